Source: an optimization exercise on an open RTL-to-GDS flow (aim: small area and a short achievable clock period). Production flows keep margins and buffers that such runs may drop. RTL that was checked went through simulation tests only; none was proved equivalent to the original. Order is by start time. A run may have started before the one above it ended, and the first run may already hold edits. The series may have gaps, and a smaller design here may also do less where the tests do not look. For runs 2, 4 and 6, only the layout was checked, not whether the RTL still works. Power is estimated from default activity; no workload was simulated.

==> flow/design.v <==
`timescale 1ns/1ps
`default_nettype none
module window_multiplier
#(
    parameter int W    = 16,
    parameter int TAPS = 9
)
(
    input  logic                   clk,
    input  logic                   reset,
    input  logic                   conv_en,
    input  logic [TAPS*W-1:0]      filter_taps,
    input  logic [TAPS*W-1:0]      window_taps,
    output logic [TAPS*2*W-1:0]    prod,
    output logic                   prod_valid
);
    logic [TAPS*W-1:0] filter_q;
    logic [TAPS*W-1:0] window_q;
    logic              op_valid;
    always_ff @(posedge clk)
    begin
        if (conv_en)
        begin
            filter_q <= filter_taps;
            window_q <= window_taps;
        end
    end
    always_ff @(posedge clk)
    begin
        if (reset)
            op_valid <= 1'b0;
        else
            op_valid <= conv_en;
    end
    always_ff @(posedge clk)
    begin
        if (op_valid)
        begin
            for (int i = 0; i < TAPS; i++)
                prod[i*2*W +: 2*W] <= (2*W)'($signed(filter_q[i*W +: W])) *
                                      (2*W)'($signed(window_q[i*W +: W]));
        end
    end
    always_ff @(posedge clk)
    begin
        if (reset)
            prod_valid <= 1'b0;
        else
            prod_valid <= op_valid;
    end
endmodule
`default_nettype wire
`timescale 1ns/1ps
`default_nettype none
module tree_add_level
#(
    parameter int IN_W  = 32,
    parameter int OUT_W = 33,
    parameter int N_IN  = 9
)
(
    input  logic                                 clk,
    input  logic                                 reset,
    input  logic                                 in_valid,
    input  logic [N_IN*IN_W-1:0]                 in_sums,
    output logic [((N_IN+1)/2)*OUT_W-1:0]        out_sums,
    output logic                                 out_valid
);
    localparam int N_OUT = (N_IN + 1) / 2;
    logic [N_OUT*OUT_W-1:0] sum_next;
    always_comb
    begin
        for (int i = 0; i < N_IN / 2; i++)
            sum_next[i*OUT_W +: OUT_W] =
                OUT_W'($signed(in_sums[2*i*IN_W +: IN_W])) +
                OUT_W'($signed(in_sums[(2*i+1)*IN_W +: IN_W]));
        if (N_IN % 2 == 1)
            sum_next[(N_OUT-1)*OUT_W +: OUT_W] =
                OUT_W'($signed(in_sums[(N_IN-1)*IN_W +: IN_W]));
    end
    always_ff @(posedge clk)
    begin
        if (in_valid)
            out_sums <= sum_next;
    end
    always_ff @(posedge clk)
    begin
        if (reset)
            out_valid <= 1'b0;
        else
            out_valid <= in_valid;
    end
endmodule
`default_nettype wire
`timescale 1ns/1ps
`default_nettype none
module result_saturate
#(
    parameter int W     = 16,
    parameter int SUM_W = 2*16+4
)
(
    input  logic              clk,
    input  logic              reset,
    input  logic              sum_valid,
    input  logic [SUM_W-1:0]  sum,
    output logic [W-1:0]      out_data,
    output logic              out_we
);
    localparam logic signed [SUM_W-1:0] TAP_MAX = SUM_W'(2 ** (W - 1) - 1);
    localparam logic signed [SUM_W-1:0] TAP_MIN = -TAP_MAX - 1;
    logic signed [SUM_W-1:0] scaled;
    logic        [W-1:0]     clamped;
    assign scaled = $signed(sum) >>> 8;
    always_comb
    begin
        if (scaled > TAP_MAX)
            clamped = TAP_MAX[W-1:0];
        else if (scaled < TAP_MIN)
            clamped = TAP_MIN[W-1:0];
        else
            clamped = scaled[W-1:0];
    end
    always_ff @(posedge clk)
    begin
        if (sum_valid)
            out_data <= clamped;
    end
    always_ff @(posedge clk)
    begin
        if (reset)
            out_we <= 1'b0;
        else
            out_we <= sum_valid;
    end
endmodule
`default_nettype wire
`timescale 1ns/1ps
`default_nettype none
module conv3x3_mac
(
    input  logic                             clk,
    input  logic                             reset,
    input  logic                             conv_en,
    input  logic [9*16-1:0] filter_taps,
    input  logic [9*16-1:0] window_taps,
    output logic [16-1:0]           out_data,
    output logic                             out_we
);
    localparam int W    = 16;
    localparam int P_W  = 2*W;
    localparam int L1_W = 2*W+1;
    localparam int L2_W = 2*W+2;
    localparam int L3_W = 2*W+3;
    localparam int L4_W = 2*W+4;
    logic [9*P_W-1:0]  prod;
    logic              prod_valid;
    logic [5*L1_W-1:0] l1_sums;
    logic              l1_valid;
    logic [3*L2_W-1:0] l2_sums;
    logic              l2_valid;
    logic [2*L3_W-1:0] l3_sums;
    logic              l3_valid;
    logic [L4_W-1:0]   l4_sum;
    logic              l4_valid;
    window_multiplier u_multiplier (
        .clk         (clk),
        .reset       (reset),
        .conv_en     (conv_en),
        .filter_taps (filter_taps),
        .window_taps (window_taps),
        .prod        (prod),
        .prod_valid  (prod_valid)
    );
    tree_add_level #(.IN_W(P_W), .OUT_W(L1_W), .N_IN(9)) level_1 (
        .clk       (clk),
        .reset     (reset),
        .in_valid  (prod_valid),
        .in_sums   (prod),
        .out_sums  (l1_sums),
        .out_valid (l1_valid)
    );
    tree_add_level #(.IN_W(L1_W), .OUT_W(L2_W), .N_IN(5)) level_2 (
        .clk       (clk),
        .reset     (reset),
        .in_valid  (l1_valid),
        .in_sums   (l1_sums),
        .out_sums  (l2_sums),
        .out_valid (l2_valid)
    );
    tree_add_level #(.IN_W(L2_W), .OUT_W(L3_W), .N_IN(3)) level_3 (
        .clk       (clk),
        .reset     (reset),
        .in_valid  (l2_valid),
        .in_sums   (l2_sums),
        .out_sums  (l3_sums),
        .out_valid (l3_valid)
    );
    tree_add_level #(.IN_W(L3_W), .OUT_W(L4_W), .N_IN(2)) level_4 (
        .clk       (clk),
        .reset     (reset),
        .in_valid  (l3_valid),
        .in_sums   (l3_sums),
        .out_sums  (l4_sum),
        .out_valid (l4_valid)
    );
    result_saturate #(.W(W), .SUM_W(L4_W)) u_saturate (
        .clk       (clk),
        .reset     (reset),
        .sum_valid (l4_valid),
        .sum       (l4_sum),
        .out_data  (out_data),
        .out_we    (out_we)
    );
endmodule
`default_nettype wire
==> flow/run.sh <==
#!/bin/bash
# synth_recipe.tcl (not shown) runs the flow's synth.tcl, then flattens the netlist and writes it again
# the make line also repeats each setting of config.mk as NAME=value (left out here)
make -C /OpenROAD-flow-scripts/flow DESIGN_CONFIG=/design/flow/config.mk WORK_HOME=/design/flow/orfs CLKGATE_MAP_FILE= SYNTH_SCRIPT=/design/flow/synth_recipe.tcl finish
==> flow/config.mk <==
export PLATFORM = sky130hd
export DESIGN_NAME = conv3x3_mac
export DESIGN_NICKNAME = conv3x3_mac
export VERILOG_FILES = /design/flow/design.v
export SDC_FILE = /design/flow/constraint.sdc
export NUM_CORES = 4
export LEC_CHECK = 0
export CAP_MARGIN = 20
export CORE_MARGIN = 2
export CORE_UTILIZATION = 40
export SLEW_MARGIN = 20
==> flow/constraint.sdc <==
create_clock -name core_clock -period 8.5 [get_ports {clk}]
set_input_delay 1.7000 -clock core_clock [delete_from_list [all_inputs] [get_ports {clk}]]
set_output_delay 1.7000 -clock core_clock [all_outputs]
set_load 0.01 [all_outputs]
==> results of run 1 <==
-- registers in the layout, summed over array words and instances, names as in the netlist, 16 cells and up --
name and cells:
level_4.out_sums 28, level_1.out_sums 164, u_multiplier.window_q 144, level_2.out_sums 100, level_3.out_sums 67, u_saturate.out_data 16, u_multiplier.filter_q 144, u_multiplier.prod 288
-- per-layer routing --
layer  wire length (um)  global-route usage [%]
met5                 27                       0
met4               6499                   3.998
met3              14340                   2.305
met2             136400                   30.03
met1             143100                   28.44
-- logic make-up (layout without fill, tap and decap cells) --
| family | count (synthesis) | after routing |
|---|---|---|
| adder cells (fa/ha/maj) | 3365 | 3365 |
| AND/OR/NAND/NOR | 3112 | 3112 |
| buffers and inverters | 2990 | 3243 |
| AO/OA/AOI/OAI | 1291 | 1291 |
| flip-flops | 958 | 958 |
| XOR/XNOR | 532 | 532 |
| multiplexers | 3 | 3 |
| other | 0 | 3 |
-- cells in the mapped netlist (55+ instances only) --
master / number / area [um2]
sky130_fd_sc_hd__nor3_1: 55 / 275.3
sky130_fd_sc_hd__edfxtp_1: 951 / 28560
sky130_fd_sc_hd__nand3_1: 76 / 380.4
sky130_fd_sc_hd__fa_1: 2365 / 47350
sky130_fd_sc_hd__nand2b_1: 93 / 581.8
sky130_fd_sc_hd__nand2_1: 1233 / 4628
sky130_fd_sc_hd__xor2_1: 123 / 1077
sky130_fd_sc_hd__o21a_1: 101 / 758.2
sky130_fd_sc_hd__o21bai_1: 69 / 518.0
sky130_fd_sc_hd__inv_1: 2691 / 10100
sky130_fd_sc_hd__and2_1: 1112 / 6957
sky130_fd_sc_hd__nor2_1: 330 / 1239
sky130_fd_sc_hd__nor2b_1: 58 / 362.9
sky130_fd_sc_hd__xnor2_1: 409 / 3582
sky130_fd_sc_hd__a21oi_1: 390 / 1952
sky130_fd_sc_hd__clkbuf_1: 299 / 1122
sky130_fd_sc_hd__a21o_1: 215 / 1614
sky130_fd_sc_hd__ha_1: 1000 / 12510
sky130_fd_sc_hd__o21ai_0: 213 / 1066
-- worst paths after layout --
check | slack (ns) | end | depth (start not counted) | from
worst max-delay path | 1.46 | u_multiplier.prod[159] | 20 | u_multiplier.filter_q[75]
worst min-delay path | 0.38 | level_2.out_sums[74] | 0 | level_1.out_sums[138]
worst min register to register | 0.38 | level_2.out_sums[74] | 0 | level_1.out_sums[138]
worst max register to register | 1.46 | u_multiplier.prod[159] | 20 | u_multiplier.filter_q[75]
-- final cells by class --
class                           count  area share [%]
Sequential cell                   958           20.49
Clock inverter                     95          0.7588
Timing Repair Buffer              323           2.309
Tap cell                         4305           3.843
Inverter                         2691           7.207
Multi-Input combinational cell   8303           63.16
Clock buffer                      134           2.233
Antenna cell                        3        0.005357
-- through the flow --
step	instances	instance area (um2)	hold WS, ns
global route	16810	140200	0.4041
detailed placement	16580	136000	0.4045
CTS	16810	140100	0.3791
finish	16810	140200	0.3779
floorplan	12250	128400	0.4003
global placement	16580	135900	0.4017
-- worst register-to-register path, delay by kind of cell, from the launching register on --
| kind | cells | cell delay [ns] |
|---|---|---|
| fa+ha+maj | 7 | 3.35 |
| compound gates | 7 | 1.76 |
| flops | 1 | 0.83 |
| simple gates | 2 | 0.63 |
| buf+inv | 3 | 0.15 |
| xor+xnor | 1 | 0.12 |
==> summary.txt, run 1 <==
----------------------------------------------------
[Timing]
  Clk_skew ... 0.09365 ns
  Headroom to the max-slew limit ... 21.79%
  Final slew viol count ... 0
  Hold Violations, Final ... 0
  Post-Route Setup TNS ... 0 ns
  RSZ-0062 raised after global routing ... false
  Period minus WS final ... 7.036 ns
  Final setup slack of the worst path ... 1.464 ns
  Tcrit/Tclk final ... 82.78%
  Max Clock Freq ... 142.1 MHz
  Transition time at the pin with the least slew margin ... 1.173 ns
  Final setup fails ... 0

[Clock tree]
  Number of sinks on the clock net ... 958
  CTS clock-pin slew for the worst setup and hold paths ... 0.07 ns
  Post-CTS sizing ... 0
  H-tree depth reported by CTS ... 3
  Number of buffers inserted by post-CTS setup repair ... 0
  Buffer levels on the longest clock path ... 4
  Total of hold buffers inserted after clock tree synthesis ... 0
  Number of buffers added by the clock tree synthesis step ... 123
  Clock root buffer ... sky130_fd_sc_hd__clkbuf_16
  Insertion delay to the later sink of the worst-skew pair ... 0.91 ns
  Clock tree from TritonCTS ... built

[Run status]
  Result of the run ... timing/DRC/antenna clean

[Setup path]
  Crit path max-delay cell type ... sky130_fd_sc_hd__edfxtp_1
  Critical path cell sequence ... nand2_1 > fa_1 > fa_1 > fa_1 > inv_1 > fa_1 > fa_1 > inv_1 > fa_1 > inv_1 > ha_1 > a21oi_1 > o211ai_1 > or4_1 > o21ai_2 > a31oi_1 > a221o_1 > a211o_1 > a21o_1 > xnor2_1
  Required arrival time at the worst endpoint ... 9.13 ns
  Critical path buffer and inverter count ... 3
  CP Capture Type ... flop
  Critical path's top delay family ... adder cells
  Peak fanout along the critical path ... 16
  Arrival time at the worst endpoint ... 7.66 ns
  Type of the setup path with the least slack ... flop to flop
  Startpoint types ... flop
  Most used cell along the critical path ... sky130_fd_sc_hd__fa_1
  Stage delay of the slowest cell on the critical path ... 0.83 ns

[Cells and area]
  Highest-count cells in the layout ignoring fill and taps ... sky130_fd_sc_hd__inv_1 (2691), sky130_fd_sc_hd__fa_1 (2365), sky130_fd_sc_hd__nand2_1 (1233)
  Storage cell area ... 28710 um2
  Area growth syn-to-layout ... 9.131%
  Number of nets in the layout ... 16060
  Area used by multi-input combinational logic ... 88520 um2
  Leading cell type in the layout, fill and taps excluded ... sky130_fd_sc_hd__inv_1
  Filler cell count ... 30410
  Post-Route Utilization ... 43.75%
  Fraction of layout cells with a size suffix above 1 ... 2.175%

[Synth]
  Mapped Cells ... 12250
  Post-Synthesis Cell Area ... 128400 um2
  Largest family of logic cells by synthesized area ... adder cells
  Primary flip-flop cell chosen by synthesis mapping ... sky130_fd_sc_hd__edfxtp_1
  Complex-gate fraction of the synthesized area ... 6.590%
  Share of synthesized cell area in and, or, nand and nor gates ... 12.06%
  Mux share of post-synthesis cell area ... 0.02533%
  Proportion of synthesized chip area in sequential cells ... 22.35%
  Distinct cell type count of the synthesized netlist ... 87
  Fraction of the mapped netlist area in adder cells ... 46.61%
  Number of warnings issued by yosys ... 6
  Syn nets ... 15910
  Yosys reg bits ... 958
  Number of flops mapped to enable cells by yosys ... 951
  Post-Synthesis Mean Instance Area ... 10.48 um2
  Synthesized-area fraction occupied by xor and xnor cells ... 3.628%
  Ys async rst share ... 0%

[Placed design]
  Post-detailed-placement half-perimeter wirelength ... 242000 um
  Placer's final routability congestion estimate ... 0.8629
  Number of buffer cells added on primary ports ... 307
  Place WS ... 1.430 ns

[GRT]
  Global-route wire length before repair ... 493400 um
  Pin count of the biggest net entering global routing ... 136
  Number of global-route vias before repair ... 87780
  Total overflow reported by the global router ... 0
  Initial antenna violation count ... 9
  Global-route usage over all layers ... 19.14%

[Route]
  Remaining DRCs ... 0
  Total via count in the routed design ... 82160
  DRC violation total after the first TritonRoute iteration ... 5061
  Routed Antenna Nets ... 0
  Number of optimization iterations in the first detailed-route pass ... 6
  Routed Wire Length ... 300300 um
  Routed len/inst ... 17.86 um
  Routed via count divided by cell count ... 4.887

[Floorplanning]
  Die Footprint ... 325600 um2
  FP Rows ... 208
  Die Height ... 570.6 um
  Die extent in x ... 570.6 um
  Initial core utilization ... 40.09%
  I/O pin count ... 308
  Placeable core region ... 320400 um2

[Hold path]
  Hold crit path type ... flop to flop

[Run]
  # Max-Cap Violations ... 0

----------------------------------------------------
Power of run 1 is left out: the tool's default activity adds up to more than one toggle a clock period on the data nets, which glitch-free logic cannot reach.
## Run 2: large edit since run 1, in outline
flow/design.v: 216 -> 4510 lines; modules unchanged: 0
  booth_encode: new, 20 lines
  result_saturate: edited, 40 -> 16 lines
  conv3x3_mac: edited, 76 -> 4465 lines, shown in part
  removed: window_multiplier, tree_add_level
  code outside the modules changed too, not shown
==> module booth_encode as of run 2 <==
module booth_encode
(
    input  logic [15:0] b,
    output logic [7:0]  one,
    output logic [7:0]  two,
    output logic [7:0]  neg
);
    logic [16:0] bx;
    assign bx = {b, 1'b0};
    always_comb
    begin
        for (int k = 0; k < 8; k++)
        begin
            one[k] = bx[2*k+1] ^ bx[2*k];
            two[k] = (bx[2*k+2] & ~bx[2*k+1] & ~bx[2*k]) |
                     (~bx[2*k+2] & bx[2*k+1] & bx[2*k]);
            neg[k] = bx[2*k+2];
        end
    end
endmodule
==> module result_saturate as of run 2 <==
module result_saturate
#(
    parameter int W     = 16,
    parameter int SUM_W = 35
)
(
    input  logic [SUM_W-1:0] sum,
    output logic [W-1:0]     clamped
);
    localparam int F = 8;
    logic sign;
    logic fits;
    assign sign = sum[SUM_W-1];
    assign fits = (sum[SUM_W-1:F+W-1] == {(SUM_W-F-W+1){sign}});
    assign clamped = fits ? sum[F+W-1:F] : {sign, {(W-1){~sign}}};
endmodule
==> module conv3x3_mac as of run 2, first 63 of 4465 lines <==
module conv3x3_mac
(
    input  logic                             clk,
    input  logic                             reset,
    input  logic                             conv_en,
    input  logic [9*16-1:0] filter_taps,
    input  logic [9*16-1:0] window_taps,
    output logic [16-1:0]           out_data,
    output logic                             out_we
);
    logic [143:0] f_q, w_q;
    logic [4:0] vld;
    logic [396:0] r2_q;
    logic [110:0] r3_q;
    logic [34:0] sum_a, sum_b;
    logic [7:0] one_0, two_0, neg_0;
    logic [7:0] one_1, two_1, neg_1;
    logic [7:0] one_2, two_2, neg_2;
    logic [7:0] one_3, two_3, neg_3;
    logic [7:0] one_4, two_4, neg_4;
    logic [7:0] one_5, two_5, neg_5;
    logic [7:0] one_6, two_6, neg_6;
    logic [7:0] one_7, two_7, neg_7;
    logic [7:0] one_8, two_8, neg_8;
    logic [16:0] pp_0_0;
    logic [16:0] pp_0_1;
    logic [16:0] pp_0_2;
    logic [16:0] pp_0_3;
    logic [16:0] pp_0_4;
    logic [16:0] pp_0_5;
    logic [16:0] pp_0_6;
    logic [16:0] pp_0_7;
    logic [16:0] pp_1_0;
    logic [16:0] pp_1_1;
    logic [16:0] pp_1_2;
    logic [16:0] pp_1_3;
    logic [16:0] pp_1_4;
    logic [16:0] pp_1_5;
    logic [16:0] pp_1_6;
    logic [16:0] pp_1_7;
    logic [16:0] pp_2_0;
    logic [16:0] pp_2_1;
    logic [16:0] pp_2_2;
    logic [16:0] pp_2_3;
    logic [16:0] pp_2_4;
    logic [16:0] pp_2_5;
    logic [16:0] pp_2_6;
    logic [16:0] pp_2_7;
    logic [16:0] pp_3_0;
    logic [16:0] pp_3_1;
    logic [16:0] pp_3_2;
    logic [16:0] pp_3_3;
    logic [16:0] pp_3_4;
    logic [16:0] pp_3_5;
    logic [16:0] pp_3_6;
    logic [16:0] pp_3_7;
    logic [16:0] pp_4_0;
    logic [16:0] pp_4_1;
    logic [16:0] pp_4_2;
    logic [16:0] pp_4_3;
    logic [16:0] pp_4_4;
    logic [16:0] pp_4_5;
    logic [16:0] pp_4_6;
==> run 2 against run 1 <==
Compared with the run above:
- still clean on timing, DRC and antenna
- global-route usage increased by 15 points
- setup slack improved by 2.3 ns
- sequential share of layout area is 2.6 points lower
- via count rose by 4.5%
- maximum frequency rose by 49%
- hold slack got worse by 0.053 ns
- sequential cell count shrank 73
- critical path depth shrank 11
- area after synthesis is 28% lower
- non-clock buffer count increased by 232
==> summary.txt, run 2 <==
----------------------------------------------------
[Synth]
  Mux share of post-synthesis cell area ... 0.5265% (+0.50 points)
  Distinct cell type count of the synthesized netlist ... 87 (unchanged)
  Number of warnings issued by yosys ... 2 (-4)
  Post-Synthesis Cell Area ... 92210 um2 (-28%)
  Ys async rst share ... 0% (unchanged)
  Proportion of synthesized chip area in sequential cells ... 19.21% (-3.1 points)
  Complex-gate fraction of the synthesized area ... 23.49% (+17 points)
  Fraction of the mapped netlist area in adder cells ... 31.15% (-15 points)
  Syn nets ... 13250 (-17%)
  Count leader, synth ... sky130_fd_sc_hd__nand2_1
  Number of flops mapped to enable cells by yosys ... 0 (-100%)
  Share of synthesized cell area in and, or, nand and nor gates ... 12.92% (+0.86 points)
  Cell type with the largest total area after synthesis ... sky130_fd_sc_hd__fa_1
  Largest family of logic cells by synthesized area ... adder cells
  Fraction of post-synthesis cell area in the top cell type by area ... 26.66% (-10 points)
  Synthesized-area fraction occupied by xor and xnor cells ... 2.156% (-1.5 points)
  Mapped Cells ... 11680 (-4.7%)
  Synth top cells by count ... sky130_fd_sc_hd__nand2_1 (1387), sky130_fd_sc_hd__inv_1 (1230), sky130_fd_sc_hd__fa_1 (1228), sky130_fd_sc_hd__a21oi_1 (1155), sky130_fd_sc_hd__clkbuf_1 (1119)
  Post-Synthesis Mean Instance Area ... 7.897 um2 (-25%)
  Yosys reg bits ... 885 (-7.6%)
  Area contributors post-synth ... sky130_fd_sc_hd__fa_1 (27%), sky130_fd_sc_hd__dfxtp_1 (19%), sky130_fd_sc_hd__a21oi_1 (6.3%)
  Primary flip-flop cell chosen by synthesis mapping ... sky130_fd_sc_hd__dfxtp_1

[Floorplanning]
  I/O pin count ... 308 (unchanged)
  Die Footprint ... 234400 um2 (-28%)
  FP Rows ... 176 (-15%)
  Die Height ... 484.1 um (-15%)
  Initial core utilization ... 40.15% (+0.061 points)
  Placeable core region ... 229700 um2 (-28%)
  Die extent in x ... 484.1 um (-15%)

[Run]
  # Max-Cap Violations ... 0 (unchanged)

[Clock tree]
  Post-CTS sizing ... 0 (unchanged)
  Number of sinks on the clock net ... 885 (-7.6%)
  Clock tree from TritonCTS ... built
  Number of buffers added by the clock tree synthesis step ... 103 (-16%)
  Buffer levels on the longest clock path ... 3 (-1)
  CTS clock-pin slew for the worst setup and hold paths ... 0.06 ns (about the same)
  Clock root buffer ... sky130_fd_sc_hd__clkbuf_16
  H-tree depth reported by CTS ... 3 (unchanged)
  Number of buffers inserted by post-CTS setup repair ... 0 (unchanged)
  Insertion delay to the later sink of the worst-skew pair ... 0.84 ns (-0.07 ns)
  Total of hold buffers inserted after clock tree synthesis ... 0 (unchanged)

[GRT]
  Global-route usage over all layers ... 33.77% (+15 points)
  Global-route wire length before repair ... 574500 um (+16%)
  Total overflow reported by the global router ... 0 (unchanged)
  Pin count of the biggest net entering global routing ... 98 (-28%)
  Number of global-route vias before repair ... 76960 (-12%)
  Initial antenna violation count ... 20 (+11)

[Setup path]
  Critical path buffer and inverter count ... 2 (-1)
  Critical Path Sink ... r2_q[226]
  Reg-to-Reg Start ... w_q[138]
  Number of gates on the worst path with buffers counted ... 9 (-55%)
  Crit path max-delay cell type ... sky130_fd_sc_hd__dfxtp_1
  CP Capture Type ... flop
  Critical path's top delay family ... adder cells
  Reg2reg end ... r2_q[226]
  Slack of the worst reg-to-reg path ... 3.77 ns (+2.31 ns)
  Arrival time at the worst endpoint ... 5.41 ns (-2.25 ns)
  Worst setup path startpoint ... w_q[138]
  Critical path cell sequence ... clkinv_1 > nor2_1 > buf_6 > a22oi_1 > o22ai_1 > a21oi_1 > fa_1 > fa_1 > fa_1
  Logic depth of the worst register-to-register path ... 9 (-55%)
  Most used cell along the critical path ... sky130_fd_sc_hd__fa_1
  Startpoint types ... flop
  Type of the setup path with the least slack ... flop to flop
  Peak fanout along the critical path ... 21 (+5)
  Required arrival time at the worst endpoint ... 9.18 ns (+0.05 ns)
  Stage delay of the slowest cell on the critical path ... 0.95 ns (+0.12 ns)

[Placed design]
  Number of buffer cells added on primary ports ... 307 (unchanged)
  Placer's final routability congestion estimate ... 1.065 (+23%)
  Cell area after placement ... 95960 um2 (-29%)
  Post-detailed-placement half-perimeter wirelength ... 314800 um (+30%)

[Route]
  Routed via count divided by cell count ... 6.083 (+24%)
  Number of optimization iterations in the first detailed-route pass ... 8 (+2)
  Routed Wire Length ... 408900 um (+36%)
  DRC violation total after the first TritonRoute iteration ... 13670 (+170%)
  Routed len/inst ... 28.97 um (+62%)
  Total via count in the routed design ... 85840 (+4.5%)
  Routed Antenna Nets ... 0 (unchanged)
  Remaining DRCs ... 0 (unchanged)

[Timing]
  Post-Route Setup TNS ... 0 ns (unchanged)
  Hold Violations, Final ... 0 (unchanged)
  RSZ-0062 raised after global routing ... false
  Headroom to the max-slew limit ... 18.58% (-3.2 points)
  Transition time at the pin with the least slew margin ... 1.209 ns (+0.03529 ns)
  Max Clock Freq ... 211.5 MHz (+49%)
  Period minus WS final ... 4.728 ns (-2.308 ns)
  Clk_skew ... 0.07964 ns (-0.01400 ns)
  Final setup fails ... 0 (unchanged)
  Final slew viol count ... 0 (unchanged)
  Tcrit/Tclk final ... 55.63% (-27 points)

[Run status]
  Result of the run ... timing/DRC/antenna clean

[Cells and area]
  Largest reg by FF count ... r2_q
  Number of nets in the layout ... 12570 (-22%)
  Flip-flop count of the largest register, all copies and words added ... 397 (+38%)
  Leading cell type in the layout, fill and taps excluded ... sky130_fd_sc_hd__nand2_1
  Highest-count cells in the layout ignoring fill and taps ... sky130_fd_sc_hd__nand2_1 (1387), sky130_fd_sc_hd__inv_1 (1230), sky130_fd_sc_hd__fa_1 (1228)
  Design Area, Final ... 99570 um2 (-29%)
  Area growth syn-to-layout ... 7.976%
  Fraction of layout cells with a size suffix above 1 ... 4.700% (+2.5 points)
  Registers with the most flip-flops ... r2_q: 397 flops, f_q: 144 flops, w_q: 144 flops

[Power]
  Proportion of power drawn by the clock network ... 13.4%
  Areal power density over the cells ... 359.6 nW/um2
  Combinational share of power ... 65.1%
  Switching Share ... 51.50%
  Part of the total power dissipated in sequential elements ... 21.5%
  Leakage dissipation ... 40.18 nW
  Cell-internal power ... 0.01736 W
  Max rail drop VDD ... 0.3683 mV
  Switching Power ... 0.01844 W

[Hold path]
  Hold crit path type ... flop to flop

----------------------------------------------------
## run 2: changes by cell type after synthesis, sizes merged, moves of 608 or more
cell	before	now
a21oi	392	1156
dfxtp	7	885
inv	2691	1231
fa	2365	1228
and2	1112	98
edfxtp	951	0
clkbuf	299	1119
o21ai	221	829
ha	1000	53
## run 2: metrics by stage
| stage | hold slack [ns] | utilization, % | total power [W] | std cells | worst slack [ns] |
|---|---|---|---|---|---|
| finish | 0.3254 | 43.35 | 0.03580 | 14110 | 3.772 |
| global route | 0.3322 | 43.35 | 0.03796 | 14110 | 3.566 |
| CTS | 0.3266 | 43.33 | 0.03509 | 14110 | 3.966 |
| detailed placement | 0.3121 | 41.78 | 0.03018 | 13920 | 3.946 |
| global placement | 0.3138 | 41.77 | 0.02986 | 13920 | 3.630 |
| floorplan | 0.3096 | - | 0.01958 | 11680 | 5.164 |
## run 2: worst min path at each step
stage	startpoint	cells after the start	to
2_1_floorplan	r2_q[393]	0	r3_q[86]
3_3_place_gp	r3_q[110]	0	sum_b[33]
5_1_grt	r3_q[96]	0	sum_a[5]
4_1_cts	r3_q[86]	0	sum_a[0]
6_report	r3_q[101]	0	sum_b[7]
3_5_place_dp	r3_q[86]	0	sum_a[0]
## run 2: layer usage
layer / routed length [um] / global-route usage [%] / vias up
li1: - / - / 37630
met3: 44320 / 6.872 / 863
met5: 138 / 0 / -
met4: 28670 / 19.32 / 22
met2: 174400 / 49.87 / 5448
met1: 161300 / 45.89 / 41890
## run 2: cell type report
cell class | instances | area [um2]
sequential | 885 | 17790
fill | 22750 | 130100
clock inverter | 53 | 678.2
clock buffer | 139 | 2893
multi-input combinational | 8213 | 64820
antenna | 1 | 2.502
tap | 3026 | 3786
inverter | 1241 | 4658
timing repair buffer | 555 | 4938
## run 2: cell families (layout without fill, tap and decap cells)
kind of cell,after synthesis,count (layout)
flip-flops,885,885
multiplexers,47,47
adder cells (fa/ha/maj),1628,1628
buffers and inverters,2579,1988
other,0,1
AND/OR/NAND/NOR,2783,2783
AO/OA/AOI/OAI,3528,3528
XOR/XNOR,227,227
## run 2: power groups by stage
stage	Combinational, W	Sequential, W	Clock, W
6_report	0.0233	0.00771	0.00480
5_1_grt	0.0252	0.00775	0.00501
4_1_cts	0.0226	0.00765	0.00486
3_5_place_dp	0.0225	0.00772	0
3_3_place_gp	0.0221	0.00773	0
2_1_floorplan	0.0127	0.00690	0
==> run 3: too many edits to list; what changed since run 2 <==
flow/design.v: 4510 -> 3061 lines; modules unchanged: 2
  fa_cell: new, 11 lines
  conv3x3_mac: edited, 4465 -> 3002 lines, shown in part
  code outside the modules changed too, not shown
==> module fa_cell as of run 3 <==
module fa_cell
(
    input  logic a,
    input  logic b,
    input  logic c,
    output logic s,
    output logic co
);
    assign s  = a ^ b ^ c;
    assign co = (a & b) | (a & c) | (b & c);
endmodule
==> module conv3x3_mac, changes in run 3, first 38 of 4568 lines <==
@@ -8,10 +8,10 @@
     output logic [16-1:0]           out_data,
     output logic                             out_we
 );
-    logic [143:0] f_q, w_q;
-    logic [4:0] vld;
-    logic [396:0] r2_q;
-    logic [110:0] r3_q;
+    logic [143:0] f_q;
+    logic [143:0] w_q;
+    logic [3:0] vld;
+    logic [275:0] r2_q;
     logic [34:0] sum_a, sum_b;
     logic [7:0] one_0, two_0, neg_0;
     logic [7:0] one_1, two_1, neg_1;
@@ -1352,9 +1352,9 @@
         if (reset)
             vld <= '0;
         else
-            vld <= {vld[3:0], conv_en};
+            vld <= {vld[2:0], conv_en};
     end
-    assign out_we = vld[4];
+    assign out_we = vld[3];
     booth_encode u_booth_0 (.b(w_q[0 +: 16]), .one(one_0), .two(two_0), .neg(neg_0));
     booth_encode u_booth_1 (.b(w_q[16 +: 16]), .one(one_1), .two(two_1), .neg(neg_1));
     booth_encode u_booth_2 (.b(w_q[32 +: 16]), .one(one_2), .two(two_2), .neg(neg_2));
@@ -1436,3020 +1436,1557 @@
     assign pp_8_5 = ({17{one_8[5]}} & {f_q[143], f_q[128 +: 16]} | {17{two_8[5]}} & {f_q[128 +: 16], 1'b0}) ^ {17{neg_8[5]}};
     assign pp_8_6 = ({17{one_8[6]}} & {f_q[143], f_q[128 +: 16]} | {17{two_8[6]}} & {f_q[128 +: 16], 1'b0}) ^ {17{neg_8[6]}};
     assign pp_8_7 = ({17{one_8[7]}} & {f_q[143], f_q[128 +: 16]} | {17{two_8[7]}} & {f_q[128 +: 16], 1'b0}) ^ {17{neg_8[7]}};
-    assign fs0 = neg_0[0] ^ neg_1[0] ^ neg_2[0];
-    assign fc0 = (neg_0[0] & neg_1[0]) | (neg_0[0] & neg_2[0]) | (neg_1[0] & neg_2[0]);
-    assign fs1 = neg_3[0] ^ neg_4[0] ^ neg_5[0];
-    assign fc1 = (neg_3[0] & neg_4[0]) | (neg_3[0] & neg_5[0]) | (neg_4[0] & neg_5[0]);
-    assign fs2 = neg_6[0] ^ neg_7[0] ^ neg_8[0];
-    assign fc2 = (neg_6[0] & neg_7[0]) | (neg_6[0] & neg_8[0]) | (neg_7[0] & neg_8[0]);
-    assign fs3 = fs0 ^ fs1 ^ fs2;
--- a/flow/config.mk
+++ b/flow/config.mk
@@ -5,7 +5,10 @@
 export SDC_FILE = /design/flow/constraint.sdc
 export NUM_CORES = 4
 export LEC_CHECK = 0
+export ABC_AREA = 1
 export CAP_MARGIN = 20
 export CORE_MARGIN = 2
-export CORE_UTILIZATION = 40
+export CORE_UTILIZATION = 55
+export SETUP_SLACK_MARGIN = 5
 export SLEW_MARGIN = 20
+export SYNTH_HIERARCHICAL = 1
==> run 3 against run 2 <==
Compared with the run above:
- setup slack improved by 0.78 ns
- still clean on timing, DRC and antenna
- global-route usage rose by 19 points
- register-to-register slack improved by 0.78 ns
- sequential cell count fell by 233
- sequential share of layout area fell by 2.8 points
- wire length fell by 20%
- hold slack improved by 0.0019 ns
- clock-buffer cell count fell by 37
- non-clock buffer count rose by 523
- maximum frequency rose by 20%
- critical endpoint is now r2_q[85]
- die area fell by 49%
- area after synthesis fell by 31%
==> summary.txt, run 3 <==
----------------------------------------------------
[Cells and area]
  Area growth syn-to-layout ... 37.90%
  Largest reg by FF count ... r2_q
  Number of nets in the layout ... 8321 (-34%)
  Registers with the most flip-flops ... r2_q: 276 flops, f_q: 144 flops, w_q: 144 flops
  Flip-flop count of the largest register, all copies and words added ... 276 (-30%)
  Highest-count cells in the layout ignoring fill and taps ... sky130_fd_sc_hd__xor2_1 (1004), sky130_fd_sc_hd__o22ai_1 (689), sky130_fd_sc_hd__fa_1 (649)
  Leading cell type in the layout, fill and taps excluded ... sky130_fd_sc_hd__xor2_1
  Fraction of layout cells with a size suffix above 1 ... 39.22% (+35 points)

[Timing]
  Final setup fails ... 0 (unchanged)
  Clk_skew ... 0.07180 ns (-0.007849 ns)
  Hold Violations, Final ... 0 (unchanged)
  Tcrit/Tclk final ... 46.49% (-9.1 points)
  Post-Route Setup TNS ... 0 ns (unchanged)
  Transition time at the pin with the least slew margin ... 1.123 ns (-0.08561 ns)
  RSZ-0062 raised after global routing ... true
  Final slew viol count ... 0 (unchanged)
  Period minus WS final ... 3.951 ns (-0.7771 ns)
  Headroom to the max-slew limit ... 25.06% (+6.5 points)
  Max Clock Freq ... 253.1 MHz (+20%)

[Setup path]
  Type of the setup path with the least slack ... flop to flop
  Startpoint types ... flop
  Peak fanout along the critical path ... 5 (-76%)
  Required arrival time at the worst endpoint ... 9.17 ns (about the same)
  CP Capture Type ... flop
  Worst setup path startpoint ... w_q[11]
  Arrival time at the worst endpoint ... 4.62 ns (-0.79 ns)
  Reg-to-Reg Start ... w_q[11]

[Clock tree]
  CTS clock-pin slew for the worst setup and hold paths ... 0.06 ns (about the same)
  Clock root buffer ... sky130_fd_sc_hd__clkbuf_16
  Clock tree from TritonCTS ... built
  Insertion delay to the later sink of the worst-skew pair ... 0.76 ns (-0.08 ns)
  Buffer levels on the longest clock path ... 3 (unchanged)
  H-tree depth reported by CTS ... 3 (unchanged)
  Number of sinks on the clock net ... 652 (-26%)
  Number of buffers added by the clock tree synthesis step ... 76 (-26%)

[GRT]
  Global-route wire length before repair ... 433900 um (-24%)
  Number of global-route vias before repair ... 55330 (-28%)
  Pin count of the biggest net entering global routing ... 21 (-79%)
  Initial antenna violation count ... 15 (-25%)
  Total overflow reported by the global router ... 0 (unchanged)
  Global-route usage over all layers ... 52.77% (+19 points)

[Placed design]
  Number of buffer cells added on primary ports ... 307 (unchanged)
  Post-detailed-placement half-perimeter wirelength ... 228200 um (-28%)
  Placer's final routability congestion estimate ... 1.109 (+4.1%)

[Route]
  DRC violation total after the first TritonRoute iteration ... 9090 (-34%)
  Routed Antenna Nets ... 0 (unchanged)
  Routed Wire Length ... 328300 um (-20%)
  Total via count in the routed design ... 57190 (-33%)
  Routed len/inst ... 39.38 um (+36%)
  Number of optimization iterations in the first detailed-route pass ... 11 (+3)
  Remaining DRCs ... 0 (unchanged)
  Routed via count divided by cell count ... 6.860 (+13%)

[Synth]
  Mapped Cells ... 6077 (-48%)
  Syn nets ... 7651 (-42%)
  Post-Synthesis Cell Area ... 64060 um2 (-31%)
  Post-Synthesis Mean Instance Area ... 10.54 um2 (+33%)
  Number of warnings issued by yosys ... 8 (+6)

[Floorplanning]
  Initial core utilization ... 55.27% (+15 points)
  FP Rows ... 125 (-29%)
  Die extent in x ... 345.3 um (-29%)
  I/O pin count ... 308 (unchanged)
  Placeable core region ... 115900 um2 (-50%)
  Die Footprint ... 119200 um2 (-49%)
  Die Height ... 345.3 um (-29%)

[Run status]
  Result of the run ... timing/DRC/antenna clean

[Hold path]
  Worst hold start ... r2_q[267]
  Hold crit path type ... flop to flop

[Run]
  # Max-Cap Violations ... 0 (unchanged)

----------------------------------------------------
==> run 3: worst paths after layout <==
check                  end  slack [ns]  depth (start not counted)
setup / recovery  r2_q[85]        4.55                          8
hold / removal    sum_a[0]        0.33                          0
setup reg to reg  r2_q[85]        4.55                          8
hold reg to reg   sum_a[0]        0.33                          0
==> run 3: repair_timing <==
action | CTS | global route
setup buffers | 420 | 194
endpoints found under the setup margin | 270 | 222
gates resized for setup | 1643 | 824
pin swaps | 689 | 639
hold buffers | 0 | 0
cloned | 97 | 6
==> run 3: layout make-up <==
type | instances | area, um2
Timing Repair inverter | 21 | 157.7
Antenna cell | 13 | 32.53
Clock inverter | 29 | 334.1
Clock buffer | 102 | 2233
Inverter | 520 | 2909
Timing Repair Buffer | 1078 | 13280
Tap cell | 1524 | 1907
Sequential cell | 652 | 13320
Multi-Input combinational cell | 4398 | 54150
Fill cell | 7135 | 27560
==> run 3: per-stage QoR <==
stage | utilization [%] | hold WS [ns] | worst slack [ns] | instance area (um2) | cells
2_1_floorplan | - | 0.3096 | 5.144 | 64060 | 6077
4_1_cts | 71.18 | 0.3298 | 4.799 | 82490 | 8124
3_5_place_dp | 57.98 | 0.3143 | 4.077 | 67190 | 7476
3_3_place_gp | 57.98 | 0.3118 | 4.111 | 67190 | 7476
5_1_grt | 76.19 | 0.3304 | 4.525 | 88300 | 8326
6_report | 76.22 | 0.3273 | 4.549 | 88330 | 8337
==> run 3: per-layer routing <==
layer,up-vias,track usage [%],wire [um]
li1,21200,-,-
met1,28370,61.35,103600
met2,5702,73.23,130500
met3,1898,26.41,54630
met4,26,42.24,38840
met5,-,2.321,737
==> run 3: critical path, cell delays in order (launching register included) <==
cell and delay, ns:
sky130_fd_sc_hd__dfxtp_2 0.39, sky130_fd_sc_hd__buf_12 0.13, sky130_fd_sc_hd__xor2_2 0.28, sky130_fd_sc_hd__nand2_1 0.13, sky130_fd_sc_hd__xnor2_1 0.78, sky130_fd_sc_hd__fa_1 0.58, sky130_fd_sc_hd__fa_2 0.60, sky130_fd_sc_hd__fa_2 0.45
sky130_fd_sc_hd__fa_2 0.56
Power of run 3 is not shown: the default activity estimate is doubtful for this run.
==> run 4: too many edits to list; what changed since run 3 <==
flow/design.v: 3061 -> 3309 lines; modules unchanged: 3
  conv3x3_mac: edited, 3002 -> 3250 lines, shown in part
==> module conv3x3_mac, changes in run 4, first 60 of 2271 lines <==
@@ -9,19 +9,28 @@
     output logic                             out_we
 );
     logic [143:0] f_q;
-    logic [143:0] w_q;
-    logic [3:0] vld;
-    logic [275:0] r2_q;
+    logic [4:0] vld;
+    logic [396:0] r2_q;
+    logic [88:0] r3_q;
     logic [34:0] sum_a, sum_b;
     logic [7:0] one_0, two_0, neg_0;
+    logic [7:0] one_d0, two_d0, neg_d0;
     logic [7:0] one_1, two_1, neg_1;
+    logic [7:0] one_d1, two_d1, neg_d1;
     logic [7:0] one_2, two_2, neg_2;
+    logic [7:0] one_d2, two_d2, neg_d2;
     logic [7:0] one_3, two_3, neg_3;
+    logic [7:0] one_d3, two_d3, neg_d3;
     logic [7:0] one_4, two_4, neg_4;
+    logic [7:0] one_d4, two_d4, neg_d4;
     logic [7:0] one_5, two_5, neg_5;
+    logic [7:0] one_d5, two_d5, neg_d5;
     logic [7:0] one_6, two_6, neg_6;
+    logic [7:0] one_d6, two_d6, neg_d6;
     logic [7:0] one_7, two_7, neg_7;
+    logic [7:0] one_d7, two_d7, neg_d7;
     logic [7:0] one_8, two_8, neg_8;
+    logic [7:0] one_d8, two_d8, neg_d8;
     logic [16:0] pp_0_0;
     logic [16:0] pp_0_1;
     logic [16:0] pp_0_2;
@@ -1345,25 +1354,51 @@
     always_ff @(posedge clk)
     begin
         f_q <= filter_taps;
-        w_q <= window_taps;
+        one_0 <= one_d0;
+        two_0 <= two_d0;
+        neg_0 <= neg_d0;
+        one_1 <= one_d1;
+        two_1 <= two_d1;
+        neg_1 <= neg_d1;
+        one_2 <= one_d2;
+        two_2 <= two_d2;
+        neg_2 <= neg_d2;
+        one_3 <= one_d3;
+        two_3 <= two_d3;
+        neg_3 <= neg_d3;
+        one_4 <= one_d4;
+        two_4 <= two_d4;
+        neg_4 <= neg_d4;
+        one_5 <= one_d5;
+        two_5 <= two_d5;
+        neg_5 <= neg_d5;
+        one_6 <= one_d6;
+        two_6 <= two_d6;
+        neg_6 <= neg_d6;
+        one_7 <= one_d7;
+        two_7 <= two_d7;
--- a/flow/config.mk
+++ b/flow/config.mk
@@ -9,6 +9,6 @@
 export CAP_MARGIN = 20
 export CORE_MARGIN = 2
 export CORE_UTILIZATION = 55
-export SETUP_SLACK_MARGIN = 5
+export SETUP_SLACK_MARGIN = 4.9
 export SLEW_MARGIN = 20
 export SYNTH_HIERARCHICAL = 1
==> run 4 against run 3 <==
Compared with the run above:
- still clean on timing, DRC and antenna
- via count fell by 8.3%
- maximum frequency rose by 12%
- hold slack got worse by 0.0066 ns
- register-to-register slack improved by 0.41 ns
- non-clock buffer count fell by 704
==> summary.txt, run 4 <==
----------------------------------------------------
[Setup path]
  Required arrival time at the worst endpoint ... 9.13 ns (-0.04 ns)
  Peak fanout along the critical path ... 15 (+10)
  Arrival time at the worst endpoint ... 4.16 ns (-0.46 ns)
  CP Capture Type ... flop
  Startpoint types ... flop
  Type of the setup path with the least slack ... flop to flop

[Run status]
  Result of the run ... timing/DRC/antenna clean

[Synth]
  Post-Synthesis Cell Area ... 69730 um2 (+8.9%)
  Number of warnings issued by yosys ... 8 (unchanged)
  Post-Synthesis Mean Instance Area ... 10.96 um2 (+4.0%)
  Mapped Cells ... 6363 (+4.7%)
  Syn nets ... 7937 (+3.7%)

[Clock tree]
  Insertion delay to the later sink of the worst-skew pair ... 0.76 ns (about the same)
  H-tree depth reported by CTS ... 3 (unchanged)
  Buffer levels on the longest clock path ... 3 (unchanged)
  Number of buffers added by the clock tree synthesis step ... 103 (+36%)
  Total of hold buffers inserted after clock tree synthesis ... 0 (unchanged)
  Number of sinks on the clock net ... 935 (+43%)
  CTS clock-pin slew for the worst setup and hold paths ... 0.07 ns (about the same)
  Clock tree from TritonCTS ... built
  Clock root buffer ... sky130_fd_sc_hd__clkbuf_16

[Floorplanning]
  Die Footprint ... 129700 um2 (+8.8%)
  FP Rows ... 130 (+4.0%)
  I/O pin count ... 308 (unchanged)
  Die extent in x ... 360.1 um (+4.3%)
  Initial core utilization ... 55.46% (+0.19 points)
  Die Height ... 360.1 um (+4.3%)
  Placeable core region ... 125700 um2 (+8.5%)

[Route]
  Routed Antenna Nets ... 0 (unchanged)
  Total via count in the routed design ... 52450 (-8.3%)
  Remaining DRCs ... 0 (unchanged)
  Routed via count divided by cell count ... 6.490 (-5.4%)
  Routed Wire Length ... 302300 um (-7.9%)
  DRC violation total after the first TritonRoute iteration ... 8353 (-8.1%)
  Routed len/inst ... 37.41 um (-5.0%)
  Number of optimization iterations in the first detailed-route pass ... 8 (-3)

[Cells and area]
  Leading cell type in the layout, fill and taps excluded ... sky130_fd_sc_hd__fa_1
  Flip-flop count of the largest register, all copies and words added ... 397 (+44%)
  Fraction of layout cells with a size suffix above 1 ... 4.531% (-35 points)
  Number of nets in the layout ... 7909 (-5.0%)
  Highest-count cells in the layout ignoring fill and taps ... sky130_fd_sc_hd__fa_1 (1229), sky130_fd_sc_hd__xor2_1 (1226), sky130_fd_sc_hd__o22ai_1 (1079)
  Registers with the most flip-flops ... r2_q: 397 flops, f_q: 144 flops, r3_q: 89 flops
  Area growth syn-to-layout ... 9.865%
  Largest reg by FF count ... r2_q

[Placed design]
  Post-detailed-placement half-perimeter wirelength ... 244500 um (+7.2%)
  Placer's final routability congestion estimate ... 1.114 (+0.48%)
  Number of buffer cells added on primary ports ... 307 (unchanged)

[GRT]
  Global-route wire length before repair ... 414000 um (-4.6%)
  Initial antenna violation count ... 10 (-5)
  Global-route usage over all layers ... 46.39% (-6.4 points)
  Total overflow reported by the global router ... 0 (unchanged)
  Pin count of the biggest net entering global routing ... 19 (-9.5%)
  Number of global-route vias before repair ... 51770 (-6.4%)

[Timing]
  Max Clock Freq ... 282.7 MHz (+12%)
  Transition time at the pin with the least slew margin ... 1.143 ns (+0.01985 ns)
  RSZ-0062 raised after global routing ... false
  Period minus WS final ... 3.537 ns (-0.4146 ns)
  Clk_skew ... 0.04343 ns (-0.02837 ns)
  Hold Violations, Final ... 0 (unchanged)
  Final slew viol count ... 0 (unchanged)
  Final setup fails ... 0 (unchanged)
  Post-Route Setup TNS ... 0 ns (unchanged)
  Headroom to the max-slew limit ... 23.56% (-1.5 points)
  Tcrit/Tclk final ... 41.61% (-4.9 points)

[Run]
  # Max-Cap Violations ... 0 (unchanged)

[Hold path]
  Hold crit path type ... flop to flop

----------------------------------------------------
-- run 4: worst paths after layout --
kind / startpoint / endpoint / slack (ns) / cells after the start
worst max-delay path: one_6[1] / r2_q[33] / 4.96 / 6
worst min-delay path: r3_q[60] / sum_b[1] / 0.32 / 0
worst max register to register: one_6[1] / r2_q[33] / 4.96 / 6
worst min register to register: r3_q[60] / sum_b[1] / 0.32 / 0
-- run 4: cell type report --
cell class / count / area [um2]
fill: 10400 / 49120
multi-input combinational: 4399 / 46660
sequential: 935 / 18730
timing repair buffer: 374 / 3576
clock buffer: 135 / 2910
tap: 1650 / 2064
inverter: 522 / 1959
clock inverter: 57 / 690.7
antenna: 9 / 22.52
-- run 4: metal layers --
metal / global-route usage, % / wire length, um
met5: 0 / 27
met4: 30.14 / 25770
met3: 16.31 / 41250
met2: 65.57 / 124500
met1: 60.38 / 110700
-- run 4: worst max-delay path: stages, from the launching register on --
cell                      delay, ns
sky130_fd_sc_hd__dfxtp_1       0.35
sky130_fd_sc_hd__inv_1         0.36
sky130_fd_sc_hd__o22ai_1       0.90
sky130_fd_sc_hd__xor2_1        0.20
sky130_fd_sc_hd__fa_1          0.59
sky130_fd_sc_hd__fa_1          0.59
sky130_fd_sc_hd__fa_1          0.41
-- run 4: through the flow --
stage | instances | utilization, % | area (um2) | setup slack [ns] | hold slack (ns)
after floorplan | 6363 | - | 69730 | 5.682 | 0.3096
after global placement | 7880 | 58.03 | 72970 | 4.735 | 0.3124
after global routing | 8077 | 60.92 | 76600 | 4.928 | 0.3276
after detailed placement | 7880 | 58.03 | 72970 | 4.722 | 0.3121
after CTS | 8072 | 60.90 | 76570 | 4.940 | 0.3258
final | 8081 | 60.93 | 76610 | 4.963 | 0.3207
-- run 4: what timing repair did --
item | CTS | global route
pin swaps | 0 | 0
setup buffers | 0 | 0
setup endpoints to repair | 24 | 4
gates resized for setup | 6 | 3
Power of run 4 is not shown: the default activity estimate is doubtful for this run.
==> run 5, diff against run 4 <==
==> flow/design.v: back to that of run 3 <==
--- a/flow/config.mk
+++ b/flow/config.mk
@@ -9,6 +9,6 @@
 export CAP_MARGIN = 20
 export CORE_MARGIN = 2
 export CORE_UTILIZATION = 55
-export SETUP_SLACK_MARGIN = 4.9
+export SETUP_SLACK_MARGIN = 4
 export SLEW_MARGIN = 20
 export SYNTH_HIERARCHICAL = 1
==> run 5 against run 4 <==
Compared with the run above:
- sequential share of layout area is 5.7 points lower
- critical path depth grew 6
- non-clock buffer count is 8 higher
- register-to-register slack got worse by 0.94 ns
- final cell count is 5.8% lower
- via count decreased by 4.9%
- still clean
- global-route usage rose by 0.85 points
- wire length is 6.8% lower
- die area is 8.1% lower
- area after synthesis decreased by 8.1%
==> summary.txt, run 5 <==
----------------------------------------------------
[Run status]
  Result of the run ... timing/DRC/antenna clean

[Route]
  Routed via count divided by cell count ... 6.554 (+0.98%)
  Routed len/inst ... 37.03 um (-1.0%)
  Remaining DRCs ... 0 (unchanged)
  Routed Antenna Nets ... 0 (unchanged)
  DRC violation total after the first TritonRoute iteration ... 6860 (-18%)
  Routed Wire Length ... 281800 um (-6.8%)
  Total via count in the routed design ... 49870 (-4.9%)
  Number of optimization iterations in the first detailed-route pass ... 8 (unchanged)

[Timing]
  Headroom to the max-slew limit ... 22.31% (-1.3 points)
  Max Clock Freq ... 223.5 MHz (-21%)
  Final slew viol count ... 0 (unchanged)
  Final setup fails ... 0 (unchanged)
  Final setup slack of the worst path ... 4.025 ns (-0.9381 ns)
  Clk_skew ... 0.05161 ns (+0.008179 ns)
  RSZ-0062 raised after global routing ... true
  Post-Route Setup TNS ... 0 ns (unchanged)
  Tcrit/Tclk final ... 52.65% (+11 points)
  Hold Violations, Final ... 0 (unchanged)
  Period minus WS final ... 4.475 ns (+0.9381 ns)
  Transition time at the pin with the least slew margin ... 1.157 ns (+0.01433 ns)

[Placed design]
  Placer's final routability congestion estimate ... 1.109 (-0.48%)
  Post-detailed-placement half-perimeter wirelength ... 228200 um (-6.7%)
  Number of buffer cells added on primary ports ... 307 (unchanged)
  Place WS ... 4.077 ns (-0.6454 ns)

[Clock tree]
  H-tree depth reported by CTS ... 3 (unchanged)
  Insertion delay to the later sink of the worst-skew pair ... 0.73 ns (-0.03 ns)
  Clock root buffer ... sky130_fd_sc_hd__clkbuf_16
  Number of buffers added by the clock tree synthesis step ... 76 (-26%)
  Buffer levels on the longest clock path ... 3 (unchanged)
  Number of sinks on the clock net ... 652 (-30%)
  Total of hold buffers inserted after clock tree synthesis ... 0 (unchanged)
  CTS clock-pin slew for the worst setup and hold paths ... 0.06 ns (about the same)
  Clock tree from TritonCTS ... built

[Setup path]
  Arrival time at the worst endpoint ... 5.05 ns (+0.89 ns)
  Type of the setup path with the least slack ... flop to flop
  Startpoint types ... flop
  Required arrival time at the worst endpoint ... 9.08 ns (-0.05 ns)
  CP Capture Type ... flop
  Reg-to-Reg Start ... w_q[49]
  Worst setup path startpoint ... w_q[49]
  Peak fanout along the critical path ... 21 (+6)

[Synth]
  Syn nets ... 7651 (-3.6%)
  Number of warnings issued by yosys ... 8 (unchanged)
  Post-Synthesis Mean Instance Area ... 10.54 um2 (-3.8%)
  Post-Synthesis Cell Area ... 64060 um2 (-8.1%)
  Mapped Cells ... 6077 (-4.5%)

[Cells and area]
  Fraction of layout cells with a size suffix above 1 ... 3.913% (-0.62 points)
  Flip-flop count of the largest register, all copies and words added ... 276 (-30%)
  Area growth syn-to-layout ... 8.935%
  Largest reg by FF count ... r2_q
  Registers with the most flip-flops ... r2_q: 276 flops, f_q: 144 flops, w_q: 144 flops
  Leading cell type in the layout, fill and taps excluded ... sky130_fd_sc_hd__fa_1
  Number of nets in the layout ... 7604 (-3.9%)
  Highest-count cells in the layout ignoring fill and taps ... sky130_fd_sc_hd__fa_1 (1229), sky130_fd_sc_hd__xor2_1 (1226), sky130_fd_sc_hd__o22ai_1 (1079)

[Floorplanning]
  I/O pin count ... 308 (unchanged)
  Die Height ... 345.3 um (-4.1%)
  Die extent in x ... 345.3 um (-4.1%)
  Placeable core region ... 115900 um2 (-7.8%)
  Die Footprint ... 119200 um2 (-8.1%)
  FP Rows ... 125 (-3.8%)
  Initial core utilization ... 55.27% (-0.19 points)

[GRT]
  Pin count of the biggest net entering global routing ... 23 (+4)
  Total overflow reported by the global router ... 0 (unchanged)
  Global-route wire length before repair ... 390000 um (-5.8%)
  Global-route usage over all layers ... 47.24% (+0.85 points)
  Initial antenna violation count ... 13 (+3)
  Number of global-route vias before repair ... 49670 (-4.1%)

[Hold path]
  Worst hold start ... r2_q[267]
  Hold crit path type ... flop to flop

[Run]
  # Max-Cap Violations ... 0 (unchanged)

----------------------------------------------------
==> run 5: final timing paths <==
kind         slack (ns)   endpoint  depth (start not counted)
min                0.33   sum_a[0]                          0
min reg2reg        0.33   sum_a[0]                          0
max reg2reg        4.03  r2_q[274]                         12
max                4.03  r2_q[274]                         12
==> run 5: stage by stage <==
stage,cells,area (um2),utilization [%],hold WS [ns]
finish,7609,69780,60.21,0.3268
global route,7607,69770,60.21,0.3304
CTS,7607,69760,60.19,0.3298
detailed placement,7476,67190,57.98,0.3143
global placement,7476,67190,57.98,0.3118
floorplan,6077,64060,-,0.3096
==> run 5: layer usage <==
layer	GRT usage (%)	part of all wire [%]	vias up
li1	-	-	19830
met5	0	0.035	-
met3	18.94	14	844
met1	58.25	35	25330
met2	66.96	42	3858
met4	34.71	9.5	16
==> run 5: layout make-up <==
type,instances,area (um2)
Antenna cell,2,5.005
Timing Repair Buffer,382,3636
Fill cell,9824,46110
Inverter,520,1952
Sequential cell,652,13050
Tap cell,1524,1907
Multi-Input combinational cell,4398,46660
Clock inverter,29,334.1
Clock buffer,102,2233
==> run 5: worst max-delay path: stages (launching register included) <==
cell,delay [ns]
sky130_fd_sc_hd__dfxtp_1,0.31
sky130_fd_sc_hd__buf_4,0.35
sky130_fd_sc_hd__inv_1,0.11
sky130_fd_sc_hd__nor2_1,0.13
sky130_fd_sc_hd__inv_1,0.05
sky130_fd_sc_hd__buf_4,0.20
sky130_fd_sc_hd__o22ai_1,0.17
sky130_fd_sc_hd__xor2_1,0.75
sky130_fd_sc_hd__fa_1,0.60
sky130_fd_sc_hd__fa_1,0.49
sky130_fd_sc_hd__fa_1,0.40
sky130_fd_sc_hd__fa_1,0.48
sky130_fd_sc_hd__ha_1,0.29
==> run 5: what timing repair did <==
item                                   CTS  global route
resized for setup                        0             2
setup endpoints to repair                0             7
endpoints found under the hold margin    0             0
setup buffers                            0             0
Power of run 5 is not shown: the default activity estimate is doubtful for this run.
==> run 6, diff against run 5 <==
==> flow/design.v: back to that of run 4 <==
==> flow/flow/run.sh (new file) <==
#!/bin/bash
# Layout flow: the standard ORFS flow (standard synthesis unchanged),
# except that buffer_ports makes the input and output port buffers from the
# smallest buffer, sky130_fd_sc_hd__buf_1, which the resizer may still size
# up where timing needs it. Each ORFS step keeps its own log under
# orfs/logs/; make's own output goes to flow_make.log here.
set -euo pipefail
bash standard.sh BUFFER_PORTS_ARGS="-buffer_cell sky130_fd_sc_hd__buf_1" finish > flow_make.log 2>&1
==> flow/standard.sh (new file) <==
#!/bin/bash
# synth_recipe.tcl (not shown) runs the flow's synth.tcl, then flattens the netlist and writes it again
# the make line also repeats each setting of config.mk as NAME=value (left out here)
make -C /OpenROAD-flow-scripts/flow DESIGN_CONFIG=/design/flow/config.mk WORK_HOME=/design/flow/orfs CLKGATE_MAP_FILE= SYNTH_SCRIPT=/design/flow/synth_recipe.tcl "${@:-finish}"
--- a/flow/config.mk
+++ b/flow/config.mk
@@ -9,6 +9,6 @@
 export CAP_MARGIN = 20
 export CORE_MARGIN = 2
 export CORE_UTILIZATION = 55
-export SETUP_SLACK_MARGIN = 4
+export SETUP_SLACK_MARGIN = 5
 export SLEW_MARGIN = 20
 export SYNTH_HIERARCHICAL = 1
removed: flow/run.sh
==> run 6 against run 5 <==
Compared with the run above:
- global-route usage decreased by 1.0 points
- synthesized cell count is 4.7% higher
- largest cell class unchanged
- setup slack better by 0.96 ns
- area after synthesis up 8.9%
- sequential share of layout area grew 6.4 points
- non-clock buffer count decreased by 6
- clock-buffer cell count is 32 higher
- register-to-register slack improved by 0.96 ns
==> summary.txt, run 6 <==
----------------------------------------------------
[Synth]
  Post-Synthesis Cell Area ... 69730 um2 (+8.9%)
  Post-Synthesis Mean Instance Area ... 10.96 um2 (+4.0%)
  Mapped Cells ... 6363 (+4.7%)
  Number of warnings issued by yosys ... 8 (unchanged)
  Syn nets ... 7937 (+3.7%)

[Hold path]
  Hold endpoint ... sum_b[31]
  Hold-critical path depth ... 0 (unchanged)
  Worst hold start ... r3_q[84]
  Hold crit path type ... flop to flop

[Clock tree]
  CTS clock-pin slew for the worst setup and hold paths ... 0.06 ns (about the same)
  Number of buffers inserted by post-CTS setup repair ... 0 (unchanged)
  Number of buffers added by the clock tree synthesis step ... 104 (+37%)
  Insertion delay to the later sink of the worst-skew pair ... 0.78 ns (+0.05 ns)
  Number of sinks on the clock net ... 935 (+43%)
  Clock root buffer ... sky130_fd_sc_hd__clkbuf_16
  Buffer levels on the longest clock path ... 3 (unchanged)
  Total of hold buffers inserted after clock tree synthesis ... 0 (unchanged)
  H-tree depth reported by CTS ... 3 (unchanged)
  Clock tree from TritonCTS ... built

[Run status]
  Result of the run ... timing/DRC/antenna clean

[Run]
  # Max-Cap Violations ... 0 (unchanged)

[Cells and area]
  Flip-flop count of the largest register, all copies and words added ... 397 (+44%)
  Registers with the most flip-flops ... r2_q: 397 flops, f_q: 144 flops, r3_q: 89 flops
  Fraction of layout cells with a size suffix above 1 ... 4.641% (+0.73 points)
  Largest reg by FF count ... r2_q
  Highest-count cells in the layout ignoring fill and taps ... sky130_fd_sc_hd__fa_1 (1227), sky130_fd_sc_hd__xor2_1 (1224), sky130_fd_sc_hd__o22ai_1 (1077)
  Leading cell type in the layout, fill and taps excluded ... sky130_fd_sc_hd__fa_1
  Area growth syn-to-layout ... 7.139%
  Number of nets in the layout ... 7912 (+4.1%)

[Route]
  Total via count in the routed design ... 52080 (+4.4%)
  Routed Antenna Nets ... 0 (unchanged)
  DRC violation total after the first TritonRoute iteration ... 8122 (+18%)
  Number of optimization iterations in the first detailed-route pass ... 7 (-1)
  Routed via count divided by cell count ... 6.444 (-1.7%)
  Routed Wire Length ... 300700 um (+6.7%)
  Remaining DRCs ... 0 (unchanged)
  Routed len/inst ... 37.21 um (+0.47%)

[GRT]
  Number of global-route vias before repair ... 51350 (+3.4%)
  Global-route wire length before repair ... 412000 um (+5.6%)
  Total overflow reported by the global router ... 0 (unchanged)
  Pin count of the biggest net entering global routing ... 19 (-17%)
  Global-route usage over all layers ... 46.22% (-1.0 points)
  Initial antenna violation count ... 15 (+2)

[Setup path]
  Critical path cell sequence ... inv_1 > o22ai_1 > xor2_1 > fa_1 > fa_1 > fa_1
  Slack of the worst reg-to-reg path ... 4.99 ns (+0.96 ns)
  Type of the setup path with the least slack ... flop to flop
  Required arrival time at the worst endpoint ... 9.13 ns (+0.05 ns)
  Logic depth of the worst register-to-register path ... 6 (-6)
  Crit path max-delay cell type ... sky130_fd_sc_hd__fa_1
  CP Capture Type ... flop
  Most used cell along the critical path ... sky130_fd_sc_hd__fa_1
  Reg2reg end ... r2_q[352]
  Stage delay of the slowest cell on the critical path ... 0.89 ns (+0.14 ns)
  Reg-to-Reg Start ... f_q[15]
  Peak fanout along the critical path ... 9 (-57%)
  Startpoint types ... flop
  Arrival time at the worst endpoint ... 4.14 ns (-0.91 ns)

[Floorplanning]
  Die Footprint ... 129700 um2 (+8.8%)
  Die Height ... 360.1 um (+4.3%)
  Initial core utilization ... 55.46% (+0.19 points)
  Placeable core region ... 125700 um2 (+8.5%)
  I/O pin count ... 308 (unchanged)
  FP Rows ... 130 (+4.0%)
  Die extent in x ... 360.1 um (+4.3%)

[Placed design]
  Number of buffer cells added on primary ports ... 307 (unchanged)
  Placer's final routability congestion estimate ... 1.092 (-1.5%)
  Place WS ... 4.826 ns (+0.7494 ns)
  Post-detailed-placement half-perimeter wirelength ... 244200 um (+7.0%)

[Timing]
  Hold Violations, Final ... 0 (unchanged)
  Final setup fails ... 0 (unchanged)
  Tcrit/Tclk final ... 41.35% (-11 points)
  Worst slack on hold paths ... 0.3269 ns (+0.0001280 ns)
  Clk_skew ... 0.05693 ns (+0.005320 ns)
  Max Clock Freq ... 284.5 MHz (+27%)
  Headroom to the max-slew limit ... 32.55% (+10 points)
  Final setup slack of the worst path ... 4.985 ns (+0.9604 ns)
  Final slew viol count ... 0 (unchanged)
  Post-Route Setup TNS ... 0 ns (unchanged)
  Transition time at the pin with the least slew margin ... 1.005 ns (-0.1525 ns)
  Period minus WS final ... 3.515 ns (-0.9604 ns)
  RSZ-0062 raised after global routing ... false

----------------------------------------------------
[run 6: timing repair]
item / 4_1_cts / 5_1_grt
gates resized for setup: 6 / 8
hold endpoints to repair: 0 / 0
endpoints found under the setup margin: 42 / 14
cloned: 0 / 0
[run 6: worst max path at each step]
| stage | to | cells after the start | from |
|---|---|---|---|
| finish | r2_q[352] | 6 | f_q[15] |
| global route | r2_q[57] | 6 | neg_5[4] |
| CTS | r2_q[33] | 6 | neg_5[3] |
| detailed placement | r2_q[9] | 6 | neg_6[1] |
| global placement | r2_q[9] | 6 | neg_6[1] |
| floorplan | r2_q[118] | 5 | neg_0[6] |
[run 6: final cells by class]
class,instances,area [um2]
fill,10820,51020
sequential,935,18730
timing repair buffer,376,1670
multi-input combinational,4399,46690
antenna,11,27.53
inverter,522,1963
clock buffer,134,2905
tap,1650,2064
clock inverter,55,660.6
[run 6: metal layers]
metal / part of all wire (%) / track usage, % / up-vias
li1: - / - / 20780
met1: 37 / 60.12 / 26480
met2: 40 / 63.91 / 3993
met3: 14 / 16.38 / 814
met4: 9.2 / 33.04 / 8
met5: 0.016 / 0 / -
[run 6: critical path: cells and delay by family (launching register included)]
| family | cells | cell delay (ns) |
|---|---|---|
| XOR/XNOR | 1 | 0.23 |
| adder cells (fa/ha/maj) | 3 | 1.87 |
| buffers and inverters | 1 | 0.33 |
| AO/OA/AOI/OAI | 1 | 0.29 |
| flip-flops | 1 | 0.62 |
[run 6: metrics by stage]
step | std cells | area (um2) | util (%)
3_3_place_gp | 7882 | 71060 | 56.52
4_1_cts | 8071 | 74630 | 59.36
3_5_place_dp | 7882 | 71060 | 56.52
5_1_grt | 8076 | 74700 | 59.41
6_report | 8082 | 74710 | 59.42
2_1_floorplan | 6363 | 69730 | -
Power of run 6 is not shown: the default activity estimate is doubtful for this run.
==> run 7, diff against run 6 <==
--- a/flow/design.v
+++ b/flow/design.v
@@ -67,7 +67,7 @@
     output logic                             out_we
 );
     logic [143:0] f_q;
-    logic [4:0] vld;
+    logic [3:0] vld;
     logic [396:0] r2_q;
     logic [88:0] r3_q;
     logic [34:0] sum_a, sum_b;
@@ -1445,9 +1445,9 @@
         if (reset)
             vld <= '0;
         else
-            vld <= {vld[3:0], conv_en};
+            vld <= {vld[2:0], conv_en};
     end
-    assign out_we = vld[4];
+    assign out_we = vld[3];
     booth_encode u_booth_0 (.b(window_taps[0 +: 16]), .one(one_d0), .two(two_d0), .neg(neg_d0));
     booth_encode u_booth_1 (.b(window_taps[16 +: 16]), .one(one_d1), .two(two_d1), .neg(neg_d1));
     booth_encode u_booth_2 (.b(window_taps[32 +: 16]), .one(one_d2), .two(two_d2), .neg(neg_d2));
@@ -3289,11 +3289,8 @@
         r3_q[87] <= fc1246;
         r3_q[88] <= fc1247;
     end
-    always_ff @(posedge clk)
-    begin
-        sum_a <= {1'b1, r3_q[87], r3_q[85], r3_q[83], r3_q[81], r3_q[79], r3_q[78], fc1177, fc1149, fc1118, fc1081, fs1081, fc995, fc946, fc891, fc833, fc769, fs769, fc631, fc560, fc489, fs488, fs427, fc312, r3_q[77], r3_q[75], r3_q[73], r3_q[71], r3_q[69], r3_q[67], r3_q[65], r3_q[63], r3_q[61], r3_q[59], r3_q[57]};
-        sum_b <= {1'b0, r3_q[88], r3_q[86], r3_q[84], r3_q[82], r3_q[80], fc1199, fs1199, fs1177, fs1149, fs1118, fc1041, fs1041, fs995, fs946, fs891, fs833, fc702, fs702, fs631, fs560, fs489, fs426, fs365, fs312, r3_q[76], r3_q[74], r3_q[72], r3_q[70], r3_q[68], r3_q[66], r3_q[64], r3_q[62], r3_q[60], r3_q[58]};
-    end
+    assign sum_a = {1'b1, r3_q[87], r3_q[85], r3_q[83], r3_q[81], r3_q[79], r3_q[78], fc1177, fc1149, fc1118, fc1081, fs1081, fc995, fc946, fc891, fc833, fc769, fs769, fc631, fc560, fc489, fs488, fs427, fc312, r3_q[77], r3_q[75], r3_q[73], r3_q[71], r3_q[69], r3_q[67], r3_q[65], r3_q[63], r3_q[61], r3_q[59], r3_q[57]};
+    assign sum_b = {1'b0, r3_q[88], r3_q[86], r3_q[84], r3_q[82], r3_q[80], fc1199, fs1199, fs1177, fs1149, fs1118, fc1041, fs1041, fs995, fs946, fs891, fs833, fc702, fs702, fs631, fs560, fs489, fs426, fs365, fs312, r3_q[76], r3_q[74], r3_q[72], r3_q[70], r3_q[68], r3_q[66], r3_q[64], r3_q[62], r3_q[60], r3_q[58]};
     logic [34:0] acc;
     logic [15:0] clamped;
     assign acc = sum_a + sum_b;
==> run 7 against run 6 <==
Compared with the run above:
- clock-buffer cell count is 5 higher
- non-clock buffer count rose by 2
- via count fell by 0.55%
- setup slack lost 0.0025 ns
- critical endpoint is now r2_q[337]
- hold slack gained 0.0012 ns
==> summary.txt, run 7 <==
----------------------------------------------------
[Cells and area]
  Leading cell type in the layout, fill and taps excluded ... sky130_fd_sc_hd__xor2_1
  Post-Route Utilization ... 59.37% (about the same)
  Highest-count cells in the layout ignoring fill and taps ... sky130_fd_sc_hd__xor2_1 (1228), sky130_fd_sc_hd__fa_1 (1224), sky130_fd_sc_hd__o22ai_1 (1079)
  Area growth syn-to-layout ... 7.247%
  Registers with the most flip-flops ... r2_q: 397 flops, f_q: 144 flops, r3_q: 89 flops
  Flip-flop count of the largest register, all copies and words added ... 397 (unchanged)
  Filler cell count ... 10550 (-2.4%)
  Number of nets in the layout ... 7839 (-0.92%)
  Largest reg by FF count ... r2_q
  Fraction of layout cells with a size suffix above 1 ... 4.951% (+0.31 points)

[GRT]
  Pin count of the biggest net entering global routing ... 19 (unchanged)
  Global-route wire length before repair ... 410000 um (-0.48%)
  Number of global-route vias before repair ... 50980 (-0.71%)
  Global-route usage over all layers ... 47.18% (+0.96 points)
  Total overflow reported by the global router ... 0 (unchanged)
  Initial antenna violation count ... 19 (+4)

[Route]
  Routed via count divided by cell count ... 6.481 (+0.59%)
  DRC violation total after the first TritonRoute iteration ... 7980 (-1.7%)
  Routed Antenna Nets ... 0 (unchanged)
  Routed len/inst ... 37.57 um (+0.97%)
  Number of optimization iterations in the first detailed-route pass ... 9 (+2)
  Remaining DRCs ... 0 (unchanged)
  Routed Wire Length ... 300200 um (-0.16%)
  Total via count in the routed design ... 51790 (-0.55%)

[Synth]
  Post-Synthesis Mean Instance Area ... 10.86 um2 (-0.89%)
  Number of warnings issued by yosys ... 8 (unchanged)
  Mapped Cells ... 6293 (-1.1%)
  Post-Synthesis Cell Area ... 68350 um2 (-2.0%)
  Syn nets ... 7867 (-0.88%)

[Run]
  # Max-Cap Violations ... 0 (unchanged)

[Clock tree]
  CTS clock-pin slew for the worst setup and hold paths ... 0.06 ns (about the same)
  Number of sinks on the clock net ... 866 (-7.4%)
  H-tree depth reported by CTS ... 3 (unchanged)
  Insertion delay to the later sink of the worst-skew pair ... 0.74 ns (-0.04 ns)
  Clock root buffer ... sky130_fd_sc_hd__clkbuf_16
  Buffer levels on the longest clock path ... 3 (unchanged)
  Clock tree from TritonCTS ... built
  Number of buffers added by the clock tree synthesis step ... 97 (-6.7%)

[Hold path]
  Worst hold start ... r2_q[393]
  Hold-critical path depth ... 0 (unchanged)
  Hold crit path type ... flop to flop

[Timing]
  Max Clock Freq ... 284.3 MHz (about the same)
  Period minus WS final ... 3.517 ns (+0.002520 ns)
  Headroom to the max-slew limit ... 26.17% (-6.4 points)
  RSZ-0062 raised after global routing ... false
  Post-Route Setup TNS ... 0 ns (unchanged)
  Transition time at the pin with the least slew margin ... 1.104 ns (+0.09915 ns)
  Hold Violations, Final ... 0 (unchanged)
  Tcrit/Tclk final ... 41.38% (about the same)
  Final setup fails ... 0 (unchanged)
  Final slew viol count ... 0 (unchanged)
  Worst slack on hold paths ... 0.3281 ns (+0.001230 ns)
  Clk_skew ... 0.04479 ns (-0.01214 ns)

[Setup path]
  Startpoint types ... flop
  Type of the setup path with the least slack ... flop to flop
  CP Capture Type ... flop
  Logic depth of the worst register-to-register path ... 6 (unchanged)
  Arrival time at the worst endpoint ... 4.10 ns (-0.04 ns)
  Reg-to-Reg Start ... f_q[73]
  Worst setup path startpoint ... f_q[73]
  Required arrival time at the worst endpoint ... 9.08 ns (-0.05 ns)
  Peak fanout along the critical path ... 16 (+7)

[Placed design]
  Number of buffer cells added on primary ports ... 307 (unchanged)
  Post-detailed-placement half-perimeter wirelength ... 241100 um (-1.3%)
  Placer's final routability congestion estimate ... 1.102 (+0.94%)

[Floorplanning]
  I/O pin count ... 308 (unchanged)
  Placeable core region ... 123500 um2 (-1.8%)
  Initial core utilization ... 55.36% (-0.11 points)
  Die Height ... 356.5 um (-0.98%)
  Die extent in x ... 356.5 um (-0.98%)
  Die Footprint ... 127100 um2 (-2.0%)
  FP Rows ... 129 (-0.77%)

[Run status]
  Result of the run ... timing/DRC/antenna clean

----------------------------------------------------
==> run 7: final cells by class <==
| type | instances | area, um2 | area share [%] |
|---|---|---|---|
| multi-input combinational | 4400 | 46940 | 64.03 |
| clock buffer | 139 | 2788 | 3.803 |
| inverter | 522 | 1959 | 2.673 |
| tap | 1637 | 2048 | 2.794 |
| clock inverter | 37 | 504.2 | 0.6879 |
| antenna | 12 | 30.03 | 0.04096 |
| timing repair buffer | 378 | 1697 | 2.315 |
| sequential | 866 | 17340 | 23.66 |
==> run 7: what timing repair did <==
action,4_1_cts,5_1_grt
pin swaps,0,13
gates cloned,0,2
setup buffers,0,2
hold buffers,0,0
resized for setup,8,69
setup endpoints to repair,36,33
==> run 7: worst max-delay path, stage by stage, from the launching register on <==
cell and delay (ns):
sky130_fd_sc_hd__dfxtp_1 0.30, sky130_fd_sc_hd__inv_1 0.61, sky130_fd_sc_hd__o22ai_1 0.20, sky130_fd_sc_hd__xor2_1 0.56, sky130_fd_sc_hd__fa_1 0.60, sky130_fd_sc_hd__fa_1 0.62, sky130_fd_sc_hd__fa_1 0.51
==> run 7: worst paths after layout <==
| kind | slack [ns] | to |
|---|---|---|
| worst max-delay path | 4.98 | r2_q[337] |
| worst min-delay path | 0.33 | r3_q[57] |
| worst max register to register | 4.98 | r2_q[337] |
| worst min register to register | 0.33 | r3_q[57] |
==> run 7: routing by layer <==
layer | track usage (%) | share of wire, % | wire, um
met5 | 0 | 0.025 | 74
met1 | 59.59 | 36 | 107600
met4 | 35.16 | 9.4 | 28240
met3 | 18.27 | 14 | 41950
met2 | 65.50 | 41 | 122300
==> run 7: metrics by stage <==
stage | cell area (um2) | std cells | setup slack (ns)
6_report | 73300 | 7991 | 4.983
5_1_grt | 73290 | 7985 | 4.954
4_1_cts | 72970 | 7975 | 5.007
3_5_place_dp | 69660 | 7799 | 4.832
3_3_place_gp | 69660 | 7799 | 4.864
2_1_floorplan | 68350 | 6293 | 5.403
Power of run 7 is left out: the tool's default activity adds up to more than one toggle a clock period on the data nets, which glitch-free logic cannot reach.
==> run 8, diff against run 7 <==
--- a/flow/config.mk
+++ b/flow/config.mk
@@ -10,5 +10,5 @@
 export CORE_MARGIN = 2
 export CORE_UTILIZATION = 55
 export SETUP_SLACK_MARGIN = 5
-export SLEW_MARGIN = 20
+export SLEW_MARGIN = 60
 export SYNTH_HIERARCHICAL = 1
==> run 8 against run 7 <==
Compared with the run above:
- maximum frequency hardly changed
- clock skew fell by 0.0090 ns
- non-clock buffer count did not move
- final cell count about the same
- via count is 0.42% higher
- die area did not move
- critical path depth did not move
- register-to-register slack barely moved
- global-route usage increased by 0.082 points
- first-iteration DRC count rose by 1.1%
- design area up 0.19%
- critical endpoint is now r2_q[103]
- largest cell class unchanged
==> summary.txt, run 8 <==
----------------------------------------------------
[Timing]
  Hold Violations, Final ... 0 (unchanged)
  Headroom to the max-slew limit ... 54.73% (+29 points)
  Post-Route Setup TNS ... 0 ns (unchanged)
  Final setup fails ... 0 (unchanged)
  Final slew viol count ... 0 (unchanged)
  Clk_skew ... 0.03575 ns (-0.009035 ns)
  Period minus WS final ... 3.519 ns (+0.002240 ns)
  Transition time at the pin with the least slew margin ... 0.6771 ns (-0.4266 ns)
  RSZ-0062 raised after global routing ... true
  Tcrit/Tclk final ... 41.40% (about the same)
  Max Clock Freq ... 284.1 MHz (about the same)

[Clock tree]
  Clock root buffer ... sky130_fd_sc_hd__clkbuf_16
  Number of sinks on the clock net ... 866 (unchanged)
  Insertion delay to the later sink of the worst-skew pair ... 0.76 ns (+0.02 ns)
  Clock tree from TritonCTS ... built
  Total of hold buffers inserted after clock tree synthesis ... 0 (unchanged)
  H-tree depth reported by CTS ... 3 (unchanged)
  Buffer levels on the longest clock path ... 3 (unchanged)
  Number of buffers added by the clock tree synthesis step ... 95 (-2.1%)
  CTS clock-pin slew for the worst setup and hold paths ... 0.06 ns (about the same)

[Synth]
  Post-Synthesis Cell Area ... 68350 um2 (unchanged)
  Syn nets ... 7867 (unchanged)
  Number of warnings issued by yosys ... 8 (unchanged)
  Mapped Cells ... 6293 (unchanged)
  Post-Synthesis Mean Instance Area ... 10.86 um2 (unchanged)

[Setup path]
  Reg2reg end ... r2_q[103]
  Reg-to-Reg Start ... one_4[4]
  CP Capture Type ... flop
  Startpoint types ... flop
  Peak fanout along the critical path ... 15 (-1)
  Logic depth of the worst register-to-register path ... 6 (unchanged)
  Arrival time at the worst endpoint ... 4.12 ns (+0.02 ns)
  Required arrival time at the worst endpoint ... 9.10 ns (+0.02 ns)
  Slack of the worst reg-to-reg path ... 4.98 ns (about the same)
  Type of the setup path with the least slack ... flop to flop

[Route]
  Routed Wire Length ... 300500 um (about the same)
  Routed len/inst ... 37.62 um (+0.15%)
  Number of optimization iterations in the first detailed-route pass ... 7 (-2)
  Total via count in the routed design ... 52010 (+0.42%)
  Routed via count divided by cell count ... 6.513 (+0.48%)
  Routed Antenna Nets ... 0 (unchanged)
  Remaining DRCs ... 0 (unchanged)
  DRC violation total after the first TritonRoute iteration ... 8065 (+1.1%)

[GRT]
  Global-route usage over all layers ... 47.26% (+0.082 points)
  Global-route wire length before repair ... 410100 um (about the same)
  Total overflow reported by the global router ... 0 (unchanged)
  Initial antenna violation count ... 14 (-5)
  Pin count of the biggest net entering global routing ... 19 (unchanged)
  Met3 usage ... 18.39% (+0.12 points)
  GR met1 Demand/Resource ... 60.03% (+0.44 points)
  Number of global-route vias before repair ... 50880 (-0.20%)
  Global routing met2 resource utilization ... 65.81% (+0.30 points)
  Most Crowded Layer GR ... met2

[Cells and area]
  Storage cell area ... 17340 um2 (about the same)
  Area used by multi-input combinational logic ... 47080 um2 (+0.31%)
  Area growth syn-to-layout ... 7.454%
  Largest reg by FF count ... r2_q
  Leading cell type in the layout, fill and taps excluded ... sky130_fd_sc_hd__xor2_1
  Highest-count cells in the layout ignoring fill and taps ... sky130_fd_sc_hd__xor2_1 (1219), sky130_fd_sc_hd__fa_1 (1211), sky130_fd_sc_hd__o22ai_1 (1078)
  Fraction of layout cells with a size suffix above 1 ... 7.981% (+3.0 points)
  Flip-flop count of the largest register, all copies and words added ... 397 (unchanged)
  Registers with the most flip-flops ... r2_q: 397 flops, f_q: 144 flops, r3_q: 89 flops
  Number of nets in the layout ... 7837 (-0.026%)
  Filler cell count ... 10480 (-0.73%)

[Floorplanning]
  I/O pin count ... 308 (unchanged)
  Die Footprint ... 127100 um2 (unchanged)
  FP Rows ... 129 (unchanged)
  Initial core utilization ... 55.36% (unchanged)
  Die Height ... 356.5 um (unchanged)
  Placeable core region ... 123500 um2 (unchanged)
  Die extent in x ... 356.5 um (unchanged)

[Placed design]
  Post-detailed-placement half-perimeter wirelength ... 240900 um (about the same)
  Placer's final routability congestion estimate ... 1.102 (unchanged)
  Number of buffer cells added on primary ports ... 307 (unchanged)

[Run]
  # Max-Cap Violations ... 0 (unchanged)

[Hold path]
  Worst hold start ... r2_q[394]
  Hold-critical path depth ... 0 (unchanged)
  Hold endpoint ... r3_q[58]
  Hold crit path type ... flop to flop

[Run status]
  Result of the run ... timing/DRC/antenna clean

----------------------------------------------------
run 8: how the worst max path moves through the flow:
stage / start / to / slack, ns / depth (start not counted)
floorplan: r3_q[36] / out_data[10] / 5.40 / 16
global placement: r3_q[36] / out_data[0] / 4.86 / 15
detailed placement: r3_q[36] / out_data[6] / 4.84 / 15
CTS: neg_3[3] / r2_q[33] / 5.01 / 6
global route: r3_q[19] / out_data[9] / 5.00 / 19
finish: one_4[4] / r2_q[103] / 4.98 / 6
run 8: critical path, cell delays in order (launching register included):
cell and delay (ns):
sky130_fd_sc_hd__dfxtp_1 0.35, sky130_fd_sc_hd__clkinv_1 0.47, sky130_fd_sc_hd__o22ai_1 0.38, sky130_fd_sc_hd__xor2_1 0.34, sky130_fd_sc_hd__fa_1 0.48, sky130_fd_sc_hd__fa_1 0.83
sky130_fd_sc_hd__fa_1 0.52
run 8: cell type report:
class	count	share of cell area [%]
antenna	9	0.03066
clock buffer	133	3.748
clock inverter	41	0.6899
inverter	522	2.678
multi-input combinational	4400	64.11
sequential	866	23.61
tap	1637	2.789
timing repair buffer	378	2.346
run 8: per-layer routing:
layer  part of all wire [%]  vias up
met4                    9.4        2
met2                     41     4026
met3                     14      922
met1                     36    26520
li1                       -    20540
met5                 0.0043        -
run 8: stage by stage:
stage               hold WS [ns]  worst slack (ns)  std cells  area, um2  utilization [%]
floorplan                 0.3096             5.403       6293      68350                -
global placement          0.3140             4.864       7799      69660            56.42
detailed placement        0.3135             4.841       7799      69800            56.53
CTS                       0.3274             5.005       7973      73080            59.19
global route              0.3411             4.997       7982      73440            59.47
finish                    0.3245             4.981       7986      73450            59.48
run 8: what timing repair did:
item | CTS | global route
endpoints found under the setup margin | 16 | 27
cloned | 0 | 2
gates resized for setup | 5 | 70
pin swaps | 0 | 11
setup buffers | 0 | 2
Power of run 8 is left out for the same reason.
==> run 9, diff against run 8 <==
--- a/flow/config.mk
+++ b/flow/config.mk
@@ -9,6 +9,7 @@
 export CAP_MARGIN = 20
 export CORE_MARGIN = 2
 export CORE_UTILIZATION = 55
+export CTS_BUF_LIST = sky130_fd_sc_hd__clkbuf_8
 export SETUP_SLACK_MARGIN = 5
-export SLEW_MARGIN = 60
+export SLEW_MARGIN = 20
 export SYNTH_HIERARCHICAL = 1
==> run 9 against run 8 <==
Compared with the run above:
- still clean
- die area unchanged
- design area up 0.11%
- clock skew grew 0.010 ns
- register-to-register slack got worse by 0.03 ns
- setup slack got worse by 0.030 ns
- wire length grew 0.52%
- clock-buffer cell count increased by 57
- critical path depth is the same
- hold slack better by 0.0048 ns
- sequential cell count unchanged
- final cell count is 1.5% higher
- non-clock buffer count rose by 1
- largest cell class unchanged
==> summary.txt, run 9 <==
----------------------------------------------------
[Setup path]
  Critical path's top delay family ... adder cells
  CP Capture Type ... flop
  Most used cell along the critical path ... sky130_fd_sc_hd__fa_1
  Critical path cell sequence ... inv_1 > o22ai_1 > xor2_1 > fa_1 > fa_1 > fa_1
  Critical path buffer and inverter count ... 1 (unchanged)
  Required arrival time at the worst endpoint ... 9.27 ns (+0.17 ns)
  Type of the setup path with the least slack ... flop to flop
  Peak fanout along the critical path ... 16 (+1)
  Startpoint types ... flop
  Arrival time at the worst endpoint ... 4.32 ns (+0.20 ns)
  Stage delay of the slowest cell on the critical path ... 0.62 ns (-0.21 ns)
  Crit path max-delay cell type ... sky130_fd_sc_hd__inv_1

[GRT]
  Initial antenna violation count ... 20 (+6)
  Total overflow reported by the global router ... 0 (unchanged)
  Pin count of the biggest net entering global routing ... 19 (unchanged)
  Global-route wire length before repair ... 412200 um (+0.51%)
  Number of global-route vias before repair ... 51710 (+1.6%)
  Global-route usage over all layers ... 47.51% (+0.24 points)

[Synth]
  Post-Synthesis Cell Area ... 68350 um2 (unchanged)
  Syn nets ... 7867 (unchanged)
  Mapped Cells ... 6293 (unchanged)
  Post-Synthesis Mean Instance Area ... 10.86 um2 (unchanged)
  Number of warnings issued by yosys ... 8 (unchanged)

[Placed design]
  Post-detailed-placement half-perimeter wirelength ... 241100 um (about the same)
  Number of buffer cells added on primary ports ... 307 (unchanged)
  Placer's final routability congestion estimate ... 1.102 (unchanged)

[Route]
  Routed len/inst ... 37.26 um (-0.96%)
  Remaining DRCs ... 0 (unchanged)
  Routed via count divided by cell count ... 6.461 (-0.79%)
  Routed length on met3 ... 43230 um (+3.6%)
  Top Metal Used ... met5
  Wire length on met2 ... 123300 um (+0.68%)
  Routed Antenna Nets ... 0 (unchanged)
  Number of optimization iterations in the first detailed-route pass ... 8 (+1)
  Routed Wire Length ... 302000 um (+0.52%)
  Total via count in the routed design ... 52370 (+0.68%)
  Routed met1 length ... 107300 um (-0.69%)
  DRC violation total after the first TritonRoute iteration ... 7332 (-9.1%)

[Floorplanning]
  FP Rows ... 129 (unchanged)
  Die Height ... 356.5 um (unchanged)
  Die extent in x ... 356.5 um (unchanged)
  Placeable core region ... 123500 um2 (unchanged)
  Die Footprint ... 127100 um2 (unchanged)
  Initial core utilization ... 55.36% (unchanged)
  I/O pin count ... 308 (unchanged)

[Timing]
  Period minus WS final ... 3.550 ns (+0.03016 ns)
  Hold Violations, Final ... 0 (unchanged)
  Post-Route Setup TNS ... 0 ns (unchanged)
  RSZ-0062 raised after global routing ... false
  Clk_skew ... 0.04620 ns (+0.01045 ns)
  Transition time at the pin with the least slew margin ... 1.067 ns (+0.3900 ns)
  Worst slack on hold paths ... 0.3293 ns (+0.004819 ns)
  Headroom to the max-slew limit ... 28.62% (-26 points)
  Tcrit/Tclk final ... 41.76% (+0.35 points)
  Max Clock Freq ... 281.7 MHz (-0.85%)
  Final slew viol count ... 0 (unchanged)
  Final setup fails ... 0 (unchanged)

[Cells and area]
  Post-Route Utilization ... 59.55% (+0.066 points)
  Area growth syn-to-layout ... 7.573%
  Leading cell type in the layout, fill and taps excluded ... sky130_fd_sc_hd__xor2_1
  Highest-count cells in the layout ignoring fill and taps ... sky130_fd_sc_hd__xor2_1 (1228), sky130_fd_sc_hd__fa_1 (1224), sky130_fd_sc_hd__o22ai_1 (1080)
  Flip-flop count of the largest register, all copies and words added ... 397 (unchanged)
  Fraction of layout cells with a size suffix above 1 ... 6.423% (-1.6 points)
  Number of nets in the layout ... 7896 (+0.75%)
  Registers with the most flip-flops ... r2_q: 397 flops, f_q: 144 flops, r3_q: 89 flops
  Largest reg by FF count ... r2_q

[Run]
  # Max-Cap Violations ... 0 (unchanged)

[Clock tree]
  H-tree depth reported by CTS ... 4 (+1)
  Number of buffers added by the clock tree synthesis step ... 153 (+61%)
  Insertion delay to the later sink of the worst-skew pair ... 0.95 ns (+0.19 ns)
  Total of hold buffers inserted after clock tree synthesis ... 0 (unchanged)
  Clock tree from TritonCTS ... built
  Clock root buffer ... sky130_fd_sc_hd__clkbuf_8
  Buffer levels on the longest clock path ... 3 (unchanged)
  Number of sinks on the clock net ... 866 (unchanged)
  CTS clock-pin slew for the worst setup and hold paths ... 0.06 ns (about the same)

[Run status]
  Result of the run ... timing/DRC/antenna clean

[Hold path]
  Hold crit path type ... flop to flop

----------------------------------------------------
-- run 9: layout make-up --
type / count / area, um2
Antenna cell: 22 / 55.05
Clock buffer: 190 / 2615
Clock inverter: 89 / 852.1
Fill cell: 10600 / 49950
Inverter: 522 / 1959
Multi-Input combinational cell: 4400 / 46960
Sequential cell: 866 / 17340
Tap cell: 1637 / 2048
Timing Repair Buffer: 379 / 1700
-- run 9: stage by stage --
stage          cell area (um2)  instances  setup WS (ns)
5_1_grt                  73490       8090          4.967
3_3_place_gp             69660       7799          4.864
6_report                 73530       8105          4.950
2_1_floorplan            68350       6293          5.403
3_5_place_dp             69660       7799          4.832
4_1_cts                  73150       8078          4.990
-- run 9: path summary, 6_finish.rpt --
check,start,endpoint,slack (ns),cells after the start
worst max-delay path,f_q[72],r2_q[337],4.95,6
worst min-delay path,r2_q[393],r3_q[57],0.33,0
worst max register to register,f_q[72],r2_q[337],4.95,6
worst min register to register,r2_q[393],r3_q[57],0.33,0
-- run 9: layer usage --
metal	vias to the layer above	global-route usage (%)
met4	10	35.18
met2	4099	65.82
met3	960	20.24
met5	-	0
met1	26600	58.98
li1	20700	-
-- run 9: what timing repair did --
item                       in CTS  in global routing
gates cloned                    0                  2
gates resized for setup         8                 70
setup buffers                   0                  3
setup endpoints to repair      35                 31
pin swaps                       0                 14
Power of run 9 is left out for the same reason.
--- run 10: outline of the changes from run 9 ---
flow/design.v: 3306 -> 3306 lines; modules unchanged: 3
  conv3x3_mac: edited, 3247 -> 3247 lines, shown in part
==> module conv3x3_mac, changes in run 10, first 21 of 1077 lines <==
@@ -1529,15 +1529,15 @@
     fa_cell u_fa52 (.a(neg_6[2]), .b(neg_7[2]), .c(neg_8[2]), .s(fs52), .co(fc52));
     fa_cell u_fa53 (.a(fs50), .b(fs51), .c(fs52), .s(fs53), .co(fc53));
     fa_cell u_fa54 (.a(fc33), .b(fs53), .c(pp_0_0[4]), .s(fs54), .co(fc54));
-    fa_cell u_fa55 (.a(pp_0_1[2]), .b(pp_0_2[0]), .c(pp_1_0[4]), .s(fs55), .co(fc55));
-    fa_cell u_fa56 (.a(pp_1_1[2]), .b(pp_1_2[0]), .c(pp_2_0[4]), .s(fs56), .co(fc56));
-    fa_cell u_fa57 (.a(pp_2_1[2]), .b(pp_2_2[0]), .c(pp_3_0[4]), .s(fs57), .co(fc57));
-    fa_cell u_fa58 (.a(pp_3_1[2]), .b(pp_3_2[0]), .c(pp_4_0[4]), .s(fs58), .co(fc58));
-    fa_cell u_fa59 (.a(pp_4_1[2]), .b(pp_4_2[0]), .c(pp_5_0[4]), .s(fs59), .co(fc59));
-    fa_cell u_fa60 (.a(pp_5_1[2]), .b(pp_5_2[0]), .c(pp_6_0[4]), .s(fs60), .co(fc60));
-    fa_cell u_fa61 (.a(pp_6_1[2]), .b(pp_6_2[0]), .c(pp_7_0[4]), .s(fs61), .co(fc61));
-    fa_cell u_fa62 (.a(pp_7_1[2]), .b(pp_7_2[0]), .c(pp_8_0[4]), .s(fs62), .co(fc62));
-    fa_cell u_fa63 (.a(pp_8_1[2]), .b(pp_8_2[0]), .c(fc34), .s(fs63), .co(fc63));
+    fa_cell u_fa55 (.a(pp_1_0[4]), .b(pp_1_1[2]), .c(pp_1_2[0]), .s(fs55), .co(fc55));
+    fa_cell u_fa56 (.a(pp_2_0[4]), .b(pp_2_1[2]), .c(pp_2_2[0]), .s(fs56), .co(fc56));
+    fa_cell u_fa57 (.a(pp_3_0[4]), .b(pp_3_1[2]), .c(pp_3_2[0]), .s(fs57), .co(fc57));
+    fa_cell u_fa58 (.a(pp_4_0[4]), .b(pp_4_1[2]), .c(pp_4_2[0]), .s(fs58), .co(fc58));
+    fa_cell u_fa59 (.a(pp_5_0[4]), .b(pp_5_1[2]), .c(pp_5_2[0]), .s(fs59), .co(fc59));
+    fa_cell u_fa60 (.a(pp_6_0[4]), .b(pp_6_1[2]), .c(pp_6_2[0]), .s(fs60), .co(fc60));
+    fa_cell u_fa61 (.a(pp_7_0[4]), .b(pp_7_1[2]), .c(pp_7_2[0]), .s(fs61), .co(fc61));
+    fa_cell u_fa62 (.a(pp_8_0[4]), .b(pp_8_1[2]), .c(pp_8_2[0]), .s(fs62), .co(fc62));
--- a/flow/config.mk
+++ b/flow/config.mk
@@ -9,7 +9,7 @@
 export CAP_MARGIN = 20
 export CORE_MARGIN = 2
 export CORE_UTILIZATION = 55
-export CTS_BUF_LIST = sky130_fd_sc_hd__clkbuf_8
+export PLACE_DENSITY = 0.8
 export SETUP_SLACK_MARGIN = 5
 export SLEW_MARGIN = 20
 export SYNTH_HIERARCHICAL = 1
==> run 10 against run 9 <==
Compared with the run above:
- still clean on timing, DRC and antenna
- non-clock buffer count is 4 lower
- area after synthesis stayed put
- die area stayed put
- largest cell class unchanged
==> summary.txt, run 10 <==
----------------------------------------------------
[Synth]
  Post-Synthesis Mean Instance Area ... 10.86 um2 (unchanged)
  Number of warnings issued by yosys ... 8 (unchanged)
  Post-Synthesis Cell Area ... 68350 um2 (unchanged)
  Syn nets ... 7867 (unchanged)
  Mapped Cells ... 6293 (unchanged)

[Timing]
  Transition time at the pin with the least slew margin ... 1.339 ns (+0.2714 ns)
  RSZ-0062 raised after global routing ... true
  Hold Violations, Final ... 0 (unchanged)
  Period minus WS final ... 3.529 ns (-0.02093 ns)
  Worst slack on hold paths ... 0.3369 ns (+0.007666 ns)
  Post-Route Setup TNS ... 0 ns (unchanged)
  Final setup slack of the worst path ... 4.971 ns (+0.02093 ns)
  Headroom to the max-slew limit ... 10.13% (-18 points)
  Tcrit/Tclk final ... 41.51% (-0.25 points)
  Clk_skew ... 0.03123 ns (-0.01497 ns)
  Final setup fails ... 0 (unchanged)
  Final slew viol count ... 0 (unchanged)
  Max Clock Freq ... 283.4 MHz (+0.59%)

[Hold path]
  Hold-critical path depth ... 0 (unchanged)
  Hold crit path type ... flop to flop

[Setup path]
  Crit path max-delay cell type ... sky130_fd_sc_hd__fa_1
  Most used cell along the critical path ... sky130_fd_sc_hd__fa_1
  Critical path cell sequence ... buf_4 > fa_1 > fa_1 > fa_1 > fa_1 > fa_1
  Arrival time at the worst endpoint ... 4.12 ns (-0.20 ns)
  Logic depth of the worst register-to-register path ... 6 (unchanged)
  Type of the setup path with the least slack ... flop to flop
  Stage delay of the slowest cell on the critical path ... 0.82 ns (+0.20 ns)
  CP Capture Type ... flop
  Startpoint types ... flop
  Peak fanout along the critical path ... 17 (+1)
  Required arrival time at the worst endpoint ... 9.09 ns (-0.18 ns)

[Route]
  Routed via count divided by cell count ... 6.507 (+0.72%)
  Remaining DRCs ... 0 (unchanged)
  Routed len/inst ... 36.15 um (-3.0%)
  Routed Antenna Nets ... 0 (unchanged)
  DRC violation total after the first TritonRoute iteration ... 8692 (+19%)
  Total via count in the routed design ... 52000 (-0.70%)
  Number of optimization iterations in the first detailed-route pass ... 9 (+1)
  Routed Wire Length ... 288800 um (-4.4%)

[Clock tree]
  Total of hold buffers inserted after clock tree synthesis ... 0 (unchanged)
  Buffer levels on the longest clock path ... 3 (unchanged)
  Insertion delay to the later sink of the worst-skew pair ... 0.74 ns (-0.21 ns)
  Number of sinks on the clock net ... 866 (unchanged)
  H-tree depth reported by CTS ... 3 (-1)
  Number of buffers added by the clock tree synthesis step ... 97 (-37%)
  Clock root buffer ... sky130_fd_sc_hd__clkbuf_16
  CTS clock-pin slew for the worst setup and hold paths ... 0.06 ns (about the same)
  Clock tree from TritonCTS ... built

[Placed design]
  Post-detailed-placement half-perimeter wirelength ... 234000 um (-2.9%)
  Number of buffer cells added on primary ports ... 307 (unchanged)
  Placer's final routability congestion estimate ... 1.111 (+0.76%)
  Place WS ... 4.640 ns (-0.1914 ns)

[Run]
  # Max-Cap Violations ... 0 (unchanged)

[Run status]
  Result of the run ... timing/DRC/antenna clean

[Floorplanning]
  I/O pin count ... 308 (unchanged)
  Die extent in x ... 356.5 um (unchanged)
  Placeable core region ... 123500 um2 (unchanged)
  Die Footprint ... 127100 um2 (unchanged)
  FP Rows ... 129 (unchanged)
  Die Height ... 356.5 um (unchanged)
  Initial core utilization ... 55.36% (unchanged)

[Cells and area]
  Largest reg by FF count ... r2_q
  Registers with the most flip-flops ... r2_q: 397 flops, f_q: 144 flops, r3_q: 89 flops
  Highest-count cells in the layout ignoring fill and taps ... sky130_fd_sc_hd__xor2_1 (1229), sky130_fd_sc_hd__fa_1 (1227), sky130_fd_sc_hd__o22ai_1 (1079)
  Area growth syn-to-layout ... 7.606% (about the same)
  Flip-flop count of the largest register, all copies and words added ... 397 (unchanged)
  Fraction of layout cells with a size suffix above 1 ... 5.390% (-1.0 points)
  Filler cell count ... 10220 (-3.6%)
  Number of nets in the layout ... 7836 (-0.76%)
  Leading cell type in the layout, fill and taps excluded ... sky130_fd_sc_hd__xor2_1

[GRT]
  Number of global-route vias before repair ... 51080 (-1.2%)
  Pin count of the biggest net entering global routing ... 19 (unchanged)
  Total overflow reported by the global router ... 0 (unchanged)
  Global-route usage over all layers ... 45.34% (-2.2 points)
  Global-route wire length before repair ... 396200 um (-3.9%)
  Initial antenna violation count ... 17 (-15%)

----------------------------------------------------
run 10: worst paths after layout:
check | start | to | slack, ns
worst max-delay path | neg_0[1] | r2_q[4] | 4.97
worst min-delay path | r2_q[393] | r3_q[57] | 0.34
worst max register to register | neg_0[1] | r2_q[4] | 4.97
worst min register to register | r2_q[393] | r3_q[57] | 0.34
run 10: layer usage:
layer  wire [um]  track usage (%)
met1      102400            57.94
met4       27490            33.05
met2      117800            63.45
met5         196                0
met3       40910            16.34
run 10: metrics by stage:
step | instance area [um2] | std cells | util, %
3_5_place_dp | 69640 | 7796 | 56.40
5_1_grt | 73540 | 7988 | 59.56
4_1_cts | 73140 | 7978 | 59.23
6_report | 73550 | 7991 | 59.57
3_3_place_gp | 69640 | 7796 | 56.40
2_1_floorplan | 68350 | 6293 | -
run 10: timing repair:
item                       4_1_cts  5_1_grt
setup buffers                    0        2
pin swaps                        0       21
setup endpoints to repair       55       25
resized for setup               12       86
gates cloned                     0        2
run 10: final cells by class:
type                            count  area, um2  area share, %
Clock buffer                      126       2738          3.722
Inverter                          522       1959          2.664
Sequential cell                   866      17350          23.59
Antenna cell                        9      22.52        0.03062
Tap cell                         1637       2048          2.785
Clock inverter                     56      733.2         0.9969
Multi-Input combinational cell   4400      47020          63.92
Timing Repair Buffer              375       1682          2.286
run 10: worst max-delay path, delay by kind of cell, from the launching register on:
family / cells / cell delay (ns)
flops: 1 / 0.30
fa+ha+maj: 5 / 2.84
buf+inv: 1 / 0.23
Power of run 10 is not shown: the default activity estimate is doubtful for this run.
==> run 11, diff against run 10 <==
--- a/flow/config.mk
+++ b/flow/config.mk
@@ -9,7 +9,6 @@
 export CAP_MARGIN = 20
 export CORE_MARGIN = 2
 export CORE_UTILIZATION = 55
-export PLACE_DENSITY = 0.8
 export SETUP_SLACK_MARGIN = 5
 export SLEW_MARGIN = 20
 export SYNTH_HIERARCHICAL = 1
==> run 11 against run 10 <==
Compared with the run above:
- clock-buffer cell count rose by 8
- highest routed layer unchanged
- critical path type unchanged
- setup slack improved by 0.010 ns
- area after synthesis did not move
- wire length rose by 0.86%
- via count fell by 1.5%
==> summary.txt, run 11 <==
----------------------------------------------------
[Run status]
  Result of the run ... timing/DRC/antenna clean

[Cells and area]
  Highest-count cells in the layout ignoring fill and taps ... sky130_fd_sc_hd__xor2_1 (1228), sky130_fd_sc_hd__fa_1 (1225), sky130_fd_sc_hd__o22ai_1 (1079)
  Fraction of layout cells with a size suffix above 1 ... 5.196% (-0.19 points)
  Number of nets in the layout ... 7842 (+0.077%)
  Leading cell type in the layout, fill and taps excluded ... sky130_fd_sc_hd__xor2_1
  Registers with the most flip-flops ... r2_q: 397 flops, f_q: 144 flops, r3_q: 89 flops
  Flip-flop count of the largest register, all copies and words added ... 397 (unchanged)
  Largest reg by FF count ... r2_q
  Area growth syn-to-layout ... 7.357%

[Setup path]
  CP Capture Type ... flop
  Crit path max-delay cell type ... sky130_fd_sc_hd__fa_1
  Worst setup path startpoint ... f_q[64]
  Critical path cell sequence ... inv_2 > o22ai_1 > xor2_1 > fa_1 > fa_1 > fa_1
  Critical path buffer and inverter count ... 1 (unchanged)
  Stage delay of the slowest cell on the critical path ... 0.82 ns (about the same)
  Critical path's top delay family ... adder cells
  Startpoint types ... flop
  Arrival time at the worst endpoint ... 4.12 ns (about the same)
  Required arrival time at the worst endpoint ... 9.11 ns (+0.02 ns)
  Reg-to-Reg Start ... f_q[64]
  Peak fanout along the critical path ... 9 (-8)
  Type of the setup path with the least slack ... flop to flop
  Most used cell along the critical path ... sky130_fd_sc_hd__fa_1

[Floorplanning]
  Die Footprint ... 127100 um2 (unchanged)
  Die extent in x ... 356.5 um (unchanged)
  Placeable core region ... 123500 um2 (unchanged)
  FP Rows ... 129 (unchanged)
  I/O pin count ... 308 (unchanged)
  Initial core utilization ... 55.36% (unchanged)
  Die Height ... 356.5 um (unchanged)

[Timing]
  Post-Route Setup TNS ... 0 ns (unchanged)
  Hold Violations, Final ... 0 (unchanged)
  Clk_skew ... 0.03687 ns (+0.005642 ns)
  Final setup fails ... 0 (unchanged)
  Tcrit/Tclk final ... 41.39% (-0.12 points)
  Final slew viol count ... 0 (unchanged)
  Max Clock Freq ... 284.2 MHz (+0.29%)
  Period minus WS final ... 3.518 ns (-0.01024 ns)
  Transition time at the pin with the least slew margin ... 1.126 ns (-0.2123 ns)
  Headroom to the max-slew limit ... 24.38% (+14 points)
  RSZ-0062 raised after global routing ... true

[Clock tree]
  Buffer levels on the longest clock path ... 3 (unchanged)
  Number of sinks on the clock net ... 866 (unchanged)
  H-tree depth reported by CTS ... 3 (unchanged)
  Clock tree from TritonCTS ... built
  CTS clock-pin slew for the worst setup and hold paths ... 0.06 ns (about the same)
  Clock root buffer ... sky130_fd_sc_hd__clkbuf_16
  Number of buffers added by the clock tree synthesis step ... 97 (unchanged)
  Total of hold buffers inserted after clock tree synthesis ... 0 (unchanged)
  Insertion delay to the later sink of the worst-skew pair ... 0.74 ns (about the same)

[Route]
  Routed via count divided by cell count ... 6.405 (-1.6%)
  DRC violation total after the first TritonRoute iteration ... 7992 (-8.1%)
  Number of optimization iterations in the first detailed-route pass ... 6 (-3)
  Remaining DRCs ... 0 (unchanged)
  Routed Wire Length ... 291300 um (+0.86%)
  Routed Antenna Nets ... 0 (unchanged)
  Routed len/inst ... 36.41 um (+0.73%)
  Total via count in the routed design ... 51250 (-1.5%)

[Placed design]
  Number of buffer cells added on primary ports ... 307 (unchanged)
  Post-detailed-placement half-perimeter wirelength ... 236800 um (+1.2%)
  Placer's final routability congestion estimate ... 1.117 (+0.60%)

[GRT]
  Total overflow reported by the global router ... 0 (unchanged)
  Initial antenna violation count ... 17 (unchanged)
  Number of global-route vias before repair ... 50590 (-0.96%)
  Global-route usage over all layers ... 45.87% (+0.52 points)
  Global-route wire length before repair ... 398900 um (+0.69%)
  Pin count of the biggest net entering global routing ... 19 (unchanged)

[Synth]
  Post-Synthesis Mean Instance Area ... 10.86 um2 (unchanged)
  Post-Synthesis Cell Area ... 68350 um2 (unchanged)
  Mapped Cells ... 6293 (unchanged)
  Number of warnings issued by yosys ... 8 (unchanged)
  Syn nets ... 7867 (unchanged)

[Hold path]
  Hold crit path type ... flop to flop
  Worst hold start ... r2_q[393]

[Run]
  # Max-Cap Violations ... 0 (unchanged)

----------------------------------------------------
run 11: worst paths after layout:
| check | to | slack (ns) | depth (start not counted) |
|---|---|---|---|
| max reg2reg | r2_q[9] | 4.98 | 6 |
| max | r2_q[9] | 4.98 | 6 |
| min reg2reg | r3_q[57] | 0.33 | 0 |
| min | r3_q[57] | 0.33 | 0 |
run 11: layer usage:
| layer | GRT usage (%) | up-vias | routed length (um) |
|---|---|---|---|
| li1 | - | 20580 | - |
| met2 | 64.84 | 3657 | 120200 |
| met4 | 30.75 | 8 | 25290 |
| met3 | 14.71 | 688 | 37910 |
| met5 | 0 | - | 55 |
| met1 | 60.35 | 26310 | 107900 |
run 11: what timing repair did:
action	CTS	global route
cloned	0	2
setup buffers	0	1
resized for setup	10	55
pin swaps	0	9
endpoints found under the setup margin	55	22
run 11: metrics by stage:
stage                     std cells  hold slack (ns)  instance area [um2]  setup WS, ns  util, %
after floorplan                6293           0.3096                68350         5.403        -
after global placement         7803           0.3117                69690         4.732    56.44
after detailed placement       7803           0.3121                69690         4.659    56.44
after CTS                      7985           0.3282                73090         5.030    59.19
after global routing           7998           0.3316                73370         4.976    59.42
final                          8001           0.3282                73380         4.982    59.43
run 11: area by class of cell:
class                   count  area (um2)
multi-input cells        4400       46910
repair buffers            381        1712
diodes                     13       32.53
clock buffers             134        2819
clock inverters            48       554.3
fillers                 10570       50100
well taps                1637        2048
flip-flops and latches    866       17350
inverters                 522        1959
Power of run 11 is left out: the tool's default activity adds up to more than one toggle a clock period on the data nets, which glitch-free logic cannot reach.
==> run 12, diff against run 11 <==
--- a/flow/config.mk
+++ b/flow/config.mk
@@ -8,7 +8,8 @@
 export ABC_AREA = 1
 export CAP_MARGIN = 20
 export CORE_MARGIN = 2
-export CORE_UTILIZATION = 55
+export CORE_UTILIZATION = 65
+export GPL_ROUTABILITY_DRIVEN = 0
 export SETUP_SLACK_MARGIN = 5
 export SLEW_MARGIN = 20
 export SYNTH_HIERARCHICAL = 1
==> run 12 against run 11 <==
Compared with the run above:
- still clean
- synthesized cell count unchanged
- critical path depth unchanged
- hold slack worse by 0.00053 ns
- area after synthesis unchanged
- global-route usage up 5.5 points
- sequential share of layout area up 0.074 points
- highest routed layer unchanged
==> summary.txt, run 12 <==
----------------------------------------------------
[Synth]
  Post-Synthesis Mean Instance Area ... 10.86 um2 (unchanged)
  Number of warnings issued by yosys ... 8 (unchanged)
  Post-Synthesis Cell Area ... 68350 um2 (unchanged)
  Syn nets ... 7867 (unchanged)
  Mapped Cells ... 6293 (unchanged)

[Floorplanning]
  Placeable core region ... 103900 um2 (-16%)
  Die Height ... 328.3 um (-7.9%)
  FP Rows ... 118 (-8.5%)
  Initial core utilization ... 65.76% (+10 points)
  I/O pin count ... 308 (unchanged)
  Die Footprint ... 107800 um2 (-15%)
  Die extent in x ... 328.3 um (-7.9%)

[Route]
  Total via count in the routed design ... 52470 (+2.4%)
  Routed via count divided by cell count ... 6.784 (+5.9%)
  Routed len/inst ... 35.79 um (-1.7%)
  Routed Wire Length ... 276800 um (-5.0%)
  Remaining DRCs ... 0 (unchanged)
  Routed Antenna Nets ... 0 (unchanged)
  Number of optimization iterations in the first detailed-route pass ... 8 (+2)
  DRC violation total after the first TritonRoute iteration ... 8691 (+8.7%)

[Clock tree]
  Number of sinks on the clock net ... 866 (unchanged)
  Buffer levels on the longest clock path ... 3 (unchanged)
  CTS clock-pin slew for the worst setup and hold paths ... 0.06 ns (about the same)
  Clock root buffer ... sky130_fd_sc_hd__clkbuf_16
  Clock tree from TritonCTS ... built
  Insertion delay to the later sink of the worst-skew pair ... 0.72 ns (-0.02 ns)
  H-tree depth reported by CTS ... 3 (unchanged)
  Number of buffers added by the clock tree synthesis step ... 94 (-3.1%)
  Total of hold buffers inserted after clock tree synthesis ... 0 (unchanged)

[Setup path]
  Startpoint types ... flop
  Stage delay of the slowest cell on the critical path ... 0.79 ns (-0.03 ns)
  Logic depth of the worst register-to-register path ... 6 (unchanged)
  Type of the setup path with the least slack ... flop to flop
  Peak fanout along the critical path ... 15 (+6)
  Critical Path Sink ... r2_q[4]
  Critical path cell sequence ... inv_1 > o22ai_1 > xor2_1 > fa_1 > fa_1 > fa_1
  Reg2reg end ... r2_q[4]
  Arrival time at the worst endpoint ... 4.27 ns (+0.15 ns)
  CP Capture Type ... flop
  Most used cell along the critical path ... sky130_fd_sc_hd__fa_1
  Slack of the worst reg-to-reg path ... 4.82 ns (-0.17 ns)
  Critical path's top delay family ... adder cells
  Reg-to-Reg Start ... one_4[0]
  Critical path buffer and inverter count ... 1 (unchanged)
  Crit path max-delay cell type ... sky130_fd_sc_hd__xor2_1
  Number of gates on the worst path with buffers counted ... 6 (unchanged)
  Worst setup path startpoint ... one_4[0]
  Required arrival time at the worst endpoint ... 9.09 ns (-0.02 ns)

[Timing]
  Post-Route Setup TNS ... 0 ns (unchanged)
  Final setup fails ... 0 (unchanged)
  Transition time at the pin with the least slew margin ... 1.125 ns (-0.001148 ns)
  Period minus WS final ... 3.684 ns (+0.1655 ns)
  Max Clock Freq ... 271.4 MHz (-4.5%)
  Final slew viol count ... 0 (unchanged)
  Hold Violations, Final ... 0 (unchanged)
  RSZ-0062 raised after global routing ... false
  Clk_skew ... 0.02579 ns (-0.01108 ns)
  Headroom to the max-slew limit ... 24.46% (+0.077 points)
  Tcrit/Tclk final ... 43.34% (+1.9 points)

[GRT]
  Total overflow reported by the global router ... 0 (unchanged)
  Global-route wire length before repair ... 383200 um (-3.9%)
  Pin count of the biggest net entering global routing ... 19 (unchanged)
  Initial antenna violation count ... 15 (-2)
  Number of global-route vias before repair ... 51500 (+1.8%)
  Global-route usage over all layers ... 51.37% (+5.5 points)

[Cells and area]
  Flip-flop count of the largest register, all copies and words added ... 397 (unchanged)
  Highest-count cells in the layout ignoring fill and taps ... sky130_fd_sc_hd__xor2_1 (1229), sky130_fd_sc_hd__fa_1 (1227), sky130_fd_sc_hd__o22ai_1 (1079)
  Area growth syn-to-layout ... 6.991%
  Design Area, Final ... 73130 um2 (-0.34%)
  Number of nets in the layout ... 7836 (-0.077%)
  Registers with the most flip-flops ... r2_q: 397 flops, f_q: 144 flops, r3_q: 89 flops
  Leading cell type in the layout, fill and taps excluded ... sky130_fd_sc_hd__xor2_1
  Largest reg by FF count ... r2_q
  Fraction of layout cells with a size suffix above 1 ... 5.125% (-0.071 points)

[Placed design]
  Post-detailed-placement half-perimeter wirelength ... 217700 um (-8.1%)
  Cell area after placement ... 69350 um2 (-0.49%)
  Number of buffer cells added on primary ports ... 307 (unchanged)

[Run status]
  Result of the run ... timing/DRC/antenna clean

[Hold path]
  Hold crit path type ... flop to flop

[Run]
  # Max-Cap Violations ... 0 (unchanged)

----------------------------------------------------
-- run 12: layout make-up --
cell class / instances / area [um2]
multi-input cells: 4400 / 46910
clock buffers: 120 / 2623
flip-flops and latches: 866 / 17340
fillers: 7885 / 30810
well taps: 1380 / 1727
inverters: 522 / 1959
repair buffers: 378 / 1700
clock inverters: 56 / 835.8
diodes: 13 / 32.53
-- run 12: worst min-delay path by stage --
stage          startpoint  endpoint  cells past startpoint
2_1_floorplan   r2_q[393]  r3_q[57]                      0
3_3_place_gp    r2_q[393]  r3_q[57]                      0
3_5_place_dp    r2_q[394]  r3_q[58]                      0
4_1_cts         r2_q[394]  r3_q[58]                      0
5_1_grt         r2_q[393]  r3_q[57]                      0
6_report        r2_q[393]  r3_q[57]                      0
-- run 12: per-layer routing --
| metal | track usage [%] | share of wire [%] | vias up |
|---|---|---|---|
| met4 | 38.30 | 10 | 10 |
| met3 | 25.65 | 17 | 1056 |
| met1 | 62.61 | 33 | 25930 |
| li1 | - | - | 20550 |
| met2 | 69.78 | 40 | 4926 |
| met5 | 0.4437 | 0.043 | - |
-- run 12: metrics by stage --
| stage | std cells | hold WS (ns) | setup WS, ns | utilization (%) |
|---|---|---|---|---|
| floorplan | 6293 | 0.3096 | 5.403 | - |
| global placement | 7543 | 0.3122 | 4.970 | 66.72 |
| detailed placement | 7543 | 0.3121 | 4.863 | 66.72 |
| CTS | 7719 | 0.3295 | 4.970 | 70.05 |
| global route | 7730 | 0.3338 | 4.815 | 70.35 |
| finish | 7735 | 0.3277 | 4.816 | 70.36 |
-- run 12: timing repair --
action                     4_1_cts  5_1_grt
pin swaps                        0       11
setup endpoints to repair        9       22
cloned                           0        2
setup buffers                    0        1
gates resized for setup          4       65
Power of run 12 is left out for the same reason.
==> run 13, diff against run 12 <==
--- a/flow/config.mk
+++ b/flow/config.mk
@@ -8,7 +8,7 @@
 export ABC_AREA = 1
 export CAP_MARGIN = 20
 export CORE_MARGIN = 2
-export CORE_UTILIZATION = 65
+export CORE_UTILIZATION = 55
 export GPL_ROUTABILITY_DRIVEN = 0
 export SETUP_SLACK_MARGIN = 5
 export SLEW_MARGIN = 20
==> run 13 against run 12 <==
Compared with the run above:
- clock-buffer cell count is 8 higher
- die area is 18% higher
- register-to-register slack better by 0.18 ns
- sequential cell count did not move
- clock skew increased by 0.0094 ns
- maximum frequency increased by 5.3%
- first-iteration DRC count is 5.2% lower
- critical path type unchanged
- critical endpoint is now r2_q[45]
- largest cell class unchanged
==> summary.txt, run 13 <==
----------------------------------------------------
[Run status]
  Result of the run ... timing/DRC/antenna clean

[Timing]
  Worst slack on hold paths ... 0.3252 ns (-0.002460 ns)
  Tcrit/Tclk final ... 41.17% (-2.2 points)
  Clk_skew ... 0.03518 ns (+0.009385 ns)
  Hold Violations, Final ... 0 (unchanged)
  Max Clock Freq ... 285.7 MHz (+5.3%)
  RSZ-0062 raised after global routing ... false
  Headroom to the max-slew limit ... 18.67% (-5.8 points)
  Transition time at the pin with the least slew margin ... 1.211 ns (+0.08619 ns)
  Final slew viol count ... 0 (unchanged)
  Final setup fails ... 0 (unchanged)
  Post-Route Setup TNS ... 0 ns (unchanged)
  Period minus WS final ... 3.500 ns (-0.1841 ns)

[Placed design]
  Post-detailed-placement half-perimeter wirelength ... 223800 um (+2.8%)
  Cells after DPL ... 7802 (+3.4%)
  Number of buffer cells added on primary ports ... 307 (unchanged)

[Setup path]
  Required arrival time at the worst endpoint ... 9.11 ns (+0.02 ns)
  Logic depth of the worst register-to-register path ... 6 (unchanged)
  Arrival time at the worst endpoint ... 4.11 ns (-0.16 ns)
  Type of the setup path with the least slack ... flop to flop
  Startpoint types ... flop
  Critical path cell sequence ... buf_4 > fa_1 > fa_1 > fa_1 > fa_1 > fa_1
  Most used cell along the critical path ... sky130_fd_sc_hd__fa_1
  Stage delay of the slowest cell on the critical path ... 0.86 ns (+0.07 ns)
  Crit path max-delay cell type ... sky130_fd_sc_hd__fa_1
  CP Capture Type ... flop
  Peak fanout along the critical path ... 18 (+3)

[Route]
  Routed len/inst ... 34.97 um (-2.3%)
  Number of optimization iterations in the first detailed-route pass ... 6 (-2)
  Routed via count divided by cell count ... 6.430 (-5.2%)
  Routed Wire Length ... 279700 um (+1.0%)
  Remaining DRCs ... 0 (unchanged)
  Routed Antenna Nets ... 0 (unchanged)
  DRC violation total after the first TritonRoute iteration ... 8240 (-5.2%)
  Total via count in the routed design ... 51420 (-2.0%)

[Synth]
  Number of warnings issued by yosys ... 8 (unchanged)
  Post-Synthesis Cell Area ... 68350 um2 (unchanged)
  Mapped Cells ... 6293 (unchanged)
  Post-Synthesis Mean Instance Area ... 10.86 um2 (unchanged)
  Syn nets ... 7867 (unchanged)

[Clock tree]
  Buffer levels on the longest clock path ... 3 (unchanged)
  Clock root buffer ... sky130_fd_sc_hd__clkbuf_16
  Insertion delay to the later sink of the worst-skew pair ... 0.75 ns (+0.03 ns)
  CTS clock-pin slew for the worst setup and hold paths ... 0.06 ns (about the same)
  Number of buffers inserted by post-CTS setup repair ... 0 (unchanged)
  H-tree depth reported by CTS ... 3 (unchanged)
  Number of sinks on the clock net ... 866 (unchanged)
  Number of buffers added by the clock tree synthesis step ... 97 (+3.2%)
  Clock tree from TritonCTS ... built

[GRT]
  Number of global-route vias before repair ... 50500 (-1.9%)
  Pin count of the biggest net entering global routing ... 19 (unchanged)
  Initial antenna violation count ... 9 (-6)
  Global-route usage over all layers ... 44.00% (-7.4 points)
  Global-route wire length before repair ... 387000 um (+0.97%)
  Total overflow reported by the global router ... 0 (unchanged)

[Hold path]
  Hold-critical path depth ... 0 (unchanged)
  Hold crit path type ... flop to flop

[Floorplanning]
  Initial core utilization ... 55.36% (-10 points)
  Die Footprint ... 127100 um2 (+18%)
  Placeable core region ... 123500 um2 (+19%)
  FP Rows ... 129 (+9.3%)
  Die extent in x ... 356.5 um (+8.6%)
  Die Height ... 356.5 um (+8.6%)
  I/O pin count ... 308 (unchanged)

[Cells and area]
  Filler cell count ... 10460 (+33%)
  Number of nets in the layout ... 7839 (+0.038%)
  Registers with the most flip-flops ... r2_q: 397 flops, f_q: 144 flops, r3_q: 89 flops
  Flip-flop count of the largest register, all copies and words added ... 397 (unchanged)
  Final standard cell count with taps included and fillers excluded ... 7997 (+3.4%)
  Largest reg by FF count ... r2_q
  Fraction of layout cells with a size suffix above 1 ... 4.900% (-0.22 points)
  Area growth syn-to-layout ... 7.346%
  Leading cell type in the layout, fill and taps excluded ... sky130_fd_sc_hd__xor2_1
  Highest-count cells in the layout ignoring fill and taps ... sky130_fd_sc_hd__xor2_1 (1229), sky130_fd_sc_hd__fa_1 (1228), sky130_fd_sc_hd__o22ai_1 (1080)

[Run]
  # Max-Cap Violations ... 0 (unchanged)

----------------------------------------------------
[run 13: per-stage QoR]
stage	utilization (%)	instance area [um2]	setup slack [ns]
floorplan	-	68350	5.403
global placement	56.44	69680	4.779
detailed placement	56.44	69680	4.722
CTS	59.23	73140	5.027
global route	59.42	73360	4.979
finish	59.42	73370	5.000
[run 13: area by class of cell]
class | count | area (um2) | area share (%)
Multi-Input combinational cell | 4399 | 46850 | 63.86
Sequential cell | 866 | 17340 | 23.63
Clock buffer | 128 | 2704 | 3.685
Tap cell | 1637 | 2048 | 2.792
Inverter | 522 | 1959 | 2.670
Timing Repair Buffer | 379 | 1697 | 2.312
Clock inverter | 53 | 738.2 | 1.006
Antenna cell | 13 | 32.53 | 0.04434
[run 13: path summary, 6_finish.rpt]
path | slack [ns] | start | endpoint
setup reg to reg | 5.00 | neg_3[3] | r2_q[45]
hold reg to reg | 0.33 | r2_q[394] | r3_q[58]
setup / recovery | 5.00 | neg_3[3] | r2_q[45]
hold / removal | 0.33 | r2_q[394] | r3_q[58]
[run 13: per-layer routing]
layer	routed length [um]	track usage (%)	vias up
li1	-	-	20550
met1	99990	56.17	25930
met2	111700	60.21	4137
met3	41800	18.13	803
met4	26180	31.42	2
met5	11	0	-
[run 13: repair_timing]
action | 4_1_cts | 5_1_grt
resized for setup | 6 | 48
pin swaps | 0 | 5
hold buffers | 0 | 0
endpoints found under the setup margin | 35 | 17
cloned | 0 | 1
[run 13: critical path, delay by kind of cell (launching register included)]
kind                     cells  cell delay (ns)
flip-flops                   1             0.29
adder cells (fa/ha/maj)      5             2.85
buffers and inverters        1             0.24
Power of run 13 is left out for the same reason.
==> run 14, diff against run 13 <==
--- a/flow/config.mk
+++ b/flow/config.mk
@@ -8,7 +8,7 @@
 export ABC_AREA = 1
 export CAP_MARGIN = 20
 export CORE_MARGIN = 2
-export CORE_UTILIZATION = 55
+export CORE_UTILIZATION = 45
 export GPL_ROUTABILITY_DRIVEN = 0
 export SETUP_SLACK_MARGIN = 5
 export SLEW_MARGIN = 20
==> run 14 against run 13 <==
Compared with the run above:
- maximum frequency is 1.4% higher
- design area is 0.72% higher
- setup slack better by 0.048 ns
- final cell count is 5.0% higher
- synthesized cell count stayed put
- via count is 0.45% higher
- highest routed layer unchanged
- still clean
==> summary.txt, run 14 <==
----------------------------------------------------
[Synth]
  Mapped Cells ... 6293 (unchanged)
  Syn nets ... 7867 (unchanged)
  Number of warnings issued by yosys ... 8 (unchanged)
  Post-Synthesis Mean Instance Area ... 10.86 um2 (unchanged)
  Post-Synthesis Cell Area ... 68350 um2 (unchanged)

[Timing]
  Final setup fails ... 0 (unchanged)
  Hold Violations, Final ... 0 (unchanged)
  Final setup slack of the worst path ... 5.049 ns (+0.04831 ns)
  Tcrit/Tclk final ... 40.61% (-0.57 points)
  Clk_skew ... 0.04646 ns (+0.01128 ns)
  RSZ-0062 raised after global routing ... false
  Post-Route Setup TNS ... 0 ns (unchanged)
  Transition time at the pin with the least slew margin ... 1.100 ns (-0.1116 ns)
  Period minus WS final ... 3.451 ns (-0.04831 ns)
  Headroom to the max-slew limit ... 26.16% (+7.5 points)
  Worst slack on hold paths ... 0.3412 ns (+0.01602 ns)
  Final slew viol count ... 0 (unchanged)
  Max Clock Freq ... 289.7 MHz (+1.4%)

[Cells and area]
  Flip-flop count of the largest register, all copies and words added ... 397 (unchanged)
  Number of nets in the layout ... 7840 (+0.013%)
  Registers with the most flip-flops ... r2_q: 397 flops, f_q: 144 flops, r3_q: 89 flops
  Leading cell type in the layout, fill and taps excluded ... sky130_fd_sc_hd__xor2_1
  Highest-count cells in the layout ignoring fill and taps ... sky130_fd_sc_hd__xor2_1 (1229), sky130_fd_sc_hd__fa_1 (1228), sky130_fd_sc_hd__o22ai_1 (1080)
  Area growth syn-to-layout ... 8.119%
  Fraction of layout cells with a size suffix above 1 ... 5.088% (+0.19 points)
  Largest reg by FF count ... r2_q
  Final standard cell count with taps included and fillers excluded ... 8394 (+5.0%)

[GRT]
  Met3 usage ... 16.59% (-1.5 points)
  Number of global-route vias before repair ... 51660 (+2.3%)
  Global routing met2 resource utilization ... 49.22% (-11 points)
  Global-route usage over all layers ... 36.24% (-7.8 points)
  Initial antenna violation count ... 21 (+12)
  Most Crowded Layer GR ... met2
  Total overflow reported by the global router ... 0 (unchanged)
  Global-route wire length before repair ... 394400 um (+1.9%)
  Pin count of the biggest net entering global routing ... 19 (unchanged)
  GR met1 Demand/Resource ... 45.22% (-11 points)

[Route]
  Routed len/inst ... 33.94 um (-2.9%)
  Remaining DRCs ... 0 (unchanged)
  Routed via count divided by cell count ... 6.153 (-4.3%)
  Number of optimization iterations in the first detailed-route pass ... 8 (+2)
  DRC violation total after the first TritonRoute iteration ... 7653 (-7.1%)
  Total via count in the routed design ... 51650 (+0.45%)
  Routed Antenna Nets ... 0 (unchanged)
  Routed Wire Length ... 284900 um (+1.9%)

[Placed design]
  Cells after DPL ... 8190 (+5.0%)
  Number of buffer cells added on primary ports ... 307 (unchanged)
  Post-detailed-placement half-perimeter wirelength ... 227400 um (+1.6%)
  Place WS ... 4.736 ns (+0.01375 ns)

[Setup path]
  Arrival time at the worst endpoint ... 4.10 ns (about the same)
  Peak fanout along the critical path ... 18 (unchanged)
  Startpoint types ... flop
  Required arrival time at the worst endpoint ... 9.15 ns (+0.04 ns)
  Type of the setup path with the least slack ... flop to flop
  CP Capture Type ... flop

[Clock tree]
  CTS clock-pin slew for the worst setup and hold paths ... 0.06 ns (about the same)
  Clock root buffer ... sky130_fd_sc_hd__clkbuf_16
  Buffer levels on the longest clock path ... 3 (unchanged)
  Number of buffers added by the clock tree synthesis step ... 100 (+3.1%)
  H-tree depth reported by CTS ... 3 (unchanged)
  Clock tree from TritonCTS ... built
  Insertion delay to the later sink of the worst-skew pair ... 0.78 ns (+0.03 ns)
  Number of sinks on the clock net ... 866 (unchanged)

[Floorplanning]
  Initial core utilization ... 45.16% (-10 points)
  Die Footprint ... 155000 um2 (+22%)
  Die extent in x ... 393.7 um (+10%)
  Placeable core region ... 151400 um2 (+23%)
  I/O pin count ... 308 (unchanged)
  FP Rows ... 143 (+11%)
  Die Height ... 393.7 um (+10%)

[Hold path]
  Hold crit path type ... flop to flop

[Run status]
  Result of the run ... timing/DRC/antenna clean

[Run]
  # Max-Cap Violations ... 0 (unchanged)

----------------------------------------------------
-- run 14: path summary, 6_finish.rpt --
kind                  start  endpoint  slack [ns]  depth (start not counted)
setup reg to reg   neg_5[3]  r2_q[45]        5.05                          6
hold reg to reg   r2_q[393]  r3_q[57]        0.34                          0
hold / removal    r2_q[393]  r3_q[57]        0.34                          0
setup / recovery   neg_5[3]  r2_q[45]        5.05                          6
-- run 14: repair_timing --
action,CTS,global route
gates resized for setup,7,54
endpoints found under the setup margin,53,16
pin swaps,0,15
setup buffers,0,2
hold buffers,0,0
cloned,0,2
-- run 14: per-layer routing --
layer	vias to the layer above	part of all wire, %
li1	20530	-
met1	25990	35
met2	4230	39
met3	883	16
met4	22	9.1
met5	-	0.12
-- run 14: final cells by class --
class,instances,area (um2)
timing repair buffer,376,1670
tap,2030,2540
clock inverter,54,683.2
multi-input combinational,4400,46900
inverter,522,1959
fill,13900,77470
antenna,16,40.04
clock buffer,130,2765
sequential,866,17340
-- run 14: stage by stage --
stage	instance area (um2)	utilization, %
after floorplan	68350	-
after global placement	70140	46.34
after detailed placement	70140	46.34
after CTS	73600	48.62
after global routing	73880	48.81
final	73900	48.82
-- run 14: critical path: stages (launching register included) --
cell	delay (ns)
sky130_fd_sc_hd__dfxtp_1	0.30
sky130_fd_sc_hd__buf_4	0.35
sky130_fd_sc_hd__fa_1	0.63
sky130_fd_sc_hd__fa_1	0.56
sky130_fd_sc_hd__fa_1	0.50
sky130_fd_sc_hd__fa_1	0.49
sky130_fd_sc_hd__fa_1	0.48
Power of run 14 is left out for the same reason.
==> run 15, diff against run 14 <==
--- a/flow/config.mk
+++ b/flow/config.mk
@@ -8,7 +8,8 @@
 export ABC_AREA = 1
 export CAP_MARGIN = 20
 export CORE_MARGIN = 2
-export CORE_UTILIZATION = 45
+export CORE_UTILIZATION = 55
+export CTS_CLUSTER_SIZE = 40
 export GPL_ROUTABILITY_DRIVEN = 0
 export SETUP_SLACK_MARGIN = 5
 export SLEW_MARGIN = 20
==> run 15 against run 14 <==
Compared with the run above:
- still clean on timing, DRC and antenna
- die area down 18%
- setup slack worse by 0.031 ns
- global-route usage up 7.7 points
- clock skew up 0.0041 ns
- final cell count down 4.7%
- sequential cell count unchanged
- critical endpoint is now r2_q[4]
==> summary.txt, run 15 <==
----------------------------------------------------
[Clock tree]
  Clock root buffer ... sky130_fd_sc_hd__clkbuf_16
  Clock tree from TritonCTS ... built
  CTS clock-pin slew for the worst setup and hold paths ... 0.06 ns (about the same)
  Total of hold buffers inserted after clock tree synthesis ... 0 (unchanged)
  Number of buffers added by the clock tree synthesis step ... 97 (-3.0%)
  H-tree depth reported by CTS ... 3 (unchanged)
  Number of sinks on the clock net ... 866 (unchanged)
  Buffer levels on the longest clock path ... 3 (unchanged)
  Insertion delay to the later sink of the worst-skew pair ... 0.75 ns (-0.03 ns)

[Placed design]
  Cell area after placement ... 69680 um2 (-0.65%)
  Place WS ... 4.722 ns (-0.01375 ns)
  Post-detailed-placement half-perimeter wirelength ... 223800 um (-1.6%)
  Number of buffer cells added on primary ports ... 307 (unchanged)

[Timing]
  Hold Violations, Final ... 0 (unchanged)
  Tcrit/Tclk final ... 40.96% (+0.36 points)
  Period minus WS final ... 3.482 ns (+0.03055 ns)
  Post-Route Setup TNS ... 0 ns (unchanged)
  Max Clock Freq ... 287.2 MHz (-0.88%)
  RSZ-0062 raised after global routing ... false
  Final slew viol count ... 0 (unchanged)
  Transition time at the pin with the least slew margin ... 1.130 ns (+0.03016 ns)
  Clk_skew ... 0.05056 ns (+0.004097 ns)
  Headroom to the max-slew limit ... 24.14% (-2.0 points)
  Final setup fails ... 0 (unchanged)
  Final setup slack of the worst path ... 5.018 ns (-0.03055 ns)

[Synth]
  Post-Synthesis Mean Instance Area ... 10.86 um2 (unchanged)
  Syn nets ... 7867 (unchanged)
  Mapped Cells ... 6293 (unchanged)
  Post-Synthesis Cell Area ... 68350 um2 (unchanged)
  Number of warnings issued by yosys ... 8 (unchanged)

[Cells and area]
  Highest-count cells in the layout ignoring fill and taps ... sky130_fd_sc_hd__xor2_1 (1229), sky130_fd_sc_hd__fa_1 (1226), sky130_fd_sc_hd__o22ai_1 (1080)
  Design Area, Final ... 73450 um2 (-0.60%)
  Flip-flop count of the largest register, all copies and words added ... 397 (unchanged)
  Leading cell type in the layout, fill and taps excluded ... sky130_fd_sc_hd__xor2_1
  Largest reg by FF count ... r2_q
  Area growth syn-to-layout ... 7.465%
  Number of nets in the layout ... 7842 (+0.026%)
  Fraction of layout cells with a size suffix above 1 ... 5.118% (+0.030 points)
  Registers with the most flip-flops ... r2_q: 397 flops, f_q: 144 flops, r3_q: 89 flops
  Post-Route Utilization ... 59.49% (+11 points)

[Setup path]
  Logic depth of the worst register-to-register path ... 6 (unchanged)
  Startpoint types ... flop
  Reg2reg end ... r2_q[4]
  Slack of the worst reg-to-reg path ... 5.02 ns (-0.03 ns)
  Peak fanout along the critical path ... 18 (unchanged)
  Arrival time at the worst endpoint ... 4.10 ns (about the same)
  Required arrival time at the worst endpoint ... 9.11 ns (-0.04 ns)
  Reg-to-Reg Start ... neg_4[1]
  CP Capture Type ... flop
  Type of the setup path with the least slack ... flop to flop

[Route]
  DRC violation total after the first TritonRoute iteration ... 8322 (+8.7%)
  Total via count in the routed design ... 51580 (-0.15%)
  Remaining DRCs ... 0 (unchanged)
  Routed Antenna Nets ... 0 (unchanged)
  Routed Wire Length ... 280000 um (-1.7%)
  Routed via count divided by cell count ... 6.447 (+4.8%)
  Routed len/inst ... 35.00 um (+3.1%)
  Number of optimization iterations in the first detailed-route pass ... 8 (unchanged)

[GRT]
  Pin count of the biggest net entering global routing ... 19 (unchanged)
  Number of global-route vias before repair ... 50480 (-2.3%)
  Initial antenna violation count ... 13 (-38%)
  Global-route wire length before repair ... 386800 um (-1.9%)
  Total overflow reported by the global router ... 0 (unchanged)
  Global-route usage over all layers ... 43.96% (+7.7 points)

[Floorplanning]
  Die extent in x ... 356.5 um (-9.4%)
  Placeable core region ... 123500 um2 (-18%)
  Initial core utilization ... 55.36% (+10 points)
  Die Height ... 356.5 um (-9.4%)
  Die Footprint ... 127100 um2 (-18%)
  I/O pin count ... 308 (unchanged)
  FP Rows ... 129 (-9.8%)

[Hold path]
  Hold-critical path depth ... 0 (unchanged)
  Hold endpoint ... r3_q[58]
  Worst hold start ... r2_q[394]
  Hold crit path type ... flop to flop

[Run]
  # Max-Cap Violations ... 0 (unchanged)

[Run status]
  Result of the run ... timing/DRC/antenna clean

----------------------------------------------------
[run 15: layout make-up]
class	count	area, um2
fill	10440	50020
multi-input combinational	4400	46890
sequential	866	17340
clock buffer	124	2679
tap	1637	2048
inverter	522	1959
timing repair buffer	381	1708
clock inverter	57	793.3
antenna	13	32.53
[run 15: repair_timing]
item                       CTS  global route
gates cloned                 0             2
pin swaps                    0             9
gates resized for setup      6            55
setup endpoints to repair   35            19
setup buffers                0             2
[run 15: through the flow]
step                      std cells  hold slack (ns)
after global routing           7997           0.3307
after detailed placement       7802           0.3151
final                          8000           0.3251
after CTS                      7983           0.3289
after global placement         7802           0.3146
after floorplan                6293           0.3096
[run 15: how the worst max path moves through the flow]
| stage | from | to | slack [ns] | cells after the start |
|---|---|---|---|---|
| 3_3_place_gp | neg_1[2] | r2_q[17] | 4.78 | 5 |
| 4_1_cts | neg_3[1] | r2_q[4] | 5.03 | 6 |
| 2_1_floorplan | r3_q[36] | out_data[10] | 5.40 | 16 |
| 6_report | neg_4[1] | r2_q[4] | 5.02 | 6 |
| 5_1_grt | r3_q[17] | out_data[12] | 4.98 | 17 |
| 3_5_place_dp | neg_1[2] | r2_q[17] | 4.72 | 5 |
[run 15: worst max-delay path, stage by stage (launching register included)]
cell and delay, ns:
sky130_fd_sc_hd__dfxtp_1 0.30, sky130_fd_sc_hd__buf_4 0.35, sky130_fd_sc_hd__fa_1 0.66, sky130_fd_sc_hd__fa_1 0.62, sky130_fd_sc_hd__fa_1 0.44, sky130_fd_sc_hd__fa_1 0.54, sky130_fd_sc_hd__fa_1 0.43
[run 15: per-layer routing]
| metal | share of wire, % | vias to the layer above | GRT usage, % |
|---|---|---|---|
| li1 | - | 20550 | - |
| met1 | 36 | 26090 | 56.28 |
| met2 | 40 | 4127 | 60.61 |
| met3 | 15 | 806 | 18.05 |
| met4 | 9.1 | 6 | 30.11 |
| met5 | 0.010 | - | 0 |
Power of run 15 is left out for the same reason.
==> run 16, diff against run 15 <==
--- a/flow/config.mk
+++ b/flow/config.mk
@@ -9,7 +9,7 @@
 export CAP_MARGIN = 20
 export CORE_MARGIN = 2
 export CORE_UTILIZATION = 55
-export CTS_CLUSTER_SIZE = 40
+export CTS_CLUSTER_SIZE = 24
 export GPL_ROUTABILITY_DRIVEN = 0
 export SETUP_SLACK_MARGIN = 5
 export SLEW_MARGIN = 20
==> run 16 against run 15 <==
Compared with the run above:
- area after synthesis unchanged
- global-route usage about the same
- maximum frequency is 0.51% lower
- wire length decreased by 0.13%
- hold slack about the same
- non-clock buffer count decreased by 2
- sequential share of layout area about the same
- critical path depth did not move
- via count fell by 0.30%
- critical path type unchanged
- highest routed layer unchanged
==> summary.txt, run 16 <==
----------------------------------------------------
[GRT]
  Total overflow reported by the global router ... 0 (unchanged)
  Global-route usage over all layers ... 44.00% (about the same)
  Initial antenna violation count ... 9 (-4)
  Global routing met2 resource utilization ... 60.21% (-0.41 points)
  Met3 usage ... 18.13% (+0.082 points)
  Global-route wire length before repair ... 387000 um (about the same)
  GR met1 Demand/Resource ... 56.17% (-0.11 points)
  Pin count of the biggest net entering global routing ... 19 (unchanged)
  Most Crowded Layer GR ... met2
  Number of global-route vias before repair ... 50500 (+0.048%)

[Clock tree]
  Clock tree from TritonCTS ... built
  Total of hold buffers inserted after clock tree synthesis ... 0 (unchanged)
  Number of buffers added by the clock tree synthesis step ... 97 (unchanged)
  H-tree depth reported by CTS ... 3 (unchanged)
  Buffer levels on the longest clock path ... 3 (unchanged)
  Insertion delay to the later sink of the worst-skew pair ... 0.75 ns (about the same)
  Clock root buffer ... sky130_fd_sc_hd__clkbuf_16
  Number of sinks on the clock net ... 866 (unchanged)
  CTS clock-pin slew for the worst setup and hold paths ... 0.06 ns (about the same)

[Setup path]
  Crit path max-delay cell type ... sky130_fd_sc_hd__fa_1
  Number of gates on the worst path with buffers counted ... 6 (unchanged)
  Critical path's top delay family ... adder cells
  Most used cell along the critical path ... sky130_fd_sc_hd__fa_1
  Arrival time at the worst endpoint ... 4.11 ns (about the same)
  Type of the setup path with the least slack ... flop to flop
  Logic depth of the worst register-to-register path ... 6 (unchanged)
  Peak fanout along the critical path ... 18 (unchanged)
  Startpoint types ... flop
  Critical path buffer and inverter count ... 1 (unchanged)
  Critical path cell sequence ... buf_4 > fa_1 > fa_1 > fa_1 > fa_1 > fa_1
  CP Capture Type ... flop
  Required arrival time at the worst endpoint ... 9.11 ns (about the same)
  Stage delay of the slowest cell on the critical path ... 0.86 ns (+0.20 ns)

[Synth]
  Number of warnings issued by yosys ... 8 (unchanged)
  Mapped Cells ... 6293 (unchanged)
  Post-Synthesis Cell Area ... 68350 um2 (unchanged)
  Syn nets ... 7867 (unchanged)
  Post-Synthesis Mean Instance Area ... 10.86 um2 (unchanged)

[Timing]
  RSZ-0062 raised after global routing ... false
  Final setup fails ... 0 (unchanged)
  Period minus WS final ... 3.500 ns (+0.01776 ns)
  Transition time at the pin with the least slew margin ... 1.211 ns (+0.08144 ns)
  Final slew viol count ... 0 (unchanged)
  Tcrit/Tclk final ... 41.17% (+0.21 points)
  Max Clock Freq ... 285.7 MHz (-0.51%)
  Post-Route Setup TNS ... 0 ns (unchanged)
  Hold Violations, Final ... 0 (unchanged)
  Clk_skew ... 0.03518 ns (-0.01538 ns)
  Headroom to the max-slew limit ... 18.67% (-5.5 points)

[Hold path]
  Hold-critical path depth ... 0 (unchanged)
  Hold crit path type ... flop to flop

[Cells and area]
  Area used by multi-input combinational logic ... 46850 um2 (about the same)
  Fraction of layout cells with a size suffix above 1 ... 4.900% (-0.22 points)
  Leading cell type in the layout, fill and taps excluded ... sky130_fd_sc_hd__xor2_1
  Largest reg by FF count ... r2_q
  Area growth syn-to-layout ... 7.346%
  Number of nets in the layout ... 7839 (-0.038%)
  Registers with the most flip-flops ... r2_q: 397 flops, f_q: 144 flops, r3_q: 89 flops
  Filler cell count ... 10460 (+0.22%)
  Flip-flop count of the largest register, all copies and words added ... 397 (unchanged)
  Highest-count cells in the layout ignoring fill and taps ... sky130_fd_sc_hd__xor2_1 (1229), sky130_fd_sc_hd__fa_1 (1228), sky130_fd_sc_hd__o22ai_1 (1080)
  Storage cell area ... 17340 um2 (unchanged)

[Placed design]
  Number of buffer cells added on primary ports ... 307 (unchanged)
  Post-detailed-placement half-perimeter wirelength ... 223800 um (unchanged)

[Route]
  Routed Wire Length ... 279700 um (-0.13%)
  DRC violation total after the first TritonRoute iteration ... 8240 (-0.99%)
  Routed len/inst ... 34.97 um (about the same)
  Routed Antenna Nets ... 0 (unchanged)
  Routed via count divided by cell count ... 6.430 (-0.26%)
  Number of optimization iterations in the first detailed-route pass ... 6 (-2)
  Total via count in the routed design ... 51420 (-0.30%)
  Remaining DRCs ... 0 (unchanged)

[Run]
  # Max-Cap Violations ... 0 (unchanged)

[Floorplanning]
  Placeable core region ... 123500 um2 (unchanged)
  Die Footprint ... 127100 um2 (unchanged)
  Die extent in x ... 356.5 um (unchanged)
  Die Height ... 356.5 um (unchanged)
  FP Rows ... 129 (unchanged)
  Initial core utilization ... 55.36% (unchanged)
  I/O pin count ... 308 (unchanged)

[Run status]
  Result of the run ... timing/DRC/antenna clean

----------------------------------------------------
## run 16: cell types whose count changed in the layout (fill, tap and decap cells not counted), sizes merged
cell / before / now
nand2: 353 / 352
clkinvlp: 10 / 12
inv: 532 / 529
clkinv: 23 / 21
clkbuf: 124 / 128
buf: 381 / 379
bufinv: 14 / 13
## run 16: final timing paths
kind	start	to	slack [ns]
setup / recovery	neg_3[3]	r2_q[45]	5.00
hold / removal	r2_q[394]	r3_q[58]	0.33
setup reg to reg	neg_3[3]	r2_q[45]	5.00
hold reg to reg	r2_q[394]	r3_q[58]	0.33
## run 16: per-layer routing
layer,vias up,routed length (um)
met4,2,26180
met5,-,11
li1,20550,-
met3,803,41800
met1,25930,99990
met2,4137,111700
## run 16: layout make-up
type	instances	share of cell area, %
tap	1637	2.792
clock buffer	128	3.685
antenna	13	0.04434
multi-input combinational	4399	63.86
clock inverter	53	1.006
inverter	522	2.670
timing repair buffer	379	2.312
sequential	866	23.63
## run 16: what timing repair did
action | in CTS | in global routing
pin swaps | 0 | 5
setup endpoints to repair | 35 | 17
resized for setup | 6 | 48
cloned | 0 | 1
setup buffers | 0 | 0
## run 16: stage by stage
stage / utilization (%) / instances / instance area, um2 / hold slack, ns / worst slack [ns]
floorplan: - / 6293 / 68350 / 0.3096 / 5.403
global placement: 56.44 / 7802 / 69680 / 0.3146 / 4.779
detailed placement: 56.44 / 7802 / 69680 / 0.3151 / 4.722
CTS: 59.23 / 7983 / 73140 / 0.3289 / 5.027
global route: 59.42 / 7994 / 73360 / 0.3307 / 4.979
finish: 59.42 / 7997 / 73370 / 0.3252 / 5.000
Power of run 16 is left out for the same reason.

## port drivers added, routing unchanged
The results above use ideal ports. As a check the final layouts listed here were re-extracted and re-timed, cells and wires unchanged. Step 1: set_driving_cell puts a clkbuf_16 on clk and a buf_2 on each other input, an assumption about the parent block. Step 2 also shifts input and output timing later by t, the mid clock arrival at the registers, as if the neighbouring blocks saw the same clock. Slacks: no drivers / after step 1 / after step 2; pairs: no drivers / after step 1.
| run | t (ns) | slack for setup (ns) | worst setup path after step 2 | latest minus earliest clock arrival (ns) | worst slew at a driven data input, ns |
|---|---|---|---|---|---|
| run 1 | 0.955 | 1.464 / 1.464 / 1.464 | register to register | 0.102 / 0.102 | 0.12 |
| run 2 | 0.889 | 3.772 / 3.772 / 3.772 | register to register | 0.085 / 0.085 | 0.06 |
| run 3 | 0.812 | 4.549 / 4.549 / 4.549 | register to register | 0.075 / 0.075 | 0.07 |
| run 4 | 0.820 | 4.963 / 4.963 / 4.963 | register to register | 0.044 / 0.045 | 0.12 |
| run 5 | 0.784 | 4.025 / 4.025 / 4.025 | register to register | 0.052 / 0.051 | 0.07 |
| run 6 | 0.830 | 4.985 / 4.985 / 4.985 | register to register | 0.058 / 0.058 | 0.10 |
| run 7 | 0.802 | 4.983 / 4.983 / 4.983 | register to register | 0.045 / 0.045 | 0.08 |
| run 8 | 0.822 | 4.981 / 4.981 / 4.981 | register to register | 0.038 / 0.038 | 0.08 |
| run 9 | 1.006 | 4.950 / 4.950 / 4.950 | register to register | 0.049 / 0.049 | 0.09 |
| run 10 | 0.799 | 4.971 / 4.971 / 4.971 | register to register | 0.033 / 0.033 | 0.08 |
| run 11 | 0.804 | 4.982 / 4.982 / 4.982 | register to register | 0.041 / 0.041 | 0.10 |
| run 12 | 0.782 | 4.816 / 4.816 / 4.816 | register to register | 0.031 / 0.031 | 0.05 |
| run 13 | 0.811 | 5.000 / 5.000 / 5.000 | register to register | 0.035 / 0.035 | 0.08 |
| run 14 | 0.836 | 5.049 / 5.049 / 5.049 | register to register | 0.049 / 0.049 | 0.11 |
| run 15 | 0.810 | 5.018 / 5.018 / 5.018 | register to register | 0.051 / 0.052 | 0.07 |
| run 16 | 0.811 | 5.000 / 5.000 / 5.000 | register to register | 0.035 / 0.035 | 0.08 |
After both steps every run listed still meets setup and hold.
